Context: an optimization exercise on an open-source flow, tuned for small area and few clock cycles per item. The choices shown serve that exercise and are no tape-out recipe.
The RTL was checked by simulation tests, not by an equivalence proof against the original design.
The runs stand in the order in which they began. Some may have run side by side, so a run need not build on the results above it, and the first need not be the original design.
Not every run is shown, and edits may drop behaviour that the tests do not exercise.
No activity file was given, so power comes from the tool's default toggle rates.

<file path="config.mk">
export PLATFORM = sky130hd
export DESIGN_NAME = fixed_point_q24_8_alu
export DESIGN_NICKNAME = fixed_point_q24_8_alu
export VERILOG_FILES = /design/flow/design.v
export SDC_FILE = /design/flow/constraint.sdc
export NUM_CORES = 4
export LEC_CHECK = 0
export CAP_MARGIN = 20
export CORE_MARGIN = 2
export CORE_UTILIZATION = 40
export SLEW_MARGIN = 20
</file>
<file path="constraint.sdc">
create_clock -name core_clock -period 15.0 [get_ports {clock}]
set_input_delay 3.0000 -clock core_clock [delete_from_list [all_inputs] [get_ports {clock}]]
set_output_delay 3.0000 -clock core_clock [all_outputs]
set_load 0.01 [all_outputs]
</file>
<file path="design.v">
package fqa_pkg;
   localparam int WORD_W = 32;
   localparam int FRAC_W = 8;
   localparam int STEPS_PER_CYC = 2;
   localparam int R_W = 41;
   localparam int S_W = 33;
   localparam logic [WORD_W-1:0] MAX_W = {1'b0, {(WORD_W-1){1'b1}}};
   localparam logic [WORD_W-1:0] MIN_W = {1'b1, {(WORD_W-1){1'b0}}};
   localparam logic [3:0] OP_ADD     = 4'd0;
   localparam logic [3:0] OP_SUB     = 4'd1;
   localparam logic [3:0] OP_MUL     = 4'd2;
   localparam logic [3:0] OP_DIV     = 4'd3;
   localparam logic [3:0] OP_GT      = 4'd4;
   localparam logic [3:0] OP_LT      = 4'd5;
   localparam logic [3:0] OP_GE      = 4'd6;
   localparam logic [3:0] OP_LE      = 4'd7;
   localparam logic [3:0] OP_EQ      = 4'd8;
   localparam logic [3:0] OP_NE      = 4'd9;
   localparam logic [3:0] OP_MIN     = 4'd10;
   localparam logic [3:0] OP_MAX     = 4'd11;
   localparam logic [3:0] OP_INC     = 4'd12;
   localparam logic [3:0] OP_DEC     = 4'd13;
   localparam logic [3:0] OP_TOINT   = 4'd14;
   localparam logic [3:0] OP_FROMINT = 4'd15;
endpackage
import fqa_pkg::*;
module fqa_simple_ops (
   input  logic [3:0]        kind,
   input  logic [WORD_W-1:0] a,
   input  logic [WORD_W-1:0] b,
   output logic [WORD_W-1:0] res,
   output logic              cmp,
   output logic              ovf
);
   logic              sub;
   logic [WORD_W-1:0] op2;
   logic [WORD_W:0]   sum;
   logic              lt_ab, lt_ba, eq, aovf, fi_hi, fi_lo;
   always_comb begin
      sub = 1'b1;
      op2 = b;
      case (kind)
         OP_ADD: begin sub = 1'b0; op2 = b; end
         OP_INC: begin sub = 1'b1; op2 = '1; end
         OP_DEC: begin sub = 1'b0; op2 = '1; end
         default: begin sub = 1'b1; op2 = b; end
      endcase
   end
   assign sum = {a[WORD_W-1], a} + ({op2[WORD_W-1], op2} ^ {(WORD_W+1){sub}}) + (WORD_W+1)'(sub);
   assign aovf = sum[WORD_W] != sum[WORD_W-1];
   assign eq = a == b;
   assign lt_ab = sum[WORD_W];
   assign lt_ba = !lt_ab && !eq;
   assign fi_hi = !a[WORD_W-1] && (a[WORD_W-2:WORD_W-FRAC_W-1] != '0);
   assign fi_lo = a[WORD_W-1] && (a[WORD_W-2:WORD_W-FRAC_W-1] != '1);
   always_comb begin
      res = '0;
      cmp = 1'b0;
      ovf = 1'b0;
      case (kind)
         OP_ADD, OP_SUB, OP_INC, OP_DEC: begin
            ovf = aovf;
            res = aovf ? (a[WORD_W-1] ? MIN_W : MAX_W) : sum[WORD_W-1:0];
         end
         OP_GT: cmp = lt_ba;
         OP_LT: cmp = lt_ab;
         OP_GE: cmp = !lt_ab;
         OP_LE: cmp = !lt_ba;
         OP_EQ: cmp = eq;
         OP_NE: cmp = !eq;
         OP_MIN: res = lt_ab ? a : b;
         OP_MAX: res = lt_ba ? a : b;
         OP_TOINT: res = {{FRAC_W{a[WORD_W-1]}}, a[WORD_W-1:FRAC_W]};
         OP_FROMINT: begin
            ovf = fi_hi || fi_lo;
            res = fi_hi ? MAX_W : fi_lo ? MIN_W : {a[WORD_W-FRAC_W-1:0], {FRAC_W{1'b0}}};
         end
         default: res = '0;
      endcase
   end
endmodule
import fqa_pkg::*;
module fqa_div_stage (
   input  logic              is_div,
   input  logic [R_W-1:0]    r_in,
   input  logic [S_W-1:0]    s_in,
   input  logic              st_in,
   input  logic [WORD_W-1:0] d,
   output logic [R_W-1:0]    r_out,
   output logic [S_W-1:0]    s_out,
   output logic              st_out
);
   logic              x;
   logic [R_W:0]      t;
   logic              take;
   assign x = s_in[S_W-1];
   logic [R_W:0] op2, dx;
   assign dx = {{(R_W+1-WORD_W){1'b0}}, d};
   assign op2 = is_div ? ~dx : (x ? dx : '0);
   assign t = {1'b0, r_in} + op2 + {{R_W{1'b0}}, is_div};
   assign take = is_div ? !t[R_W] : 1'b1;
   assign r_out = {(take ? t[R_W-2:0] : r_in[R_W-2:0]), 1'b0};
   assign s_out = {s_in[S_W-2:0], is_div & take};
   assign st_out = st_in | (is_div ? x : (t[R_W] | t[R_W-1]));
endmodule
import fqa_pkg::*;
module fixed_point_q24_8_alu (
   input  logic              clock,
   input  logic              reset,
   input  logic              req_valid,
   output logic              req_ready,
   input  logic [3:0]        req_kind,
   input  logic [WORD_W-1:0] req_operand_a,
   input  logic [WORD_W-1:0] req_operand_b,
   output logic              rsp_valid,
   input  logic              rsp_ready,
   output logic [WORD_W-1:0] rsp_result_value,
   output logic              rsp_compare_flag,
   output logic              rsp_overflow_flag,
   output logic              rsp_divide_by_zero
);
   function automatic logic [5:0] lzc(logic [WORD_W-1:0] v);
      logic [5:0] n;
      n = 6'd32;
      for (int i = 0; i < WORD_W; i++)
         if (v[i]) n = 6'(WORD_W - 1 - i);
      lzc = n;
   endfunction
   logic              vld, busy, op_div, op_md, neg, sticky, cmp_r, dz_r;
   logic [4:0]        cnt;
   logic [R_W-1:0]    r_q;
   logic [S_W-1:0]    s_q;
   logic [WORD_W-1:0] d_q;
   logic accept;
   assign req_ready = !busy && (!vld || rsp_ready);
   assign accept = req_valid && req_ready;
   logic [WORD_W-1:0] s_res;
   logic              s_cmp, s_ovf;
   fqa_simple_ops u_simple (
      .kind (req_kind),
      .a    (req_operand_a),
      .b    (req_operand_b),
      .res  (s_res),
      .cmp  (s_cmp),
      .ovf  (s_ovf)
   );
   logic              na, nb, is_mul, is_div;
   logic [WORD_W-1:0] ma, mb, a_sh, b_sh;
   logic [5:0]        la, lb, lb_e;
   logic signed [7:0] sa, n_div;
   logic [5:0]        n_mul;
   logic              mul_zero, mul_ovf, div_dz, div_zero, div_ovf;
   logic              start_mul, start_div, imm_sticky, imm_neg;
   assign na = req_operand_a[WORD_W-1];
   assign nb = req_operand_b[WORD_W-1];
   assign ma = na ? (~req_operand_a + WORD_W'(1)) : req_operand_a;
   assign mb = nb ? (~req_operand_b + WORD_W'(1)) : req_operand_b;
   assign la = lzc(ma);
   assign lb = lzc(mb);
   assign is_mul = req_kind == OP_MUL;
   assign is_div = req_kind == OP_DIV;
   assign lb_e = {lb[5:1], 1'b0};
   assign b_sh = mb << lb_e[4:0];
   assign sa = $signed({2'b00, la}) - 8'sd1;
   assign a_sh = ma[WORD_W-1] ? 32'h2000_0000 : (ma << {sa[4:1], 1'b0});
   assign n_div = 8'sd10 - $signed({sa[7:1], 1'b0}) + $signed({2'b00, lb_e});
   assign n_mul = 6'd32 - lb_e;
   assign mul_zero = la[5] | lb[5];
   assign mul_ovf = (7'(la) + 7'(lb)) <= 7'd22;
   assign div_dz = lb[5];
   assign div_zero = la[5] || (n_div <= 8'sd0);
   assign div_ovf = n_div >= 8'sd37;
   assign start_mul = is_mul && !mul_zero && !mul_ovf;
   assign start_div = is_div && !div_dz && !div_zero && !div_ovf;
   assign imm_sticky = s_ovf || (is_mul && mul_ovf) || (is_div && (div_dz || div_ovf));
   assign imm_neg = is_div ? (div_dz ? na : (na ^ nb)) : is_mul ? (na ^ nb) : (s_ovf && s_res[WORD_W-1]);
   logic [R_W-1:0] r_st [0:STEPS_PER_CYC];
   logic [S_W-1:0] s_st [0:STEPS_PER_CYC];
   logic           st_st [0:STEPS_PER_CYC];
   assign r_st[0] = r_q;
   assign s_st[0] = s_q;
   assign st_st[0] = sticky;
   for (genvar i = 0; i < STEPS_PER_CYC; i++) begin : g_step
      fqa_div_stage u_step (
         .is_div (op_div),
         .r_in   (r_st[i]),
         .s_in   (s_st[i]),
         .st_in  (st_st[i]),
         .d      (d_q),
         .r_out  (r_st[i+1]),
         .s_out  (s_st[i+1]),
         .st_out (st_st[i+1])
      );
   end
   always_ff @(posedge clock) begin
      if (reset) begin
         vld <= 1'b0;
         busy <= 1'b0;
      end else if (busy) begin
         if (cnt == 5'd1 || st_st[STEPS_PER_CYC]) begin
            busy <= 1'b0;
            vld <= 1'b1;
         end
      end else if (accept) begin
         busy <= start_mul || start_div;
         vld <= !(start_mul || start_div);
      end else if (rsp_ready) begin
         vld <= 1'b0;
      end
   end
   always_ff @(posedge clock) begin
      if (busy) begin
         r_q <= r_st[STEPS_PER_CYC];
         s_q <= s_st[STEPS_PER_CYC];
         sticky <= st_st[STEPS_PER_CYC];
         cnt <= cnt - 5'd1;
      end else if (accept) begin
         op_div <= start_div;
         op_md <= start_mul || start_div;
         neg <= (start_mul || start_div) ? (na ^ nb) : imm_neg;
         sticky <= (start_mul || start_div) ? 1'b0 : imm_sticky;
         cmp_r <= s_cmp;
         dz_r <= is_div && div_dz;
         cnt <= start_div ? n_div[5:1] : n_mul[5:1];
         r_q <= start_div ? {(R_W-WORD_W)'(0), a_sh} : {s_res, (R_W-WORD_W)'(0)};
         s_q <= start_div ? '0 : {b_sh, 1'b0};
         d_q <= start_div ? b_sh : ma;
      end
   end
   logic [WORD_W-1:0] m;
   logic              rb, ovf_c, ovf;
   assign m = op_div ? s_q[S_W-1:1] : r_q[R_W-1:R_W-WORD_W];
   assign rb = op_div ? s_q[0] : r_q[R_W-WORD_W-1];
   assign ovf_c = op_md && (neg ? (m[WORD_W-1] && ((|m[WORD_W-2:0]) || rb))
                                : (m[WORD_W-1] || ((&m[WORD_W-2:0]) && rb)));
   assign ovf = sticky || ovf_c;
   assign rsp_valid = vld;
   assign rsp_result_value = ovf ? (neg ? MIN_W : MAX_W)
                                 : ((m ^ {WORD_W{neg}}) + WORD_W'(neg ^ rb));
   assign rsp_compare_flag = cmp_r;
   assign rsp_overflow_flag = ovf;
   assign rsp_divide_by_zero = dz_r;
endmodule
</file>
<file path="run.sh">
#!/bin/bash
# synth_recipe.tcl (not shown) runs the flow's synth.tcl, then flattens the netlist and writes it again
# the make line also repeats each setting of config.mk as NAME=value (left out here)
make -C /OpenROAD-flow-scripts/flow DESIGN_CONFIG=/design/flow/config.mk WORK_HOME=/design/flow/orfs CLKGATE_MAP_FILE= SYNTH_SCRIPT=/design/flow/synth_recipe.tcl finish
</file>
==> metrics.cfg, run 1 <==
[floorplan]
core_area_sq_mm = 0.0591
initial_utilization = 0.405
num_io_pins = 109
die_h_um = 249
rows = 89
die_x_um = 249
die-area_sq_mm = 0.0619

[setup_path]
slowest_delay_ns = 0.76
crit_start = req_operand_a[0]
cpMostUsedCell = ha_1
slowest_stage = clkdlybuf4s50_1
crit_buf_inv = 5
crit_fanout = 51
rrSetupSlack_ns = 3.70
cp.arrival_ns = 12.75
critical_path.endpoint = r_q[23]$_DFFE_PP_
crit_path_end_kind = flop
regToRegEndpoint = r_q[1]$_DFFE_PP_
critPathKind = in2reg
r2r-start = op_div$_DFFE_PP_
crit_required_ns = 15.26
cp.depth = 31
start_kind = primary input
cp_top_family = simple AND/OR/NAND/NOR gates
r2r_cells = 39

[synth]
synth_warnings = 8
yosysMostFrequentCell = a21oi_1
synthTopCellsByCount = a21oi_1 (271), nand2_1 (269), nor2_1 (269)
ys_seq_area_frac = 0.148
synthesis.instances = 3198
yosys_register_bits = 119
syn-cell-area_sq_mm = 0.0240
synth_edf_count = 116
synth.distinct_cells = 99
syn_avg_cell_area_sq_um = 7.49
synth_area_leaders = edfxtp_1 (15%), ha_1 (7.3%), mux2i_1 (5.8%), a21oi_1 (5.7%), xor2_1 (5.2%)
synth_top_area_frac = 0.145
yosys.area.top_type = edfxtp_1
synth_ff_type = edfxtp_1
synth_fp_nets = 3416
ys_async_sr_fraction = 0

[routing]
wl_per_cell_um = 26.8
wl_met2_um = 46500
drtAntennaViolNets = 0
drc = 0
wl_met3_um = 9020
dr_total_vias = 26100
via_per_inst = 6.64
top_layer = met5
dr.first_iter.drc_count = 3376
wl_met1_um = 43800
drt-total-wl_um = 105000
dr.pass1.iters = 6

[cts]
tritoncts = done
cts-resized-gates = 0
clkSinkCount = 119
ctsHoldBuffers = 0
clkTransAtPathRegs_ns = 0.06
numCtsBuffers = 17
cts_buffer_depth = 2
clk_latency_ns = 0.44
root_buffer = clkbuf_16
cts_max_level = 4
post-cts-setup-buffers = 0

[final_layout]
multi_input_area_sq_mm = 0.0192
nFillCells = 6050
final_util = 0.441
fin_cells = 3928
regArea_sq_mm = 0.00354
drive_gt1_frac = 0.0707
syn_to_final_growth_pct = 8.72
insertedDiodeCount = 0
final_nets = 3360

[placement]
post-dp-hpwl_um = 82200
placedCellCount = 3896
place_ws_ns = 2.27
portBuffers = 108
place_congestion = 1.00

[sta]
setup_viol = 0
tns_ns = 0
fmax_ghz = 0.0801
hold_violations = 0
finClkSkew_ns = 0.0178
setup_ws_ns = 2.52
fin_crit_sh = 0.832
worst_pin_slew_ns = 1.11
grt_setup_unrepaired = no
period_minus_slack_ns = 12.48
relSlewSlack = 0.236
drv_slew = 0

[grt]
grt_pass1_wl_um = 156000
grt_use_total = 0.326
grt_pass1_vias = 24000
grt_max_degree = 81
globalRouteOverflowTotal = 0
antenna_found_initial = 4

[min_path]
hold_class = reg2reg

[outcome]
status = timing/DRC/antenna clean

[power]
powerDensity_mw_per_mm2 = 89.1
vdd_drop_max_mv = 0.0780
power_mw = 2.32
p_leak_nw = 10.3

[job]
timing.max_cap.violations = 0

-- placed cells by master (no fill, tap or decap), types with 17 or more instances in the layout --
master	n
a211oi_1	31
a21o_1	124
a21oi_1	270
a31oi_1	35
and2_1	19
and3_1	27
buf_4	49
clkbuf_16	17
clkdlybuf4s50_1	106
edfxtp_1	116
ha_1	138
inv_1	94
mux2_2	41
mux2i_1	137
mux4_2	27
nand2_1	268
nand2b_1	36
nand3_1	61
nand4_1	31
nor2_1	267
nor2b_1	55
nor3_1	74
nor4_1	44
o211ai_1	27
o21a_1	43
o21ai_0	228
o21bai_1	18
o221ai_1	38
o22ai_1	39
o31ai_1	60
or2_2	20
or3_1	30
xnor2_1	118
xor2_1	142
-- final cells by class --
cell class	count	area share
sequential	119	0.136
clock buffer	17	0.0163
clock inverter	15	0.00543
multi-input combinational	2746	0.735
timing repair buffer	157	0.0552
inverter	101	0.0146
tap	773	0.0371
-- routing by layer --
layer  global-route usage  vias to the layer above
met5                    0                        -
met4                0.158                        2
met3               0.0415                      249
met2                0.518                     1425
met1                0.439                    12500
li1                     -                    12000
-- report_power, final --
group	total, mW	leakage (nW)	switching (mW)	internal, mW
Sequential	0.454	1.17	0.0435	0.411
Clock	0.403	0.278	0.172	0.231
Combinational	1.46	8.89	0.905	0.559
-- sequential cells by signal, indices dropped and copies added (netlist names) --
| name | count |
|---|---|
| dz_r | 1 |
| busy | 1 |
| d_q | 32 |
| op_div | 1 |
| sticky | 1 |
| neg | 1 |
| r_q | 41 |
| cmp_r | 1 |
| op_md | 1 |
| s_q | 33 |
| cnt | 5 |
| vld | 1 |
-- worst min-delay path by stage --
stage / slack (ns) / depth (start not counted) / end / from
3_3_place_gp: 0.49 / 2 / vld$_SDFFE_PP0P_ / vld$_SDFFE_PP0P_
6_report: 0.51 / 2 / vld$_SDFFE_PP0P_ / vld$_SDFFE_PP0P_
3_5_place_dp: 0.50 / 2 / vld$_SDFFE_PP0P_ / vld$_SDFFE_PP0P_
4_1_cts: 0.51 / 2 / vld$_SDFFE_PP0P_ / vld$_SDFFE_PP0P_
2_1_floorplan: 0.48 / 2 / r_q[0]$_SDFFE_PP0P_ / r_q[0]$_SDFFE_PP0P_
5_1_grt: 0.54 / 2 / vld$_SDFFE_PP0P_ / vld$_SDFFE_PP0P_
-- worst reg2reg max path, delay by kind of cell, from the launching register on --
kind,cells,cell delay [ns]
compound gates,22,5.23
mux,1,0.41
simple gates,6,1.61
fa+ha+maj,4,1.26
flops,1,0.42
buf+inv,6,2.07
-- through the flow --
step                      hold slack, ns  cell area, sq um
final                              0.507             26100
after global routing               0.536             26100
after CTS                          0.507             26000
after detailed placement           0.496             25500
after global placement             0.488             25500
after floorplan                    0.480             24000
-- cell families (layout without fill, tap and decap cells) --
family	Yosys count	after routing	synth area share
compound gates	1123	1123	0.312
xor+xnor	261	261	0.0954
fa+ha+maj	146	146	0.0781
buf+inv	333	290	0.0555
flops	119	119	0.148
mux	207	207	0.103
simple gates	1009	1009	0.208
Testbench counts, summed over its fixed seeds: cycles 25,507, items 16,000.
==> inputs of run 2 (changes only) <==
--- a/design.v
+++ b/design.v
@@ -90,18 +90,22 @@
    output logic [S_W-1:0]    s_out,
    output logic              st_out
 );
-   logic              x;
-   logic [R_W:0]      t;
-   logic              take;
+   localparam int HI_W = R_W - WORD_W - 1;    
+   logic              x, c33, take;
+   logic [WORD_W:0]   op2;
+   logic [WORD_W+1:0] t;
+   logic [HI_W-1:0]   hi;
+   logic              hi_c;
    assign x = s_in[S_W-1];
-   logic [R_W:0] op2, dx;
-   assign dx = {{(R_W+1-WORD_W){1'b0}}, d};
-   assign op2 = is_div ? ~dx : (x ? dx : '0);
-   assign t = {1'b0, r_in} + op2 + {{R_W{1'b0}}, is_div};
-   assign take = is_div ? !t[R_W] : 1'b1;
-   assign r_out = {(take ? t[R_W-2:0] : r_in[R_W-2:0]), 1'b0};
-   assign s_out = {s_in[S_W-2:0], is_div & take};
-   assign st_out = st_in | (is_div ? x : (t[R_W] | t[R_W-1]));
+   assign op2 = is_div ? {1'b1, ~d} : {1'b0, d & {WORD_W{x}}};
+   assign t = {1'b0, r_in[WORD_W:0]} + {1'b0, op2} + {{(WORD_W+1){1'b0}}, is_div};
+   assign c33 = t[WORD_W+1];
+   assign {hi_c, hi} = {1'b0, r_in[R_W-1:WORD_W+1]} + {{HI_W{1'b0}}, c33 & !is_div};
+   assign take = !is_div || c33;
+   assign r_out = {hi[HI_W-2:0] & {(HI_W-1){!is_div}},
+                   (take ? t[WORD_W:0] : r_in[WORD_W:0]), 1'b0};
+   assign s_out = {s_in[S_W-2:0], is_div & c33};
+   assign st_out = st_in | (is_div ? x : (hi_c | hi[HI_W-1]));
 endmodule
 import fqa_pkg::*;
 module fixed_point_q24_8_alu (
@@ -119,12 +123,15 @@
    output logic              rsp_overflow_flag,
    output logic              rsp_divide_by_zero
 );
-   function automatic logic [5:0] lzc(logic [WORD_W-1:0] v);
-      logic [5:0] n;
-      n = 6'd32;
-      for (int i = 0; i < WORD_W; i++)
-         if (v[i]) n = 6'(WORD_W - 1 - i);
-      lzc = n;
+   function automatic logic [WORD_W-1:0] inc_w(logic [WORD_W-1:0] x, logic c);
+      logic [WORD_W-1:0] y;
+      logic              cc;
+      cc = c;
+      for (int i = 0; i < WORD_W; i++) begin
+         y[i] = x[i] ^ cc;
+         cc = cc & x[i];
+      end
+      inc_w = y;
    endfunction
    logic              vld, busy, op_div, op_md, neg, sticky, cmp_r, dz_r;
    logic [4:0]        cnt;
@@ -155,16 +162,30 @@
    assign nb = req_operand_b[WORD_W-1];
    assign ma = na ? (~req_operand_a + WORD_W'(1)) : req_operand_a;
    assign mb = nb ? (~req_operand_b + WORD_W'(1)) : req_operand_b;
-   assign la = lzc(ma);
-   assign lb = lzc(mb);
+   logic [WORD_W-1:0] av [0:4];
+   logic [WORD_W-1:0] bv [0:4];
+   logic [4:1]        za, zb;
+   assign av[0] = ma;
+   assign bv[0] = mb;
+   for (genvar l = 0; l < 4; l++) begin : g_norm
+      localparam int SH = 16 >> l;
+      assign za[4-l] = av[l][WORD_W-1 -: SH] == '0;
+      assign zb[4-l] = bv[l][WORD_W-1 -: SH] == '0;
+      assign av[l+1] = za[4-l] ? {av[l][WORD_W-SH-1:0], {SH{1'b0}}} : av[l];
+      assign bv[l+1] = zb[4-l] ? {bv[l][WORD_W-SH-1:0], {SH{1'b0}}} : bv[l];
+   end
+   assign la = (av[4][WORD_W-1:WORD_W-2] == 2'b00) ? 6'd32 : {1'b0, za, !av[4][WORD_W-1]};
+   assign lb = (bv[4][WORD_W-1:WORD_W-2] == 2'b00) ? 6'd32 : {1'b0, zb, !bv[4][WORD_W-1]};
    assign is_mul = req_kind == OP_MUL;
    assign is_div = req_kind == OP_DIV;
-   assign lb_e = {lb[5:1], 1'b0};
-   assign b_sh = mb << lb_e[4:0];
-   assign sa = $signed({2'b00, la}) - 8'sd1;
-   assign a_sh = ma[WORD_W-1] ? 32'h2000_0000 : (ma << {sa[4:1], 1'b0});
-   assign n_div = 8'sd10 - $signed({sa[7:1], 1'b0}) + $signed({2'b00, lb_e});
-   assign n_mul = 6'd32 - lb_e;
+   assign lb_e = {1'b0, zb, 1'b0};
+   assign b_sh = bv[4];
+   assign a_sh = av[4][WORD_W-1] ? {2'b00, av[4][WORD_W-1:2]} : av[4];
+   assign sa = $signed({3'b000, za, 1'b0}) - (av[4][WORD_W-1] ? 8'sd2 : 8'sd0);
+   assign n_div = 8'sd10 - sa + $signed({2'b00, lb_e});
+   logic mx_a;
+   assign mx_a = za >= zb;
+   assign n_mul = 6'd32 - (mx_a ? {1'b0, za, 1'b0} : lb_e);
    assign mul_zero = la[5] | lb[5];
    assign mul_ovf = (7'(la) + 7'(lb)) <= 7'd22;
    assign div_dz = lb[5];
@@ -173,7 +194,7 @@
    assign start_mul = is_mul && !mul_zero && !mul_ovf;
    assign start_div = is_div && !div_dz && !div_zero && !div_ovf;
    assign imm_sticky = s_ovf || (is_mul && mul_ovf) || (is_div && (div_dz || div_ovf));
-   assign imm_neg = is_div ? (div_dz ? na : (na ^ nb)) : is_mul ? (na ^ nb) : (s_ovf && s_res[WORD_W-1]);
+   assign imm_neg = (is_div && div_dz) ? na : (na ^ nb);
    logic [R_W-1:0] r_st [0:STEPS_PER_CYC];
    logic [S_W-1:0] s_st [0:STEPS_PER_CYC];
    logic           st_st [0:STEPS_PER_CYC];
@@ -215,16 +236,16 @@
          sticky <= st_st[STEPS_PER_CYC];
          cnt <= cnt - 5'd1;
       end else if (accept) begin
-         op_div <= start_div;
-         op_md <= start_mul || start_div;
-         neg <= (start_mul || start_div) ? (na ^ nb) : imm_neg;
-         sticky <= (start_mul || start_div) ? 1'b0 : imm_sticky;
+         op_div <= is_div;
+         op_md <= is_mul || is_div;
+         neg <= (is_mul || is_div) ? imm_neg : (s_ovf && s_res[WORD_W-1]);
+         sticky <= imm_sticky;
          cmp_r <= s_cmp;
          dz_r <= is_div && div_dz;
-         cnt <= start_div ? n_div[5:1] : n_mul[5:1];
-         r_q <= start_div ? {(R_W-WORD_W)'(0), a_sh} : {s_res, (R_W-WORD_W)'(0)};
-         s_q <= start_div ? '0 : {b_sh, 1'b0};
-         d_q <= start_div ? b_sh : ma;
+         cnt <= is_div ? n_div[5:1] : n_mul[5:1];
+         r_q <= is_div ? {(R_W-WORD_W)'(0), a_sh} : {s_res, (R_W-WORD_W)'(0)};
+         s_q <= is_mul ? {(mx_a ? av[4] : b_sh), 1'b0} : '0;
+         d_q <= is_div ? b_sh : mx_a ? mb : ma;
       end
    end
    logic [WORD_W-1:0] m;
@@ -236,7 +257,7 @@
    assign ovf = sticky || ovf_c;
    assign rsp_valid = vld;
    assign rsp_result_value = ovf ? (neg ? MIN_W : MAX_W)
-                                 : ((m ^ {WORD_W{neg}}) + WORD_W'(neg ^ rb));
+                                 : inc_w(m ^ {WORD_W{neg}}, neg ^ rb);
    assign rsp_compare_flag = cmp_r;
    assign rsp_overflow_flag = ovf;
    assign rsp_divide_by_zero = dz_r;
==> run 2 against run 1 <==
- power is 4.4% higher
- design area fell by 7.7%
- maximum frequency up 2.8%
- largest cell class unchanged
- non-clock buffer count fell by 2
- largest power group unchanged
- critical path depth increased by 7
- register-to-register slack worse by 0.19 ns
- sequential share of layout area rose by 1.1 points
- highest routed layer unchanged
- critical endpoint is now rsp_result_value[31]
==> metrics.cfg, run 2 <==
[floorplan]
die_h_um = 238  ; -4.2%
die_x_um = 238  ; -4.2%
rows = 85  ; -4.5%
core_area_sq_mm = 0.0540  ; -8.6%
num_io_pins = 109  ; unchanged
die-area_sq_mm = 0.0568  ; -8.3%
initial_utilization = 0.406  ; +0.00102

[synth]
synth_fp_nets = 3164  ; -7.4%
synth-simple-area-share = 0.197  ; -0.0112
ys_async_sr_fraction = 0  ; unchanged
synth_area_leaders = edfxtp_1 (16%), ha_1 (8.8%), mux2i_1 (6.4%), xor2_1 (5.7%), xnor2_1 (5.3%)
yosys.area.top_type = edfxtp_1
synth_edf_count = 116  ; unchanged
yosys_register_bits = 119  ; unchanged
synth_warnings = 12  ; +4
synth.distinct_cells = 100  ; +1.0%
syn_avg_cell_area_sq_um = 7.49  ; about the same
ys_seq_area_frac = 0.161  ; +0.0136
synth-xor-area-share = 0.109  ; +0.0139
synth_top_area_frac = 0.159  ; +0.0133
synthTopCellsByCount = nor2_1 (307), nand2_1 (275), a21oi_1 (209)
synthesis.instances = 2931  ; -8.3%
muxShareOfSynthArea = 0.0792  ; -0.0240
synth_compound_area_frac = 0.304  ; -0.00796
synthAdderAreaFrac = 0.0943  ; +0.0162
yosysMostFrequentCell = nor2_1
synth_ff_type = edfxtp_1
syn-cell-area_sq_mm = 0.0220  ; -8.4%
synth_comb_area_leader = compound AO/OA/AOI/OAI gates

[final_layout]
largest_reg_flops = 41  ; unchanged
final_common_cell = nor2_1
top_regs = r_q x41, s_q x33, d_q x32
final_nets = 3112  ; -7.4%
fin_cells = 3588  ; -8.7%
drive_gt1_frac = 0.0591  ; -0.0116
syn_to_final_growth_pct = 9.59
nFillCells = 5496  ; -9.2%
top_register = r_q
stdcell_area_sq_mm = 0.0241  ; -7.7%
layout_common_cells = nor2_1 (305), nand2_1 (275), a21oi_1 (206)
insertedDiodeCount = 0  ; unchanged

[sta]
relSlewSlack = 0.197  ; -0.0383
grt_setup_unrepaired = no
hold_violations = 0  ; unchanged
fmax_ghz = 0.0824  ; +2.8%
hold_ws_ns = 0.536  ; +0.0293 ns
period_minus_slack_ns = 12.14  ; -0.342 ns
tns_ns = 0  ; unchanged
fin_crit_sh = 0.810  ; -0.0228
setup_viol = 0  ; unchanged
worst_pin_slew_ns = 1.19  ; +0.0738 ns
finClkSkew_ns = 0.0147  ; -0.00309 ns
drv_slew = 0  ; unchanged

[setup_path]
cpMostUsedCell = ha_1
cp.depth = 38  ; +23%
crit_path_end_kind = output port
rrSetupSlack_ns = 3.51  ; -0.19 ns
crit_required_ns = 12.00  ; -3.26 ns
slowest_stage = edfxtp_1
cp.arrival_ns = 9.14  ; -3.61 ns
crit_buf_inv = 2  ; -3
slowest_delay_ns = 0.84  ; +0.08 ns
regToRegEndpoint = vld$_SDFFE_PP0P_
start_kind = flop
r2r_cells = 43  ; +10%
crit_fanout = 17  ; -67%
r2r-start = op_div$_DFFE_PP_
cp_top_family = adder cells
critPathKind = reg2out

[min_path]
min_path_cells = 2  ; unchanged
hp-start = r_q[0]$_SDFFE_PP0P_
min_to = r_q[0]$_SDFFE_PP0P_
hold_class = reg2reg

[power]
powerDensity_mw_per_mm2 = 101  ; +13%
p_leak_nw = 10.1  ; -1.9%
netSwitchingFraction = 0.474  ; -0.00865
p_int_mw = 1.27  ; +6.1%
pwr-share-comb = 0.623  ; -0.008
vdd_drop_max_mv = 0.0827  ; +6.0%
p_clk_frac = 0.182  ; +0.008
power_switching_mw = 1.15  ; +2.5%
p_seq_frac = 0.195  ; about the same

[routing]
dr.first_iter.drc_count = 2748  ; -19%
drc = 0  ; unchanged
wl_per_cell_um = 27.8  ; +4.0%
dr_total_vias = 24000  ; -7.8%
drtAntennaViolNets = 0  ; unchanged
via_per_inst = 6.70  ; +0.91%
dr.pass1.iters = 6  ; unchanged
drt-total-wl_um = 99900  ; -5.0%

[grt]
grt_use_total = 0.340  ; +0.0135
grt_pass1_wl_um = 146000  ; -6.2%
antenna_found_initial = 1  ; -3
globalRouteOverflowTotal = 0  ; unchanged
grt_max_degree = 73  ; -9.9%
grt_pass1_vias = 22100  ; -8.1%

[placement]
post-dp-hpwl_um = 78900  ; -4.0%
placedCellCount = 3556  ; -8.7%
portBuffers = 108  ; unchanged
placed_area_sq_mm = 0.0234  ; -8.1%
place_congestion = 1.05  ; +4.6%

[cts]
cts_buffer_depth = 2  ; unchanged
cts_max_level = 4  ; unchanged
root_buffer = clkbuf_16
clk_latency_ns = 0.43  ; about the same
cts-resized-gates = 0  ; unchanged
post-cts-setup-buffers = 0  ; unchanged
clkTransAtPathRegs_ns = 0.06  ; about the same
numCtsBuffers = 17  ; unchanged
clkSinkCount = 119  ; unchanged
tritoncts = done
ctsHoldBuffers = 0  ; unchanged

[outcome]
status = timing/DRC/antenna clean

[job]
timing.max_cap.violations = 0  ; unchanged

[run 2: cell types whose count changed after synthesis, moves of 15 or more]
| cell | delta |
|---|---|
| inv_1 | -29 |
| mux4_2 | -27 |
| o21a_1 | -17 |
| nor2_1 | +38 |
| a21oi_1 | -62 |
| o31ai_1 | -29 |
| o211ai_1 | +18 |
| nor3_1 | -42 |
| a21o_1 | +22 |
| nor2b_1 | -21 |
| o21ai_1 | +15 |
| o21ai_0 | -37 |
| ha_1 | +15 |
[run 2: power by group through the flow]
stage	registers [mW]	clock network (mW)	logic [mW]
after CTS	0.469	0.440	1.47
after floorplan	0.447	0	0.996
after global routing	0.474	0.457	1.60
final	0.472	0.440	1.51
after global placement	0.475	0	1.44
after detailed placement	0.475	0	1.46
[run 2: metrics by stage]
step	worst slack, ns	total power, mW	utilization
6_report	2.86	2.42	0.445
5_1_grt	2.44	2.53	0.445
4_1_cts	2.83	2.38	0.445
3_5_place_dp	3.08	1.93	0.434
3_3_place_gp	3.20	1.92	0.434
2_1_floorplan	3.72	1.44	-
[run 2: area by class of cell]
| class | instances | area (sq um) | area share |
|---|---|---|---|
| Clock inverter | 7 | 144 | 0.00598 |
| Sequential cell | 119 | 3540 | 0.147 |
| Tap cell | 696 | 871 | 0.0362 |
| Multi-Input combinational cell | 2514 | 17300 | 0.720 |
| Timing Repair Buffer | 155 | 1430 | 0.0594 |
| Inverter | 72 | 273 | 0.0113 |
| Clock buffer | 25 | 485 | 0.0202 |
[run 2: metal layers]
metal  share of wire  global-route usage
met5         0.00014                   0
met3           0.083              0.0399
met2            0.43               0.520
met1            0.42               0.466
met4           0.062               0.186
[run 2: how the worst max path moves through the flow]
stage	slack (ns)	to	start
global route	2.44	rsp_result_value[31]	op_div$_DFFE_PP_
floorplan	3.72	rsp_result_value[31]	op_div$_DFFE_PP_
CTS	2.83	rsp_result_value[31]	op_div$_DFFE_PP_
detailed placement	3.08	busy$_SDFF_PP0_	req_operand_a[0]
global placement	3.20	busy$_SDFF_PP0_	req_operand_a[0]
finish	2.86	rsp_result_value[31]	op_div$_DFFE_PP_
[run 2: worst min-delay path: cells and delay by family, from the launching register on]
kind            cells  cell delay [ns]
compound gates      1             0.08
buf+inv             1             0.06
flops               1             0.34
[run 2: logic make-up after synthesis]
logic type,count (synthesis)
adder cells (fa/ha/maj),162
buffers and inverters,298
XOR/XNOR,274
multiplexers,170
flip-flops,119
AO/OA/AOI/OAI,989
AND/OR/NAND/NOR,919
Testbench counts for the RTL of run 2, summed over its fixed seeds: cycles 23,173, items 16,000.
==> inputs of run 3 (changes only) <==
--- a/design.v
+++ b/design.v
@@ -28,13 +28,15 @@
    input  logic [3:0]        kind,
    input  logic [WORD_W-1:0] a,
    input  logic [WORD_W-1:0] b,
+   input  logic [WORD_W:0]   sum,
+   output logic [WORD_W:0]   add_b,
+   output logic              add_c,
    output logic [WORD_W-1:0] res,
    output logic              cmp,
    output logic              ovf
 );
    logic              sub;
    logic [WORD_W-1:0] op2;
-   logic [WORD_W:0]   sum;
    logic              lt_ab, lt_ba, eq, aovf, fi_hi, fi_lo;
    always_comb begin
       sub = 1'b1;
@@ -46,9 +48,10 @@
          default: begin sub = 1'b1; op2 = b; end
       endcase
    end
-   assign sum = {a[WORD_W-1], a} + ({op2[WORD_W-1], op2} ^ {(WORD_W+1){sub}}) + (WORD_W+1)'(sub);
+   assign add_b = {op2[WORD_W-1], op2} ^ {(WORD_W+1){sub}};
+   assign add_c = sub;
    assign aovf = sum[WORD_W] != sum[WORD_W-1];
-   assign eq = a == b;
+   assign eq = sum[WORD_W-1:0] == '0;
    assign lt_ab = sum[WORD_W];
    assign lt_ba = !lt_ab && !eq;
    assign fi_hi = !a[WORD_W-1] && (a[WORD_W-2:WORD_W-FRAC_W-1] != '0);
@@ -60,7 +63,7 @@
       case (kind)
          OP_ADD, OP_SUB, OP_INC, OP_DEC: begin
             ovf = aovf;
-            res = aovf ? (a[WORD_W-1] ? MIN_W : MAX_W) : sum[WORD_W-1:0];
+            res = sum[WORD_W-1:0];
          end
          OP_GT: cmp = lt_ba;
          OP_LT: cmp = lt_ab;
@@ -73,15 +76,22 @@
          OP_TOINT: res = {{FRAC_W{a[WORD_W-1]}}, a[WORD_W-1:FRAC_W]};
          OP_FROMINT: begin
             ovf = fi_hi || fi_lo;
-            res = fi_hi ? MAX_W : fi_lo ? MIN_W : {a[WORD_W-FRAC_W-1:0], {FRAC_W{1'b0}}};
+            res = {a[WORD_W-FRAC_W-1:0], {FRAC_W{1'b0}}};
          end
          default: res = '0;
       endcase
    end
 endmodule
 import fqa_pkg::*;
-module fqa_div_stage (
+module fqa_div_stage #(
+   parameter bit SHARED = 1'b0
+) (
    input  logic              is_div,
+   input  logic              use_alt,
+   input  logic [WORD_W:0]   alt_a,
+   input  logic [WORD_W:0]   alt_b,
+   input  logic              alt_c,
+   output logic [WORD_W:0]   sum,
    input  logic [R_W-1:0]    r_in,
    input  logic [S_W-1:0]    s_in,
    input  logic              st_in,
@@ -91,20 +101,31 @@
    output logic              st_out
 );
    localparam int HI_W = R_W - WORD_W - 1;    
-   logic              x, c33, take;
+   logic              x, c33, dsub;
    logic [WORD_W:0]   op2;
    logic [WORD_W+1:0] t;
    logic [HI_W-1:0]   hi;
    logic              hi_c;
    assign x = s_in[S_W-1];
-   assign op2 = is_div ? {1'b1, ~d} : {1'b0, d & {WORD_W{x}}};
-   assign t = {1'b0, r_in[WORD_W:0]} + {1'b0, op2} + {{(WORD_W+1){1'b0}}, is_div};
+   assign dsub = is_div & !r_in[WORD_W+1];
+   assign op2 = ({1'b0, d} & {(WORD_W+1){is_div | x}}) ^ {(WORD_W+1){dsub}};
+   logic [WORD_W:0] aa, bb;
+   logic            cc;
+   if (SHARED) begin : g_sh
+      assign aa = use_alt ? alt_a : r_in[WORD_W:0];
+      assign bb = use_alt ? alt_b : op2;
+      assign cc = use_alt ? alt_c : dsub;
+   end else begin : g_nsh
+      assign aa = r_in[WORD_W:0];
+      assign bb = op2;
+      assign cc = dsub;
+   end
+   assign t = {1'b0, aa} + {1'b0, bb} + {{(WORD_W+1){1'b0}}, cc};
+   assign sum = t[WORD_W:0];
    assign c33 = t[WORD_W+1];
    assign {hi_c, hi} = {1'b0, r_in[R_W-1:WORD_W+1]} + {{HI_W{1'b0}}, c33 & !is_div};
-   assign take = !is_div || c33;
-   assign r_out = {hi[HI_W-2:0] & {(HI_W-1){!is_div}},
-                   (take ? t[WORD_W:0] : r_in[WORD_W:0]), 1'b0};
-   assign s_out = {s_in[S_W-2:0], is_div & c33};
+   assign r_out = {hi[HI_W-2:0], t[WORD_W:0], 1'b0};
+   assign s_out = {s_in[S_W-2:0], is_div & !t[WORD_W]};
    assign st_out = st_in | (is_div ? x : (hi_c | hi[HI_W-1]));
 endmodule
 import fqa_pkg::*;
@@ -143,10 +164,15 @@
    assign accept = req_valid && req_ready;
    logic [WORD_W-1:0] s_res;
    logic              s_cmp, s_ovf;
+   logic [WORD_W:0] sh_sum, sh_b;
+   logic            sh_c;
    fqa_simple_ops u_simple (
       .kind (req_kind),
       .a    (req_operand_a),
       .b    (req_operand_b),
+      .sum  (sh_sum),
+      .add_b(sh_b),
+      .add_c(sh_c),
       .res  (s_res),
       .cmp  (s_cmp),
       .ovf  (s_ovf)
@@ -198,12 +224,19 @@
    logic [R_W-1:0] r_st [0:STEPS_PER_CYC];
    logic [S_W-1:0] s_st [0:STEPS_PER_CYC];
    logic           st_st [0:STEPS_PER_CYC];
+   logic [WORD_W:0] sum_st [0:STEPS_PER_CYC-1];
    assign r_st[0] = r_q;
    assign s_st[0] = s_q;
    assign st_st[0] = sticky;
+   assign sh_sum = sum_st[0];
    for (genvar i = 0; i < STEPS_PER_CYC; i++) begin : g_step
-      fqa_div_stage u_step (
+      fqa_div_stage #(.SHARED(i == 0)) u_step (
          .is_div (op_div),
+         .use_alt(!busy),
+         .alt_a  ({req_operand_a[WORD_W-1], req_operand_a}),
+         .alt_b  (sh_b),
+         .alt_c  (sh_c),
+         .sum    (sum_st[i]),
          .r_in   (r_st[i]),
          .s_in   (s_st[i]),
          .st_in  (st_st[i]),
@@ -238,7 +271,7 @@
       end else if (accept) begin
          op_div <= is_div;
          op_md <= is_mul || is_div;
-         neg <= (is_mul || is_div) ? imm_neg : (s_ovf && s_res[WORD_W-1]);
+         neg <= (is_mul || is_div) ? imm_neg : (s_ovf && req_operand_a[WORD_W-1]);
          sticky <= imm_sticky;
          cmp_r <= s_cmp;
          dz_r <= is_div && div_dz;
==> run 3 against run 2 <==
- critical path depth rose by 9
- first-iteration DRC count rose by 30%
- synthesized area shrank 5.1%
- design area decreased by 3.5%
- utilization is 0.63 points higher
- worst hold slack got worse by 0.052 ns
- worst setup slack got worse by 1.6 ns
- routed wire length is 15% higher
- clock-buffer cell count is 5 lower
- non-clock buffer count up 68
- die area is 5.0% lower
- combinational power up 12%
- largest power group unchanged
==> metrics.cfg, run 3 <==
[outcome]
status = timing/DRC/antenna clean

[synth]
synth-simple-area-share = 0.197  ; -0.000517
muxShareOfSynthArea = 0.0892  ; +0.0100
synth-xor-area-share = 0.102  ; -0.00758
synth_comb_area_leader = compound AO/OA/AOI/OAI gates
synthAdderAreaFrac = 0.0799  ; -0.0144
yosys_register_bits = 119  ; unchanged
synth.distinct_cells = 106  ; +6.0%
synth_ff_type = edfxtp_1
yosys.area.top_type = edfxtp_1
synth_top_area_frac = 0.167  ; +0.00853
synth_compound_area_frac = 0.299  ; -0.00458
ys_async_sr_fraction = 0  ; unchanged
ys_seq_area_frac = 0.170  ; +0.00868
synth_warnings = 13  ; +1
synth_fp_nets = 2895  ; -8.5%
syn_avg_cell_area_sq_um = 7.74  ; +3.3%
synthTopCellsByCount = nor2_1 (220), nand2_1 (210), o21ai_0 (188)
synth_edf_count = 116  ; unchanged
synth_area_leaders = edfxtp_1 (17%), xnor2_1 (7.8%), ha_1 (7.5%), mux2i_1 (6.0%), o21ai_0 (4.5%)
syn-cell-area_sq_mm = 0.0208  ; -5.1%
yosysMostFrequentCell = nor2_1
synthesis.instances = 2693  ; -8.1%

[cts]
ctsHoldBuffers = 0  ; unchanged
post-cts-setup-buffers = 0  ; unchanged
cts_max_level = 4  ; unchanged
root_buffer = clkbuf_16
clkSinkCount = 119  ; unchanged
cts_buffer_depth = 2  ; unchanged
clk_latency_ns = 0.45  ; +0.02 ns
clkTransAtPathRegs_ns = 0.06  ; about the same
cts-resized-gates = 0  ; unchanged
tritoncts = done
numCtsBuffers = 17  ; unchanged

[grt]
grt_use_total = 0.413  ; +0.0726
grt_max_degree = 65  ; -11%
grt_pass1_wl_um = 159000  ; +9.2%
globalRouteOverflowTotal = 0  ; unchanged
antenna_found_initial = 7  ; +6
grt_pass1_vias = 21800  ; -1.5%

[job]
timing.max_cap.violations = 0  ; unchanged

[routing]
wl_per_cell_um = 33.5  ; +20%
drc = 0  ; unchanged
drtAntennaViolNets = 0  ; unchanged
drt-total-wl_um = 115000  ; +15%
dr_total_vias = 23900  ; -0.62%
via_per_inst = 6.99  ; +4.3%
dr.pass1.iters = 8  ; +2
dr.first_iter.drc_count = 3568  ; +30%

[power]
p_clk_frac = 0.152  ; -0.030
netSwitchingFraction = 0.509  ; +0.0349
vdd_drop_max_mv = 0.0616  ; -25%
pwr-share-comb = 0.658  ; +0.035
p_leak_nw = 8.75  ; -14%
power_switching_mw = 1.31  ; +14%
p_seq_frac = 0.190  ; -0.005
powerDensity_mw_per_mm2 = 110  ; +9.7%
p_int_mw = 1.26  ; -1.2%

[sta]
fin_crit_sh = 0.913  ; +0.104
relSlewSlack = 0.230  ; +0.0330
hold_violations = 0  ; unchanged
worst_pin_slew_ns = 1.14  ; -0.0460 ns
period_minus_slack_ns = 13.70  ; +1.56 ns
finClkSkew_ns = 0.00801  ; -0.00665 ns
setup_viol = 0  ; unchanged
tns_ns = 0  ; unchanged
hold_ws_ns = 0.484  ; -0.0518 ns
drv_slew = 0  ; unchanged
fmax_ghz = 0.0730  ; -11%
grt_setup_unrepaired = no

[final_layout]
top_regs = r_q x41, s_q x33, d_q x32
fin_cells = 3417  ; -4.8%
syn_to_final_growth_pct = 11.4
layout_common_cells = nor2_1 (216), nand2_1 (210), o21ai_0 (186)
final_common_cell = nor2_1
nFillCells = 5174  ; -5.9%
top_register = r_q
largest_reg_flops = 41  ; unchanged
final_nets = 2922  ; -6.1%
drive_gt1_frac = 0.105  ; +0.0459

[floorplan]
rows = 83  ; -2.4%
initial_utilization = 0.405  ; -0.00106
core_area_sq_mm = 0.0514  ; -4.9%
die_h_um = 232  ; -2.5%
die-area_sq_mm = 0.0539  ; -5.0%
die_x_um = 232  ; -2.5%
num_io_pins = 109  ; unchanged

[setup_path]
start_kind = primary input
crit_buf_inv = 6  ; +4
cp_top_family = compound AO/OA/AOI/OAI gates
crit_fanout = 9  ; -8
slowest_stage = clkdlybuf4s50_1
crit_required_ns = 15.31  ; +3.31 ns
cp.arrival_ns = 14.01  ; +4.87 ns
critPathKind = in2reg
crit_path_end_kind = flop
slowest_delay_ns = 0.55  ; -0.29 ns
cpMostUsedCell = a21o_1

[placement]
place_congestion = 1.09  ; +4.1%
post-dp-hpwl_um = 90300  ; +14%
placedCellCount = 3380  ; -4.9%
portBuffers = 108  ; unchanged

[min_path]
hold_class = reg2reg

==> run 3: power groups by stage <==
stage	Combinational (mW)	Clock [mW]	Sequential, mW
after floorplan	1.04	0	0.450
after global placement	1.63	0	0.489
after detailed placement	1.62	0	0.489
after CTS	1.63	0.389	0.482
after global routing	1.77	0.403	0.486
final	1.69	0.391	0.487
==> run 3: path summary, 6_finish.rpt <==
path,from,to,slack (ns),cells past startpoint
worst min register to register,r_q[0]$_SDFFE_PP0P_,r_q[0]$_SDFFE_PP0P_,0.48,2
worst min-delay path,r_q[0]$_SDFFE_PP0P_,r_q[0]$_SDFFE_PP0P_,0.48,2
worst max-delay path,req_kind[3],vld$_SDFFE_PP0P_,1.30,47
worst max register to register,op_div$_DFFE_PP_,vld$_SDFFE_PP0P_,3.11,46
==> run 3: worst reg2reg max path, delay by kind of cell (launching register included) <==
kind                       cells  cell delay, ns
muxes                          2            0.24
adders and majority gates      4            1.06
DFF                            1            0.32
xor gates and xnor gates       1            0.21
buffers and inverters          7            2.23
and+or+nand+nor                7            2.03
AOI/OAI and AO/OA             25            5.66
==> run 3: cell families (layout without fill, tap and decap cells) <==
logic type / count (synthesis) / count (layout)
AO/OA/AOI/OAI: 913 / 913
AND/OR/NAND/NOR: 825 / 825
buffers and inverters: 286 / 326
XOR/XNOR: 242 / 242
multiplexers: 178 / 178
adder cells (fa/ha/maj): 130 / 130
flip-flops: 119 / 119
other: 0 / 4
==> run 3: layout make-up <==
type / count / area [sq um] / share of cell area
diodes: 4 / 10.0 / 0.000431
clock buffers: 20 / 437 / 0.0188
clock inverters: 12 / 105 / 0.00453
inverters: 71 / 267 / 0.0115
multi-input cells: 2288 / 16000 / 0.691
flip-flops and latches: 119 / 3550 / 0.153
well taps: 680 / 851 / 0.0366
repair buffers: 223 / 1960 / 0.0842
==> run 3: stage by stage <==
step / power [mW] / util / worst slack, ns / cell area, sq um
after global routing: 2.66 / 0.451 / 0.681 / 23200
final: 2.56 / 0.452 / 1.30 / 23200
after floorplan: 1.49 / - / 2.02 / 20800
after detailed placement: 2.11 / 0.441 / 1.07 / 22700
after global placement: 2.12 / 0.441 / 1.32 / 22600
after CTS: 2.50 / 0.451 / 1.51 / 23200
==> run 3: metal layers <==
layer / wire [um] / vias up / global-route usage
li1: - / 10300 / -
met3: 13700 / 369 / 0.111
met5: 14 / - / 0
met2: 48400 / 1727 / 0.620
met4: 8120 / 2 / 0.243
met1: 44400 / 11500 / 0.528
Testbench counts for the RTL of run 3, summed over its fixed seeds: cycles 23,173, items 16,000.
==> inputs of run 4 (changes only) <==
--- a/config.mk
+++ b/config.mk
@@ -8,4 +8,5 @@
 export CAP_MARGIN = 20
 export CORE_MARGIN = 2
 export CORE_UTILIZATION = 40
+export CTS_BUF_LIST = sky130_fd_sc_hd__clkbuf_8
 export SLEW_MARGIN = 20
==> run 4 against run 3 <==
- still clean
- sequential cell count did not move
- first-iteration DRC count is 0.95% higher
- clock power is 29% lower
- critical path depth did not move
- non-clock buffer count is the same
- power decreased by 4.4%
- sequential share of layout area is 0.13 points higher
- routed wire length about the same
- clock-buffer cell count decreased by 3
- register-to-register slack hardly changed
- largest cell class unchanged
- largest power group unchanged
==> metrics.cfg, run 4 <==
[setup_path]
cpMostUsedCell = a21o_1
crit_required_ns = 15.37  ; +0.06 ns
crit_path_end_kind = flop
slowest_stage = clkdlybuf4s50_1
crit_fanout = 9  ; unchanged
cp.arrival_ns = 14.03  ; +0.02 ns
start_kind = primary input
critPathKind = in2reg
slowest_delay_ns = 0.55  ; about the same

[sta]
fin_crit_sh = 0.911  ; -0.00234
hold_violations = 0  ; unchanged
finClkSkew_ns = 0.0134  ; +0.00537 ns
drv_slew = 0  ; unchanged
setup_ws_ns = 1.34  ; +0.0352 ns
setup_viol = 0  ; unchanged
relSlewSlack = 0.240  ; +0.0101
worst_pin_slew_ns = 1.13  ; -0.0112 ns
period_minus_slack_ns = 13.66  ; -0.0351 ns
grt_setup_unrepaired = no
tns_ns = 0  ; unchanged
fmax_ghz = 0.0732  ; +0.26%

[final_layout]
nFillCells = 5200  ; +0.50%
largest_reg_flops = 41  ; unchanged
layout_common_cells = nor2_1 (216), nand2_1 (210), xnor2_1 (185), o21ai_0 (185), a21oi_1 (178)
stdcell_area_sq_mm = 0.0230  ; -0.86%
final_common_cell = nor2_1
syn_to_final_growth_pct = 10.5
fin_cells = 3414  ; -0.088%
drive_gt1_frac = 0.105  ; unchanged
top_register = r_q
final_nets = 2922  ; unchanged
top_regs = r_q x41, s_q x33, d_q x32

[power]
p_leak_nw = 8.67  ; -0.86%
powerDensity_mw_per_mm2 = 106  ; -3.6%
vdd_drop_max_mv = 0.0486  ; -21%

[grt]
grt_pass1_vias = 21600  ; -0.54%
grt_pass1_wl_um = 159000  ; about the same
antenna_found_initial = 7  ; unchanged
globalRouteOverflowTotal = 0  ; unchanged
grt_use_total = 0.413  ; +0.000423
grt_max_degree = 65  ; unchanged

[cts]
root_buffer = clkbuf_8
cts_buffer_depth = 2  ; unchanged
clkTransAtPathRegs_ns = 0.08  ; +0.02 ns
clk_latency_ns = 0.50  ; +0.05 ns
cts_max_level = 4  ; unchanged
ctsHoldBuffers = 0  ; unchanged
clkSinkCount = 119  ; unchanged
cts-resized-gates = 0  ; unchanged
tritoncts = done
post-cts-setup-buffers = 0  ; unchanged
numCtsBuffers = 17  ; unchanged

[floorplan]
die_h_um = 232  ; unchanged
die_x_um = 232  ; unchanged
initial_utilization = 0.405  ; unchanged
rows = 83  ; unchanged
core_area_sq_mm = 0.0514  ; unchanged
die-area_sq_mm = 0.0539  ; unchanged
num_io_pins = 109  ; unchanged

[placement]
place_congestion = 1.09  ; unchanged
portBuffers = 108  ; unchanged
placedCellCount = 3380  ; unchanged
post-dp-hpwl_um = 90300  ; unchanged
placed_area_sq_mm = 0.0227  ; unchanged
place_ws_ns = 1.07  ; unchanged

[synth]
yosysMostFrequentCell = nor2_1
synth_warnings = 13  ; unchanged
synthesis.instances = 2693  ; unchanged
synth_top_area_frac = 0.167  ; unchanged
syn_avg_cell_area_sq_um = 7.74  ; unchanged
yosys.area.top_type = edfxtp_1
synth_edf_count = 116  ; unchanged
synth_ff_type = edfxtp_1
yosys_register_bits = 119  ; unchanged
ys_seq_area_frac = 0.170  ; unchanged
synth_area_leaders = edfxtp_1 (17%), xnor2_1 (7.8%), ha_1 (7.5%), mux2i_1 (6.0%), o21ai_0 (4.5%)
synth_fp_nets = 2895  ; unchanged
syn-cell-area_sq_mm = 0.0208  ; unchanged
synth.distinct_cells = 106  ; unchanged
ys_async_sr_fraction = 0  ; unchanged
synthTopCellsByCount = nor2_1 (220), nand2_1 (210), o21ai_0 (188)

[routing]
drtAntennaViolNets = 0  ; unchanged
dr_total_vias = 23800  ; -0.48%
dr.first_iter.drc_count = 3602  ; +0.95%
via_per_inst = 6.97  ; -0.39%
drc = 0  ; unchanged
dr.pass1.iters = 6  ; -2
wl_per_cell_um = 33.6  ; +0.15%
drt-total-wl_um = 115000  ; about the same

[outcome]
status = timing/DRC/antenna clean

[min_path]
hold_class = reg2reg

[job]
timing.max_cap.violations = 0  ; unchanged

[run 4: cell counts after synthesis]
No cell type changed its count.
[run 4: cells by family after synthesis]
logic type	synth area share
muxes	0.0892
buffers and inverters	0.0634
and+or+nand+nor	0.197
AOI/OAI and AO/OA	0.299
DFF	0.170
xor gates and xnor gates	0.102
adders and majority gates	0.0799
[run 4: routing by layer]
| layer | vias up | part of all wire | global-route usage |
|---|---|---|---|
| met1 | 11400 | 0.39 | 0.535 |
| met4 | 2 | 0.069 | 0.241 |
| met3 | 346 | 0.12 | 0.100 |
| met2 | 1676 | 0.42 | 0.622 |
| li1 | 10300 | - | - |
| met5 | - | 0.00010 | 0 |
[run 4: power by group]
part	switching (mW)	leakage (nW)	internal (mW)	total, mW
Clock	0.151	0.181	0.128	0.278
Combinational	1.07	7.31	0.613	1.69
Sequential	0.0677	1.18	0.419	0.486
[run 4: final timing paths]
path	startpoint	to	slack [ns]	cells after the start
worst max-delay path	req_kind[3]	vld$_SDFFE_PP0P_	1.34	47
worst min-delay path	r_q[0]$_SDFFE_PP0P_	r_q[0]$_SDFFE_PP0P_	0.49	2
worst max register to register	op_div$_DFFE_PP_	vld$_SDFFE_PP0P_	3.10	46
worst min register to register	r_q[0]$_SDFFE_PP0P_	r_q[0]$_SDFFE_PP0P_	0.49	2
[run 4: worst max-delay path, delay by kind of cell]
kind,cells,cell delay (ns)
compound gates,26,6.01
xor+xnor,1,0.16
fa+ha+maj,5,1.40
buf+inv,6,1.29
mux,2,0.23
simple gates,7,1.93
[run 4: cell type report]
| cell class | count | area (sq um) | share of cell area |
|---|---|---|---|
| Timing Repair Buffer | 223 | 1960 | 0.0850 |
| Clock inverter | 15 | 116 | 0.00506 |
| Clock buffer | 17 | 234 | 0.0102 |
| Antenna cell | 1 | 2.50 | 0.000109 |
| Inverter | 71 | 267 | 0.0116 |
| Tap cell | 680 | 851 | 0.0370 |
| Multi-Input combinational cell | 2288 | 16000 | 0.697 |
| Sequential cell | 119 | 3550 | 0.154 |
[run 4: stage by stage]
step	total power, mW	util	hold slack (ns)
2_1_floorplan	1.49	-	0.425
3_3_place_gp	2.12	0.441	0.450
3_5_place_dp	2.11	0.441	0.462
4_1_cts	2.39	0.447	0.480
5_1_grt	2.54	0.448	0.510
6_report	2.45	0.448	0.490
==> inputs of run 5 (changes only) <==
==> flow/run.sh (new file) <==
#!/bin/bash
# Standard layout, with the port buffers made of buf_2 cells.
set -e
export BUFFER_PORTS_ARGS="-buffer_cell sky130_fd_sc_hd__buf_2"
bash standard.sh > standard.log 2>&1
==> standard.sh (new file) <==
#!/bin/bash
# synth_recipe.tcl (not shown) runs the flow's synth.tcl, then flattens the netlist and writes it again
# the make line also repeats each setting of config.mk as NAME=value (left out here)
make -C /OpenROAD-flow-scripts/flow DESIGN_CONFIG=/design/flow/config.mk WORK_HOME=/design/flow/orfs CLKGATE_MAP_FILE= SYNTH_SCRIPT=/design/flow/synth_recipe.tcl "${@:-finish}"
removed: run.sh
==> run 5 against run 4 <==
- still clean
- worst hold slack lost 0.0099 ns
- synthesized cell count unchanged
- register-to-register slack is essentially flat
==> metrics.cfg, run 5 <==
[outcome]
status = timing/DRC/antenna clean

[grt]
grt_pass1_wl_um = 162000  ; +1.5%
grt_max_degree = 72  ; +11%
antenna_found_initial = 9  ; +2
grt_use_total = 0.418  ; +0.00489
grt_pass1_vias = 21700  ; +0.16%
globalRouteOverflowTotal = 0  ; unchanged

[power]
vdd_drop_max_mv = 0.0622  ; +28%
p_leak_nw = 8.52  ; -1.7%
powerDensity_mw_per_mm2 = 109  ; +2.6%

[synth]
ys_async_sr_fraction = 0  ; unchanged
synth_edf_count = 116  ; unchanged
ys_seq_area_frac = 0.170  ; unchanged
synth.distinct_cells = 106  ; unchanged
synth_area_leaders = edfxtp_1 (17%), xnor2_1 (7.8%), ha_1 (7.5%), mux2i_1 (6.0%), o21ai_0 (4.5%)
synth_ff_type = edfxtp_1
synth_fp_nets = 2895  ; unchanged
syn-cell-area_sq_mm = 0.0208  ; unchanged
synth_warnings = 13  ; unchanged
synth_top_area_frac = 0.167  ; unchanged
yosys.area.top_type = edfxtp_1
yosys_register_bits = 119  ; unchanged
yosysMostFrequentCell = nor2_1
synthTopCellsByCount = nor2_1 (220), nand2_1 (210), o21ai_0 (188)
syn_avg_cell_area_sq_um = 7.74  ; unchanged
synthesis.instances = 2693  ; unchanged

[sta]
grt_setup_unrepaired = no
worst_pin_slew_ns = 1.13  ; -0.00524 ns
setup_ws_ns = 1.48  ; +0.146 ns
finClkSkew_ns = 0.0184  ; +0.00503 ns
drv_slew = 0  ; unchanged
setup_viol = 0  ; unchanged
fin_crit_sh = 0.901  ; -0.00972
relSlewSlack = 0.249  ; +0.00891
period_minus_slack_ns = 13.52  ; -0.146 ns
hold_violations = 0  ; unchanged
hold_ws_ns = 0.480  ; -0.00987 ns
tns_ns = 0  ; unchanged
fmax_ghz = 0.0740  ; +1.1%

[cts]
clk_latency_ns = 0.50  ; about the same
ctsHoldBuffers = 0  ; unchanged
numCtsBuffers = 17  ; unchanged
tritoncts = done
clkTransAtPathRegs_ns = 0.08  ; about the same
cts-resized-gates = 0  ; unchanged
root_buffer = clkbuf_8
cts_max_level = 4  ; unchanged
clkSinkCount = 119  ; unchanged
cts_buffer_depth = 2  ; unchanged
post-cts-setup-buffers = 0  ; unchanged

[routing]
drt-total-wl_um = 116000  ; +0.81%
drc = 0  ; unchanged
drtAntennaViolNets = 0  ; unchanged
dr.first_iter.drc_count = 3551  ; -1.4%
dr_total_vias = 23800  ; +0.067%
dr.pass1.iters = 8  ; +2
via_per_inst = 7.04  ; +1.1%
wl_per_cell_um = 34.2  ; +1.9%

[setup_path]
r2r_cells = 46  ; unchanged
crit_fanout = 30  ; +21
start_kind = primary input
slowest_delay_ns = 0.53  ; -0.02 ns
critPathKind = in2reg
slowest_stage = buf_4
crit_path_end_kind = flop
cp.arrival_ns = 13.89  ; -0.14 ns
crit_required_ns = 15.37  ; about the same

[placement]
place_ws_ns = 1.18  ; +0.109 ns
post-dp-hpwl_um = 90800  ; +0.64%
place_congestion = 1.07  ; -1.5%
portBuffers = 108  ; unchanged

[final_layout]
nFillCells = 5347  ; +2.8%
final_common_cell = nor2_1
largest_reg_flops = 41  ; unchanged
top_register = r_q
drive_gt1_frac = 0.134  ; +0.0288
final_nets = 2886  ; -1.2%
layout_common_cells = nor2_1 (216), nand2_1 (210), o21ai_0 (187)
top_regs = r_q x41, s_q x33, d_q x32
syn_to_final_growth_pct = 6.79

[floorplan]
die_h_um = 232  ; unchanged
initial_utilization = 0.405  ; unchanged
num_io_pins = 109  ; unchanged
die_x_um = 232  ; unchanged
rows = 83  ; unchanged
core_area_sq_mm = 0.0514  ; unchanged
die-area_sq_mm = 0.0539  ; unchanged

[min_path]
hold_class = reg2reg
min_path_cells = 2  ; unchanged

[job]
timing.max_cap.violations = 0  ; unchanged

[run 5: area by class of cell]
class	count	area [sq um]	share of cell area
well taps	680	851	0.0382
inverters	71	267	0.0120
flip-flops and latches	119	3550	0.159
repair buffers	187	1130	0.0510
multi-input cells	2288	16000	0.721
clock buffers	17	234	0.0105
clock inverters	15	170	0.00765
diodes	2	5.00	0.000225
[run 5: final timing paths]
path                  startpoint                   to  slack, ns
max                  req_kind[3]     vld$_SDFFE_PP0P_       1.48
max reg2reg     op_div$_DFFE_PP_     vld$_SDFFE_PP0P_       3.11
min          r_q[0]$_SDFFE_PP0P_  r_q[0]$_SDFFE_PP0P_       0.48
min reg2reg  r_q[0]$_SDFFE_PP0P_  r_q[0]$_SDFFE_PP0P_       0.48
[run 5: worst max-delay path: cells and delay by family]
family,cells,cell delay [ns]
mux,2,0.30
xor+xnor,1,0.19
compound gates,25,5.71
simple gates,7,1.98
buf+inv,6,1.56
fa+ha+maj,4,1.13
[run 5: through the flow]
stage	power (mW)	cell area, sq um	std cells	utilization
after detailed placement	2.05	21800	3345	0.425
after global placement	2.05	21800	3345	0.425
after floorplan	1.49	20800	2693	-
after CTS	2.37	22200	3377	0.433
final	2.43	22200	3379	0.433
after global routing	2.53	22200	3377	0.433
[run 5: routing by layer]
metal,GRT usage,vias up,wire length (um)
met3,0.0790,345,12500
met2,0.623,1676,48600
li1,-,10300,-
met4,0.235,4,7660
met5,0,-,34
met1,0.563,11500,46800
[run 5: kinds of logic (layout without fill, tap and decap cells)]
group           count (synthesis)  after routing  synth area share
compound gates                913            913             0.299
simple gates                  825            825             0.197
buf+inv                       286            290            0.0634
xor+xnor                      242            242             0.102
mux                           178            178            0.0892
fa+ha+maj                     130            130            0.0799
flops                         119            119             0.170
other cells                     0              2                 0
[run 5: report_power, final]
part	switching [mW]	total, mW	internal [mW]
clock network	0.169	0.321	0.152
registers	0.0675	0.486	0.419
logic	1.05	1.62	0.570
total	1.29	2.43	1.14
==> inputs of run 6 (changes only) <==
==> flow/run.sh (replaced) <==
#!/bin/bash
# Standard layout, with buf_1 port buffers and power recovery (downsizing
# cells off the critical paths) after global routing.
set -e
export BUFFER_PORTS_ARGS="-buffer_cell sky130_fd_sc_hd__buf_1"
export RECOVER_POWER=100
bash standard.sh > standard.log 2>&1
==> run 6 against run 5 <==
- the layout now fails its checks (capacitance limit, slew limit)
- clock-buffer cell count grew 1
- design area is 0.87% higher
- routed wire length rose by 2.5%
- register-to-register slack got worse by 0.82 ns
- synthesized cell count unchanged
- sequential cell count unchanged
- first-iteration DRC count down 4.7%
- global-route usage is 1.1 points higher
- clock power is 6% higher
- worst setup slack got worse by 0.74 ns
- via count is 1.2% higher
- non-clock buffer count is 52 higher
==> metrics.cfg, run 6 <==
[sta]
setup_viol = 0  ; unchanged
period_minus_slack_ns = 14.26  ; +0.742 ns
fin_crit_sh = 0.951  ; +0.0495
relSlewSlack = -2.02  ; -2.27
grt_setup_unrepaired = no
finClkSkew_ns = 0.0196  ; +0.00120 ns
hold_ws_ns = 0.474  ; -0.00617 ns
drv_slew = 212  ; +212
tns_ns = 0  ; unchanged
hold_violations = 0  ; unchanged
fmax_ghz = 0.0701  ; -5.2%
worst_pin_slew_ns = 4.52  ; +3.40 ns

[synth]
synth_compound_area_frac = 0.299  ; unchanged
yosys_register_bits = 119  ; unchanged
synth_fp_nets = 2895  ; unchanged
synth_warnings = 13  ; unchanged
synth_top_area_frac = 0.167  ; unchanged
synth_comb_area_leader = compound AO/OA/AOI/OAI gates
synth_ff_type = edfxtp_1
synthAdderAreaFrac = 0.0799  ; unchanged
yosysMostFrequentCell = nor2_1
syn_avg_cell_area_sq_um = 7.74  ; unchanged
synthesis.instances = 2693  ; unchanged
synth.distinct_cells = 106  ; unchanged
syn-cell-area_sq_mm = 0.0208  ; unchanged
ys_seq_area_frac = 0.170  ; unchanged
synth_edf_count = 116  ; unchanged
yosys.area.top_type = edfxtp_1
synthTopCellsByCount = nor2_1 (220), nand2_1 (210), o21ai_0 (188)
ys_async_sr_fraction = 0  ; unchanged
muxShareOfSynthArea = 0.0892  ; unchanged
synth_area_leaders = edfxtp_1 (17%), xnor2_1 (7.8%), ha_1 (7.5%), mux2i_1 (6.0%), o21ai_0 (4.5%)
synth-simple-area-share = 0.197  ; unchanged
synth-xor-area-share = 0.102  ; unchanged

[cts]
cts-resized-gates = 0  ; unchanged
cts_max_level = 4  ; unchanged
tritoncts = done
root_buffer = clkbuf_8
clkSinkCount = 119  ; unchanged
ctsHoldBuffers = 0  ; unchanged
post-cts-setup-buffers = 0  ; unchanged
clkTransAtPathRegs_ns = 0.09  ; about the same
cts_buffer_depth = 2  ; unchanged
numCtsBuffers = 17  ; unchanged
clk_latency_ns = 0.51  ; about the same

[power]
p_leak_nw = 8.43  ; -1.1%
vdd_drop_max_mv = 0.0675  ; +8.4%
powerDensity_mw_per_mm2 = 109  ; +0.11%

[setup_path]
start_kind = primary input
cpMostUsedCell = nand2_1
slowest_stage = a21oi_2
cp.arrival_ns = 14.38  ; +0.49 ns
cp_cell_sequence = buf_1, clkbuf_1, nor4_1, nand3_1, o41ai_1, xor2_1, o2111a_1, clkbuf_1, nand2_1, a221oi_1, o21ai_0, nand2_1, ha_1, nand2b_1, a21o_1, a21o_1, a21oi_2, clkbuf_2, nand2_1, o211ai_1, o21ai_0
crit_path_end_kind = flop
critPathKind = in2reg
crit_required_ns = 15.12  ; -0.25 ns
crit_fanout = 33  ; +10%
slowest_delay_ns = 1.32  ; +0.79 ns

[final_layout]
largest_reg_flops = 41  ; unchanged
final_nets = 2938  ; +1.8%
layout_common_cells = nor2_1 (218), nand2_1 (212), o21ai_0 (188)
final_common_cell = nor2_1
regArea_sq_mm = 0.00355  ; unchanged
top_regs = r_q x41, s_q x33, d_q x32
syn_to_final_growth_pct = 7.72
top_register = r_q
fin_cells = 3433  ; +1.6%
drive_gt1_frac = 0.102  ; -0.0320
nFillCells = 5282  ; -1.2%
multi_input_area_sq_mm = 0.0160  ; -0.33%

[placement]
placedCellCount = 3397  ; +1.6%
post-dp-hpwl_um = 92300  ; +1.6%
portBuffers = 108  ; unchanged
place_congestion = 1.04  ; -3.1%

[min_path]
hold_class = reg2reg

[grt]
grt_max_degree = 71  ; -1.4%
grt_use_total = 0.429  ; +0.0112
grt_pass1_vias = 22000  ; +1.3%
antenna_found_initial = 2  ; -7
grt_pass1_wl_um = 166000  ; +2.4%
globalRouteOverflowTotal = 0  ; unchanged

[floorplan]
num_io_pins = 109  ; unchanged
initial_utilization = 0.405  ; unchanged
die_h_um = 232  ; unchanged
die-area_sq_mm = 0.0539  ; unchanged
rows = 83  ; unchanged
die_x_um = 232  ; unchanged
core_area_sq_mm = 0.0514  ; unchanged

[routing]
dr.first_iter.drc_count = 3385  ; -4.7%
dr.pass1.iters = 6  ; -2
wl_per_cell_um = 34.5  ; +0.84%
drtAntennaViolNets = 0  ; unchanged
drc = 0  ; unchanged
dr_total_vias = 24100  ; +1.2%
drt-total-wl_um = 118000  ; +2.5%
via_per_inst = 7.01  ; -0.39%

[outcome]
violations = capacitance limit, slew limit
status = failed layout checks

[job]
timing.max_cap.violations = 6  ; +6

run 6: cell counts after synthesis:
Identical to the previous run, type by type.
run 6: metal layers:
layer	track usage	routed length [um]	vias up	share of wire
li1	-	-	10300	-
met1	0.578	48400	11600	0.41
met2	0.634	48900	1734	0.41
met3	0.0905	12800	363	0.11
met4	0.239	8410	0	0.071
met5	0	0	-	0
run 6: power breakdown:
part           switching [mW]  internal, mW  total [mW]
Sequential             0.0670         0.421       0.488
Combinational            1.06         0.563        1.63
Clock                   0.180         0.160       0.340
Total                    1.31          1.14        2.45
run 6: path summary, 6_finish.rpt:
check,from,end,slack [ns],depth (start not counted)
worst min-delay path,r_q[0]$_SDFFE_PP0P_,r_q[0]$_SDFFE_PP0P_,0.47,2
worst min register to register,r_q[0]$_SDFFE_PP0P_,r_q[0]$_SDFFE_PP0P_,0.47,2
worst max-delay path,req_operand_a[15],d_q[11]$_DFFE_PP_,0.74,21
worst max register to register,op_div$_DFFE_PP_,vld$_SDFFE_PP0P_,2.29,46
run 6: cells by family after synthesis:
kind of cell    after synthesis
buf+inv                     286
mux                         178
fa+ha+maj                   130
simple gates                825
flops                       119
compound gates              913
xor+xnor                    242
run 6: critical path, delay by kind of cell:
| family | cells | cell delay (ns) |
|---|---|---|
| and+or+nand+nor | 6 | 3.54 |
| buffers and inverters | 4 | 2.12 |
| xor gates and xnor gates | 1 | 0.24 |
| AOI/OAI and AO/OA | 9 | 5.06 |
| adders and majority gates | 1 | 0.38 |
run 6: area by class of cell:
cell class,instances,share of cell area
Multi-Input combinational cell,2288,0.712
Clock inverter,14,0.00775
Antenna cell,4,0.000446
Inverter,71,0.0119
Tap cell,680,0.0379
Timing Repair Buffer,239,0.0604
Clock buffer,18,0.0110
Sequential cell,119,0.158
run 6: through the flow:
stage | power, mW | setup WS, ns | util | area (sq um)
5_1_grt | 2.55 | 0.321 | 0.436 | 22400
4_1_cts | 2.39 | 1.45 | 0.438 | 22500
3_3_place_gp | 2.06 | 1.08 | 0.430 | 22100
3_5_place_dp | 2.05 | 0.904 | 0.430 | 22100
2_1_floorplan | 1.49 | 2.02 | - | 20800
6_report | 2.45 | 0.740 | 0.437 | 22400
==> inputs of run 7 (changes only) <==
==> flow/run.sh (replaced) <==
#!/bin/bash
# Standard layout, with buf_2 port buffers and power recovery (downsizing
# cells off the critical paths) after global routing.
set -e
export BUFFER_PORTS_ARGS="-buffer_cell sky130_fd_sc_hd__buf_2"
export RECOVER_POWER=100
bash standard.sh > standard.log 2>&1
==> run 7 against run 6 <==
- still fails the layout checks on capacitance limit, slew limit
- sequential cell count unchanged
- combinational power about the same
- non-clock buffer count down 52
- highest routed layer is now met5
- die area unchanged
- worst setup slack gained 0.038 ns
- critical path depth down 2
- via count shrank 1.1%
- sequential share of layout area up 0.24 points
- worst hold slack improved by 0.0057 ns
- critical path type unchanged
- register-to-register slack improved by 0.72 ns
- maximum frequency grew 0.27%
- design area down 1.5%
- largest cell class unchanged
==> metrics.cfg, run 7 <==
[synth]
yosys_register_bits = 119  ; unchanged
ys_seq_area_frac = 0.170  ; unchanged
ys_async_sr_fraction = 0  ; unchanged
synth_top_area_frac = 0.167  ; unchanged
synth_edf_count = 116  ; unchanged
synth_area_leaders = edfxtp_1 (17%), xnor2_1 (7.8%), ha_1 (7.5%), mux2i_1 (6.0%), o21ai_0 (4.5%)
synthTopCellsByCount = nor2_1 (220), nand2_1 (210), o21ai_0 (188)
yosys.area.top_type = edfxtp_1
synth.distinct_cells = 106  ; unchanged
syn_avg_cell_area_sq_um = 7.74  ; unchanged
syn-cell-area_sq_mm = 0.0208  ; unchanged
synth_ff_type = edfxtp_1
synth_fp_nets = 2895  ; unchanged
synth_warnings = 13  ; unchanged
synthesis.instances = 2693  ; unchanged
yosysMostFrequentCell = nor2_1

[sta]
setup_viol = 0  ; unchanged
fmax_ghz = 0.0703  ; +0.27%
drv_slew = 230  ; +8.5%
relSlewSlack = -2.04  ; -0.0268
fin_crit_sh = 0.948  ; -0.00256
tns_ns = 0  ; unchanged
worst_pin_slew_ns = 4.56  ; +0.0403 ns
period_minus_slack_ns = 14.22  ; -0.0383 ns
grt_setup_unrepaired = no
finClkSkew_ns = 0.0201  ; +0.000443 ns
hold_violations = 0  ; unchanged

[routing]
drc = 0  ; unchanged
dr.first_iter.drc_count = 3526  ; +4.2%
dr_total_vias = 23800  ; -1.1%
wl_met2_um = 48800  ; -0.23%
top_layer = met5
via_per_inst = 7.05  ; +0.43%
wl_met1_um = 47500  ; -1.9%
dr.pass1.iters = 6  ; unchanged
drtAntennaViolNets = 0  ; unchanged
wl_met3_um = 11900  ; -7.0%
drt-total-wl_um = 116000  ; -2.4%
wl_per_cell_um = 34.2  ; -0.86%

[grt]
grt_pass1_wl_um = 162000  ; -2.3%
grt_use_total = 0.418  ; -0.0112
globalRouteOverflowTotal = 0  ; unchanged
grt_max_degree = 72  ; +1.4%
grt_pass1_vias = 21700  ; -1.3%
antenna_found_initial = 9  ; +7

[setup_path]
cp_top_family = compound AO/OA/AOI/OAI gates
critPathKind = in2reg
slowest_stage = nor4_1
crit_path_end_kind = flop
crit_required_ns = 15.29  ; +0.17 ns
slowest_delay_ns = 1.50  ; +0.18 ns
cp.arrival_ns = 14.51  ; +0.13 ns
crit_fanout = 50  ; +52%
start_kind = primary input
cp_cell_sequence = clkbuf_1, nor4_1, nand4_1, o41ai_1, xor2_1, o2111a_1, nand2_1, a221oi_1, o21ai_0, nand2_1, ha_1, nand2b_1, a21o_1, a21o_1, a21oi_1, buf_4, and3_1, a21oi_1, o31ai_1
crit_buf_inv = 2  ; -2

[cts]
tritoncts = done
cts_max_level = 4  ; unchanged
ctsHoldBuffers = 0  ; unchanged
post-cts-setup-buffers = 0  ; unchanged
root_buffer = clkbuf_8
clk_latency_ns = 0.51  ; about the same
clkTransAtPathRegs_ns = 0.08  ; about the same
numCtsBuffers = 17  ; unchanged
cts_buffer_depth = 2  ; unchanged
cts-resized-gates = 0  ; unchanged
clkSinkCount = 119  ; unchanged

[power]
powerDensity_mw_per_mm2 = 110  ; +0.28%
p_clk_frac = 0.132  ; -0.007
pwr-share-comb = 0.666  ; +0.003
power_switching_mw = 1.29  ; -1.6%
p_leak_nw = 8.37  ; -0.76%
p_int_mw = 1.13  ; -0.78%
vdd_drop_max_mv = 0.0564  ; -16%
p_seq_frac = 0.201  ; +0.002
netSwitchingFraction = 0.532  ; -0.00206

[placement]
placedCellCount = 3345  ; -1.5%
portBuffers = 108  ; unchanged
post-dp-hpwl_um = 90800  ; -1.6%
place_congestion = 1.07  ; +3.2%

[floorplan]
num_io_pins = 109  ; unchanged
die_h_um = 232  ; unchanged
rows = 83  ; unchanged
initial_utilization = 0.405  ; unchanged
die_x_um = 232  ; unchanged
core_area_sq_mm = 0.0514  ; unchanged
die-area_sq_mm = 0.0539  ; unchanged

[final_layout]
largest_reg_flops = 41  ; unchanged
top_register = r_q
syn_to_final_growth_pct = 6.11
layout_common_cells = nor2_1 (218), nand2_1 (212), o21ai_0 (189)
fin_cells = 3380  ; -1.5%
top_regs = r_q x41, s_q x33, d_q x32
final_common_cell = nor2_1
final_nets = 2886  ; -1.8%
drive_gt1_frac = 0.111  ; +0.00938

[job]
timing.max_cap.violations = 7  ; +1

[outcome]
violations = capacitance limit, slew limit
status = failed layout checks

[min_path]
hold_class = reg2reg

run 7: changes by cell type in the layout (fill, tap and decap cells not counted), sizes merged:
cell,before,now
inv,79,76
buf,225,144
clkbuf,32,60
clkinv,4,8
diode,4,3
run 7: stage by stage:
step / hold slack (ns) / area (sq um) / utilization / setup slack [ns] / total power [mW]
floorplan: 0.425 / 20800 / - / 2.02 / 1.49
CTS: 0.484 / 22200 / 0.433 / 1.67 / 2.37
detailed placement: 0.464 / 21800 / 0.425 / 1.18 / 2.05
global route: 0.516 / 22100 / 0.430 / 0.484 / 2.52
finish: 0.480 / 22100 / 0.430 / 0.778 / 2.42
global placement: 0.450 / 21800 / 0.425 / 1.26 / 2.05
run 7: worst paths after layout:
check / depth (start not counted) / slack, ns / to / from
setup / recovery: 19 / 0.78 / s_q[4]$_DFFE_PP_ / req_operand_a[2]
hold / removal: 2 / 0.48 / r_q[0]$_SDFFE_PP0P_ / r_q[0]$_SDFFE_PP0P_
setup reg to reg: 46 / 3.01 / vld$_SDFFE_PP0P_ / op_div$_DFFE_PP_
hold reg to reg: 2 / 0.48 / r_q[0]$_SDFFE_PP0P_ / r_q[0]$_SDFFE_PP0P_
run 7: per-layer routing:
layer  GRT usage  vias up
met5           0        -
met4       0.235        4
met3      0.0790      334
met2       0.623     1643
met1       0.563    11600
li1            -    10200
run 7: final cells by class:
type | count | area, sq um
tap | 680 | 851
sequential | 119 | 3550
antenna | 3 | 7.51
inverter | 71 | 267
multi-input combinational | 2288 | 16000
fill | 5383 | 29300
timing repair buffer | 187 | 1060
clock inverter | 15 | 170
clock buffer | 17 | 234
run 7: power by group through the flow:
stage / logic (mW) / registers, mW / clock network (mW)
floorplan: 1.04 / 0.450 / 0
finish: 1.62 / 0.488 / 0.320
CTS: 1.57 / 0.481 / 0.320
global placement: 1.56 / 0.489 / 0
global route: 1.70 / 0.488 / 0.332
detailed placement: 1.56 / 0.488 / 0
run 7: logic make-up after synthesis:
family	Yosys count	synth area share
compound gates	913	0.299
buf+inv	286	0.0634
fa+ha+maj	130	0.0799
simple gates	825	0.197
flops	119	0.170
mux	178	0.0892
xor+xnor	242	0.102
run 7: worst min-delay path, stage by stage (launching register included):
cell	delay (ns)
dfxtp_1	0.34
nand2_1	0.05
o21ai_0	0.06
==> inputs of run 8 (changes only) <==
==> flow/run.sh (replaced) <==
#!/bin/bash
# Standard layout, with the port buffers made of buf_2 cells.
set -e
export BUFFER_PORTS_ARGS="-buffer_cell sky130_fd_sc_hd__buf_2"
bash standard.sh > standard.log 2>&1
--- a/config.mk
+++ b/config.mk
@@ -7,6 +7,6 @@
 export LEC_CHECK = 0
 export CAP_MARGIN = 20
 export CORE_MARGIN = 2
-export CORE_UTILIZATION = 40
+export CORE_UTILIZATION = 60
 export CTS_BUF_LIST = sky130_fd_sc_hd__clkbuf_8
 export SLEW_MARGIN = 20
==> run 8 against run 7 <==
- the run now finishes clean
- cell count shrank 7.5%
- clock-buffer cell count is the same
- largest power group unchanged
- critical path type unchanged
- global-route usage grew 11 points
- maximum frequency is essentially flat
- clock skew shrank 0.0021 ns
- power shrank 3.0%
- utilization grew 20 points
- design area shrank 1.8%
- sequential cell count is the same
==> metrics.cfg, run 8 <==
[outcome]
status = timing/DRC/antenna clean

[min_path]
min_path_cells = 2  ; unchanged
hp-start = r_q[0]$_SDFFE_PP0P_
min_to = r_q[0]$_SDFFE_PP0P_
hold_class = reg2reg

[setup_path]
cp.arrival_ns = 14.59  ; +0.08 ns
r2r_cells = 45  ; -2.2%
crit_path_end_kind = flop
crit_fanout = 30  ; -40%
critPathKind = in2reg
start_kind = primary input
rrSetupSlack_ns = 2.09  ; -0.92 ns
slowest_delay_ns = 0.85  ; -0.65 ns
slowest_stage = a2111oi_0
crit_required_ns = 15.35  ; +0.06 ns
r2r-start = op_div$_DFFE_PP_
regToRegEndpoint = vld$_SDFFE_PP0P_

[cts]
root_buffer = clkbuf_8
cts_buffer_depth = 2  ; unchanged
cts_max_level = 4  ; unchanged
tritoncts = done
clkSinkCount = 119  ; unchanged
numCtsBuffers = 17  ; unchanged
clk_latency_ns = 0.47  ; -0.04 ns
cts-resized-gates = 0  ; unchanged
post-cts-setup-buffers = 0  ; unchanged
ctsHoldBuffers = 0  ; unchanged
clkTransAtPathRegs_ns = 0.09  ; about the same

[synth]
synth_fp_nets = 2895  ; unchanged
ys_seq_area_frac = 0.170  ; unchanged
synth_top_area_frac = 0.167  ; unchanged
syn-cell-area_sq_mm = 0.0208  ; unchanged
synth_warnings = 13  ; unchanged
synth.distinct_cells = 106  ; unchanged
synthesis.instances = 2693  ; unchanged
synth_area_leaders = edfxtp_1 (17%), xnor2_1 (7.8%), ha_1 (7.5%), mux2i_1 (6.0%), o21ai_0 (4.5%)
syn_avg_cell_area_sq_um = 7.74  ; unchanged
yosys.area.top_type = edfxtp_1
synthTopCellsByCount = nor2_1 (220), nand2_1 (210), o21ai_0 (188)
yosys_register_bits = 119  ; unchanged
synth_ff_type = edfxtp_1
yosysMostFrequentCell = nor2_1
synth_edf_count = 116  ; unchanged
ys_async_sr_fraction = 0  ; unchanged

[grt]
globalRouteOverflowTotal = 0  ; unchanged
grt_max_degree = 75  ; +4.2%
grt_use_total = 0.532  ; +0.114
grt_pass1_vias = 21900  ; +1.1%
grt_pass1_wl_um = 142000  ; -12%
antenna_found_initial = 5  ; -4

[floorplan]
rows = 68  ; -18%
die_x_um = 190  ; -18%
initial_utilization = 0.606  ; +0.201
num_io_pins = 109  ; unchanged
die-area_sq_mm = 0.0362  ; -33%
core_area_sq_mm = 0.0344  ; -33%
die_h_um = 190  ; -18%

[sta]
tns_ns = 0  ; unchanged
fin_crit_sh = 0.949  ; about the same
hold_ws_ns = 0.482  ; +0.00197 ns
hold_violations = 0  ; unchanged
fmax_ghz = 0.0702  ; about the same
setup_viol = 0  ; unchanged
drv_slew = 0  ; -100%
worst_pin_slew_ns = 1.16  ; -3.41 ns
finClkSkew_ns = 0.0180  ; -0.00206 ns
relSlewSlack = 0.209  ; +2.25
period_minus_slack_ns = 14.24  ; +0.0137 ns
grt_setup_unrepaired = no

[final_layout]
final_common_cell = nor2_1
drive_gt1_frac = 0.125  ; +0.0140
final_nets = 2856  ; -1.0%
regArea_sq_mm = 0.00355  ; unchanged
multi_input_area_sq_mm = 0.0160  ; +0.51%
nFillCells = 3063  ; -43%
top_regs = r_q x41, s_q x33, d_q x32
syn_to_final_growth_pct = 4.25
layout_common_cells = nor2_1 (215), nand2_1 (210), o21ai_0 (187)
stdcell_area_sq_mm = 0.0217  ; -1.8%
largest_reg_flops = 41  ; unchanged
top_register = r_q

[placement]
placed_area_sq_mm = 0.0213  ; -2.3%
post-dp-hpwl_um = 75500  ; -17%
place_congestion = 1.11  ; +3.6%
portBuffers = 108  ; unchanged

[routing]
via_per_inst = 7.72  ; +9.6%
drc = 0  ; unchanged
dr.pass1.iters = 14  ; +8
wl_per_cell_um = 31.5  ; -7.8%
dr_total_vias = 24100  ; +1.4%
drt-total-wl_um = 98500  ; -15%
dr.first_iter.drc_count = 4512  ; +28%
drtAntennaViolNets = 0  ; unchanged

[job]
timing.max_cap.violations = 0  ; -7

[power]
vdd_drop_max_mv = 0.129  ; +130%
powerDensity_mw_per_mm2 = 108  ; -1.3%
p_leak_nw = 8.35  ; -0.20%

[run 8: changes by cell type in the layout (fill, tap and decap cells not counted), sizes merged, moves of 3 or more]
cell	before	now
clkinvlp	0	3
clkinv	8	5
buf	144	157
clkbuf	60	17
[run 8: per-layer routing]
layer | global-route usage | part of all wire | vias up
li1 | - | - | 10200
met1 | 0.663 | 0.35 | 11000
met2 | 0.735 | 0.39 | 2348
met3 | 0.198 | 0.17 | 574
met4 | 0.407 | 0.097 | 6
met5 | 0.0316 | 0.0014 | -
[run 8: kinds of logic after synthesis]
family          after synthesis  share of synthesized area
simple gates                825                      0.197
xor+xnor                    242                      0.102
buf+inv                     286                     0.0634
flops                       119                      0.170
compound gates              913                      0.299
fa+ha+maj                   130                     0.0799
mux                         178                     0.0892
[run 8: area by class of cell]
type,instances,share of cell area
multi-input cells,2288,0.739
diodes,5,0.000576
clock inverters,15,0.00605
well taps,455,0.0262
repair buffers,157,0.0418
clock buffers,17,0.0108
flip-flops and latches,119,0.163
inverters,71,0.0123
[run 8: stage by stage]
stage / worst slack [ns] / power, mW / utilization / std cells
final: 0.764 / 2.35 / 0.632 / 3127
after global routing: 0.740 / 2.43 / 0.632 / 3123
after global placement: 1.14 / 1.94 / 0.620 / 3090
after CTS: 1.40 / 2.24 / 0.631 / 3122
after floorplan: 2.02 / 1.49 / - / 2693
after detailed placement: 0.905 / 1.96 / 0.620 / 3090
[run 8: how the worst max path moves through the flow]
| stage | from | endpoint | cells after the start |
|---|---|---|---|
| CTS | req_kind[3] | vld$_SDFFE_PP0P_ | 44 |
| global placement | req_kind[3] | vld$_SDFFE_PP0P_ | 44 |
| finish | req_kind[3] | vld$_SDFFE_PP0P_ | 44 |
| detailed placement | req_kind[3] | vld$_SDFFE_PP0P_ | 44 |
| global route | req_kind[3] | vld$_SDFFE_PP0P_ | 44 |
| floorplan | req_kind[3] | vld$_SDFFE_PP0P_ | 46 |
[run 8: report_power, final]
group          total, mW  leakage [nW]  internal, mW  switching [mW]
combinational       1.59          6.99         0.557            1.03
clock              0.281         0.180         0.120           0.161
sequential         0.483          1.18         0.419          0.0641
[run 8: worst max-delay path, delay by kind of cell]
family,cells,cell delay (ns)
buf+inv,4,0.70
simple gates,7,1.92
mux,2,0.29
fa+ha+maj,5,1.47
compound gates,25,7.04
xor+xnor,1,0.15
==> inputs of run 9 (changes only) <==
==> flow/run.sh (replaced) <==
#!/bin/bash
# Standard layout, with buf_1 port buffers.
set -e
export BUFFER_PORTS_ARGS="-buffer_cell sky130_fd_sc_hd__buf_1"
bash standard.sh > standard.log 2>&1
--- a/config.mk
+++ b/config.mk
@@ -7,6 +7,6 @@
 export LEC_CHECK = 0
 export CAP_MARGIN = 20
 export CORE_MARGIN = 2
-export CORE_UTILIZATION = 60
+export CORE_UTILIZATION = 40
 export CTS_BUF_LIST = sky130_fd_sc_hd__clkbuf_8
 export SLEW_MARGIN = 20
==> run 9 against run 8 <==
- power grew 4.6%
- global-route usage shrank 10 points
- synthesized cell count is the same
- routed wire length grew 20%
- sequential power is essentially flat
- largest cell class unchanged
- sequential cell count is the same
- clock skew grew 0.0016 ns
- sequential share of layout area shrank 0.58 points
- clock power grew 21%
- design area grew 3.7%
- via count shrank 0.65%
- still clean
- combinational power grew 3%
==> metrics.cfg, run 9 <==
[synth]
yosysMostFrequentCell = nor2_1
yosys_register_bits = 119  ; unchanged
synth_warnings = 13  ; unchanged
yosys.area.top_type = edfxtp_1
synth_top_area_frac = 0.167  ; unchanged
synth.distinct_cells = 106  ; unchanged
synthesis.instances = 2693  ; unchanged
synth_ff_type = edfxtp_1
synthTopCellsByCount = nor2_1 (220), nand2_1 (210), o21ai_0 (188)
synth_fp_nets = 2895  ; unchanged
ys_seq_area_frac = 0.170  ; unchanged
ys_async_sr_fraction = 0  ; unchanged
syn_avg_cell_area_sq_um = 7.74  ; unchanged
synth_edf_count = 116  ; unchanged
synth_area_leaders = edfxtp_1 (17%), xnor2_1 (7.8%), ha_1 (7.5%), mux2i_1 (6.0%), o21ai_0 (4.5%)
syn-cell-area_sq_mm = 0.0208  ; unchanged

[setup_path]
crit_buf_inv = 3  ; -1
cp_top_family = compound AO/OA/AOI/OAI gates
r2r_cells = 46  ; +2.2%
crit_path_end_kind = flop
critPathKind = in2reg
crit_required_ns = 15.39  ; +0.04 ns
slowest_stage = o311ai_0
start_kind = primary input
cp.arrival_ns = 14.27  ; -0.32 ns
rrSetupSlack_ns = 2.46  ; +0.37 ns
r2r-start = op_div$_DFFE_PP_
crit_fanout = 31  ; +3.3%
regToRegEndpoint = vld$_SDFFE_PP0P_
slowest_delay_ns = 0.83  ; -0.02 ns

[sta]
tns_ns = 0  ; unchanged
fin_crit_sh = 0.926  ; -0.0235
drv_slew = 0  ; unchanged
period_minus_slack_ns = 13.88  ; -0.352 ns
hold_ws_ns = 0.477  ; -0.00429 ns
setup_ws_ns = 1.12  ; +0.352 ns
fmax_ghz = 0.0720  ; +2.5%
grt_setup_unrepaired = no
worst_pin_slew_ns = 1.16  ; +0.00652 ns
finClkSkew_ns = 0.0196  ; +0.00157 ns
setup_viol = 0  ; unchanged
relSlewSlack = 0.218  ; +0.00864
hold_violations = 0  ; unchanged

[final_layout]
multi_input_area_sq_mm = 0.0160  ; about the same
largest_reg_flops = 41  ; unchanged
drive_gt1_frac = 0.112  ; -0.0132
syn_to_final_growth_pct = 8.11
nFillCells = 5268  ; +72%
final_common_cell = nor2_1
layout_common_cells = nor2_1 (215), nand2_1 (210), o21ai_0 (187)
top_regs = r_q x41, s_q x33, d_q x32
stdcell_area_sq_mm = 0.0225  ; +3.7%
final_nets = 2938  ; +2.9%
regArea_sq_mm = 0.00355  ; unchanged
top_register = r_q

[floorplan]
rows = 83  ; +22%
die_h_um = 232  ; +22%
die_x_um = 232  ; +22%
core_area_sq_mm = 0.0514  ; +50%
num_io_pins = 109  ; unchanged
die-area_sq_mm = 0.0539  ; +49%
initial_utilization = 0.405  ; -0.201

[cts]
tritoncts = done
clk_latency_ns = 0.51  ; +0.04 ns
cts_buffer_depth = 2  ; unchanged
root_buffer = clkbuf_8
cts_max_level = 4  ; unchanged
clkTransAtPathRegs_ns = 0.10  ; about the same
numCtsBuffers = 17  ; unchanged
clkSinkCount = 119  ; unchanged
cts-resized-gates = 0  ; unchanged
post-cts-setup-buffers = 0  ; unchanged
ctsHoldBuffers = 0  ; unchanged

[grt]
grt_max_degree = 71  ; -5.3%
grt_pass1_vias = 22000  ; +0.14%
globalRouteOverflowTotal = 0  ; unchanged
grt_use_total = 0.429  ; -0.103
antenna_found_initial = 2  ; -3
grt_pass1_wl_um = 166000  ; +16%

[placement]
place_congestion = 1.04  ; -6.5%
placed_area_sq_mm = 0.0221  ; +3.6%
post-dp-hpwl_um = 92300  ; +22%
place_ws_ns = 0.904  ; -0.00150 ns
portBuffers = 108  ; unchanged

[power]
power_mw = 2.46  ; +4.6%
powerDensity_mw_per_mm2 = 109  ; +0.89%
p_leak_nw = 8.49  ; +1.6%
vdd_drop_max_mv = 0.0670  ; -48%

[routing]
dr_total_vias = 24000  ; -0.65%
dr.first_iter.drc_count = 3501  ; -22%
via_per_inst = 6.99  ; -9.5%
dr.pass1.iters = 7  ; -7
drc = 0  ; unchanged
wl_per_cell_um = 34.6  ; +9.7%
drtAntennaViolNets = 0  ; unchanged
drt-total-wl_um = 119000  ; +20%

[job]
timing.max_cap.violations = 0  ; unchanged

[min_path]
min_to = r_q[0]$_SDFFE_PP0P_
hold_class = reg2reg
hp-start = r_q[0]$_SDFFE_PP0P_
min_path_cells = 2  ; unchanged

[outcome]
status = timing/DRC/antenna clean

-- run 9: cell counts after synthesis --
No cell type changed its count.
-- run 9: cell families (layout without fill, tap and decap cells) --
group / after synthesis / count (layout) / synth area share
AO/OA/AOI/OAI: 913 / 913 / 0.299
XOR/XNOR: 242 / 242 / 0.102
adder cells (fa/ha/maj): 130 / 130 / 0.0799
buffers and inverters: 286 / 342 / 0.0634
flip-flops: 119 / 119 / 0.170
multiplexers: 178 / 178 / 0.0892
other: 0 / 2 / 0
AND/OR/NAND/NOR: 825 / 825 / 0.197
-- run 9: cell type report --
cell class                      instances  area share
Tap cell                              680      0.0378
Timing Repair Buffer                  239      0.0618
Antenna cell                            2    0.000222
Clock buffer                           18      0.0110
Multi-Input combinational cell       2288       0.712
Clock inverter                         14     0.00772
Inverter                               71      0.0118
Sequential cell                       119       0.157
-- run 9: power breakdown --
part / switching (mW) / internal (mW) / leakage, nW
clock network: 0.180 / 0.160 / 0.219
registers: 0.0670 / 0.418 / 1.18
logic: 1.07 / 0.567 / 7.09
total: 1.31 / 1.15 / 8.49
-- run 9: per-stage QoR --
step                      std cells   util
after floorplan                2693      -
after global placement         3397  0.430
after detailed placement       3397  0.430
after CTS                      3429  0.438
after global routing           3430  0.438
final                          3431  0.438
-- run 9: worst max-delay path by stage --
stage / startpoint / end / slack, ns / depth (start not counted)
final: req_kind[3] / vld$_SDFFE_PP0P_ / 1.12 / 45
after global routing: req_kind[3] / vld$_SDFFE_PP0P_ / 0.60 / 44
after CTS: req_kind[3] / vld$_SDFFE_PP0P_ / 1.45 / 45
after detailed placement: req_kind[3] / vld$_SDFFE_PP0P_ / 0.90 / 45
after global placement: req_kind[3] / vld$_SDFFE_PP0P_ / 1.08 / 45
after floorplan: req_kind[3] / vld$_SDFFE_PP0P_ / 2.02 / 46
-- run 9: routing by layer --
layer	GRT usage	part of all wire	vias up
met5	0	0	-
met4	0.239	0.067	0
met3	0.0905	0.11	336
met2	0.634	0.41	1691
met1	0.578	0.41	11600
li1	-	-	10400
-- run 9: worst register-to-register path: cells and delay by family, from the launching register on --
kind	cells	cell delay, ns
buf+inv	5	1.43
simple gates	10	2.33
flops	1	0.36
fa+ha+maj	5	1.41
mux	1	0.09
compound gates	25	6.80
==> inputs of run 10 (changes only) <==
--- a/design.v
+++ b/design.v
@@ -154,6 +154,20 @@
       end
       inc_w = y;
    endfunction
+   function automatic logic [WORD_W-1:0] inc_b(logic [WORD_W-1:0] x, logic c);
+      logic [WORD_W-1:0] y;
+      logic              bc, cc;
+      bc = c;
+      for (int k = 0; k < WORD_W / 4; k++) begin
+         cc = bc;
+         for (int i = 0; i < 4; i++) begin
+            y[4*k+i] = x[4*k+i] ^ cc;
+            cc = cc & x[4*k+i];
+         end
+         bc = bc & (&x[4*k +: 4]);
+      end
+      inc_b = y;
+   endfunction
    logic              vld, busy, op_div, op_md, neg, sticky, cmp_r, dz_r;
    logic [4:0]        cnt;
    logic [R_W-1:0]    r_q;
@@ -186,8 +200,8 @@
    logic              start_mul, start_div, imm_sticky, imm_neg;
    assign na = req_operand_a[WORD_W-1];
    assign nb = req_operand_b[WORD_W-1];
-   assign ma = na ? (~req_operand_a + WORD_W'(1)) : req_operand_a;
-   assign mb = nb ? (~req_operand_b + WORD_W'(1)) : req_operand_b;
+   assign ma = inc_b(req_operand_a ^ {WORD_W{na}}, na);
+   assign mb = inc_b(req_operand_b ^ {WORD_W{nb}}, nb);
    logic [WORD_W-1:0] av [0:4];
    logic [WORD_W-1:0] bv [0:4];
    logic [4:1]        za, zb;
==> flow/run.sh (replaced) <==
#!/bin/bash
# Standard layout, with the port buffers made of buf_2 cells.
set -e
export BUFFER_PORTS_ARGS="-buffer_cell sky130_fd_sc_hd__buf_2"
bash standard.sh > standard.log 2>&1
==> run 10 against run 9 <==
- critical endpoint is now busy$_SDFF_PP0_
- still clean
- die area is 0.83% lower
- worst setup slack better by 0.40 ns
- routed wire length is 14% lower
- global-route usage is 5.9 points lower
- maximum frequency is 3.0% higher
- sequential share of layout area is 0.22 points higher
- register-to-register slack better by 0.81 ns
==> metrics.cfg, run 10 <==
[sta]
tns_ns = 0  ; unchanged
finClkSkew_ns = 0.0242  ; +0.00467 ns
period_minus_slack_ns = 13.48  ; -0.400 ns
fin_crit_sh = 0.899  ; -0.0267
relSlewSlack = 0.224  ; +0.00669
fmax_ghz = 0.0742  ; +3.0%
worst_pin_slew_ns = 1.16  ; +0.000403 ns
grt_setup_unrepaired = no
hold_violations = 0  ; unchanged
drv_slew = 0  ; unchanged
setup_viol = 0  ; unchanged

[placement]
post-dp-hpwl_um = 80300  ; -13%
portBuffers = 108  ; unchanged
placed_area_sq_mm = 0.0218  ; -1.4%
place_congestion = 1.07  ; +3.3%

[final_layout]
stdcell_area_sq_mm = 0.0222  ; -1.3%
layout_common_cells = nand2_1 (298), o21ai_0 (218), nor2_1 (212)
largest_reg_flops = 41  ; unchanged
final_nets = 2959  ; +0.71%
top_regs = r_q x41, s_q x33, d_q x32
final_common_cell = nand2_1
top_register = r_q
final_util = 0.434  ; -0.00416
drive_gt1_frac = 0.114  ; +0.00221
syn_to_final_growth_pct = 7.56

[cts]
ctsHoldBuffers = 0  ; unchanged
root_buffer = clkbuf_8
clk_latency_ns = 0.52  ; about the same
post-cts-setup-buffers = 0  ; unchanged
tritoncts = done
cts_max_level = 4  ; unchanged
cts-resized-gates = 0  ; unchanged
cts_buffer_depth = 2  ; unchanged
numCtsBuffers = 17  ; unchanged
clkSinkCount = 119  ; unchanged
clkTransAtPathRegs_ns = 0.08  ; -0.02 ns

[synth]
synth_ff_type = edfxtp_1
syn-cell-area_sq_mm = 0.0207  ; -0.85%
syn_avg_cell_area_sq_um = 7.61  ; -1.7%
synth_warnings = 13  ; unchanged
ys_seq_area_frac = 0.172  ; +0.00145
synthTopCellsByCount = nand2_1 (299), o21ai_0 (219), nor2_1 (214)
synth_fp_nets = 2966  ; +2.5%
yosys_register_bits = 119  ; unchanged
yosysMostFrequentCell = nand2_1
synth_edf_count = 116  ; unchanged
synth.distinct_cells = 95  ; -10%
synthesis.instances = 2716  ; +0.85%
ys_async_sr_fraction = 0  ; unchanged
yosys.area.top_type = edfxtp_1
synth_top_area_frac = 0.169  ; +0.00143
synth_area_leaders = edfxtp_1 (17%), ha_1 (10%), xnor2_1 (6.7%), mux2i_1 (6.2%), nand2_1 (5.4%)

[setup_path]
cpMostUsedCell = a21oi_1
crit_path_end_kind = flop
slowest_delay_ns = 0.83  ; about the same
critPathKind = in2reg
cp_top_family = compound AO/OA/AOI/OAI gates
start_kind = primary input
slowest_stage = nor3_1
crit_buf_inv = 5  ; +2
cp.arrival_ns = 13.89  ; -0.38 ns
crit_required_ns = 15.41  ; +0.02 ns
crit_fanout = 33  ; +6.5%

[routing]
dr.pass1.iters = 7  ; unchanged
drtAntennaViolNets = 0  ; unchanged
drt-total-wl_um = 102000  ; -14%
via_per_inst = 6.76  ; -3.4%
dr.first_iter.drc_count = 3318  ; -5.2%
dr_total_vias = 23000  ; -4.1%
wl_per_cell_um = 29.9  ; -13%
drc = 0  ; unchanged

[floorplan]
die_x_um = 231  ; -0.42%
rows = 83  ; unchanged
num_io_pins = 109  ; unchanged
die_h_um = 231  ; -0.42%
die-area_sq_mm = 0.0535  ; -0.83%
initial_utilization = 0.403  ; -0.00180
core_area_sq_mm = 0.0512  ; -0.40%

[power]
powerDensity_mw_per_mm2 = 105  ; -4.0%
vdd_drop_max_mv = 0.0580  ; -14%
power_mw = 2.33  ; -5.3%
p_leak_nw = 8.96  ; +5.5%

[job]
timing.max_cap.violations = 0  ; unchanged

[grt]
grt_use_total = 0.370  ; -0.0594
globalRouteOverflowTotal = 0  ; unchanged
grt_max_degree = 57  ; -20%
grt_pass1_wl_um = 145000  ; -12%
antenna_found_initial = 5  ; +3
grt_pass1_vias = 21000  ; -4.5%

[min_path]
hold_class = reg2reg

[outcome]
status = timing/DRC/antenna clean

## run 10: cell count changes in the layout (fill, tap and decap cells not counted), moves of 20 or more
cell      delta
buf_1      -106
nand2_1     +88
o21ai_0     +31
xor2_1      +23
o31ai_1     -22
and3_1      +22
buf_4       -76
nor3_1      -25
inv_1       +41
xnor2_1     -29
o211ai_1    -20
ha_1        +48
a21o_1      -43
buf_2      +108
## run 10: cells by family after synthesis
| group | count (synthesis) | share of synthesized area |
|---|---|---|
| DFF | 119 | 0.172 |
| and+or+nand+nor | 856 | 0.196 |
| muxes | 191 | 0.0976 |
| adders and majority gates | 178 | 0.110 |
| buffers and inverters | 298 | 0.0578 |
| AOI/OAI and AO/OA | 835 | 0.265 |
| xor gates and xnor gates | 239 | 0.103 |
## run 10: layout make-up
| class | instances | area [sq um] |
|---|---|---|
| fill | 5198 | 29000 |
| multi-input combinational | 2299 | 16000 |
| sequential | 119 | 3550 |
| timing repair buffer | 163 | 953 |
| tap | 680 | 851 |
| inverter | 109 | 409 |
| clock buffer | 17 | 234 |
| clock inverter | 15 | 200 |
| antenna | 2 | 5.00 |
## run 10: final timing paths
| kind | start | end | slack [ns] | cells past startpoint |
|---|---|---|---|---|
| min | r_q[0]$_SDFFE_PP0P_ | r_q[0]$_SDFFE_PP0P_ | 0.52 | 1 |
| max reg2reg | op_div$_DFFE_PP_ | busy$_SDFF_PP0_ | 3.27 | 44 |
| max | req_kind[3] | busy$_SDFF_PP0_ | 1.52 | 43 |
| min reg2reg | r_q[0]$_SDFFE_PP0P_ | r_q[0]$_SDFFE_PP0P_ | 0.52 | 1 |
## run 10: through the flow
step / worst slack [ns] / std cells / hold WS (ns)
2_1_floorplan: 3.54 / 2716 / 0.469
3_3_place_gp: 1.67 / 3370 / 0.489
3_5_place_dp: 1.47 / 3370 / 0.493
4_1_cts: 1.94 / 3402 / 0.513
5_1_grt: 0.707 / 3403 / 0.537
6_report: 1.52 / 3404 / 0.522
## run 10: per-layer routing
| metal | track usage | routed length, um | vias up |
|---|---|---|---|
| li1 | - | - | 10100 |
| met1 | 0.492 | 40200 | 11000 |
| met2 | 0.547 | 42700 | 1589 |
| met3 | 0.0939 | 12700 | 310 |
| met4 | 0.192 | 6190 | 6 |
| met5 | 0.0175 | 156 | - |
## run 10: where the power goes
part / internal, mW / total [mW] / switching [mW]
sequential: 0.417 / 0.479 / 0.0620
clock: 0.182 / 0.354 / 0.172
combinational: 0.532 / 1.50 / 0.964
Testbench counts for the RTL of run 10, summed over its fixed seeds: cycles 23,173, items 16,000.
==> inputs of run 11 (changes only) <==
--- a/design.v
+++ b/design.v
@@ -168,6 +168,16 @@
       end
       inc_b = y;
    endfunction
+   function automatic logic [WORD_W-1:0] abs_w(logic [WORD_W-1:0] x);
+      logic [WORD_W-1:0] y;
+      logic              seen;
+      seen = 1'b0;
+      for (int i = 0; i < WORD_W; i++) begin
+         y[i] = x[i] ^ (x[WORD_W-1] & seen);
+         seen = seen | x[i];
+      end
+      abs_w = y;
+   endfunction
    logic              vld, busy, op_div, op_md, neg, sticky, cmp_r, dz_r;
    logic [4:0]        cnt;
    logic [R_W-1:0]    r_q;
@@ -200,8 +210,8 @@
    logic              start_mul, start_div, imm_sticky, imm_neg;
    assign na = req_operand_a[WORD_W-1];
    assign nb = req_operand_b[WORD_W-1];
-   assign ma = inc_b(req_operand_a ^ {WORD_W{na}}, na);
-   assign mb = inc_b(req_operand_b ^ {WORD_W{nb}}, nb);
+   assign ma = abs_w(req_operand_a);
+   assign mb = abs_w(req_operand_b);
    logic [WORD_W-1:0] av [0:4];
    logic [WORD_W-1:0] bv [0:4];
    logic [4:1]        za, zb;
==> run 11 against run 10 <==
- die area is 0.57% lower
- non-clock buffer count up 1
- critical endpoint unchanged
- clock-buffer cell count up 2
- worst hold slack lost 0.012 ns
- still clean on timing, DRC and antenna
- synthesized cell count is 2.5% lower
- largest power group unchanged
- clock power fell by 14%
- maximum frequency is 0.86% lower
==> metrics.cfg, run 11 <==
[floorplan]
num_io_pins = 109  ; unchanged
die_x_um = 231  ; -0.29%
die-area_sq_mm = 0.0532  ; -0.57%
die_h_um = 231  ; -0.29%
core_area_sq_mm = 0.0510  ; -0.41%
initial_utilization = 0.403  ; -0.000712
rows = 83  ; unchanged

[final_layout]
nFillCells = 5287  ; +1.7%
top_register = r_q
drive_gt1_frac = 0.122  ; +0.00805
syn_to_final_growth_pct = 6.72
layout_common_cells = nor2_1 (228), nand2_1 (208), xnor2_1 (174)
final_common_cell = nor2_1
top_regs = r_q x41, s_q x33, d_q x32
largest_reg_flops = 41  ; unchanged
fin_cells = 3324  ; -2.4%
final_nets = 2828  ; -4.4%

[grt]
grt_pass1_vias = 21500  ; +2.7%
grt_pass1_wl_um = 154000  ; +6.3%
grt_use_total = 0.401  ; +0.0309
antenna_found_initial = 9  ; +4
grt_max_degree = 67  ; +18%
globalRouteOverflowTotal = 0  ; unchanged

[synth]
synth_fp_nets = 2849  ; -3.9%
synth.distinct_cells = 104  ; +9.5%
synth_comb_area_leader = compound AO/OA/AOI/OAI gates
yosys.area.top_type = edfxtp_1
synthesis.instances = 2649  ; -2.5%
syn_avg_cell_area_sq_um = 7.75  ; +1.9%
synth_area_leaders = edfxtp_1 (17%), ha_1 (7.5%), xnor2_1 (7.4%), mux2i_1 (6.0%), nor2_1 (4.2%)
synthTopCellsByCount = nor2_1 (231), nand2_1 (208), xnor2_1 (174)
yosys_register_bits = 119  ; unchanged
synth_compound_area_frac = 0.306  ; +0.0412
synthAdderAreaFrac = 0.0798  ; -0.0298
synth-simple-area-share = 0.192  ; -0.00403
syn-cell-area_sq_mm = 0.0205  ; -0.58%
synth_edf_count = 116  ; unchanged
synth_ff_type = edfxtp_1
yosysMostFrequentCell = nor2_1
synth_top_area_frac = 0.170  ; +0.000986
ys_async_sr_fraction = 0  ; unchanged
ys_seq_area_frac = 0.173  ; +0.00100
synth-xor-area-share = 0.102  ; -0.000374
muxShareOfSynthArea = 0.0911  ; -0.00650
synth_warnings = 13  ; unchanged

[cts]
numCtsBuffers = 17  ; unchanged
cts_buffer_depth = 2  ; unchanged
clk_latency_ns = 0.52  ; about the same
post-cts-setup-buffers = 0  ; unchanged
clkTransAtPathRegs_ns = 0.09  ; about the same
ctsHoldBuffers = 0  ; unchanged
cts_max_level = 4  ; unchanged
tritoncts = done
root_buffer = clkbuf_8
clkSinkCount = 119  ; unchanged
cts-resized-gates = 0  ; unchanged

[power]
powerDensity_mw_per_mm2 = 103  ; -1.8%
vdd_drop_max_mv = 0.0649  ; +12%
p_leak_nw = 8.48  ; -5.4%

[sta]
setup_viol = 0  ; unchanged
hold_violations = 0  ; unchanged
finClkSkew_ns = 0.0241  ; -0.0000833 ns
fin_crit_sh = 0.907  ; +0.00782
period_minus_slack_ns = 13.60  ; +0.117 ns
hold_ws_ns = 0.510  ; -0.0117 ns
relSlewSlack = 0.141  ; -0.0837
fmax_ghz = 0.0735  ; -0.86%
drv_slew = 0  ; unchanged
grt_setup_unrepaired = no
tns_ns = 0  ; unchanged
worst_pin_slew_ns = 1.28  ; +0.116 ns

[setup_path]
crit_fanout = 14  ; -58%
start_kind = primary input
cp.arrival_ns = 14.01  ; +0.12 ns
crit_required_ns = 15.41  ; about the same
slowest_delay_ns = 0.68  ; -0.15 ns
critPathKind = in2reg
slowest_stage = a22oi_1
crit_path_end_kind = flop

[routing]
drtAntennaViolNets = 0  ; unchanged
wl_per_cell_um = 33.0  ; +10%
via_per_inst = 7.00  ; +3.5%
drc = 0  ; unchanged
dr.first_iter.drc_count = 3350  ; +0.96%
dr.pass1.iters = 7  ; unchanged
dr_total_vias = 23300  ; +1.1%
drt-total-wl_um = 110000  ; +7.7%

[min_path]
hold_class = reg2reg

[placement]
portBuffers = 108  ; unchanged
placedCellCount = 3289  ; -2.4%
post-dp-hpwl_um = 86100  ; +7.1%
place_congestion = 1.08  ; +0.37%

[job]
timing.max_cap.violations = 0  ; unchanged

[outcome]
status = timing/DRC/antenna clean

[run 11: cell count changes after synthesis, sizes merged, moves of 18 or more]
cell and delta:
nand3 +19, nor2 +18, ha -50, a21o +35, o21ai -52, o211ai +19, nand2 -91, inv -39
[run 11: logic make-up after synthesis]
logic type | count (synthesis)
compound gates | 902
xor+xnor | 240
fa+ha+maj | 128
buf+inv | 272
flops | 119
mux | 180
simple gates | 808
[run 11: path summary, 6_finish.rpt]
path / startpoint / end / slack, ns / cells after the start
setup / recovery: req_kind[0] / busy$_SDFF_PP0_ / 1.40 / 42
hold / removal: r_q[0]$_SDFFE_PP0P_ / r_q[0]$_SDFFE_PP0P_ / 0.51 / 1
setup reg to reg: busy$_SDFF_PP0_ / busy$_SDFF_PP0_ / 3.30 / 41
hold reg to reg: r_q[0]$_SDFFE_PP0P_ / r_q[0]$_SDFFE_PP0P_ / 0.51 / 1
[run 11: per-stage QoR]
step	total power, mW	utilization	setup WS [ns]	cell area [sq um]
floorplan	1.39	-	2.67	20500
global placement	1.89	0.422	1.54	21500
detailed placement	1.88	0.422	1.35	21500
CTS	2.19	0.430	1.80	21900
global route	2.34	0.430	0.836	21900
finish	2.26	0.430	1.40	21900
[run 11: per-layer routing]
layer / track usage / part of all wire
met4: 0.286 / 0.084
met3: 0.112 / 0.13
met1: 0.512 / 0.38
met2: 0.578 / 0.41
met5: 0 / 0.00029
[run 11: final cells by class]
class,count,area [sq um],share of cell area
clock inverters,13,121,0.00554
inverters,68,255,0.0116
multi-input cells,2258,15900,0.726
clock buffers,19,262,0.0119
repair buffers,164,961,0.0438
well taps,680,851,0.0388
diodes,3,7.51,0.000343
flip-flops and latches,119,3550,0.162
[run 11: worst max-delay path, delay by kind of cell]
family	cells	cell delay [ns]
AOI/OAI and AO/OA	23	6.46
adders and majority gates	4	1.58
and+or+nand+nor	8	1.48
muxes	3	0.76
buffers and inverters	3	0.53
xor gates and xnor gates	1	0.18
[run 11: power breakdown]
group          leakage [nW]  internal [mW]  total [mW]  switching, mW
Clock                 0.189          0.141       0.303          0.162
Sequential             1.18          0.413       0.483         0.0699
Combinational          7.10          0.514        1.47          0.958
Testbench counts for the RTL of run 11, summed over its fixed seeds: cycles 23,173, items 16,000.
==> inputs of run 12 (changes only) <==
--- a/design.v
+++ b/design.v
@@ -230,8 +230,10 @@
    assign is_div = req_kind == OP_DIV;
    assign lb_e = {1'b0, zb, 1'b0};
    assign b_sh = bv[4];
-   assign a_sh = av[4][WORD_W-1] ? {2'b00, av[4][WORD_W-1:2]} : av[4];
-   assign sa = $signed({3'b000, za, 1'b0}) - (av[4][WORD_W-1] ? 8'sd2 : 8'sd0);
+   logic a_dn;
+   assign a_dn = av[4][WORD_W-1] && !bv[4][WORD_W-1];
+   assign a_sh = a_dn ? {2'b00, av[4][WORD_W-1:2]} : av[4];
+   assign sa = $signed({3'b000, za, 1'b0}) - (a_dn ? 8'sd2 : 8'sd0);
    assign n_div = 8'sd10 - sa + $signed({2'b00, lb_e});
    logic mx_a;
    assign mx_a = za >= zb;
==> run 12 against run 11 <==
- still clean
- non-clock buffer count rose by 12
- cell count barely moved
- combinational power rose by 5%
- die area fell by 1.2%
- routed wire length fell by 4.9%
- sequential power barely moved
- highest routed layer is now met4
==> metrics.cfg, run 12 <==
[routing]
drtAntennaViolNets = 0  ; unchanged
drc = 0  ; unchanged
dr.first_iter.drc_count = 3342  ; -0.24%
drt-total-wl_um = 104000  ; -4.9%
via_per_inst = 6.85  ; -2.1%
dr_total_vias = 22700  ; -2.2%
wl_per_cell_um = 31.4  ; -4.9%
dr.pass1.iters = 8  ; +1

[floorplan]
die-area_sq_mm = 0.0525  ; -1.2%
core_area_sq_mm = 0.0501  ; -1.8%
initial_utilization = 0.405  ; +0.00252
die_x_um = 229  ; -0.59%
die_h_um = 229  ; -0.59%
num_io_pins = 109  ; unchanged
rows = 82  ; -1.2%

[setup_path]
critPathKind = in2reg
r2r-start = op_div$_DFFE_PP_
start_kind = primary input
cp.depth = 46  ; +9.5%
slowest_stage = o311ai_0
r2r_cells = 44  ; +7.3%
rrSetupSlack_ns = 2.72  ; -0.58 ns
regToRegEndpoint = vld$_SDFFE_PP0P_
crit_required_ns = 15.38  ; -0.03 ns
crit_fanout = 31  ; +17
crit_buf_inv = 3  ; unchanged
crit_path_end_kind = flop
cp.arrival_ns = 14.64  ; +0.63 ns
cp_top_family = compound AO/OA/AOI/OAI gates
slowest_delay_ns = 0.62  ; -0.06 ns

[sta]
finClkSkew_ns = 0.0136  ; -0.0105 ns
tns_ns = 0  ; unchanged
hold_violations = 0  ; unchanged
relSlewSlack = 0.316  ; +0.175
drv_slew = 0  ; unchanged
fin_crit_sh = 0.951  ; +0.0443
setup_viol = 0  ; unchanged
grt_setup_unrepaired = no
worst_pin_slew_ns = 1.02  ; -0.257 ns
fmax_ghz = 0.0701  ; -4.7%
hold_ws_ns = 0.507  ; -0.00302 ns
setup_ws_ns = 0.735  ; -0.664 ns
period_minus_slack_ns = 14.26  ; +0.664 ns

[synth]
synthTopCellsByCount = nand2_1 (272), nor2_1 (214), o21ai_0 (205)
ys_async_sr_fraction = 0  ; unchanged
syn_avg_cell_area_sq_um = 7.63  ; -1.5%
synth_top_area_frac = 0.172  ; +0.00205
yosysMostFrequentCell = nand2_1
synth.distinct_cells = 109  ; +4.8%
synth_warnings = 13  ; unchanged
syn-cell-area_sq_mm = 0.0203  ; -1.2%
yosys_register_bits = 119  ; unchanged
synth_ff_type = edfxtp_1
synthesis.instances = 2658  ; +0.34%
yosys.area.top_type = edfxtp_1
ys_seq_area_frac = 0.175  ; +0.00209
synth_edf_count = 116  ; unchanged
synth_fp_nets = 2860  ; +0.39%
synth_area_leaders = edfxtp_1 (17%), ha_1 (7.7%), xnor2_1 (7.2%), mux2i_1 (6.9%), o21ai_0 (5.1%)

[placement]
place_ws_ns = 0.536  ; -0.816 ns
place_congestion = 1.06  ; -2.0%
post-dp-hpwl_um = 81800  ; -5.0%
portBuffers = 108  ; unchanged

[cts]
numCtsBuffers = 17  ; unchanged
clkTransAtPathRegs_ns = 0.09  ; about the same
root_buffer = clkbuf_8
clkSinkCount = 119  ; unchanged
tritoncts = done
clk_latency_ns = 0.50  ; -0.02 ns
post-cts-setup-buffers = 0  ; unchanged
cts_buffer_depth = 2  ; unchanged
cts_max_level = 4  ; unchanged
cts-resized-gates = 0  ; unchanged
ctsHoldBuffers = 0  ; unchanged

[final_layout]
final_common_cell = nand2_1
final_nets = 2835  ; +0.25%
final_util = 0.434  ; +0.00434
top_register = r_q
layout_common_cells = nand2_1 (272), nor2_1 (211), o21ai_0 (205)
drive_gt1_frac = 0.124  ; +0.00166
largest_reg_flops = 41  ; unchanged
syn_to_final_growth_pct = 7.13
top_regs = r_q x41, s_q x33, d_q x32

[power]
vdd_drop_max_mv = 0.0696  ; +7.4%
p_leak_nw = 8.49  ; +0.23%
powerDensity_mw_per_mm2 = 107  ; +4.3%

[grt]
grt_max_degree = 80  ; +19%
grt_pass1_vias = 21300  ; -1.3%
antenna_found_initial = 4  ; -5
grt_pass1_wl_um = 149000  ; -3.5%
grt_use_total = 0.386  ; -0.0146
globalRouteOverflowTotal = 0  ; unchanged

[min_path]
hp-start = r_q[0]$_SDFFE_PP0P_
min_path_cells = 1  ; unchanged
hold_class = reg2reg
min_to = r_q[0]$_SDFFE_PP0P_

[outcome]
status = timing/DRC/antenna clean

[job]
timing.max_cap.violations = 0  ; unchanged

==> run 12: changes by cell type after synthesis, moves of 10 or more <==
cell / previous run / this run
o21ai_1: 43 / 16
mux2i_1: 124 / 139
o31a_1: 16 / 6
or3_1: 31 / 21
inv_1: 62 / 50
clkbuf_1: 149 / 160
nor2_1: 231 / 214
a21boi_0: 28 / 10
nand2_1: 208 / 272
a221oi_1: 38 / 26
o21ai_0: 132 / 205
o221ai_1: 24 / 34
==> run 12: area by class of cell <==
class | instances | area (sq um)
Antenna cell | 5 | 12.5
Clock buffer | 17 | 234
Clock inverter | 15 | 136
Fill cell | 5225 | 28300
Inverter | 59 | 229
Multi-Input combinational cell | 2260 | 15700
Sequential cell | 119 | 3550
Tap cell | 672 | 841
Timing Repair Buffer | 176 | 1070
==> run 12: how the worst max path moves through the flow <==
| stage | to | slack (ns) | startpoint |
|---|---|---|---|
| finish | vld$_SDFFE_PP0P_ | 0.74 | req_kind[3] |
| global route | vld$_SDFFE_PP0P_ | 0.21 | req_kind[3] |
| CTS | vld$_SDFFE_PP0P_ | 1.01 | req_kind[3] |
| detailed placement | vld$_SDFFE_PP0P_ | 0.54 | req_kind[3] |
| global placement | vld$_SDFFE_PP0P_ | 0.74 | req_kind[3] |
| floorplan | vld$_SDFFE_PP0P_ | 1.49 | req_kind[3] |
==> run 12: worst reg2reg max path, delay by kind of cell, from the launching register on <==
family                   cells  cell delay (ns)
AND/OR/NAND/NOR              8             1.58
flip-flops                   1             0.82
multiplexers                 1             0.40
buffers and inverters        3             1.14
adder cells (fa/ha/maj)      4             1.14
AO/OA/AOI/OAI               27             6.54
XOR/XNOR                     1             0.54
==> run 12: kinds of logic (layout without fill, tap and decap cells) <==
family | Yosys count | in the layout | share of synthesized area
xor+xnor | 241 | 241 | 0.105
flops | 119 | 119 | 0.175
buf+inv | 279 | 267 | 0.0580
mux | 188 | 188 | 0.0958
fa+ha+maj | 130 | 130 | 0.0820
compound gates | 867 | 867 | 0.288
simple gates | 834 | 834 | 0.197
other cells | 0 | 5 | 0
==> run 12: through the flow <==
| step | area (sq um) | power [mW] | std cells |
|---|---|---|---|
| 2_1_floorplan | 20300 | 1.47 | 2658 |
| 3_3_place_gp | 21300 | 1.96 | 3286 |
| 3_5_place_dp | 21300 | 1.97 | 3286 |
| 4_1_cts | 21700 | 2.27 | 3318 |
| 5_1_grt | 21700 | 2.44 | 3318 |
| 6_report | 21700 | 2.33 | 3323 |
==> run 12: per-layer routing <==
metal	part of all wire	up-vias	track usage
met1	0.40	10800	0.509
li1	-	9910	-
met2	0.41	1656	0.557
met3	0.12	342	0.0962
met4	0.074	0	0.253
met5	0	-	0
==> run 12: report_power, final <==
part           internal (mW)  switching, mW  leakage, nW
Combinational          0.554           1.00         7.13
Sequential             0.417         0.0663         1.18
Clock                  0.120          0.177        0.181
Total                   1.09           1.24         8.49
Testbench counts for the RTL of run 12, summed over its fixed seeds: cycles 23,027, items 16,000.
==> inputs of run 13 (changes only) <==
--- a/design.v
+++ b/design.v
@@ -95,6 +95,7 @@
    input  logic [R_W-1:0]    r_in,
    input  logic [S_W-1:0]    s_in,
    input  logic              st_in,
+   input  logic              q_ovf,
    input  logic [WORD_W-1:0] d,
    output logic [R_W-1:0]    r_out,
    output logic [S_W-1:0]    s_out,
@@ -126,7 +127,7 @@
    assign {hi_c, hi} = {1'b0, r_in[R_W-1:WORD_W+1]} + {{HI_W{1'b0}}, c33 & !is_div};
    assign r_out = {hi[HI_W-2:0], t[WORD_W:0], 1'b0};
    assign s_out = {s_in[S_W-2:0], is_div & !t[WORD_W]};
-   assign st_out = st_in | (is_div ? x : (hi_c | hi[HI_W-1]));
+   assign st_out = st_in | (is_div ? (q_ovf & !t[WORD_W]) : (hi_c | hi[HI_W-1]));
 endmodule
 import fqa_pkg::*;
 module fixed_point_q24_8_alu (
@@ -255,6 +256,9 @@
    assign s_st[0] = s_q;
    assign st_st[0] = sticky;
    assign sh_sum = sum_st[0];
+   logic q_ovf [0:STEPS_PER_CYC-1];
+   assign q_ovf[0] = cnt >= 5'd17;
+   assign q_ovf[1] = (cnt >= 5'd18) || (!neg && cnt >= 5'd17);
    for (genvar i = 0; i < STEPS_PER_CYC; i++) begin : g_step
       fqa_div_stage #(.SHARED(i == 0)) u_step (
          .is_div (op_div),
@@ -266,6 +270,7 @@
          .r_in   (r_st[i]),
          .s_in   (s_st[i]),
          .st_in  (st_st[i]),
+         .q_ovf  (q_ovf[i]),
          .d      (d_q),
          .r_out  (r_st[i+1]),
          .s_out  (s_st[i+1]),
==> run 13 against run 12 <==
- still clean on timing, DRC and antenna
- maximum frequency grew 3.2%
- global-route usage grew 1.5 points
- worst setup slack gained 0.44 ns
- register-to-register slack gained 0.32 ns
- design area shrank 0.44%
- clock power grew 2%
- critical endpoint unchanged
- largest cell class unchanged
==> metrics.cfg, run 13 <==
[sta]
hold_ws_ns = 0.532  ; +0.0244 ns
hold_violations = 0  ; unchanged
fin_crit_sh = 0.922  ; -0.0292
drv_slew = 0  ; unchanged
grt_setup_unrepaired = no
finClkSkew_ns = 0.0117  ; -0.00195 ns
setup_ws_ns = 1.17  ; +0.438 ns
relSlewSlack = 0.146  ; -0.170
tns_ns = 0  ; unchanged
period_minus_slack_ns = 13.83  ; -0.438 ns
setup_viol = 0  ; unchanged
fmax_ghz = 0.0723  ; +3.2%
worst_pin_slew_ns = 1.27  ; +0.245 ns

[routing]
dr_total_vias = 22600  ; -0.46%
wl_per_cell_um = 32.5  ; +3.3%
drt-total-wl_um = 107000  ; +2.6%
dr.pass1.iters = 6  ; -2
drc = 0  ; unchanged
via_per_inst = 6.86  ; +0.21%
drtAntennaViolNets = 0  ; unchanged
dr.first_iter.drc_count = 3161  ; -5.4%

[job]
timing.max_cap.violations = 0  ; unchanged

[cts]
clk_latency_ns = 0.49  ; about the same
root_buffer = clkbuf_8
cts_buffer_depth = 2  ; unchanged
cts_max_level = 4  ; unchanged
clkSinkCount = 119  ; unchanged
ctsHoldBuffers = 0  ; unchanged
clkTransAtPathRegs_ns = 0.08  ; about the same
tritoncts = done
numCtsBuffers = 17  ; unchanged
cts-resized-gates = 0  ; unchanged
post-cts-setup-buffers = 0  ; unchanged

[floorplan]
die_h_um = 228  ; -0.64%
initial_utilization = 0.402  ; -0.00277
num_io_pins = 109  ; unchanged
core_area_sq_mm = 0.0498  ; -0.61%
die-area_sq_mm = 0.0519  ; -1.3%
rows = 82  ; unchanged
die_x_um = 228  ; -0.64%

[placement]
placed_area_sq_mm = 0.0212  ; -0.66%
post-dp-hpwl_um = 84600  ; +3.5%
portBuffers = 108  ; unchanged
place_ws_ns = 0.948  ; +0.411 ns
place_congestion = 1.05  ; -0.86%

[synth]
ys_seq_area_frac = 0.177  ; +0.00229
synth_area_leaders = edfxtp_1 (17%), ha_1 (7.9%), xnor2_1 (7.4%), mux2i_1 (6.6%), o21ai_0 (5.6%)
synth_ff_type = edfxtp_1
yosys.area.top_type = edfxtp_1
synth_warnings = 15  ; +2
synth_top_area_frac = 0.174  ; +0.00225
synth_edf_count = 116  ; unchanged
ys_async_sr_fraction = 0  ; unchanged
syn-cell-area_sq_mm = 0.0200  ; -1.3%
synth.distinct_cells = 105  ; -3.7%
syn_avg_cell_area_sq_um = 7.66  ; +0.33%
synthTopCellsByCount = nand2_1 (248), o21ai_0 (225), nor2_1 (172)
yosysMostFrequentCell = nand2_1
yosys_register_bits = 119  ; unchanged
synthesis.instances = 2615  ; -1.6%
synth_fp_nets = 2818  ; -1.5%

[final_layout]
drive_gt1_frac = 0.128  ; +0.00385
final_common_cell = nand2_1
final_nets = 2811  ; -0.85%
final_util = 0.435  ; +0.000750
largest_reg_flops = 41  ; unchanged
syn_to_final_growth_pct = 8.05
top_regs = r_q x41, s_q x33, d_q x32
stdcell_area_sq_mm = 0.0216  ; -0.44%
top_register = r_q
layout_common_cells = nand2_1 (247), o21ai_0 (225), nor2_1 (169), xnor2_1 (169), a21oi_1 (157)

[setup_path]
crit_fanout = 33  ; +6.5%
critPathKind = in2reg
r2r_cells = 42  ; -4.5%
crit_required_ns = 15.40  ; +0.02 ns
crit_buf_inv = 4  ; +1
regToRegEndpoint = vld$_SDFFE_PP0P_
slowest_stage = a2111oi_0
crit_path_end_kind = flop
cp.arrival_ns = 14.22  ; -0.42 ns
cp.depth = 42  ; -8.7%
slowest_delay_ns = 0.61  ; about the same
rrSetupSlack_ns = 3.04  ; +0.32 ns
r2r-start = op_div$_DFFE_PP_
cp_top_family = compound AO/OA/AOI/OAI gates
start_kind = primary input

[grt]
antenna_found_initial = 8  ; +4
grt_pass1_wl_um = 152000  ; +2.2%
grt_use_total = 0.401  ; +0.0145
globalRouteOverflowTotal = 0  ; unchanged
grt_max_degree = 81  ; +1.3%
grt_pass1_vias = 21100  ; -0.72%

[power]
p_leak_nw = 8.23  ; -3.1%
powerDensity_mw_per_mm2 = 109  ; +1.6%
vdd_drop_max_mv = 0.0534  ; -23%

[min_path]
hp-start = r_q[0]$_SDFFE_PP0P_
hold_class = reg2reg
min_to = r_q[0]$_SDFFE_PP0P_
min_path_cells = 2  ; +1

[outcome]
status = timing/DRC/antenna clean

## run 13: cell count changes after synthesis, moves of 9 or more
| cell | change |
|---|---|
| o21ai_0 | +20 |
| nor3_1 | +21 |
| a21o_1 | -29 |
| nand2_1 | -24 |
| a31oi_1 | +11 |
| a221oi_1 | +29 |
| nand3_1 | +16 |
| a221o_1 | -9 |
| a21oi_1 | -16 |
| inv_1 | +38 |
| o221ai_1 | -11 |
| nor2_1 | -42 |
| nand2b_1 | -9 |
| a22oi_1 | +14 |
## run 13: worst max path at each step
stage                           start               end  slack (ns)
after floorplan           req_kind[3]  vld$_SDFFE_PP0P_        2.04
after global placement    req_kind[3]  vld$_SDFFE_PP0P_        1.09
after detailed placement  req_kind[3]  vld$_SDFFE_PP0P_        0.95
after CTS                 req_kind[3]  vld$_SDFFE_PP0P_        1.43
after global routing      req_kind[3]  vld$_SDFFE_PP0P_        0.71
final                     req_kind[3]  vld$_SDFFE_PP0P_        1.17
## run 13: metal layers
layer / global-route usage / up-vias / share of wire
met5: 0 / - / 0.00012
met3: 0.0891 / 330 / 0.10
li1: - / 9886 / -
met4: 0.272 / 2 / 0.075
met2: 0.607 / 1505 / 0.43
met1: 0.508 / 10900 / 0.39
## run 13: per-stage QoR
step	total power [mW]	std cells
after global routing	2.47	3295
final	2.36	3301
after CTS	2.31	3290
after detailed placement	2.00	3258
after global placement	1.99	3258
after floorplan	1.45	2615
## run 13: worst reg2reg max path: cells and delay by family, from the launching register on
| kind | cells | cell delay [ns] |
|---|---|---|
| AO/OA/AOI/OAI | 22 | 6.24 |
| adder cells (fa/ha/maj) | 5 | 1.73 |
| AND/OR/NAND/NOR | 9 | 1.59 |
| buffers and inverters | 4 | 1.06 |
| flip-flops | 1 | 0.93 |
| XOR/XNOR | 1 | 0.23 |
| multiplexers | 1 | 0.09 |
## run 13: layout make-up
cell class,instances,area [sq um]
well taps,672,841
repair buffers,181,1100
clock buffers,17,234
multi-input cells,2193,15400
diodes,8,20.0
fillers,5106,28100
clock inverters,15,150
flip-flops and latches,119,3550
inverters,96,363
## run 13: cells by family after synthesis
| logic type | after synthesis | share of synthesized area |
|---|---|---|
| buffers and inverters | 303 | 0.0603 |
| XOR/XNOR | 239 | 0.105 |
| multiplexers | 186 | 0.0963 |
| flip-flops | 119 | 0.177 |
| AO/OA/AOI/OAI | 870 | 0.294 |
| AND/OR/NAND/NOR | 767 | 0.184 |
| adder cells (fa/ha/maj) | 131 | 0.0837 |
## run 13: power breakdown
group	total (mW)	internal, mW	switching [mW]
Combinational	1.57	0.539	1.04
Clock	0.305	0.147	0.157
Sequential	0.482	0.418	0.0648
Total	2.36	1.10	1.26
Testbench counts for the RTL of run 13, summed over its fixed seeds: cycles 22,591, items 16,000.
==> inputs of run 14 (changes only) <==
==> flow/run.sh (replaced) <==
#!/bin/bash
# Standard layout, with buf_2 port buffers, and after global routing a
# power-recovery pass (downsizes cells off the critical paths) followed by
# a design repair for the slews and loads it leaves.
set -e
export BUFFER_PORTS_ARGS="-buffer_cell sky130_fd_sc_hd__buf_2"
export RECOVER_POWER=100
export POST_GLOBAL_ROUTE_TCL="$(pwd)/flow/post_grt.tcl"
bash standard.sh > standard.log 2>&1
==> flow/post_grt.tcl (new file) <==
# After power recovery: fix slew and capacitance again, then re-route the
# nets that changed.
global_route -start_incremental
repair_design -slew_margin $::env(SLEW_MARGIN) -cap_margin $::env(CAP_MARGIN)
detailed_placement
global_route -end_incremental
estimate_parasitics -global_routing
report_tns
report_wns
==> run 14 against run 13 <==
- first-iteration DRC count increased by 5.2%
- largest cell class unchanged
- clock power about the same
- register-to-register slack got worse by 0.61 ns
- combinational power about the same
- worst hold slack got worse by 0.0013 ns
- design area decreased by 0.36%
- highest routed layer unchanged
- clock-buffer cell count unchanged
- clock skew increased by 0.0022 ns
==> metrics.cfg, run 14 <==
[outcome]
status = timing/DRC/antenna clean

[synth]
synth_fp_nets = 2818  ; unchanged
synthesis.instances = 2615  ; unchanged
yosys.area.top_type = edfxtp_1
syn_avg_cell_area_sq_um = 7.66  ; unchanged
yosysMostFrequentCell = nand2_1
synth_area_leaders = edfxtp_1 (17%), ha_1 (7.9%), xnor2_1 (7.4%), mux2i_1 (6.6%), o21ai_0 (5.6%)
synth_warnings = 15  ; unchanged
synth_edf_count = 116  ; unchanged
ys_async_sr_fraction = 0  ; unchanged
synth.distinct_cells = 105  ; unchanged
yosys_register_bits = 119  ; unchanged
syn-cell-area_sq_mm = 0.0200  ; unchanged
synthTopCellsByCount = nand2_1 (248), o21ai_0 (225), nor2_1 (172)
ys_seq_area_frac = 0.177  ; unchanged
synth_ff_type = edfxtp_1
synth_top_area_frac = 0.174  ; unchanged

[cts]
cts_max_level = 4  ; unchanged
cts_buffer_depth = 2  ; unchanged
clk_latency_ns = 0.49  ; about the same
root_buffer = clkbuf_8
post-cts-setup-buffers = 0  ; unchanged
numCtsBuffers = 17  ; unchanged
clkTransAtPathRegs_ns = 0.08  ; about the same
cts-resized-gates = 0  ; unchanged
tritoncts = done
ctsHoldBuffers = 0  ; unchanged
clkSinkCount = 119  ; unchanged

[grt]
grt_pass1_wl_um = 152000  ; unchanged
globalRouteOverflowTotal = 0  ; unchanged
grt_use_total = 0.401  ; unchanged
antenna_found_initial = 8  ; unchanged
grt_pass1_vias = 21100  ; unchanged
grt_max_degree = 81  ; unchanged

[sta]
relSlewSlack = 0.141  ; -0.00558
tns_ns = 0  ; unchanged
fin_crit_sh = 0.932  ; +0.00973
finClkSkew_ns = 0.0139  ; +0.00220 ns
drv_slew = 0  ; unchanged
period_minus_slack_ns = 13.97  ; +0.146 ns
hold_violations = 0  ; unchanged
fmax_ghz = 0.0716  ; -1.0%
worst_pin_slew_ns = 1.28  ; +0.00828 ns
setup_viol = 0  ; unchanged

[final_layout]
top_register = r_q
regArea_sq_mm = 0.00355  ; unchanged
largest_reg_flops = 41  ; unchanged
multi_input_area_sq_mm = 0.0153  ; -0.28%
final_common_cell = nand2_1
nFillCells = 5142  ; +0.71%
layout_common_cells = nand2_1 (247), o21ai_0 (232), nor2_1 (169), xnor2_1 (169), a21oi_1 (158)
top_regs = r_q x41, s_q x33, d_q x32
syn_to_final_growth_pct = 7.66
final_nets = 2814  ; +0.11%
drive_gt1_frac = 0.112  ; -0.0158
final_util = 0.433  ; -0.00158

[setup_path]
crit_start = req_kind[3]
slowest_delay_ns = 0.62  ; about the same
crit_required_ns = 15.39  ; about the same
start_kind = primary input
crit_path_end_kind = flop
cp.arrival_ns = 14.36  ; +0.14 ns
crit_fanout = 33  ; unchanged
r2r-start = op_div$_DFFE_PP_
critPathKind = in2reg
slowest_stage = a2111oi_0

[power]
vdd_drop_max_mv = 0.0535  ; about the same
p_leak_nw = 8.13  ; -1.3%
power_mw = 2.35  ; -0.50%
powerDensity_mw_per_mm2 = 109  ; -0.13%

[placement]
place_congestion = 1.05  ; unchanged
post-dp-hpwl_um = 84600  ; unchanged
portBuffers = 108  ; unchanged

[min_path]
hold_class = reg2reg
hp-start = r_q[0]$_SDFFE_PP0P_

[routing]
drtAntennaViolNets = 0  ; unchanged
wl_per_cell_um = 32.5  ; +0.10%
dr.first_iter.drc_count = 3326  ; +5.2%
dr_total_vias = 22600  ; -0.28%
via_per_inst = 6.84  ; -0.25%
drt-total-wl_um = 107000  ; about the same
drc = 0  ; unchanged
dr.pass1.iters = 6  ; unchanged

[floorplan]
rows = 82  ; unchanged
initial_utilization = 0.402  ; unchanged
die_h_um = 228  ; unchanged
die-area_sq_mm = 0.0519  ; unchanged
core_area_sq_mm = 0.0498  ; unchanged
die_x_um = 228  ; unchanged
num_io_pins = 109  ; unchanged

[job]
timing.max_cap.violations = 0  ; unchanged

==> run 14: cell count changes in the layout (fill, tap and decap cells not counted), sizes merged <==
cell / delta
clkbuf: +45
buf: -42
diode: -4
==> run 14: path summary, 6_finish.rpt <==
check                                            to  slack [ns]  cells after the start
worst max register to register     vld$_SDFFE_PP0P_        2.43                     42
worst max-delay path               vld$_SDFFE_PP0P_        1.03                     42
worst min register to register  r_q[0]$_SDFFE_PP0P_        0.53                      2
worst min-delay path            r_q[0]$_SDFFE_PP0P_        0.53                      2
==> run 14: critical path: cells and delay by family <==
| kind | cells | cell delay, ns |
|---|---|---|
| buffers and inverters | 4 | 0.87 |
| adder cells (fa/ha/maj) | 5 | 1.82 |
| AO/OA/AOI/OAI | 22 | 6.36 |
| multiplexers | 1 | 0.09 |
| XOR/XNOR | 1 | 0.34 |
| AND/OR/NAND/NOR | 9 | 1.87 |
==> run 14: cell type report <==
cell class              count  area share
multi-input cells        2193       0.711
flip-flops and latches    119       0.165
repair buffers            184      0.0500
well taps                 672      0.0390
inverters                  96      0.0168
clock buffers              17      0.0109
clock inverters            15     0.00696
diodes                      4    0.000464
==> run 14: layer usage <==
layer,global-route usage,share of wire,wire length (um)
met5,0,0.00028,30
met1,0.508,0.39,41900
met4,0.272,0.078,8390
met3,0.0891,0.10,11100
met2,0.607,0.43,45900
==> run 14: cell families after synthesis <==
family,count (synthesis),share of synthesized area
muxes,186,0.0963
and+or+nand+nor,767,0.184
buffers and inverters,303,0.0603
AOI/OAI and AO/OA,870,0.294
DFF,119,0.177
adders and majority gates,131,0.0837
xor gates and xnor gates,239,0.105
==> run 14: per-stage QoR <==
stage	hold WS [ns]	instance area, sq um	setup WS, ns	cells
2_1_floorplan	0.449	20000	2.04	2615
3_3_place_gp	0.508	21200	1.09	3258
3_5_place_dp	0.508	21200	0.948	3258
4_1_cts	0.520	21600	1.43	3290
6_report	0.530	21600	1.03	3300
==> run 14: report_power, final <==
part | switching [mW] | leakage [nW] | internal [mW]
sequential | 0.0645 | 1.18 | 0.418
combinational | 1.03 | 6.75 | 0.528
clock | 0.160 | 0.190 | 0.147
total | 1.26 | 8.13 | 1.09
==> inputs of run 15 (changes only) <==
==> flow/run.sh (replaced) <==
#!/bin/bash
# Standard layout, with the port buffers made of buf_2 cells.
set -e
export BUFFER_PORTS_ARGS="-buffer_cell sky130_fd_sc_hd__buf_2"
bash standard.sh > standard.log 2>&1
--- a/config.mk
+++ b/config.mk
@@ -7,6 +7,6 @@
 export LEC_CHECK = 0
 export CAP_MARGIN = 20
 export CORE_MARGIN = 2
-export CORE_UTILIZATION = 40
+export CORE_UTILIZATION = 55
 export CTS_BUF_LIST = sky130_fd_sc_hd__clkbuf_8
 export SLEW_MARGIN = 20
removed: flow/post_grt.tcl
==> run 15 against run 14 <==
- first-iteration DRC count rose by 9.7%
- synthesized area did not move
- largest power group unchanged
- register-to-register slack improved by 0.71 ns
- synthesized cell count did not move
- critical endpoint unchanged
- sequential cell count did not move
- die area fell by 27%
- combinational power barely moved
==> metrics.cfg, run 15 <==
[synth]
synth_fp_nets = 2818  ; unchanged
syn-cell-area_sq_mm = 0.0200  ; unchanged
syn_avg_cell_area_sq_um = 7.66  ; unchanged
synthTopCellsByCount = nand2_1 (248), o21ai_0 (225), nor2_1 (172)
synth_compound_area_frac = 0.294  ; unchanged
synth_comb_area_leader = compound AO/OA/AOI/OAI gates
ys_seq_area_frac = 0.177  ; unchanged
synthAdderAreaFrac = 0.0837  ; unchanged
muxShareOfSynthArea = 0.0963  ; unchanged
synth-simple-area-share = 0.184  ; unchanged
synth_warnings = 15  ; unchanged
yosys.area.top_type = edfxtp_1
synth_area_leaders = edfxtp_1 (17%), ha_1 (7.9%), xnor2_1 (7.4%), mux2i_1 (6.6%), o21ai_0 (5.6%)
synth_top_area_frac = 0.174  ; unchanged
synth_edf_count = 116  ; unchanged
synthesis.instances = 2615  ; unchanged
synth_ff_type = edfxtp_1
synth-xor-area-share = 0.105  ; unchanged
ys_async_sr_fraction = 0  ; unchanged
synth.distinct_cells = 105  ; unchanged
yosysMostFrequentCell = nand2_1
yosys_register_bits = 119  ; unchanged

[final_layout]
syn_to_final_growth_pct = 5.95
final_nets = 2790  ; -0.85%
drive_gt1_frac = 0.120  ; +0.00796
nFillCells = 3346  ; -35%
top_regs = r_q x41, s_q x33, d_q x32
final_common_cell = nand2_1
regArea_sq_mm = 0.00355  ; unchanged
fin_cells = 3063  ; -7.2%
layout_common_cells = nand2_1 (247), o21ai_0 (225), xnor2_1 (170)
top_register = r_q
largest_reg_flops = 41  ; unchanged
multi_input_area_sq_mm = 0.0154  ; +0.30%
final_util = 0.594  ; +0.160

[outcome]
status = timing/DRC/antenna clean

[min_path]
hold_class = reg2reg
hp-start = r_q[0]$_SDFFE_PP0P_

[floorplan]
die_x_um = 195  ; -14%
core_area_sq_mm = 0.0357  ; -28%
die-area_sq_mm = 0.0380  ; -27%
rows = 69  ; -16%
initial_utilization = 0.560  ; +0.158
num_io_pins = 109  ; unchanged
die_h_um = 195  ; -14%

[sta]
finClkSkew_ns = 0.0324  ; +0.0185 ns
setup_viol = 0  ; unchanged
tns_ns = 0  ; unchanged
hold_violations = 0  ; unchanged
drv_slew = 0  ; unchanged
fmax_ghz = 0.0733  ; +2.5%
fin_crit_sh = 0.909  ; -0.0223
grt_setup_unrepaired = no
relSlewSlack = 0.188  ; +0.0468
worst_pin_slew_ns = 1.21  ; -0.0671 ns
period_minus_slack_ns = 13.64  ; -0.335 ns

[setup_path]
slowest_delay_ns = 0.58  ; -0.04 ns
critPathKind = in2reg
crit_fanout = 33  ; unchanged
start_kind = primary input
crit_path_end_kind = flop
crit_buf_inv = 3  ; -1
cp_top_family = compound AO/OA/AOI/OAI gates
cp.arrival_ns = 14.02  ; -0.34 ns
crit_start = req_kind[3]
crit_required_ns = 15.39  ; about the same
cpMostUsedCell = nand3_1
r2r-start = op_div$_DFFE_PP_
slowest_stage = a2111oi_0

[placement]
portBuffers = 108  ; unchanged
placedCellCount = 3029  ; -7.0%
post-dp-hpwl_um = 74500  ; -12%
place_congestion = 1.14  ; +8.6%

[power]
powerDensity_mw_per_mm2 = 111  ; +2.0%
p_leak_nw = 8.13  ; about the same
vdd_drop_max_mv = 0.0623  ; +17%

[grt]
grt_pass1_wl_um = 139000  ; -8.4%
grt_max_degree = 81  ; unchanged
grt_use_total = 0.496  ; +0.0954
antenna_found_initial = 4  ; -4
globalRouteOverflowTotal = 0  ; unchanged
grt_pass1_vias = 20900  ; -0.85%

[cts]
cts_max_level = 4  ; unchanged
root_buffer = clkbuf_8
numCtsBuffers = 17  ; unchanged
tritoncts = done
post-cts-setup-buffers = 0  ; unchanged
cts-resized-gates = 0  ; unchanged
clkSinkCount = 119  ; unchanged
ctsHoldBuffers = 0  ; unchanged
cts_buffer_depth = 2  ; unchanged
clk_latency_ns = 0.50  ; about the same
clkTransAtPathRegs_ns = 0.08  ; about the same

[routing]
dr.first_iter.drc_count = 3647  ; +9.7%
via_per_inst = 7.58  ; +11%
drtAntennaViolNets = 0  ; unchanged
drt-total-wl_um = 97100  ; -9.5%
dr_total_vias = 23200  ; +2.9%
drc = 0  ; unchanged
wl_per_cell_um = 31.7  ; -2.5%
dr.pass1.iters = 11  ; +5

[job]
timing.max_cap.violations = 0  ; unchanged

==> run 15: where the power goes <==
group	switching [mW]	internal [mW]	leakage, nW
clock network	0.160	0.165	0.205
registers	0.0667	0.418	1.18
logic	1.02	0.529	6.75
total	1.25	1.11	8.13
==> run 15: logic make-up after synthesis <==
| logic type | Yosys count |
|---|---|
| adder cells (fa/ha/maj) | 131 |
| buffers and inverters | 303 |
| XOR/XNOR | 239 |
| flip-flops | 119 |
| multiplexers | 186 |
| AO/OA/AOI/OAI | 870 |
| AND/OR/NAND/NOR | 767 |
==> run 15: cell type report <==
type | count | share of cell area
multi-input cells | 2193 | 0.725
flip-flops and latches | 119 | 0.167
repair buffers | 160 | 0.0439
well taps | 461 | 0.0272
inverters | 96 | 0.0171
clock buffers | 17 | 0.0110
clock inverters | 15 | 0.00843
diodes | 2 | 0.000236
==> run 15: stage by stage <==
stage	setup WS, ns	cell area, sq um	total power [mW]	hold slack (ns)
after CTS	1.70	21200	2.26	0.491
after detailed placement	1.27	20800	1.94	0.480
after global routing	0.806	21200	2.44	0.525
final	1.36	21200	2.36	0.499
after global placement	1.45	20800	1.91	0.482
after floorplan	2.04	20000	1.45	0.449
==> run 15: routing by layer <==
layer	vias up	share of wire	GRT usage
li1	9825	-	-
met1	10700	0.35	0.609
met2	2044	0.39	0.709
met3	608	0.15	0.180
met4	10	0.10	0.370
met5	-	0.00077	0.00639
==> run 15: worst register-to-register path: cells and delay by family, from the launching register on <==
family | cells | cell delay [ns]
buffers and inverters | 5 | 2.16
multiplexers | 1 | 0.09
adder cells (fa/ha/maj) | 4 | 1.27
AO/OA/AOI/OAI | 21 | 5.49
XOR/XNOR | 2 | 0.47
flip-flops | 1 | 0.33
AND/OR/NAND/NOR | 9 | 1.97
==> run 15: final timing paths <==
kind | endpoint | slack (ns) | cells after the start
setup / recovery | vld$_SDFFE_PP0P_ | 1.36 | 42
hold / removal | r_q[0]$_SDFFE_PP0P_ | 0.50 | 2
hold reg to reg | r_q[0]$_SDFFE_PP0P_ | 0.50 | 2
setup reg to reg | vld$_SDFFE_PP0P_ | 3.14 | 42
==> inputs of run 16 (changes only) <==
--- a/config.mk
+++ b/config.mk
@@ -7,6 +7,6 @@
 export LEC_CHECK = 0
 export CAP_MARGIN = 20
 export CORE_MARGIN = 2
-export CORE_UTILIZATION = 55
+export CORE_UTILIZATION = 50
 export CTS_BUF_LIST = sky130_fd_sc_hd__clkbuf_8
 export SLEW_MARGIN = 20
==> run 16 against run 15 <==
- still clean
- register-to-register slack lost 0.38 ns
- maximum frequency shrank 3.3%
- die area grew 9.8%
- critical path type unchanged
- critical endpoint unchanged
- highest routed layer unchanged
==> metrics.cfg, run 16 <==
[outcome]
status = timing/DRC/antenna clean

[setup_path]
slowest_delay_ns = 0.70  ; +0.12 ns
cpMostUsedCell = o21ai_0
cp.arrival_ns = 14.48  ; +0.46 ns
crit_required_ns = 15.37  ; -0.02 ns
crit_path_end_kind = flop
critPathKind = in2reg
crit_fanout = 34  ; +3.0%
slowest_stage = a2111oi_0
start_kind = primary input

[synth]
synth_warnings = 15  ; unchanged
synth_edf_count = 116  ; unchanged
synth_area_leaders = edfxtp_1 (17%), ha_1 (7.9%), xnor2_1 (7.4%), mux2i_1 (6.6%), o21ai_0 (5.6%)
synth_top_area_frac = 0.174  ; unchanged
synth_ff_type = edfxtp_1
yosysMostFrequentCell = nand2_1
syn-cell-area_sq_mm = 0.0200  ; unchanged
ys_async_sr_fraction = 0  ; unchanged
syn_avg_cell_area_sq_um = 7.66  ; unchanged
synth.distinct_cells = 105  ; unchanged
yosys_register_bits = 119  ; unchanged
synthesis.instances = 2615  ; unchanged
ys_seq_area_frac = 0.177  ; unchanged
synthTopCellsByCount = nand2_1 (248), o21ai_0 (225), nor2_1 (172)
synth_fp_nets = 2818  ; unchanged
yosys.area.top_type = edfxtp_1

[sta]
grt_setup_unrepaired = no
hold_ws_ns = 0.515  ; +0.0157 ns
drv_slew = 0  ; unchanged
hold_violations = 0  ; unchanged
fin_crit_sh = 0.940  ; +0.0312
relSlewSlack = 0.0888  ; -0.0987
setup_viol = 0  ; unchanged
finClkSkew_ns = 0.0270  ; -0.00545 ns
tns_ns = 0  ; unchanged
period_minus_slack_ns = 14.11  ; +0.468 ns
worst_pin_slew_ns = 1.35  ; +0.144 ns
fmax_ghz = 0.0709  ; -3.3%

[final_layout]
final_common_cell = nand2_1
final_nets = 2793  ; +0.11%
drive_gt1_frac = 0.121  ; +0.00101
layout_common_cells = nand2_1 (247), o21ai_0 (223), xnor2_1 (170)
top_register = r_q
largest_reg_flops = 41  ; unchanged
syn_to_final_growth_pct = 6.44
nFillCells = 3894  ; +16%
top_regs = r_q x41, s_q x33, d_q x32

[cts]
clkTransAtPathRegs_ns = 0.08  ; about the same
cts_buffer_depth = 2  ; unchanged
clkSinkCount = 119  ; unchanged
root_buffer = clkbuf_8
tritoncts = done
cts-resized-gates = 0  ; unchanged
clk_latency_ns = 0.49  ; about the same
ctsHoldBuffers = 0  ; unchanged
cts_max_level = 4  ; unchanged
post-cts-setup-buffers = 0  ; unchanged
numCtsBuffers = 17  ; unchanged

[floorplan]
die-area_sq_mm = 0.0417  ; +9.8%
rows = 73  ; +5.8%
die_h_um = 204  ; +4.8%
die_x_um = 204  ; +4.8%
num_io_pins = 109  ; unchanged
initial_utilization = 0.505  ; -0.0551
core_area_sq_mm = 0.0396  ; +11%

[placement]
place_congestion = 1.15  ; +0.86%
portBuffers = 108  ; unchanged
post-dp-hpwl_um = 77400  ; +4.0%

[min_path]
hold_class = reg2reg

[grt]
antenna_found_initial = 4  ; unchanged
grt_pass1_wl_um = 144000  ; +3.2%
use_met3 = 0.151  ; -0.0293
grt_busiest_layer = met2
met2_usage = 0.681  ; -0.0286
grt_max_degree = 76  ; -6.2%
grt_pass1_vias = 20800  ; -0.36%
grt_use_total = 0.475  ; -0.0211
globalRouteOverflowTotal = 0  ; unchanged
use_met1 = 0.603  ; -0.00611

[routing]
dr_total_vias = 22900  ; -1.3%
via_per_inst = 7.32  ; -3.4%
dr.first_iter.drc_count = 3792  ; +4.0%
wl_per_cell_um = 32.2  ; +1.5%
drc = 0  ; unchanged
dr.pass1.iters = 9  ; -2
drt-total-wl_um = 101000  ; +3.7%
drtAntennaViolNets = 0  ; unchanged

[power]
p_leak_nw = 8.15  ; +0.16%
powerDensity_mw_per_mm2 = 110  ; -1.1%
vdd_drop_max_mv = 0.0480  ; -23%

[job]
timing.max_cap.violations = 0  ; unchanged

==> run 16: logic make-up after synthesis <==
logic type	share of synthesized area
fa+ha+maj	0.0837
buf+inv	0.0603
mux	0.0963
flops	0.177
compound gates	0.294
simple gates	0.184
xor+xnor	0.105
==> run 16: cell type report <==
cell class / count / area (sq um) / share of cell area
clock inverters: 15 / 178 / 0.00833
inverters: 96 / 363 / 0.0170
flip-flops and latches: 119 / 3550 / 0.166
multi-input cells: 2193 / 15400 / 0.722
clock buffers: 17 / 234 / 0.0110
well taps: 525 / 657 / 0.0308
repair buffers: 163 / 953 / 0.0447
diodes: 1 / 2.50 / 0.000117
==> run 16: metrics by stage <==
step | std cells | util | area [sq um] | power, mW | worst slack (ns)
after floorplan | 2615 | - | 20000 | 1.45 | 2.04
after detailed placement | 3095 | 0.527 | 20900 | 1.94 | 0.849
final | 3129 | 0.538 | 21300 | 2.34 | 0.894
after global placement | 3095 | 0.527 | 20900 | 1.93 | 0.994
after CTS | 3127 | 0.537 | 21300 | 2.26 | 1.30
after global routing | 3128 | 0.538 | 21300 | 2.43 | 0.219
==> run 16: final timing paths <==
path,slack (ns),to,start,depth (start not counted)
min reg2reg,0.51,r_q[0]$_SDFFE_PP0P_,r_q[0]$_SDFFE_PP0P_,2
max reg2reg,2.76,vld$_SDFFE_PP0P_,op_div$_DFFE_PP_,41
max,0.89,vld$_SDFFE_PP0P_,req_kind[3],41
min,0.51,r_q[0]$_SDFFE_PP0P_,r_q[0]$_SDFFE_PP0P_,2
==> run 16: worst max-delay path: cells and delay by family <==
family	cells	cell delay [ns]
AOI/OAI and AO/OA	23	6.58
and+or+nand+nor	9	2.13
adders and majority gates	5	1.89
buffers and inverters	2	0.49
xor gates and xnor gates	1	0.26
muxes	1	0.08
==> run 16: power breakdown <==
group          switching (mW)  internal, mW
clock network           0.161         0.165
registers              0.0700         0.418
logic                   0.996         0.534
total                    1.23          1.12
==> run 16: layer usage <==
layer	wire length [um]	vias up
met5	28	-
met3	14500	485
met1	36700	10800
li1	-	9823
met4	9040	4
met2	40500	1855
==> inputs of run 17 (changes only) <==
--- a/config.mk
+++ b/config.mk
@@ -9,4 +9,6 @@
 export CORE_MARGIN = 2
 export CORE_UTILIZATION = 50
 export CTS_BUF_LIST = sky130_fd_sc_hd__clkbuf_8
+export CTS_CLUSTER_DIAMETER = 150
+export CTS_CLUSTER_SIZE = 30
 export SLEW_MARGIN = 20
==> run 17 against run 16 <==
- clock-buffer cell count unchanged
- global-route usage unchanged
- clock power about the same
- register-to-register slack about the same
- sequential share of layout area unchanged
- synthesized area unchanged
- worst hold slack unchanged
- combinational power about the same
- maximum frequency unchanged
- design area unchanged
==> metrics.cfg, run 17 <==
[cts]
post-cts-setup-buffers = 0  ; unchanged
ctsHoldBuffers = 0  ; unchanged
cts-resized-gates = 0  ; unchanged
tritoncts = done
clkSinkCount = 119  ; unchanged
cts_max_level = 4  ; unchanged
clkTransAtPathRegs_ns = 0.08  ; about the same
clk_latency_ns = 0.49  ; about the same
cts_buffer_depth = 2  ; unchanged
root_buffer = clkbuf_8
numCtsBuffers = 17  ; unchanged

[routing]
dr.first_iter.drc_count = 3792  ; unchanged
drtAntennaViolNets = 0  ; unchanged
via_per_inst = 7.32  ; unchanged
drt-total-wl_um = 101000  ; unchanged
dr.pass1.iters = 9  ; unchanged
dr_total_vias = 22900  ; unchanged
drc = 0  ; unchanged
wl_per_cell_um = 32.2  ; unchanged

[final_layout]
final_common_cell = nand2_1
nFillCells = 3894  ; unchanged
syn_to_final_growth_pct = 6.44  ; unchanged
final_nets = 2793  ; unchanged
final_util = 0.538  ; unchanged
layout_common_cells = nand2_1 (247), o21ai_0 (223), xnor2_1 (170)
top_regs = r_q x41, s_q x33, d_q x32
drive_gt1_frac = 0.121  ; unchanged
top_register = r_q
largest_reg_flops = 41  ; unchanged

[sta]
relSlewSlack = 0.0888  ; unchanged
fmax_ghz = 0.0709  ; unchanged
hold_violations = 0  ; unchanged
finClkSkew_ns = 0.0270  ; unchanged
setup_viol = 0  ; unchanged
grt_setup_unrepaired = no
tns_ns = 0  ; unchanged
worst_pin_slew_ns = 1.35  ; unchanged
period_minus_slack_ns = 14.11  ; unchanged
drv_slew = 0  ; unchanged
fin_crit_sh = 0.940  ; unchanged

[synth]
synth_warnings = 15  ; unchanged
synth_fp_nets = 2818  ; unchanged
synthTopCellsByCount = nand2_1 (248), o21ai_0 (225), nor2_1 (172)
synthesis.instances = 2615  ; unchanged
syn_avg_cell_area_sq_um = 7.66  ; unchanged
synthAdderAreaFrac = 0.0837  ; unchanged
ys_seq_area_frac = 0.177  ; unchanged
yosys_register_bits = 119  ; unchanged
synth.distinct_cells = 105  ; unchanged
syn-cell-area_sq_mm = 0.0200  ; unchanged
synth_compound_area_frac = 0.294  ; unchanged
synth_area_leaders = edfxtp_1 (17%), ha_1 (7.9%), xnor2_1 (7.4%), mux2i_1 (6.6%), o21ai_0 (5.6%)
synth_top_area_frac = 0.174  ; unchanged
ys_async_sr_fraction = 0  ; unchanged
muxShareOfSynthArea = 0.0963  ; unchanged
synth-simple-area-share = 0.184  ; unchanged
synth_edf_count = 116  ; unchanged
synth_comb_area_leader = compound AO/OA/AOI/OAI gates
yosys.area.top_type = edfxtp_1
synth-xor-area-share = 0.105  ; unchanged
synth_ff_type = edfxtp_1
yosysMostFrequentCell = nand2_1

[setup_path]
crit_path_end_kind = flop
cp.arrival_ns = 14.48  ; about the same
cpMostUsedCell = o21ai_0
start_kind = primary input
crit_buf_inv = 2  ; unchanged
crit_fanout = 34  ; unchanged
critPathKind = in2reg
crit_required_ns = 15.37  ; about the same
slowest_delay_ns = 0.70  ; about the same
slowest_stage = a2111oi_0
cp_top_family = compound AO/OA/AOI/OAI gates

[placement]
portBuffers = 108  ; unchanged
place_congestion = 1.15  ; unchanged
post-dp-hpwl_um = 77400  ; unchanged

[grt]
antenna_found_initial = 4  ; unchanged
grt_pass1_wl_um = 144000  ; unchanged
grt_max_degree = 76  ; unchanged
grt_use_total = 0.475  ; unchanged
globalRouteOverflowTotal = 0  ; unchanged
grt_pass1_vias = 20800  ; unchanged

[power]
powerDensity_mw_per_mm2 = 110  ; unchanged
vdd_drop_max_mv = 0.0480  ; unchanged
p_leak_nw = 8.15  ; unchanged

[floorplan]
initial_utilization = 0.505  ; unchanged
die_h_um = 204  ; unchanged
die_x_um = 204  ; unchanged
num_io_pins = 109  ; unchanged
die-area_sq_mm = 0.0417  ; unchanged
rows = 73  ; unchanged
core_area_sq_mm = 0.0396  ; unchanged

[min_path]
hold_class = reg2reg

[job]
timing.max_cap.violations = 0  ; unchanged

[outcome]
status = timing/DRC/antenna clean

## run 17: final cells by class
class,count,area [sq um],share of cell area
antenna,1,2.50,0.000117
clock inverter,15,178,0.00833
inverter,96,363,0.0170
tap,525,657,0.0308
clock buffer,17,234,0.0110
sequential,119,3550,0.166
timing repair buffer,163,953,0.0447
multi-input combinational,2193,15400,0.722
## run 17: where the power goes
group / leakage, nW / switching, mW / internal, mW
Sequential: 1.18 / 0.0700 / 0.418
Clock: 0.207 / 0.161 / 0.165
Combinational: 6.76 / 0.996 / 0.534
## run 17: tightest hold or removal path, cell delays in order (launching register included)
cell	delay [ns]
dfxtp_1	0.34
inv_1	0.06
o22ai_1	0.07
## run 17: worst paths after layout
check | end | cells past startpoint | slack, ns | start
max reg2reg | vld$_SDFFE_PP0P_ | 41 | 2.76 | op_div$_DFFE_PP_
min | r_q[0]$_SDFFE_PP0P_ | 2 | 0.51 | r_q[0]$_SDFFE_PP0P_
min reg2reg | r_q[0]$_SDFFE_PP0P_ | 2 | 0.51 | r_q[0]$_SDFFE_PP0P_
max | vld$_SDFFE_PP0P_ | 41 | 0.89 | req_kind[3]
## run 17: cell families after synthesis
family                   Yosys count
buffers and inverters            303
adder cells (fa/ha/maj)          131
AO/OA/AOI/OAI                    870
multiplexers                     186
AND/OR/NAND/NOR                  767
XOR/XNOR                         239
flip-flops                       119
## run 17: metrics by stage
step | hold WS, ns | setup slack [ns] | instance area (sq um) | std cells | total power, mW
after floorplan | 0.449 | 2.04 | 20000 | 2615 | 1.45
after global placement | 0.494 | 0.994 | 20900 | 3095 | 1.93
after detailed placement | 0.490 | 0.849 | 20900 | 3095 | 1.94
after CTS | 0.502 | 1.30 | 21300 | 3127 | 2.26
after global routing | 0.537 | 0.219 | 21300 | 3128 | 2.43
final | 0.515 | 0.894 | 21300 | 3129 | 2.34
## run 17: per-layer routing
layer / track usage / routed length (um) / up-vias
met3: 0.151 / 14500 / 485
met2: 0.681 / 40500 / 1855
met1: 0.603 / 36700 / 10800
met5: 0 / 28 / -
li1: - / - / 9823
met4: 0.330 / 9040 / 4
==> inputs of run 18 (changes only) <==
==> flow/run.sh (replaced) <==
#!/bin/bash
# Standard layout, with buf_2 port buffers, and clock tree synthesis
# without the dummy loads it would add to balance the tree.
set -e
export BUFFER_PORTS_ARGS="-buffer_cell sky130_fd_sc_hd__buf_2"
export CTS_ARGS="-sink_clustering_enable -repair_clock_nets -dont_use_dummy_load -buf_list sky130_fd_sc_hd__clkbuf_8"
bash standard.sh > standard.log 2>&1
--- a/config.mk
+++ b/config.mk
@@ -9,6 +9,4 @@
 export CORE_MARGIN = 2
 export CORE_UTILIZATION = 50
 export CTS_BUF_LIST = sky130_fd_sc_hd__clkbuf_8
-export CTS_CLUSTER_DIAMETER = 150
-export CTS_CLUSTER_SIZE = 30
 export SLEW_MARGIN = 20
==> run 18 against run 17 <==
- still clean
- power decreased by 4.0%
- first-iteration DRC count decreased by 2.5%
- via count about the same
- highest routed layer unchanged
==> metrics.cfg, run 18 <==
[outcome]
status = timing/DRC/antenna clean

[grt]
antenna_found_initial = 7  ; +3
grt_pass1_wl_um = 144000  ; +0.13%
grt_max_degree = 76  ; unchanged
grt_use_total = 0.475  ; about the same
grt_pass1_vias = 20900  ; +0.19%
globalRouteOverflowTotal = 0  ; unchanged

[min_path]
hold_class = reg2reg

[sta]
period_minus_slack_ns = 14.23  ; +0.121 ns
setup_ws_ns = 0.773  ; -0.121 ns
finClkSkew_ns = 0.0476  ; +0.0206 ns
hold_violations = 0  ; unchanged
drv_slew = 0  ; unchanged
tns_ns = 0  ; unchanged
setup_viol = 0  ; unchanged
worst_pin_slew_ns = 1.28  ; -0.0751 ns
fin_crit_sh = 0.948  ; +0.00807
relSlewSlack = 0.141  ; +0.0523
grt_setup_unrepaired = no
fmax_ghz = 0.0703  ; -0.85%
hold_ws_ns = 0.508  ; -0.00638 ns

[setup_path]
crit_path_end_kind = flop
start_kind = primary input
slowest_stage = a2111oi_0
critPathKind = in2reg
crit_required_ns = 15.36  ; about the same
slowest_delay_ns = 0.71  ; about the same
cpMostUsedCell = o21ai_0
crit_fanout = 34  ; unchanged
cp.arrival_ns = 14.59  ; +0.11 ns

[routing]
via_per_inst = 7.35  ; +0.29%
dr.first_iter.drc_count = 3698  ; -2.5%
drt-total-wl_um = 101000  ; about the same
dr.pass1.iters = 7  ; -2
drc = 0  ; unchanged
wl_per_cell_um = 32.3  ; +0.41%
drtAntennaViolNets = 0  ; unchanged
dr_total_vias = 22900  ; -0.096%

[final_layout]
top_regs = r_q x41, s_q x33, d_q x32
multi_input_area_sq_mm = 0.0154  ; about the same
nFillCells = 3911  ; +0.44%
final_nets = 2793  ; unchanged
syn_to_final_growth_pct = 5.57
largest_reg_flops = 41  ; unchanged
top_register = r_q
final_common_cell = nand2_1
regArea_sq_mm = 0.00355  ; unchanged
drive_gt1_frac = 0.116  ; -0.00471
layout_common_cells = nand2_1 (247), o21ai_0 (224), xnor2_1 (170)

[cts]
clkTransAtPathRegs_ns = 0.07  ; about the same
clkSinkCount = 119  ; unchanged
clk_latency_ns = 0.48  ; about the same
cts_buffer_depth = 2  ; unchanged
numCtsBuffers = 17  ; unchanged
ctsHoldBuffers = 0  ; unchanged
cts-resized-gates = 0  ; unchanged
cts_max_level = 4  ; unchanged
root_buffer = clkbuf_8
tritoncts = done
post-cts-setup-buffers = 0  ; unchanged

[power]
vdd_drop_max_mv = 0.0438  ; -8.8%
powerDensity_mw_per_mm2 = 106  ; -3.2%
p_leak_nw = 8.06  ; -1.0%

[synth]
synth_fp_nets = 2818  ; unchanged
synth_top_area_frac = 0.174  ; unchanged
ys_seq_area_frac = 0.177  ; unchanged
synth_area_leaders = edfxtp_1 (17%), ha_1 (7.9%), xnor2_1 (7.4%), mux2i_1 (6.6%), o21ai_0 (5.6%)
yosysMostFrequentCell = nand2_1
synth_ff_type = edfxtp_1
yosys.area.top_type = edfxtp_1
synthTopCellsByCount = nand2_1 (248), o21ai_0 (225), nor2_1 (172)
yosys_register_bits = 119  ; unchanged
syn_avg_cell_area_sq_um = 7.66  ; unchanged
synth_warnings = 15  ; unchanged
synth_edf_count = 116  ; unchanged
synthesis.instances = 2615  ; unchanged
syn-cell-area_sq_mm = 0.0200  ; unchanged
synth.distinct_cells = 105  ; unchanged
ys_async_sr_fraction = 0  ; unchanged

[floorplan]
rows = 73  ; unchanged
die_x_um = 204  ; unchanged
die_h_um = 204  ; unchanged
die-area_sq_mm = 0.0417  ; unchanged
num_io_pins = 109  ; unchanged
core_area_sq_mm = 0.0396  ; unchanged
initial_utilization = 0.505  ; unchanged

[placement]
place_congestion = 1.15  ; unchanged
portBuffers = 108  ; unchanged
post-dp-hpwl_um = 77400  ; unchanged
place_ws_ns = 0.849  ; unchanged

[job]
timing.max_cap.violations = 0  ; unchanged

[run 18: cell counts after synthesis]
Identical to the previous run, type by type.
[run 18: kinds of logic after synthesis]
logic type | Yosys count | share of synthesized area
AOI/OAI and AO/OA | 870 | 0.294
and+or+nand+nor | 767 | 0.184
buffers and inverters | 303 | 0.0603
xor gates and xnor gates | 239 | 0.105
muxes | 186 | 0.0963
adders and majority gates | 131 | 0.0837
DFF | 119 | 0.177
[run 18: critical path, delay by kind of cell]
kind	cells	cell delay, ns
AO/OA/AOI/OAI	23	6.67
XOR/XNOR	1	0.26
adder cells (fa/ha/maj)	5	1.88
buffers and inverters	2	0.50
multiplexers	1	0.08
AND/OR/NAND/NOR	9	2.15
[run 18: per-stage QoR]
stage / util / power (mW) / area [sq um] / instances
5_1_grt: 0.533 / 2.34 / 21100 / 3114
2_1_floorplan: - / 1.45 / 20000 / 2615
6_report: 0.533 / 2.25 / 21100 / 3117
3_5_place_dp: 0.527 / 1.94 / 20900 / 3095
4_1_cts: 0.533 / 2.17 / 21100 / 3112
3_3_place_gp: 0.527 / 1.93 / 20900 / 3095
[run 18: area by class of cell]
| type | count | area share |
|---|---|---|
| inverters | 96 | 0.0172 |
| clock buffers | 17 | 0.0111 |
| multi-input cells | 2193 | 0.727 |
| diodes | 4 | 0.000473 |
| flip-flops and latches | 119 | 0.168 |
| repair buffers | 163 | 0.0451 |
| well taps | 525 | 0.0311 |
[run 18: final timing paths]
path,from,endpoint,slack [ns],cells after the start
setup reg to reg,op_div$_DFFE_PP_,vld$_SDFFE_PP0P_,2.72,41
hold reg to reg,r_q[0]$_SDFFE_PP0P_,r_q[0]$_SDFFE_PP0P_,0.51,2
hold / removal,r_q[0]$_SDFFE_PP0P_,r_q[0]$_SDFFE_PP0P_,0.51,2
setup / recovery,req_kind[3],vld$_SDFFE_PP0P_,0.77,41
[run 18: power breakdown]
group          switching [mW]  leakage [nW]  internal [mW]
combinational           0.999          6.76          0.534
clock                   0.129         0.122         0.0995
sequential             0.0699          1.18          0.418
[run 18: layer usage]
layer	up-vias	track usage	part of all wire
li1	9804	-	-
met5	-	0.0155	0.00031
met4	4	0.320	0.083
met2	1823	0.686	0.41
met3	431	0.142	0.14
met1	10800	0.606	0.37
==> inputs of run 19 (changes only) <==
==> flow/run.sh (replaced) <==
#!/bin/bash
# Standard layout, with buf_2 port buffers, clock tree synthesis without
# the dummy loads it would add to balance the tree, and after global
# routing a power-recovery pass (downsizes cells off the critical paths)
# followed by a design repair for the slews and loads it leaves.
set -e
export BUFFER_PORTS_ARGS="-buffer_cell sky130_fd_sc_hd__buf_2"
export CTS_ARGS="-sink_clustering_enable -repair_clock_nets -dont_use_dummy_load -buf_list sky130_fd_sc_hd__clkbuf_8"
export RECOVER_POWER=100
export POST_GLOBAL_ROUTE_TCL="$(pwd)/flow/post_grt.tcl"
bash standard.sh > standard.log 2>&1
==> flow/post_grt.tcl (new file) <==
# After power recovery: fix slew and capacitance again, then re-route the
# nets that changed.
global_route -start_incremental
repair_design -slew_margin $::env(SLEW_MARGIN) -cap_margin $::env(CAP_MARGIN)
detailed_placement
global_route -end_incremental
estimate_parasitics -global_routing
report_tns
report_wns
==> run 19 against run 18 <==
- first-iteration DRC count increased by 4.4%
- power decreased by 0.32%
- via count increased by 0.52%
- critical endpoint unchanged
- largest cell class unchanged
- sequential power about the same
- utilization about the same
==> metrics.cfg, run 19 <==
[cts]
post-cts-setup-buffers = 0  ; unchanged
root_buffer = clkbuf_8
cts_buffer_depth = 2  ; unchanged
cts-resized-gates = 0  ; unchanged
ctsHoldBuffers = 0  ; unchanged
tritoncts = done
clkSinkCount = 119  ; unchanged
numCtsBuffers = 17  ; unchanged
clk_latency_ns = 0.48  ; about the same
clkTransAtPathRegs_ns = 0.07  ; about the same
cts_max_level = 4  ; unchanged

[placement]
portBuffers = 108  ; unchanged
placed_area_sq_mm = 0.0209  ; unchanged
place_congestion = 1.15  ; unchanged
post-dp-hpwl_um = 77400  ; unchanged

[final_layout]
regArea_sq_mm = 0.00355  ; unchanged
largest_reg_flops = 41  ; unchanged
syn_to_final_growth_pct = 5.50  ; about the same
final_util = 0.533  ; about the same
layout_common_cells = nand2_1 (248), o21ai_0 (229), xnor2_1 (170)
stdcell_area_sq_mm = 0.0211  ; about the same
final_common_cell = nand2_1
multi_input_area_sq_mm = 0.0153  ; -0.29%
final_nets = 2800  ; +0.25%
nFillCells = 3941  ; +0.77%
drive_gt1_frac = 0.103  ; -0.0138
top_regs = r_q x41, s_q x33, d_q x32
top_register = r_q

[routing]
dr.first_iter.drc_count = 3862  ; +4.4%
via_per_inst = 7.36  ; +0.17%
dr_total_vias = 23000  ; +0.52%
wl_per_cell_um = 32.3  ; about the same
drtAntennaViolNets = 0  ; unchanged
drc = 0  ; unchanged
dr.pass1.iters = 8  ; +1
drt-total-wl_um = 101000  ; +0.36%

[setup_path]
cpMostUsedCell = o21ai_0
crit_required_ns = 15.36  ; about the same
crit_fanout = 34  ; unchanged
slowest_stage = a2111oi_0
start_kind = primary input
cp.arrival_ns = 14.59  ; about the same
crit_path_end_kind = flop
slowest_delay_ns = 0.67  ; -0.04 ns
critPathKind = in2reg

[grt]
grt_use_total = 0.475  ; unchanged
antenna_found_initial = 7  ; unchanged
grt_max_degree = 76  ; unchanged
met2_usage = 0.686  ; unchanged
grt_pass1_vias = 20900  ; unchanged
grt_pass1_wl_um = 144000  ; unchanged
globalRouteOverflowTotal = 0  ; unchanged
use_met1 = 0.606  ; unchanged
use_met3 = 0.142  ; unchanged
grt_busiest_layer = met2

[sta]
finClkSkew_ns = 0.0472  ; -0.000410 ns
fmax_ghz = 0.0703  ; about the same
period_minus_slack_ns = 14.23  ; +0.00786 ns
worst_pin_slew_ns = 1.21  ; -0.0724 ns
tns_ns = 0  ; unchanged
fin_crit_sh = 0.949  ; about the same
hold_violations = 0  ; unchanged
setup_viol = 0  ; unchanged
drv_slew = 0  ; unchanged
relSlewSlack = 0.188  ; +0.0470
hold_ws_ns = 0.510  ; +0.00138 ns

[floorplan]
rows = 73  ; unchanged
num_io_pins = 109  ; unchanged
die-area_sq_mm = 0.0417  ; unchanged
initial_utilization = 0.505  ; unchanged
core_area_sq_mm = 0.0396  ; unchanged
die_h_um = 204  ; unchanged
die_x_um = 204  ; unchanged

[synth]
ys_async_sr_fraction = 0  ; unchanged
synth_fp_nets = 2818  ; unchanged
synth_top_area_frac = 0.174  ; unchanged
yosys_register_bits = 119  ; unchanged
yosysMostFrequentCell = nand2_1
synth_area_leaders = edfxtp_1 (17%), ha_1 (7.9%), xnor2_1 (7.4%), mux2i_1 (6.6%), o21ai_0 (5.6%)
synth.distinct_cells = 105  ; unchanged
synth_warnings = 15  ; unchanged
yosys.area.top_type = edfxtp_1
synthTopCellsByCount = nand2_1 (248), o21ai_0 (225), nor2_1 (172)
synthesis.instances = 2615  ; unchanged
synth_edf_count = 116  ; unchanged
syn_avg_cell_area_sq_um = 7.66  ; unchanged
synth_ff_type = edfxtp_1
syn-cell-area_sq_mm = 0.0200  ; unchanged
ys_seq_area_frac = 0.177  ; unchanged

[job]
timing.max_cap.violations = 0  ; unchanged

[power]
vdd_drop_max_mv = 0.0436  ; -0.43%
powerDensity_mw_per_mm2 = 106  ; -0.25%
p_leak_nw = 7.98  ; -1.0%
power_mw = 2.24  ; -0.32%

[min_path]
hold_class = reg2reg

[outcome]
status = timing/DRC/antenna clean

-- run 19: cell families (layout without fill, tap and decap cells) --
kind of cell | Yosys count | after routing | share of synthesized area
buffers and inverters | 303 | 283 | 0.0603
XOR/XNOR | 239 | 239 | 0.105
flip-flops | 119 | 119 | 0.177
adder cells (fa/ha/maj) | 131 | 131 | 0.0837
AND/OR/NAND/NOR | 767 | 767 | 0.184
multiplexers | 186 | 186 | 0.0963
other | 0 | 8 | 0
AO/OA/AOI/OAI | 870 | 870 | 0.294
-- run 19: path summary, 6_finish.rpt --
kind                                           from                  end  slack [ns]  cells past startpoint
worst max-delay path                    req_kind[3]     vld$_SDFFE_PP0P_        0.77                     41
worst min-delay path            r_q[0]$_SDFFE_PP0P_  r_q[0]$_SDFFE_PP0P_        0.51                      2
worst max register to register     op_div$_DFFE_PP_     vld$_SDFFE_PP0P_        2.80                     41
worst min register to register  r_q[0]$_SDFFE_PP0P_  r_q[0]$_SDFFE_PP0P_        0.51                      2
-- run 19: report_power, final --
group / switching [mW] / leakage (nW) / total [mW] / internal [mW]
Combinational: 0.996 / 6.67 / 1.52 / 0.529
Sequential: 0.0696 / 1.18 / 0.488 / 0.418
Clock: 0.131 / 0.122 / 0.231 / 0.0996
Total: 1.20 / 7.98 / 2.24 / 1.05
-- run 19: through the flow --
stage               instances  setup slack, ns
floorplan                2615             2.04
global placement         3095            0.994
detailed placement       3095            0.849
CTS                      3112             1.29
finish                   3128            0.765
-- run 19: area by class of cell --
type | instances | share of cell area
clock buffers | 17 | 0.0111
diodes | 8 | 0.000947
inverters | 96 | 0.0172
well taps | 525 | 0.0311
flip-flops and latches | 119 | 0.168
multi-input cells | 2193 | 0.726
repair buffers | 170 | 0.0461
-- run 19: layer usage --
layer / up-vias / wire [um]
li1: 9839 / -
met1: 10800 / 37200
met2: 1900 / 40900
met3: 473 / 14200
met4: 6 / 8770
met5: - / 99
-- run 19: worst max-delay path, delay by kind of cell --
family                   cells  cell delay (ns)
multiplexers                 1             0.08
AND/OR/NAND/NOR              9             2.17
AO/OA/AOI/OAI               23             6.60
buffers and inverters        2             0.52
adder cells (fa/ha/maj)      5             1.89
XOR/XNOR                     1             0.27
==> inputs of run 20 (changes only) <==
--- a/design.v
+++ b/design.v
@@ -155,6 +155,16 @@
       end
       inc_w = y;
    endfunction
+   function automatic logic [WORD_W:0] inc_c(logic [WORD_W-1:0] x, logic c);
+      logic [WORD_W-1:0] y;
+      logic              cc;
+      cc = c;
+      for (int i = 0; i < WORD_W; i++) begin
+         y[i] = x[i] ^ cc;
+         cc = cc & x[i];
+      end
+      inc_c = {cc, y};
+   endfunction
    function automatic logic [WORD_W-1:0] inc_b(logic [WORD_W-1:0] x, logic c);
       logic [WORD_W-1:0] y;
       logic              bc, cc;
@@ -316,12 +326,14 @@
    logic              rb, ovf_c, ovf;
    assign m = op_div ? s_q[S_W-1:1] : r_q[R_W-1:R_W-WORD_W];
    assign rb = op_div ? s_q[0] : r_q[R_W-WORD_W-1];
-   assign ovf_c = op_md && (neg ? (m[WORD_W-1] && ((|m[WORD_W-2:0]) || rb))
-                                : (m[WORD_W-1] || ((&m[WORD_W-2:0]) && rb)));
+   logic [WORD_W-1:0] inc_y;
+   logic              inc_co;
+   assign {inc_co, inc_y} = inc_c(m ^ {WORD_W{neg}}, neg ^ rb);
+   assign ovf_c = op_md && (neg ? !(inc_y[WORD_W-1] || inc_co)
+                                : (inc_y[WORD_W-1] || inc_co));
    assign ovf = sticky || ovf_c;
    assign rsp_valid = vld;
-   assign rsp_result_value = ovf ? (neg ? MIN_W : MAX_W)
-                                 : inc_w(m ^ {WORD_W{neg}}, neg ^ rb);
+   assign rsp_result_value = ovf ? (neg ? MIN_W : MAX_W) : inc_y;
    assign rsp_compare_flag = cmp_r;
    assign rsp_overflow_flag = ovf;
    assign rsp_divide_by_zero = dz_r;
==> flow/run.sh (replaced) <==
#!/bin/bash
# Standard layout, with buf_2 port buffers, and clock tree synthesis
# without the dummy loads it would add to balance the tree.
set -e
export BUFFER_PORTS_ARGS="-buffer_cell sky130_fd_sc_hd__buf_2"
export CTS_ARGS="-sink_clustering_enable -repair_clock_nets -dont_use_dummy_load -buf_list sky130_fd_sc_hd__clkbuf_8"
bash standard.sh > standard.log 2>&1
removed: flow/post_grt.tcl
==> run 20 against run 19 <==
- largest power group unchanged
- via count shrank 3.1%
- clock-buffer cell count is the same
- cell count shrank 1.7%
- global-route usage shrank 0.66 points
- power grew 2.5%
- combinational power grew 5%
- highest routed layer unchanged
- clock power grew 2%
- critical path depth grew 4
==> metrics.cfg, run 20 <==
[final_layout]
final_nets = 2748  ; -1.9%
largest_reg_flops = 41  ; unchanged
layout_common_cells = nand2_1 (242), nor2_1 (212), o21ai_0 (178)
final_common_cell = nand2_1
fin_cells = 3074  ; -1.7%
stdcell_area_sq_mm = 0.0210  ; -0.56%
drive_gt1_frac = 0.123  ; +0.0206
top_register = r_q
top_regs = r_q x41, s_q x33, d_q x32
nFillCells = 3850  ; -2.3%
syn_to_final_growth_pct = 5.45  ; about the same

[placement]
placed_area_sq_mm = 0.0208  ; -0.61%
place_congestion = 1.05  ; -8.4%
portBuffers = 108  ; unchanged
placedCellCount = 3051  ; -1.4%
post-dp-hpwl_um = 75100  ; -3.0%

[sta]
grt_setup_unrepaired = no
fmax_ghz = 0.0718  ; +2.3%
setup_viol = 0  ; unchanged
tns_ns = 0  ; unchanged
relSlewSlack = 0.256  ; +0.0678
drv_slew = 0  ; unchanged
period_minus_slack_ns = 13.92  ; -0.314 ns
worst_pin_slew_ns = 1.11  ; -0.0916 ns
fin_crit_sh = 0.928  ; -0.0209
hold_violations = 0  ; unchanged
finClkSkew_ns = 0.0199  ; -0.0273 ns

[synth]
synthTopCellsByCount = nand2_1 (243), nor2_1 (215), o21ai_0 (178)
synth_comb_area_leader = compound AO/OA/AOI/OAI gates
synth_area_leaders = edfxtp_1 (17%), ha_1 (7.9%), xnor2_1 (7.3%), mux2i_1 (7.0%), nand2_1 (4.6%)
yosysMostFrequentCell = nand2_1
synth_warnings = 15  ; unchanged
synthesis.instances = 2574  ; -1.6%
synth_edf_count = 116  ; unchanged
yosys_register_bits = 119  ; unchanged
muxShareOfSynthArea = 0.0981  ; +0.00182
synth-xor-area-share = 0.104  ; -0.000774
ys_async_sr_fraction = 0  ; unchanged
syn_avg_cell_area_sq_um = 7.74  ; +1.1%
synth-simple-area-share = 0.180  ; -0.00450
syn-cell-area_sq_mm = 0.0199  ; -0.52%
synth_top_area_frac = 0.175  ; +0.000907
yosys.area.top_type = edfxtp_1
synthAdderAreaFrac = 0.0841  ; +0.000436
synth_compound_area_frac = 0.298  ; +0.00442
synth_ff_type = edfxtp_1
ys_seq_area_frac = 0.178  ; +0.000922
synth_fp_nets = 2777  ; -1.5%
synth.distinct_cells = 108  ; +2.9%

[power]
p_leak_nw = 8.23  ; +3.2%
powerDensity_mw_per_mm2 = 109  ; +3.0%
power_mw = 2.30  ; +2.5%
vdd_drop_max_mv = 0.0713  ; +64%

[cts]
clkTransAtPathRegs_ns = 0.08  ; about the same
root_buffer = clkbuf_8
cts-resized-gates = 0  ; unchanged
cts_buffer_depth = 2  ; unchanged
numCtsBuffers = 17  ; unchanged
post-cts-setup-buffers = 0  ; unchanged
clkSinkCount = 119  ; unchanged
clk_latency_ns = 0.51  ; +0.03 ns
tritoncts = done
cts_max_level = 4  ; unchanged
ctsHoldBuffers = 0  ; unchanged

[floorplan]
initial_utilization = 0.504  ; -0.00146
die-area_sq_mm = 0.0415  ; -0.51%
die_h_um = 204  ; -0.25%
rows = 73  ; unchanged
core_area_sq_mm = 0.0395  ; -0.23%
num_io_pins = 109  ; unchanged
die_x_um = 204  ; -0.25%

[min_path]
hold_class = reg2reg

[setup_path]
regToRegEndpoint = vld$_SDFFE_PP0P_
cp.arrival_ns = 14.32  ; -0.27 ns
crit_buf_inv = 4  ; +2
cp.depth = 45  ; +9.8%
cpMostUsedCell = a21oi_1
crit_path_end_kind = flop
critical_path.endpoint = vld$_SDFFE_PP0P_
slowest_delay_ns = 0.81  ; +0.14 ns
crit_fanout = 11  ; -68%
r2r_cells = 45  ; +9.8%
rrSetupSlack_ns = 2.57  ; -0.23 ns
crit_start = req_kind[3]
cp_top_family = compound AO/OA/AOI/OAI gates
r2r-start = op_div$_DFFE_PP_
critPathKind = in2reg
start_kind = primary input
slowest_stage = xor2_1
crit_required_ns = 15.40  ; +0.04 ns

[routing]
drtAntennaViolNets = 0  ; unchanged
via_per_inst = 7.26  ; -1.4%
dr.pass1.iters = 11  ; +3
wl_per_cell_um = 32.3  ; about the same
drc = 0  ; unchanged
dr_total_vias = 22300  ; -3.1%
dr.first_iter.drc_count = 3793  ; -1.8%
drt-total-wl_um = 99400  ; -1.7%

[grt]
grt_pass1_vias = 20200  ; -3.4%
grt_use_total = 0.468  ; -0.00663
antenna_found_initial = 7  ; unchanged
grt_max_degree = 96  ; +26%
grt_pass1_wl_um = 141000  ; -2.2%
globalRouteOverflowTotal = 0  ; unchanged

[job]
timing.max_cap.violations = 0  ; unchanged

[outcome]
status = timing/DRC/antenna clean

-- run 20: cell count changes after synthesis, moves of 10 or more --
| cell | delta |
|---|---|
| nand3_1 | -23 |
| nor4_1 | -12 |
| nor3_1 | -20 |
| a221o_1 | +13 |
| o21ai_0 | -47 |
| inv_1 | -30 |
| a221oi_1 | -20 |
| o21ai_1 | +16 |
| nor2_1 | +43 |
| o221ai_1 | +10 |
| a21oi_1 | +17 |
| a21o_1 | +32 |
-- run 20: cells by family (layout without fill, tap and decap cells) --
logic type                 after synthesis  in the layout
other                                    0              6
and+or+nand+nor                        750            750
buffers and inverters                  281            250
adders and majority gates              131            131
muxes                                  189            189
AOI/OAI and AO/OA                      868            868
DFF                                    119            119
xor gates and xnor gates               236            236
-- run 20: layout make-up --
class	count	area, sq um	area share
Antenna cell	6	15.0	0.000715
Clock buffer	17	234	0.0111
Inverter	68	258	0.0123
Multi-Input combinational cell	2174	15300	0.729
Sequential cell	119	3550	0.169
Tap cell	525	657	0.0313
Timing Repair Buffer	165	981	0.0467
-- run 20: how the worst min path moves through the flow --
stage	from	end	depth (start not counted)
after global routing	r_q[0]$_SDFFE_PP0P_	r_q[0]$_SDFFE_PP0P_	2
after global placement	r_q[0]$_SDFFE_PP0P_	r_q[0]$_SDFFE_PP0P_	2
final	r_q[0]$_SDFFE_PP0P_	r_q[0]$_SDFFE_PP0P_	2
after CTS	r_q[0]$_SDFFE_PP0P_	r_q[0]$_SDFFE_PP0P_	2
after floorplan	r_q[0]$_SDFFE_PP0P_	r_q[0]$_SDFFE_PP0P_	2
after detailed placement	r_q[0]$_SDFFE_PP0P_	r_q[0]$_SDFFE_PP0P_	2
-- run 20: worst register-to-register path, delay by kind of cell (launching register included) --
| kind | cells | cell delay [ns] |
|---|---|---|
| adder cells (fa/ha/maj) | 5 | 1.81 |
| multiplexers | 1 | 0.53 |
| AO/OA/AOI/OAI | 25 | 6.09 |
| AND/OR/NAND/NOR | 8 | 1.29 |
| XOR/XNOR | 1 | 0.81 |
| buffers and inverters | 5 | 1.44 |
| flip-flops | 1 | 0.36 |
-- run 20: per-stage QoR --
step / hold slack (ns) / worst slack (ns) / util
final: 0.484 / 1.08 / 0.531
after global placement: 0.463 / 1.24 / 0.525
after floorplan: 0.452 / 2.27 / -
after CTS: 0.480 / 1.55 / 0.531
after detailed placement: 0.467 / 1.08 / 0.525
after global routing: 0.507 / 0.622 / 0.531
-- run 20: power breakdown --
group / internal [mW] / leakage, nW / switching, mW
logic: 0.566 / 6.93 / 1.03
registers: 0.416 / 1.18 / 0.0539
clock network: 0.0994 / 0.122 / 0.136
-- run 20: per-layer routing --
metal  routed length [um]  global-route usage  vias up
met5                   89                   0        -
met4                 7090               0.288        8
met3                13600               0.132      349
met1                37700               0.613    10600
met2                40900               0.677     1772
li1                     -                   -     9606
Testbench counts for the RTL of run 20, summed over its fixed seeds: cycles 22,591, items 16,000.

[static timing again, ports no longer ideal]
How much do the figures lean on ideal ports? The routed layouts below were timed once more, with nothing changed but the port constraints.
Step 1, drivers: a clkbuf_16 drives clock and a buf_2 each remaining input, both assumed.
Step 2 times the ports against the registers' clock, not the clock port: input delays grow and output delays shrink by t, the midpoint of the rising clock arrivals with the driver on.
Three values: ideal ports, drivers, drivers and shift; two values: the first two.
| run | t (ns) | slack for setup (ns) | worst hold slack (ns) | worst setup path at the end |
|---|---|---|---|---|
| run 1 | 0.487 | 2.515 / 2.547 / 2.059 | 0.507 / 0.507 / 0.507 | input to register |
| run 2 | 0.480 | 2.857 / 2.806 / 2.818 | 0.536 / 0.536 / 0.536 | input to register |
| run 3 | 0.495 | 1.301 / 1.328 / 0.833 | 0.484 / 0.484 / 0.484 | input to register |
| run 4 | 0.542 | 1.336 / 1.361 / 0.819 | 0.490 / 0.490 / 0.490 | input to register |
| run 5 | 0.552 | 1.482 / 1.522 / 0.970 | 0.480 / 0.480 / 0.480 | input to register |
| run 6 | 0.555 | 0.740 / 0.773 / 0.218 | 0.474 / 0.474 / 0.474 | input to register |
| run 7 | 0.553 | 0.778 / 0.805 / 0.252 | 0.480 / 0.480 / 0.480 | input to register |
| run 8 | 0.522 | 0.764 / 0.804 / 0.282 | 0.482 / 0.482 / 0.482 | input to register |
| run 9 | 0.556 | 1.117 / 1.148 / 0.592 | 0.477 / 0.477 / 0.477 | input to register |
| run 10 | 0.560 | 1.517 / 1.554 / 0.994 | 0.522 / 0.522 / 0.522 | input to register |
| run 11 | 0.560 | 1.399 / 1.436 / 0.876 | 0.510 / 0.510 / 0.510 | input to register |
| run 12 | 0.548 | 0.735 / 0.769 / 0.221 | 0.507 / 0.507 / 0.507 | input to register |
| run 13 | 0.543 | 1.173 / 1.166 / 0.623 | 0.532 / 0.532 / 0.532 | input to register |
| run 14 | 0.544 | 1.027 / 1.017 / 0.473 | 0.530 / 0.530 / 0.530 | input to register |
| run 15 | 0.538 | 1.362 / 1.398 / 0.860 | 0.499 / 0.499 / 0.499 | input to register |
| run 16 | 0.538 | 0.894 / 0.928 / 0.391 | 0.515 / 0.515 / 0.515 | input to register |
| run 17 | 0.538 | 0.894 / 0.928 / 0.391 | 0.515 / 0.515 / 0.515 | input to register |
| run 18 | 0.521 | 0.773 / 0.811 / 0.290 | 0.508 / 0.508 / 0.508 | input to register |
| run 19 | 0.513 | 0.765 / 0.792 / 0.279 | 0.510 / 0.510 / 0.510 | input to register |
| run 20 | 0.553 | 1.079 / 1.098 / 0.545 | 0.484 / 0.484 / 0.484 | input to register |
For run 14, which loses most, drivers alone change the setup slack by -0.010 ns; drivers and shift together by -0.554 ns.
